Context: an optimization exercise on an open-source flow, tuned for small area, a short achievable clock period and few clock cycles per item. The choices shown serve that exercise and are no tape-out recipe. The RTL was checked by simulation tests, not by an equivalence proof against the original design. Order is by start time. A run may have started before the one above it ended, and the first run may already hold edits. Not every run is shown, and edits may drop behaviour that the tests do not exercise.

`flow/config.mk`:
```
export PLATFORM = sky130hd
export DESIGN_NAME = path_option_payoff
export DESIGN_NICKNAME = path_option_payoff
export VERILOG_FILES = /design/flow/design.v
export SDC_FILE = /design/flow/constraint.sdc
export NUM_CORES = 4
export LEC_CHECK = 0
export CAP_MARGIN = 20
export CORE_MARGIN = 2
export CORE_UTILIZATION = 40
export SLEW_MARGIN = 20
```
`flow/constraint.sdc`:
```
create_clock -name core_clock -period 11.0 [get_ports {clk_i}]
set_input_delay 2.2000 -clock core_clock [delete_from_list [all_inputs] [get_ports {clk_i}]]
set_output_delay 2.2000 -clock core_clock [all_outputs]
set_load 0.01 [all_outputs]
```
`flow/design.v`:
```
package pop_pkg;
  localparam int PriceW     = 32;
  localparam int DiscW      = 17;
  localparam int ModeW      = 2;
  localparam int CfgIdxW    = 2;
  localparam int CfgDataW   = 32;
  localparam int MaxPathLen = 1024;
  typedef enum logic [ModeW-1:0] {
    PopCall     = 2'd0,
    PopLookback = 2'd1,
    PopBarrier  = 2'd2,
    PopCompound = 2'd3
  } pop_mode_e;
  typedef enum logic [CfgIdxW-1:0] {
    RegPayoffMode     = 2'd0,
    RegStrikeLevel    = 2'd1,
    RegSecondLevel    = 2'd2,
    RegDiscountFactor = 2'd3
  } pop_reg_e;
  typedef enum logic [2:0] {
    StIdle,
    StLbMul,
    StLbSub,
    StDisc,
    StRound,
    StDivPrep,
    StDiv,
    StCmp
  } pop_state_e;
endpackage
module path_option_payoff #(
  parameter int MAX_PATH_LEN = pop_pkg::MaxPathLen
) (
  input  logic                       clk_i,
  input  logic                       rst_ni,
  input  logic                       sample_valid_i,
  output logic                       sample_ready_o,
  input  logic [pop_pkg::PriceW-1:0] sample_price_i,
  input  logic                       sample_last_i,
  output logic                       result_valid_o,
  input  logic                       result_ready_i,
  output logic [pop_pkg::PriceW-1:0] result_payoff_o,
  output logic                       result_crossed_o,
  input  logic                       cfg_valid_i,
  output logic                       cfg_ready_o,
  input  logic [pop_pkg::CfgIdxW-1:0] cfg_index_i,
  input  logic [pop_pkg::CfgDataW-1:0] cfg_data_i
);
  localparam int PriceW = pop_pkg::PriceW;
  localparam int DiscW  = pop_pkg::DiscW;
  localparam int CntW   = $clog2(MAX_PATH_LEN + 1);
  localparam int SumW   = PriceW + CntW;
  localparam int NumW   = SumW + 1;
  localparam int StepW  = $clog2(NumW + 1);
  localparam int MulAW  = PriceW + 1;
  localparam int ProdW  = 2 * PriceW;
  logic [pop_pkg::ModeW-1:0] mode_q;
  logic [PriceW-1:0]     strike_q;
  logic [PriceW-1:0]     second_q;
  logic [DiscW-1:0]      disc_q;
  logic [PriceW-1:0]     min_q, min_d;
  logic                  crossed_q, crossed_d;
  logic [SumW-1:0]       sum_q, sum_d;
  logic [CntW-1:0]       cnt_q, cnt_d;
  pop_pkg::pop_state_e   state_q, state_d;
  logic [pop_pkg::ModeW-1:0] lmode_q;
  logic [PriceW-1:0]     fin_q;
  logic [PriceW-1:0]     lmin_q;
  logic [MulAW-1:0]      a_q;
  logic [ProdW-1:0]      prod_q;
  logic [NumW-1:0]       quo_q;
  logic [CntW-1:0]       rem_q;
  logic [CntW-1:0]       div_q;
  logic [StepW-1:0]      step_q;
  logic                  cr_q;
  logic                  out_valid_q;
  logic [PriceW-1:0]     out_pay_q;
  logic                  out_cr_q;
  logic                  smp_acc;
  logic                  last_acc;
  logic                  out_load;
  logic [PriceW-1:0]     x;
  logic                  above;
  logic [PriceW-1:0]     excess;
  logic [MulAW-1:0]      mul_a;
  logic [PriceW-1:0]     mul_b;
  logic [ProdW:0]        mul_p;
  logic [ProdW-1:0]      fin_w;
  logic [ProdW-1:0]      lb_e;
  logic [ProdW-1:0]      lb_er;
  logic [ProdW-1:0]      rnd;
  logic [CntW:0]         rem_sh;
  logic [CntW:0]         rem_diff;
  logic                  div_ge;
  logic [NumW-1:0]       strike_x;
  logic [NumW-1:0]       cmp_diff;
  assign x        = sample_price_i;
  assign sample_ready_o = (state_q == pop_pkg::StIdle);
  assign smp_acc  = sample_valid_i && sample_ready_o;
  assign last_acc = smp_acc && sample_last_i;
  assign cfg_ready_o = 1'b1;
  assign above  = (x > second_q);
  assign excess = above ? (x - second_q) : '0;
  always_ff @(posedge clk_i or negedge rst_ni) begin
    if (!rst_ni) begin
      mode_q   <= pop_pkg::PopCall;
      strike_q <= '0;
      second_q <= '0;
      disc_q   <= DiscW'(65536);
    end else if (cfg_valid_i && cfg_ready_o) begin
      case (cfg_index_i)
        pop_pkg::RegPayoffMode:     mode_q   <= cfg_data_i[1:0];
        pop_pkg::RegStrikeLevel:    strike_q <= cfg_data_i[PriceW-1:0];
        pop_pkg::RegSecondLevel:    second_q <= cfg_data_i[PriceW-1:0];
        pop_pkg::RegDiscountFactor: disc_q   <= cfg_data_i[DiscW-1:0];
        default: ;
      endcase
    end
  end
  always_comb begin
    min_d     = (x < min_q) ? x : min_q;
    crossed_d = crossed_q | above;
    sum_d     = sum_q;
    cnt_d     = cnt_q;
    if (cnt_q < CntW'(MAX_PATH_LEN)) begin
      sum_d = sum_q + SumW'(excess);
      cnt_d = cnt_q + CntW'(1);
    end
  end
  always_ff @(posedge clk_i or negedge rst_ni) begin
    if (!rst_ni) begin
      min_q     <= '1;
      crossed_q <= 1'b0;
      sum_q     <= '0;
      cnt_q     <= '0;
    end else if (last_acc) begin
      min_q     <= '1;
      crossed_q <= 1'b0;
      sum_q     <= '0;
      cnt_q     <= '0;
    end else if (smp_acc) begin
      min_q     <= min_d;
      crossed_q <= crossed_d;
      sum_q     <= sum_d;
      cnt_q     <= cnt_d;
    end
  end
  always_ff @(posedge clk_i or negedge rst_ni) begin
    if (!rst_ni) begin
      state_q <= pop_pkg::StIdle;
    end else begin
      state_q <= state_d;
    end
  end
  always_comb begin
    state_d  = state_q;
    out_load = 1'b0;
    case (state_q)
      pop_pkg::StIdle: begin
        if (last_acc) begin
          case (mode_q)
            pop_pkg::PopLookback: state_d = pop_pkg::StLbMul;
            pop_pkg::PopCompound: state_d = pop_pkg::StDivPrep;
            default:              state_d = pop_pkg::StDisc;
          endcase
        end
      end
      pop_pkg::StLbMul:   state_d = pop_pkg::StLbSub;
      pop_pkg::StLbSub:   state_d = pop_pkg::StDisc;
      pop_pkg::StDisc:    state_d = pop_pkg::StRound;
      pop_pkg::StDivPrep: state_d = pop_pkg::StDiv;
      pop_pkg::StDiv: begin
        if (step_q == StepW'(NumW - 1)) begin
          state_d = pop_pkg::StCmp;
        end
      end
      pop_pkg::StRound, pop_pkg::StCmp: begin
        if (!out_valid_q || result_ready_i) begin
          out_load = 1'b1;
          state_d  = pop_pkg::StIdle;
        end
      end
      default: state_d = pop_pkg::StIdle;
    endcase
  end
  always_comb begin
    if (state_q == pop_pkg::StLbMul) begin
      mul_a = MulAW'(lmin_q);
      mul_b = second_q;
    end else begin
      mul_a = a_q;
      mul_b = PriceW'(disc_q);
    end
    mul_p = (ProdW + 1)'(mul_a) * (ProdW + 1)'(mul_b);
    fin_w = {16'b0, fin_q, 16'b0};
    lb_e  = (fin_w > prod_q) ? (fin_w - prod_q) : '0;
    lb_er = lb_e + ProdW'(32768);
    rnd = prod_q + ProdW'(32768);
    rem_sh   = {rem_q, quo_q[NumW-1]};
    rem_diff = rem_sh - {1'b0, div_q};
    div_ge   = (rem_sh >= {1'b0, div_q});
    strike_x = NumW'(strike_q);
    cmp_diff = strike_x - quo_q;
  end
  always_ff @(posedge clk_i) begin
    case (state_q)
      pop_pkg::StIdle: begin
        if (last_acc) begin
          lmode_q <= mode_q;
          fin_q   <= x;
          lmin_q  <= min_d;
          cr_q    <= crossed_d;
          if ((mode_q == pop_pkg::PopBarrier) && crossed_d) begin
            a_q <= '0;
          end else begin
            a_q <= (x > strike_q) ? MulAW'(x - strike_q) : '0;
          end
          quo_q <= {1'b0, sum_d};
          div_q <= (cnt_d == '0) ? CntW'(1) : cnt_d;
        end
      end
      pop_pkg::StLbMul: prod_q <= mul_p[ProdW-1:0];
      pop_pkg::StLbSub: a_q    <= lb_er[16 +: MulAW];
      pop_pkg::StDisc:  prod_q <= mul_p[ProdW-1:0];
      pop_pkg::StDivPrep: begin
        quo_q <= quo_q + NumW'(div_q >> 1);
        rem_q <= '0;
      end
      pop_pkg::StDiv: begin
        rem_q <= div_ge ? rem_diff[CntW-1:0] : rem_sh[CntW-1:0];
        quo_q <= {quo_q[NumW-2:0], div_ge};
      end
      default: ;
    endcase
  end
  always_ff @(posedge clk_i or negedge rst_ni) begin
    if (!rst_ni) begin
      step_q <= '0;
    end else if (state_q == pop_pkg::StDiv) begin
      step_q <= step_q + StepW'(1);
    end else begin
      step_q <= '0;
    end
  end
  always_ff @(posedge clk_i or negedge rst_ni) begin
    if (!rst_ni) begin
      out_valid_q <= 1'b0;
    end else if (out_load) begin
      out_valid_q <= 1'b1;
    end else if (result_ready_i) begin
      out_valid_q <= 1'b0;
    end
  end
  always_ff @(posedge clk_i) begin
    if (out_load) begin
      out_pay_q <= (state_q == pop_pkg::StCmp)
                   ? ((strike_x > quo_q) ? cmp_diff[PriceW-1:0] : '0)
                   : ((|rnd[ProdW-1:PriceW+16]) ? '1 : rnd[16 +: PriceW]);
      out_cr_q  <= cr_q;
    end
  end
  assign result_valid_o   = out_valid_q;
  assign result_payoff_o  = out_pay_q;
  assign result_crossed_o = out_cr_q;
endmodule
```
`flow/run.sh`:
```
#!/bin/bash
# synth_recipe.tcl (not shown) runs the flow's synth.tcl, then flattens the netlist and writes it again
# the make line also repeats each setting of config.mk as NAME=value (left out here)
make -C /OpenROAD-flow-scripts/flow DESIGN_CONFIG=/design/flow/config.mk WORK_HOME=/design/flow/orfs CLKGATE_MAP_FILE= SYNTH_SCRIPT=/design/flow/synth_recipe.tcl finish
```
==> results of run 1 <==
## synth_stat cells, drive strengths merged, types with 13 or more instances
cell type  instances
o31ai             25
nand4             60
o22ai             39
a21o             192
xnor2            210
o21ai            260
nor2b             52
a31oi             37
xor2             111
edfxtp           261
clkbuf           266
mux2i             49
nand3            103
and4              13
ha               474
nand2            900
a211oi            23
a22oi             15
fa               931
nor3              63
nand2b            37
dfrtp            147
a22o              21
inv             1226
a21boi            27
and3             230
o21bai            38
nor4              40
buf               20
o21a              28
a21oi            237
nor2             537
dfstp             33
mux2             116
o22a              31
and2              23
## logic make-up (layout without fill, tap and decap cells)
family,after synthesis,count (layout),share of synthesized area
adder cells (fa/ha/maj),1405,1405,0.384
AO/OA/AOI/OAI,1088,1088,0.111
multiplexers,165,165,0.0281
buffers and inverters,1514,1628,0.0892
flip-flops,441,441,0.193
XOR/XNOR,321,321,0.0440
AND/OR/NAND/NOR,2113,2113,0.151
other,2,28,0.000117
## per-layer routing
layer / global-route usage / part of all wire / vias to the layer above
met5: 0 / 0.00039 / -
met3: 0.0439 / 0.079 / 443
li1: - / - / 23100
met1: 0.382 / 0.42 / 26100
met2: 0.432 / 0.44 / 1998
met4: 0.135 / 0.056 / 14
## layout make-up
cell class,count,area share
antenna,13,0.000464
clock buffer,60,0.0191
clock inverter,34,0.00619
inverter,1228,0.0658
multi-input combinational,5107,0.658
sequential,441,0.177
tap,2072,0.0370
timing repair buffer,306,0.0373
## registers in the layout, indices dropped and copies added, names as in the netlist, 17 cells and up
| signal | cells |
|---|---|
| a_q | 33 |
| disc_q | 17 |
| fin_q | 32 |
| lmin_q | 32 |
| min_q | 32 |
| out_pay_q | 32 |
| prod_q | 64 |
| quo_q | 44 |
| second_q | 32 |
| strike_q | 32 |
| sum_q | 43 |
## through the flow
step / worst slack, ns / hold WS (ns)
after floorplan: 0.593 / 0.400
after global placement: 0.672 / 0.435
after detailed placement: 0.550 / 0.419
after CTS: 0.703 / 0.435
after global routing: 0.112 / 0.441
final: 0.515 / 0.432
## worst min-delay path by stage
stage | from | end | cells past startpoint
after floorplan | cr_q$_DFFE_PP_ | out_cr_q$_DFFE_PP_ | 0
after global placement | cr_q$_DFFE_PP_ | out_cr_q$_DFFE_PP_ | 0
after detailed placement | cr_q$_DFFE_PP_ | out_cr_q$_DFFE_PP_ | 0
after CTS | cr_q$_DFFE_PP_ | out_cr_q$_DFFE_PP_ | 0
after global routing | cr_q$_DFFE_PP_ | out_cr_q$_DFFE_PP_ | 0
final | cr_q$_DFFE_PP_ | out_cr_q$_DFFE_PP_ | 0
==> flow_summary.ini, run 1 <==
[yosys]
seq_area_frac_synth = 0.193
yosys.area.top_type = fa_1
async_flop_share = 0.408
synth_edf_count = 261
yosysWarnings = 1
netlist.area_leader.share = 0.291
ys.flop_type = edfxtp_1
synth.area.top_cells = fa_1, edfxtp_1, ha_1, inv_1, dfrtp_1
avgSynthCellArea_um2 = 9.08
synthesis.area_um2 = 64000
netlist_instances = 7049
ys_types = 98
synth-seq-cells = 441

[floorplan]
fp.dieW_um = 404
die_height_um = 404
dieArea_um2 = 163000
io_pins = 108
rows = 146
core-area_um2 = 159000
initial_core_util = 0.403

[setup_path]
cp-start-kind = register
critPathRequiredTime_ns = 11.36
crit_end = prod_q[59]$_DFFE_PP_
worst_ep_arrival_time_ns = 10.85
crit_start = state_q[0]$_DFFE_PN0P_
critPathKind = reg -> reg
path_max_fanout = 32
path_delay_family = adder cells
critPathBufInv = 9
crit_top_cell = fa_1
cp-end-kind = register
crit_slowest_cell = mux2i_1
regToRegStartpoint = state_q[0]$_DFFE_PN0P_
worst-path-stages = 33
r2r_cells = 33
cpPeakStageDelay_ns = 0.79
r2r_setup_slack_ns = 0.52
timing.rr.end = prod_q[59]$_DFFE_PP_

[place]
placedCellCount = 9153
port_buffers = 106
gp_congestion = 1.01
dp_hpwl_mm = 185
placed_area_um2 = 68300

[timing]
finClkSkew_ns = 0.0347
fmax_mhz = 95.4
final_max_slew_viol_count = 0
finalCritPeriodShare = 0.953
hold_viol = 0
setup_viol = 0
worst_pin_slew_ns = 1.18
fin_crit_ns = 10.48
rsz0062_at_grt = false
slew_headroom = 0.201
setup_tns_ns = 0

[cells_and_area]
num-nets-final = 8611
fin_util = 0.442
final_common_cell = inv_1
fin_area_um2 = 70100
drive_above_1_share = 0.0700
final_cells = 9261
nFillCells = 15500
seq_area_um2 = 12400
layout_common_cells = inv_1, fa_1, nand2_1
multiInputGateArea_um2 = 46100
syn_to_final_growth_pct = 9.50

[clocking]
clock_sinks = 441
htreeDepth = 2
hold_buffers = 0
ctsResizeCount = 0
root_buffer = clkbuf_16
cts_setup_buffers = 0
insertion_delay_ns = 0.64
numCtsBuffers = 50
cts_tree = built
cts.clk_slew.worst_paths_ns = 0.07
clock_path_buffers = 3

[flow_run]
cap_violations = 0

[routing]
avgRoutedWirePerCell_um = 24.4
avgViaCountPerCell = 5.57
first_iter_violations = 4451
vias = 51600
routed_wl_mm = 226
antenna_left = 0
drc_errors = 0
firstDrtPassIters = 6

[global_routing]
antenna_found_initial = 24
grt_pass1_wl_mm = 340
grt_usage = 0.279
grt_overflow = 0
grt_pass1_vias = 52800
grt_max_degree = 97

[hold_path]
worstHoldPathType = reg -> reg

[run_status]
outcome = timing/DRC/antenna clean
Testbench counts, summed over its fixed seeds: cycles 93,949, paths 2,560.
Power of run 1 is left out: the tool's default activity adds up to more than one toggle a clock period on the data nets, which glitch-free logic cannot reach.
==> run 2: changes to the inputs <==
==> flow/design.v (replaced) <==
package pop_pkg;
  localparam int PriceW     = 32;
  localparam int DiscW      = 17;
  localparam int ModeW      = 2;
  localparam int CfgIdxW    = 2;
  localparam int CfgDataW   = 32;
  localparam int MaxPathLen = 1024;
  typedef enum logic [ModeW-1:0] {
    PopCall     = 2'd0,
    PopLookback = 2'd1,
    PopBarrier  = 2'd2,
    PopCompound = 2'd3
  } pop_mode_e;
  typedef enum logic [CfgIdxW-1:0] {
    RegPayoffMode     = 2'd0,
    RegStrikeLevel    = 2'd1,
    RegSecondLevel    = 2'd2,
    RegDiscountFactor = 2'd3
  } pop_reg_e;
  typedef enum logic [2:0] {
    StIdle,
    StLbMul,
    StLbSub,
    StDisc,
    StRound,
    StDivPrep,
    StDiv,
    StCmp
  } pop_state_e;
endpackage
module path_option_payoff #(
  parameter int MAX_PATH_LEN = pop_pkg::MaxPathLen
) (
  input  logic                       clk_i,
  input  logic                       rst_ni,
  input  logic                       sample_valid_i,
  output logic                       sample_ready_o,
  input  logic [pop_pkg::PriceW-1:0] sample_price_i,
  input  logic                       sample_last_i,
  output logic                       result_valid_o,
  input  logic                       result_ready_i,
  output logic [pop_pkg::PriceW-1:0] result_payoff_o,
  output logic                       result_crossed_o,
  input  logic                       cfg_valid_i,
  output logic                       cfg_ready_o,
  input  logic [pop_pkg::CfgIdxW-1:0] cfg_index_i,
  input  logic [pop_pkg::CfgDataW-1:0] cfg_data_i
);
  localparam int CntW = $clog2(MAX_PATH_LEN + 1);
  localparam int SumW = 32 + CntW;
  logic [1:0]  mode_q;
  logic [31:0] strike_q;
  logic [31:0] second_q;
  logic [16:0] disc_q;
  assign cfg_ready_o = 1'b1;
  always_ff @(posedge clk_i or negedge rst_ni) begin
    if (!rst_ni) begin
      mode_q   <= 2'd0;
      strike_q <= '0;
      second_q <= '0;
      disc_q   <= 17'd65536;
    end else if (cfg_valid_i) begin
      case (cfg_index_i)
        2'd0: mode_q   <= cfg_data_i[1:0];
        2'd1: strike_q <= cfg_data_i;
        2'd2: second_q <= cfg_data_i;
        default: disc_q <= cfg_data_i[16:0];
      endcase
    end
  end
  logic m_look, m_comp, m_bar;
  assign m_look = (mode_q == 2'd1);
  assign m_bar  = (mode_q == 2'd2);
  assign m_comp = (mode_q == 2'd3);
  typedef enum logic [2:0] {
    PIdle, PMul1, PSub, PMul2, PDiv, PDone
  } pst_e;
  pst_e        pst_q, pst_d;
  logic [3:0]  step_q;
  logic [31:0] xn_q;
  logic [31:0] b_q;
  logic        bx_q;
  logic [31:0] acc_q;
  logic        pcr_q;
  logic        post_idle;
  assign post_idle = (pst_q == PIdle) || ((pst_q == PDone) && result_ready_i);
  logic        rdy_q;
  logic [31:0] x_q;
  logic        v_q;
  logic        lst_q;
  logic        acc_s;
  assign sample_ready_o = rdy_q;
  assign acc_s = sample_valid_i && rdy_q;
  always_ff @(posedge clk_i) begin
    if (rdy_q) begin
      x_q   <= sample_price_i;
      lst_q <= sample_last_i;
    end
  end
  logic [31:0]     min_q;
  logic            cr_q;
  logic [SumW-1:0] sum_q;
  logic [CntW-1:0] cnt_q;
  logic            first_q;    
  logic            pend_q;     
  logic take, blk, proc;
  assign take = pend_q && post_idle;
  assign blk  = pend_q && !post_idle;
  assign proc = v_q && !blk;
  logic [32:0]     diff;
  logic            above;
  logic [31:0]     ex;
  logic            cnt_ok;
  logic [SumW-1:0] sum_base;
  logic [SumW-1:0] sum_add;
  always_comb begin
    diff     = {1'b0, x_q} - {1'b0, second_q};
    above    = !diff[32] && (diff[31:0] != '0);
    cnt_ok   = first_q || !cnt_q[CntW-1];
    ex       = (diff[32] || !cnt_ok) ? '0 : diff[31:0];
    sum_base = (first_q || !m_comp) ? '0 : sum_q;
    sum_add  = m_comp ? SumW'(ex) : SumW'(x_q);
  end
  always_ff @(posedge clk_i) begin
    if (proc) begin
      min_q <= (first_q || (x_q < min_q)) ? x_q : min_q;
      cr_q  <= (cr_q && !first_q) || above;
      sum_q <= sum_base + sum_add;
      cnt_q <= first_q ? CntW'(1) : (cnt_q + CntW'(!cnt_q[CntW-1]));
    end
  end
  logic pend_d, v_d, rdy_d;
  assign pend_d = (proc && lst_q) || (pend_q && !take);
  assign v_d    = acc_s || (v_q && blk);
  assign rdy_d  = !(v_d && pend_d && (pst_d != PIdle));
  always_ff @(posedge clk_i or negedge rst_ni) begin
    if (!rst_ni) begin
      rdy_q   <= 1'b1;
      v_q     <= 1'b0;
      first_q <= 1'b1;
      pend_q  <= 1'b0;
    end else begin
      rdy_q   <= rdy_d;
      v_q     <= v_d;
      pend_q  <= pend_d;
      if (proc) first_q <= lst_q;
    end
  end
  logic [31:0] mul_m;
  logic [3:0]  dig;
  logic [35:0] t;
  assign mul_m = (pst_q == PMul1) ? second_q : {15'd0, disc_q};
  assign dig   = b_q[3:0];
  assign t     = {4'd0, acc_q}
               + (dig[0] ? {4'd0, mul_m}        : 36'd0)
               + (dig[1] ? {3'd0, mul_m, 1'b0}  : 36'd0)
               + (dig[2] ? {2'd0, mul_m, 2'b0}  : 36'd0)
               + (dig[3] ? {1'd0, mul_m, 3'b0}  : 36'd0);
  logic [31:0] mul_res;
  assign mul_res = t[20] ? '1 : {t[19:0], b_q[31:20]};
  logic [10:0] dv;
  logic [9:0]  r0, r1, r2, r3;
  logic [2:0]  qb;
  logic [10:0] s1, s2, s3;
  logic [11:0] d1, d2, d3;
  assign dv = xn_q[10:0];
  always_comb begin
    r0 = acc_q[9:0];
    s1 = {r0, b_q[31]};
    d1 = {1'b0, s1} - {1'b0, dv};
    qb[2] = !d1[11];
    r1 = qb[2] ? d1[9:0] : s1[9:0];
    s2 = {r1, b_q[30]};
    d2 = {1'b0, s2} - {1'b0, dv};
    qb[1] = !d2[11];
    r2 = qb[1] ? d2[9:0] : s2[9:0];
    s3 = {r2, b_q[29]};
    d3 = {1'b0, s3} - {1'b0, dv};
    qb[0] = !d3[11];
    r3 = qb[0] ? d3[9:0] : s3[9:0];
  end
  logic [31:0] sa, sb;
  logic        scin;
  logic        szero;
  logic [32:0] sd;
  logic [31:0] sres;
  always_comb begin
    if (m_comp) begin
      sa    = strike_q;
      sb    = b_q;
      scin  = bx_q;
      szero = 1'b0;
    end else if (m_look) begin
      sa    = xn_q;
      sb    = {acc_q[15:0], b_q[31:16]};
      scin  = 1'b0;
      szero = (acc_q[31:16] != '0);
    end else begin
      sa    = xn_q;
      sb    = strike_q;
      scin  = 1'b0;
      szero = m_bar && pcr_q;
    end
    sd   = {1'b0, sa} - {1'b0, sb} - 33'(scin);
    sres = (sd[32] || szero) ? '0 : sd[31:0];
  end
  logic last_step;
  assign last_step = (pst_q == PDiv) ? (step_q == 4'd10) : (step_q == 4'd7);
  always_comb begin
    pst_d = pst_q;
    case (pst_q)
      PIdle, PDone: begin
        if (pst_q == PDone && result_ready_i) pst_d = PIdle;
        if (take) pst_d = m_look ? PMul1 : (m_comp ? PDiv : PSub);
      end
      PMul1:   if (last_step) pst_d = PSub;
      PSub:    pst_d = m_comp ? PDone : PMul2;
      PMul2:   if (last_step) pst_d = PDone;
      PDiv:    if (last_step) pst_d = PSub;
      default: pst_d = PIdle;
    endcase
  end
  always_ff @(posedge clk_i or negedge rst_ni) begin
    if (!rst_ni) begin
      pst_q  <= PIdle;
      step_q <= '0;
    end else begin
      pst_q  <= pst_d;
      if (pst_d != pst_q) step_q <= '0;
      else                step_q <= step_q + 4'd1;
    end
  end
  always_ff @(posedge clk_i) begin
    if (take) begin
      pcr_q <= cr_q;
      xn_q  <= m_comp ? {21'd0, cnt_q} : sum_q[31:0];
      b_q   <= m_comp ? sum_q[31:0] : min_q;
      bx_q  <= 1'b0;
      acc_q <= m_comp ? {22'd0, sum_q[SumW-1:32]} : 32'h0000_7FFF;
    end else begin
      case (pst_q)
        PMul1: begin
          acc_q <= t[35:4];
          b_q   <= {t[3:0], b_q[31:4]};
        end
        PMul2: begin
          acc_q <= t[35:4];
          b_q   <= {t[3:0], b_q[31:4]};
          if (last_step) xn_q <= mul_res;
        end
        PSub: begin
          if (m_comp) begin
            xn_q <= sres;
          end else begin
            b_q   <= sres;
            acc_q <= 32'h0000_8000;
          end
        end
        PDiv: begin
          acc_q[9:0] <= r3;
          {b_q, bx_q} <= {b_q[28:0], bx_q, qb};
        end
        default: ;
      endcase
    end
  end
  assign result_valid_o   = (pst_q == PDone);
  assign result_payoff_o  = xn_q;
  assign result_crossed_o = pcr_q;
endmodule
==> run 2 against run 1 <==
Via count decreased by 55%. Final cell count decreased by 58%. Core utilization increased by 1.3 points. Worst hold slack improved by 0.018 ns. Wire length decreased by 56%. Register-to-register slack improved by 2.4 ns. Setup slack improved by 2.4 ns. Clock-buffer cell count decreased by 2. Sequential share of layout area increased by 11 points. Critical endpoint is now acc_q[4]$_DFFE_PP_.
==> flow_summary.ini, run 2 <==
[run_status]
outcome = timing/DRC/antenna clean

[floorplan]
initial_core_util = 0.404
io_pins = 108
die_height_um = 265
fp.dieW_um = 265
core-area_um2 = 67300
rows = 95
dieArea_um2 = 70100

[setup_path]
worst_ep_arrival_time_ns = 8.42
cp-start-kind = register
crit_slowest_cell = o41ai_1
cp-end-kind = register
critPathRequiredTime_ns = 11.30
cpPeakStageDelay_ns = 0.63
path_max_fanout = 13
critPathKind = reg -> reg

[timing]
finalCritPeriodShare = 0.738
fin_crit_ns = 8.12
final_max_slew_viol_count = 0
setup_viol = 0
finClkSkew_ns = 0.0452
rsz0062_at_grt = false
slew_headroom = 0.259
setup_tns_ns = 0
worst_pin_slew_ns = 1.10
fmax_mhz = 123
hold_viol = 0

[global_routing]
grt_usage = 0.281
grt_max_degree = 70
grt_pass1_wl_mm = 147
antenna_found_initial = 10
grt_pass1_vias = 22600
grt_overflow = 0

[yosys]
ys.flop_type = edfxtp_1
seq_area_frac_synth = 0.327
synth_edf_count = 217
synthesis.area_um2 = 27200
synth-seq-cells = 312
yosys.area.top_type = edfxtp_1
netlist.area_leader.share = 0.240
ys_types = 92
yosysWarnings = 1
yosysMostFrequentCell = nand2_1
netlist_instances = 2909
avgSynthCellArea_um2 = 9.35
async_flop_share = 0.301
synth.area.top_cells = edfxtp_1, ha_1, dfrtp_1, fa_1, mux2_2
synth_common_cells = nand2_1, inv_1, ha_1

[cells_and_area]
syn_to_final_growth_pct = 12.4
multiInputGateArea_um2 = 16900
final_common_cell = nand2_1
largest_reg_flops = 43
seq_area_um2 = 8890
fin_area_um2 = 30600
num-nets-final = 3376
layout_common_cells = nand2_1, inv_1, ha_1
fin_util = 0.454
largest-register = sum_q
nFillCells = 6428
drive_above_1_share = 0.0875

[clocking]
cts_setup_buffers = 0
htreeDepth = 2
numCtsBuffers = 41
insertion_delay_ns = 0.60
ctsResizeCount = 0
clock_sinks = 312
root_buffer = clkbuf_16
cts.clk_slew.worst_paths_ns = 0.06
cts_tree = built
clock_path_buffers = 3
hold_buffers = 0

[place]
port_buffers = 106
dp_hpwl_mm = 78.2
placed_area_um2 = 29200
gp_congestion = 1.01

[routing]
antenna_left = 0
avgRoutedWirePerCell_um = 25.6
drc_errors = 0
firstDrtPassIters = 6
vias = 23300
avgViaCountPerCell = 6.01
routed_wl_mm = 99.1
first_iter_violations = 2402

[flow_run]
cap_violations = 0

[hold_path]
worstHoldPathType = reg -> reg
## run 2: cells by family (layout without fill, tap and decap cells)
| group | Yosys count | after routing | share of synthesized area |
|---|---|---|---|
| XOR/XNOR | 131 | 131 | 0.0422 |
| AND/OR/NAND/NOR | 873 | 873 | 0.152 |
| flip-flops | 312 | 312 | 0.327 |
| adder cells (fa/ha/maj) | 331 | 331 | 0.180 |
| AO/OA/AOI/OAI | 691 | 691 | 0.168 |
| buffers and inverters | 374 | 470 | 0.0531 |
| other | 1 | 3 | 0.000138 |
| multiplexers | 196 | 196 | 0.0774 |
## run 2: area by class of cell
class,count,share of cell area
clock inverter,17,0.00667
timing repair buffer,137,0.0429
clock buffer,58,0.0383
sequential,312,0.291
tap,873,0.0357
multi-input combinational,2223,0.554
antenna,2,0.000164
inverter,258,0.0317
## run 2: per-layer routing
metal / global-route usage / wire, um / share of wire
met5: 0 / 72 / 0.00073
met4: 0.0994 / 3700 / 0.037
met3: 0.0475 / 8100 / 0.082
met2: 0.447 / 44700 / 0.45
met1: 0.386 / 42600 / 0.43
## run 2: final timing paths
kind | end | slack, ns | start | cells past startpoint
worst max-delay path | acc_q[4]$_DFFE_PP_ | 2.88 | xn_q[1]$_DFFE_PP_ | 30
worst min-delay path | pcr_q$_DFFE_PP_ | 0.45 | cr_q$_DFFE_PP_ | 0
worst max register to register | acc_q[4]$_DFFE_PP_ | 2.88 | xn_q[1]$_DFFE_PP_ | 30
worst min register to register | pcr_q$_DFFE_PP_ | 0.45 | cr_q$_DFFE_PP_ | 0
max in group asynchronous | mode_q[1]$_DFFE_PN0P_ | 8.08 | rst_ni | 2
min in group asynchronous | step_q[2]$_DFF_PN0_ | 1.55 | rst_ni | 1
## run 2: stage by stage
stage / instances / hold slack [ns] / setup slack, ns
3_5_place_dp: 3802 / 0.437 / 3.14
3_3_place_gp: 3802 / 0.437 / 3.39
4_1_cts: 3877 / 0.451 / 3.09
6_report: 3880 / 0.450 / 2.88
5_1_grt: 3880 / 0.463 / 2.29
2_1_floorplan: 2909 / 0.427 / 4.50
## run 2: worst max-delay path, delay by kind of cell, from the launching register on
family                     cells  cell delay (ns)
AOI/OAI and AO/OA             17             4.22
adders and majority gates      3             0.89
buffers and inverters          3             0.72
DFF                            1             0.40
muxes                          2             0.69
and+or+nand+nor                5             0.94
Testbench counts for the RTL of run 2, summed over its fixed seeds: cycles 68,925, paths 2,560.
Power of run 2 is left out for the same reason.
==> run 3: changes to the inputs <==
==> flow/design.v (replaced) <==
package pop_pkg;
  localparam int PriceW     = 32;
  localparam int DiscW      = 17;
  localparam int ModeW      = 2;
  localparam int CfgIdxW    = 2;
  localparam int CfgDataW   = 32;
  localparam int MaxPathLen = 1024;
  typedef enum logic [ModeW-1:0] {
    PopCall     = 2'd0,
    PopLookback = 2'd1,
    PopBarrier  = 2'd2,
    PopCompound = 2'd3
  } pop_mode_e;
  typedef enum logic [CfgIdxW-1:0] {
    RegPayoffMode     = 2'd0,
    RegStrikeLevel    = 2'd1,
    RegSecondLevel    = 2'd2,
    RegDiscountFactor = 2'd3
  } pop_reg_e;
  typedef enum logic [2:0] {
    StIdle,
    StLbMul,
    StLbSub,
    StDisc,
    StRound,
    StDivPrep,
    StDiv,
    StCmp
  } pop_state_e;
endpackage
module path_option_payoff #(
  parameter int MAX_PATH_LEN = pop_pkg::MaxPathLen
) (
  input  logic                       clk_i,
  input  logic                       rst_ni,
  input  logic                       sample_valid_i,
  output logic                       sample_ready_o,
  input  logic [pop_pkg::PriceW-1:0] sample_price_i,
  input  logic                       sample_last_i,
  output logic                       result_valid_o,
  input  logic                       result_ready_i,
  output logic [pop_pkg::PriceW-1:0] result_payoff_o,
  output logic                       result_crossed_o,
  input  logic                       cfg_valid_i,
  output logic                       cfg_ready_o,
  input  logic [pop_pkg::CfgIdxW-1:0] cfg_index_i,
  input  logic [pop_pkg::CfgDataW-1:0] cfg_data_i
);
  localparam int CntW = $clog2(MAX_PATH_LEN + 1);
  localparam int SumW = 32 + CntW;
  logic [1:0]  mode_q;
  logic [31:0] strike_q;
  logic [31:0] second_q;
  logic [16:0] disc_q;
  assign cfg_ready_o = 1'b1;
  always_ff @(posedge clk_i or negedge rst_ni) begin
    if (!rst_ni) begin
      mode_q   <= 2'd0;
      strike_q <= '0;
      second_q <= '0;
      disc_q   <= 17'd65536;
    end else if (cfg_valid_i) begin
      case (cfg_index_i)
        2'd0: mode_q   <= cfg_data_i[1:0];
        2'd1: strike_q <= cfg_data_i;
        2'd2: second_q <= cfg_data_i;
        default: disc_q <= cfg_data_i[16:0];
      endcase
    end
  end
  logic m_look, m_comp, m_bar;
  assign m_look = (mode_q == 2'd1);
  assign m_bar  = (mode_q == 2'd2);
  assign m_comp = (mode_q == 2'd3);
  logic        s_mul1_q, s_sub_q, s_mul2_q, s_div_q, s_done_q;
  logic        s_idle;
  logic [4:0]  step_q;
  logic [31:0] xn_q;
  logic [31:0] b_q;
  logic        bx_q, by_q;
  logic [31:0] acc_q;
  logic        pcr_q;
  logic        post_idle;
  assign s_idle    = !(s_mul1_q || s_sub_q || s_mul2_q || s_div_q || s_done_q);
  assign post_idle = s_idle || (s_done_q && result_ready_i);
  logic        rdy_q;
  logic [31:0] x_q;
  logic        v_q;
  logic        lst_q;
  logic        acc_s;
  assign sample_ready_o = rdy_q;
  assign acc_s = sample_valid_i && rdy_q;
  always_ff @(posedge clk_i) begin
    if (rdy_q) begin
      x_q   <= sample_price_i;
      lst_q <= sample_last_i;
    end
  end
  logic [31:0]     min_q;
  logic            cr_q;
  logic [CntW-1:0] cnt_q;
  logic            first_q;    
  logic            pend_q;     
  logic [31:0]     ex_q;       
  logic            v2_q;       
  logic            first2_q;   
  logic take, blk, proc;
  assign take = pend_q && post_idle;
  assign blk  = pend_q && !post_idle;
  assign proc = v_q && !blk;
  logic [32:0] diff;
  logic        above;
  logic        cnt_ok;
  logic [31:0] ex_d;
  always_comb begin
    diff   = {1'b0, x_q} - {1'b0, second_q};
    above  = !diff[32] && (diff[31:0] != '0);
    cnt_ok = first_q || !cnt_q[CntW-1];
    if (!proc)                     ex_d = '0;
    else if (!m_comp)              ex_d = x_q;
    else if (diff[32] || !cnt_ok)  ex_d = '0;
    else                           ex_d = diff[31:0];
  end
  always_ff @(posedge clk_i) begin
    ex_q <= ex_d;
    if (proc) begin
      min_q <= (first_q || (x_q < min_q)) ? x_q : min_q;
      cr_q  <= (cr_q && !first_q) || above;
      cnt_q <= first_q ? CntW'(1) : (cnt_q + CntW'(!cnt_q[CntW-1]));
    end
  end
  logic [SumW-1:0] sum_q;
  logic [SumW-1:0] sum_n;
  assign sum_n = ((v2_q && (first2_q || !m_comp)) ? '0 : sum_q) + SumW'(ex_q);
  always_ff @(posedge clk_i) begin
    sum_q <= sum_n;
  end
  logic pend_d, v_d, rdy_d;
  logic s_idle_d;
  assign pend_d = (proc && lst_q) || (pend_q && !take);
  assign v_d    = acc_s || (v_q && blk);
  assign rdy_d  = !(v_d && pend_d && !s_idle_d);
  always_ff @(posedge clk_i or negedge rst_ni) begin
    if (!rst_ni) begin
      rdy_q    <= 1'b1;
      v_q      <= 1'b0;
      first_q  <= 1'b1;
      pend_q   <= 1'b0;
      v2_q     <= 1'b0;
      first2_q <= 1'b0;
    end else begin
      rdy_q    <= rdy_d;
      v_q      <= v_d;
      pend_q   <= pend_d;
      v2_q     <= proc;
      first2_q <= proc && first_q;
      if (proc) first_q <= lst_q;
    end
  end
  logic [31:0] mul_m;
  logic [3:0]  dig;
  logic [35:0] t;
  assign mul_m = s_mul1_q ? second_q : {15'd0, disc_q};
  assign dig   = b_q[3:0];
  assign t     = {4'd0, acc_q}
               + (dig[0] ? {4'd0, mul_m}        : 36'd0)
               + (dig[1] ? {3'd0, mul_m, 1'b0}  : 36'd0)
               + (dig[2] ? {2'd0, mul_m, 2'b0}  : 36'd0)
               + (dig[3] ? {1'd0, mul_m, 3'b0}  : 36'd0);
  logic [31:0] mul_res;
  assign mul_res = t[20] ? '1 : {t[19:0], b_q[31:20]};
  logic [10:0] dv;
  logic [9:0]  r0, r1, r2;
  logic [1:0]  qb;
  logic [10:0] s1, s2;
  logic [11:0] d1, d2;
  assign dv = xn_q[10:0];
  always_comb begin
    r0 = acc_q[9:0];
    s1 = {r0, bx_q};
    d1 = {1'b0, s1} - {1'b0, dv};
    qb[1] = !d1[11];
    r1 = qb[1] ? d1[9:0] : s1[9:0];
    s2 = {r1, b_q[31]};
    d2 = {1'b0, s2} - {1'b0, dv};
    qb[0] = !d2[11];
    r2 = qb[0] ? d2[9:0] : s2[9:0];
  end
  logic [31:0] sa, sb;
  logic        scin;
  logic        szero;
  logic [32:0] sd;
  logic [31:0] sres;
  always_comb begin
    if (m_comp) begin
      sa    = strike_q;
      sb    = b_q;
      scin  = by_q;
      szero = 1'b0;
    end else if (m_look) begin
      sa    = xn_q;
      sb    = {acc_q[15:0], b_q[31:16]};
      scin  = 1'b0;
      szero = (acc_q[31:16] != '0);
    end else begin
      sa    = xn_q;
      sb    = strike_q;
      scin  = 1'b0;
      szero = m_bar && pcr_q;
    end
    sd   = {1'b0, sa} - {1'b0, sb} - 33'(scin);
    sres = (sd[32] || szero) ? '0 : sd[31:0];
  end
  logic mul_last, div_last;
  assign mul_last = (step_q[2:0] == 3'd7);
  assign div_last = (step_q == 5'd16);
  logic n_mul1, n_sub, n_mul2, n_div, n_done;
  always_comb begin
    n_mul1 = (take && m_look) || (s_mul1_q && !mul_last);
    n_div  = (take && m_comp) || (s_div_q && !div_last);
    n_sub  = (take && !m_look && !m_comp) || (s_mul1_q && mul_last) || (s_div_q && div_last);
    n_mul2 = (s_sub_q && !m_comp) || (s_mul2_q && !mul_last);
    n_done = (s_sub_q && m_comp) || (s_mul2_q && mul_last) || (s_done_q && !result_ready_i && !take);
    s_idle_d = !(n_mul1 || n_div || n_sub || n_mul2 || n_done);
  end
  always_ff @(posedge clk_i or negedge rst_ni) begin
    if (!rst_ni) begin
      s_mul1_q <= 1'b0;
      s_sub_q  <= 1'b0;
      s_mul2_q <= 1'b0;
      s_div_q  <= 1'b0;
      s_done_q <= 1'b0;
      step_q   <= '0;
    end else begin
      s_mul1_q <= n_mul1;
      s_sub_q  <= n_sub;
      s_mul2_q <= n_mul2;
      s_div_q  <= n_div;
      s_done_q <= n_done;
      if (s_sub_q || (s_mul1_q && mul_last) || (s_div_q && div_last) || !(s_mul1_q || s_mul2_q || s_div_q))
        step_q <= '0;
      else
        step_q <= step_q + 5'd1;
    end
  end
  always_ff @(posedge clk_i) begin
    if (take) begin
      pcr_q <= cr_q;
      xn_q  <= m_comp ? {21'd0, cnt_q} : sum_n[31:0];
    end else if (s_mul2_q && mul_last) begin
      xn_q  <= mul_res;
    end else if (s_sub_q && m_comp) begin
      xn_q  <= sres;
    end
  end
  always_ff @(posedge clk_i) begin
    if (s_mul1_q || s_mul2_q) begin
      acc_q <= t[35:4];
      b_q   <= {t[3:0], b_q[31:4]};
    end else if (s_sub_q) begin
      acc_q <= 32'h0000_8000;
      b_q   <= sres;
    end else if (s_div_q) begin
      acc_q[9:0]  <= r2;
      {bx_q, b_q, by_q} <= {b_q, by_q, qb};
    end else begin
      b_q   <= m_comp ? sum_n[31:0] : min_q;
      bx_q  <= sum_n[32];
      by_q  <= 1'b0;
      acc_q <= m_comp ? {23'd0, sum_n[SumW-1:33]} : 32'h0000_7FFF;
    end
  end
  assign result_valid_o   = s_done_q;
  assign result_payoff_o  = xn_q;
  assign result_crossed_o = pcr_q;
endmodule
==> run 3 against run 2 <==
Core utilization fell by 0.20 points. Sequential share of layout area about the same. Fmax grew 28%. Global-route usage decreased by 1.6 points. Clock skew is 0.0098 ns lower. Critical path type unchanged.
==> flow_summary.ini, run 3 <==
[run_status]
outcome = timing/DRC/antenna clean

[yosys]
netlist.area_leader.share = 0.148
yosys.area.top_type = edfxtp_1
ys_types = 99
netlist_instances = 2940
synth_comb_area_leader = compound AO/OA/AOI/OAI gates
avgSynthCellArea_um2 = 9.23
synth.mux.area_fraction = 0.0708
synth_xor_area_frac = 0.0384
synth_common_cells = inv_1, nand2_1, ha_1
yosysMostFrequentCell = inv_1
synth-seq-cells = 350
yosysWarnings = 1
async_flop_share = 0.283
seq_area_frac_synth = 0.326
ys.flop_type = edfxtp_1
synth-simple-area-share = 0.147
synthAdderAreaFrac = 0.175
synthesis.area_um2 = 27100
synth_edf_count = 134
synth.area.top_cells = edfxtp_1, ha_1, dfrtp_1, dfxtp_1, fa_1
synth_compound_area_frac = 0.186

[timing]
setup_viol = 0
setup_tns_ns = 0
fmax_mhz = 158
finClkSkew_ns = 0.0354
finalCritPeriodShare = 0.576
worst_pin_slew_ns = 1.01
rsz0062_at_grt = false
final_max_slew_viol_count = 0
slew_headroom = 0.312
hold_viol = 0
fin_crit_ns = 6.33

[global_routing]
grt_overflow = 0
grt_pass1_vias = 22200
grt_pass1_wl_mm = 140
antenna_found_initial = 9
grt_usage = 0.265
grt_max_degree = 74

[cells_and_area]
layout_common_cells = inv_1, nand2_1, ha_1
largest-register = sum_q
seq_area_um2 = 8850
drive_above_1_share = 0.0755
nFillCells = 6358
largest_reg_flops = 43
n_antenna_cell = 0
num-nets-final = 3396
multiInputGateArea_um2 = 16800
fin_area_um2 = 30400
syn_to_final_growth_pct = 12.0
final_common_cell = inv_1

[routing]
routed_wl_mm = 93.9
firstDrtPassIters = 6
vias = 23000
avgViaCountPerCell = 5.88
first_iter_violations = 2679
antenna_left = 0
avgRoutedWirePerCell_um = 24.0
drc_errors = 0

[setup_path]
cpPeakStageDelay_ns = 0.50
worst_ep_arrival_time_ns = 6.65
critPathKind = reg -> reg
cp-start-kind = register
path_cells = buf_4 -> mux2i_1 -> nor2b_1 -> fa_1 -> inv_1 -> fa_1 -> inv_1 -> fa_1 -> ha_1 -> fa_1 -> a211oi_1 -> o21bai_1 -> o211ai_1 -> a211oi_1 -> o21ai_0 -> o211a_1 -> nor3_1 -> nor3_1 -> xnor2_1 -> and2_1
path_max_fanout = 38
cp-end-kind = register
critPathBufInv = 3
crit_top_cell = fa_1
crit_slowest_cell = dfrtp_1
critPathRequiredTime_ns = 11.32
path_delay_family = adder cells

[flow_run]
cap_violations = 0

[floorplan]
dieArea_um2 = 69900
core-area_um2 = 67200
initial_core_util = 0.404
rows = 95
die_height_um = 264
io_pins = 108
fp.dieW_um = 264

[clocking]
clock_path_buffers = 3
insertion_delay_ns = 0.59
clock_sinks = 350
ctsResizeCount = 0
numCtsBuffers = 40
hold_buffers = 0
root_buffer = clkbuf_16
cts_tree = built
cts.clk_slew.worst_paths_ns = 0.07
htreeDepth = 2
cts_setup_buffers = 0

[place]
dp_hpwl_mm = 75.0
placed_area_um2 = 29100
port_buffers = 106
gp_congestion = 0.994

[hold_path]
worstHoldPathType = reg -> reg
==> run 3: cell types whose count changed in the layout (fill, tap and decap cells not counted), sizes merged, moves of 36 or more <==
cell / before / now
and3: 83 / 47
dfxtp: 1 / 117
edfxtp: 217 / 134
nand2: 336 / 247
nor2b: 32 / 86
o21ai: 123 / 169
==> run 3: cell type report <==
| cell class | count | share of cell area |
|---|---|---|
| Clock buffer | 54 | 0.0371 |
| Clock inverter | 19 | 0.00424 |
| Inverter | 286 | 0.0353 |
| Multi-Input combinational cell | 2189 | 0.552 |
| Sequential cell | 350 | 0.291 |
| Tap cell | 873 | 0.0360 |
| Timing Repair Buffer | 136 | 0.0436 |
==> run 3: cell families after synthesis <==
family	Yosys count
simple gates	813
mux	181
other cells	1
flops	350
fa+ha+maj	321
compound gates	754
xor+xnor	119
buf+inv	401
==> run 3: final timing paths <==
path / from / to / slack, ns / cells past startpoint
worst max-delay path: s_mul1_q$_DFF_PN0_ / acc_q[27]$_SDFFCE_PP0P_ / 4.67 / 20
worst min-delay path: cr_q$_DFFE_PP_ / pcr_q$_DFFE_PP_ / 0.46 / 0
worst max register to register: s_mul1_q$_DFF_PN0_ / acc_q[27]$_SDFFCE_PP0P_ / 4.67 / 20
worst min register to register: cr_q$_DFFE_PP_ / pcr_q$_DFFE_PP_ / 0.46 / 0
max in group asynchronous: rst_ni / second_q[30]$_DFFE_PN0P_ / 8.12 / 2
min in group asynchronous: rst_ni / strike_q[4]$_DFFE_PN0P_ / 1.53 / 1
==> run 3: metal layers <==
layer	track usage	vias to the layer above	share of wire
li1	-	10600	-
met1	0.378	11200	0.45
met2	0.413	1022	0.44
met3	0.0413	159	0.084
met4	0.0792	0	0.031
met5	0	-	0
==> run 3: per-stage QoR <==
stage	hold slack, ns	util	worst slack, ns	instances
3_5_place_dp	0.439	0.434	4.73	3834
6_report	0.456	0.452	4.67	3907
4_1_cts	0.454	0.452	4.71	3907
5_1_grt	0.487	0.452	4.30	3907
3_3_place_gp	0.426	0.433	4.90	3832
2_1_floorplan	0.418	-	5.47	2940
Testbench counts for the RTL of run 3, summed over its fixed seeds: cycles 70,838, paths 2,560.
Power of run 3 is left out for the same reason.
==> run 4: changes to the inputs <==
--- a/flow/config.mk
+++ b/flow/config.mk
@@ -7,5 +7,6 @@
 export LEC_CHECK = 0
 export CAP_MARGIN = 20
 export CORE_MARGIN = 2
-export CORE_UTILIZATION = 40
+export CORE_UTILIZATION = 55
+export SETUP_SLACK_MARGIN = 5
 export SLEW_MARGIN = 20
==> run 4 against run 3 <==
Clock-buffer cell count is 4 higher. First-iteration DRC count up 1.5%. Setup slack better by 0.55 ns. Still clean. Sequential cell count unchanged.
==> flow_summary.ini, run 4 <==
[cells_and_area]
drive_above_1_share = 0.0859
syn_to_final_growth_pct = 12.2
layout_common_cells = inv_1, nand2_1, ha_1
final_common_cell = inv_1
largest_reg_flops = 43
nFillCells = 4200
multiInputGateArea_um2 = 16900
final_cells = 3716
fin_area_um2 = 30500
num-nets-final = 3408
seq_area_um2 = 8850
largest-register = sum_q

[yosys]
avgSynthCellArea_um2 = 9.23
ys.flop_type = edfxtp_1
synth_common_cells = inv_1, nand2_1, ha_1
yosysWarnings = 1
synth_xor_area_frac = 0.0384
async_flop_share = 0.283
seq_area_frac_synth = 0.326
synthAdderAreaFrac = 0.175
synth_compound_area_frac = 0.186
synth_edf_count = 134
netlist.area_leader.share = 0.148
synthesis.area_um2 = 27100
synth.area.top_cells = edfxtp_1, ha_1, dfrtp_1, dfxtp_1, fa_1
yosysMostFrequentCell = inv_1
synth-simple-area-share = 0.147
synth.mux.area_fraction = 0.0708
yosys.area.top_type = edfxtp_1
synth-seq-cells = 350
ys_types = 99
netlist_instances = 2940
synth_comb_area_leader = compound AO/OA/AOI/OAI gates

[clocking]
cts_tree = built
clock_sinks = 350
insertion_delay_ns = 0.58
clock_path_buffers = 3
cts.clk_slew.worst_paths_ns = 0.06
root_buffer = clkbuf_16
numCtsBuffers = 42
htreeDepth = 2
hold_buffers = 0

[place]
placed_area_um2 = 28800
port_buffers = 106
placedCellCount = 3624
dp_hpwl_mm = 76.0
gp_congestion = 1.04

[hold_path]
min-delay-start = step_q[0]$_DFF_PN0_
hold_depth = 1
worstHoldPathType = reg -> reg
whs_endpoint = step_q[0]$_DFF_PN0_

[run_status]
outcome = timing/DRC/antenna clean

[global_routing]
grt_pass1_wl_mm = 141
grt_pass1_vias = 22400
antenna_found_initial = 8
grt_usage = 0.374
grt_max_degree = 69
grt_overflow = 0

[routing]
firstDrtPassIters = 7
first_iter_violations = 2718
antenna_left = 0
drc_errors = 0
avgViaCountPerCell = 6.30
routed_wl_mm = 95.1
vias = 23400
avgRoutedWirePerCell_um = 25.6

[setup_path]
path_delay_family = adder cells
crit_start = s_mul1_q$_DFF_PN0_
crit_slowest_cell = fa_1
regToRegStartpoint = s_mul1_q$_DFF_PN0_
critPathKind = reg -> reg
path_max_fanout = 43
r2r_cells = 19
cp-start-kind = register
critPathRequiredTime_ns = 11.31
cpPeakStageDelay_ns = 0.55
worst_ep_arrival_time_ns = 6.09
timing.rr.end = xn_q[1]$_DFFE_PP_
critPathBufInv = 4
path_cells = buf_8 -> mux2i_1 -> nor2b_1 -> fa_1 -> fa_1 -> inv_1 -> fa_1 -> inv_1 -> ha_1 -> inv_1 -> o311a_1 -> nand4bb_1 -> a21bo_2 -> mux2i_2 -> nand2_2 -> nor2_1 -> nor2_1 -> a311oi_1 -> a31oi_1
r2r_setup_slack_ns = 5.22
cp-end-kind = register

[timing]
setup_tns_ns = 0
hold_viol = 0
finClkSkew_ns = 0.0145
rsz0062_at_grt = true
worst_pin_slew_ns = 1.20
finalCritPeriodShare = 0.526
final_max_slew_viol_count = 0
fin_crit_ns = 5.78
fmax_mhz = 173
setup_viol = 0
slew_headroom = 0.194

[flow_run]
cap_violations = 0

[floorplan]
core-area_um2 = 48800
die_height_um = 226
io_pins = 108
dieArea_um2 = 51100
initial_core_util = 0.555
rows = 81
fp.dieW_um = 226
run 4: cell counts after synthesis:
No cell type changed its count.
run 4: worst max-delay path by stage:
| stage | slack, ns | end | cells past startpoint |
|---|---|---|---|
| 6_report | 5.22 | xn_q[1]$_DFFE_PP_ | 19 |
| 5_1_grt | 4.91 | acc_q[28]$_SDFFCE_PP0P_ | 19 |
| 4_1_cts | 5.00 | acc_q[29]$_SDFFCE_PP0P_ | 18 |
| 3_5_place_dp | 4.73 | xn_q[31]$_DFFE_PP_ | 18 |
| 3_3_place_gp | 4.99 | acc_q[27]$_SDFFCE_PP0P_ | 18 |
| 2_1_floorplan | 5.47 | acc_q[28]$_SDFFCE_PP0P_ | 20 |
run 4: what timing repair did:
item | 4_1_cts | 5_1_grt
setup buffers | 0 | 9
pin swaps | 0 | 2
resized for setup | 6 | 26
setup endpoints to repair | 16 | 46
run 4: layout make-up:
type	instances	area share
diodes	3	0.000247
well taps	664	0.0273
inverters	286	0.0353
flip-flops and latches	350	0.291
clock inverters	20	0.00542
multi-input cells	2189	0.554
repair buffers	146	0.0463
clock buffers	58	0.0406
run 4: per-layer routing:
metal	wire length (um)	track usage
met1	39000	0.505
met2	41600	0.574
met3	9080	0.0712
met4	5380	0.186
met5	30	0
run 4: worst register-to-register path: cells and delay by family, from the launching register on:
kind / cells / cell delay, ns
compound gates: 4 / 1.07
fa+ha+maj: 4 / 1.89
buf+inv: 4 / 0.46
flops: 1 / 0.35
mux: 2 / 0.72
simple gates: 5 / 1.01
run 4: logic make-up (layout without fill, tap and decap cells):
| family | Yosys count | after routing |
|---|---|---|
| xor gates and xnor gates | 119 | 119 |
| muxes | 181 | 181 |
| and+or+nand+nor | 813 | 813 |
| adders and majority gates | 321 | 321 |
| other | 1 | 4 |
| AOI/OAI and AO/OA | 754 | 754 |
| buffers and inverters | 401 | 510 |
| DFF | 350 | 350 |
run 4: through the flow:
step,hold slack (ns),util,worst slack [ns]
2_1_floorplan,0.418,-,5.47
3_3_place_gp,0.473,0.590,4.99
3_5_place_dp,0.475,0.590,4.73
4_1_cts,0.490,0.619,5.00
5_1_grt,0.513,0.623,4.91
6_report,0.491,0.623,5.22
Power of run 4 is left out for the same reason.
==> run 5: changes to the inputs <==
--- a/flow/design.v
+++ b/flow/design.v
@@ -160,7 +160,9 @@
   logic [31:0] mul_m;
   logic [3:0]  dig;
   logic [35:0] t;
-  assign mul_m = s_mul1_q ? second_q : {15'd0, disc_q};
+  always_ff @(posedge clk_i) begin
+    mul_m <= (m_look && !s_sub_q && !s_mul2_q) ? second_q : {15'd0, disc_q};
+  end
   assign dig   = b_q[3:0];
   assign t     = {4'd0, acc_q}
                + (dig[0] ? {4'd0, mul_m}        : 36'd0)
--- a/flow/config.mk
+++ b/flow/config.mk
@@ -7,6 +7,6 @@
 export LEC_CHECK = 0
 export CAP_MARGIN = 20
 export CORE_MARGIN = 2
-export CORE_UTILIZATION = 55
+export CORE_UTILIZATION = 60
 export SETUP_SLACK_MARGIN = 5
 export SLEW_MARGIN = 20
==> run 5 against run 4 <==
Still clean on timing, DRC and antenna. Register-to-register slack about the same. Synthesized cell count down 0.20%. Final area up 0.95%. Final cell count down 2.3%. Non-clock buffer count down 11. Via count up 1.1%. Critical path depth down 4. Wire length down 3.2%. Sequential share of layout area up 1.8 points. Critical endpoint is now xn_q[10]$_DFFE_PP_. Largest cell class unchanged. Highest routed layer unchanged.
==> flow_summary.ini, run 5 <==
[cells_and_area]
n_antenna_cell = 0
largest_reg_flops = 43
layout_common_cells = inv_1, nand2_1, ha_1
largest-register = sum_q
syn_to_final_growth_pct = 11.2
drive_above_1_share = 0.0828
final_common_cell = inv_1
num-nets-final = 3390

[routing]
firstDrtPassIters = 10
drc_errors = 0
dr.max_layer_used = met5
wl_met1_mm = 37.7
first_iter_violations = 3522
avgViaCountPerCell = 6.52
wl_met2_mm = 40.2
antenna_left = 0
wl_met3_mm = 9.94
vias = 23700
routed_wl_mm = 92.0
avgRoutedWirePerCell_um = 25.3

[timing]
fmax_mhz = 173
hold_viol = 0
fin_crit_ns = 5.78
finalCritPeriodShare = 0.525
rsz0062_at_grt = false
worst_pin_slew_ns = 1.02
finClkSkew_ns = 0.0250
setup_viol = 0
slew_headroom = 0.315
final_max_slew_viol_count = 0
setup_tns_ns = 0

[setup_path]
critPathRequiredTime_ns = 11.33
r2r_cells = 15
critPathKind = reg -> reg
timing.rr.end = xn_q[10]$_DFFE_PP_
regToRegStartpoint = b_q[1]$_DFF_P_
cp-start-kind = register
path_max_fanout = 33
cp-end-kind = register
r2r_setup_slack_ns = 5.22
crit_end = xn_q[10]$_DFFE_PP_
crit_start = b_q[1]$_DFF_P_
worst_ep_arrival_time_ns = 6.11

[yosys]
ys_types = 91
seq_area_frac_synth = 0.343
netlist.area_leader.share = 0.146
async_flop_share = 0.259
synth_common_cells = inv_1, nand2_1, ha_1
synthesis.area_um2 = 27600
ys.flop_type = dfxtp_1
synth_edf_count = 134
yosysMostFrequentCell = inv_1
netlist_instances = 2934
yosys.area.top_type = edfxtp_1
synth.area.top_cells = edfxtp_1, dfxtp_1, ha_1, dfrtp_1, fa_1
synth-seq-cells = 382
avgSynthCellArea_um2 = 9.42
yosysWarnings = 1

[place]
port_buffers = 106
dp_hpwl_mm = 72.7
gp_congestion = 1.02

[clocking]
cts.clk_slew.worst_paths_ns = 0.07
htreeDepth = 2
root_buffer = clkbuf_16
insertion_delay_ns = 0.60
clock_path_buffers = 3
cts_setup_buffers = 0
hold_buffers = 0
numCtsBuffers = 43
clock_sinks = 382
cts_tree = built

[global_routing]
grt_usage = 0.385
grt_overflow = 0
grt_pass1_vias = 22600
grt_max_degree = 71
grt_pass1_wl_mm = 138
antenna_found_initial = 2

[floorplan]
dieArea_um2 = 47800
die_height_um = 219
io_pins = 108
fp.dieW_um = 219
core-area_um2 = 45400
rows = 78
initial_core_util = 0.609

[flow_run]
cap_violations = 0

[hold_path]
worstHoldPathType = reg -> reg

[run_status]
outcome = timing/DRC/antenna clean
run 5: cell types whose count changed in the layout (fill, tap and decap cells not counted), moves of 18 or more:
cell,before,now
nor2b_1,86,20
o21ai_1,5,25
and2_1,50,129
nor4_1,9,27
dfxtp_1,116,147
and3_1,47,25
o21ai_0,161,124
a21oi_1,212,189
run 5: metal layers:
metal  vias to the layer above  GRT usage
met5                         -          0
met4                         2      0.156
met3                       200     0.0745
met2                      1351      0.587
met1                     11500      0.539
li1                      10600          -
run 5: stage by stage:
step | hold slack, ns | utilization | cells | setup slack (ns) | instance area [um^2]
2_1_floorplan | 0.428 | - | 2934 | 5.99 | 27600
3_3_place_gp | 0.454 | 0.644 | 3551 | 4.79 | 29200
3_5_place_dp | 0.457 | 0.644 | 3552 | 4.67 | 29200
4_1_cts | 0.473 | 0.677 | 3632 | 5.03 | 30700
5_1_grt | 0.480 | 0.677 | 3632 | 5.05 | 30700
6_report | 0.475 | 0.677 | 3632 | 5.22 | 30700
run 5: timing repair:
item,in CTS,in global routing
cloned,0,0
gates resized for setup,2,7
setup endpoints to repair,26,37
run 5: area by class of cell:
cell class	instances	area [um^2]
Inverter	275	1030
Timing Repair Buffer	135	1300
Multi-Input combinational cell	2160	16700
Tap cell	600	751
Sequential cell	382	9500
Clock buffer	57	1180
Fill cell	3584	14600
Clock inverter	23	274
run 5: kinds of logic (layout without fill, tap and decap cells):
logic type / Yosys count / in the layout / share of synthesized area
compound gates: 728 / 728 / 0.177
xor+xnor: 133 / 133 / 0.0421
fa+ha+maj: 321 / 321 / 0.172
buf+inv: 392 / 490 / 0.0545
flops: 382 / 382 / 0.343
mux: 177 / 177 / 0.0688
other cells: 1 / 1 / 0.000136
simple gates: 800 / 800 / 0.142
run 5: worst min path at each step:
stage                        start         endpoint  slack [ns]  depth (start not counted)
floorplan           cr_q$_DFFE_PP_  pcr_q$_DFFE_PP_        0.43                          0
global placement    cr_q$_DFFE_PP_  pcr_q$_DFFE_PP_        0.45                          0
detailed placement  cr_q$_DFFE_PP_  pcr_q$_DFFE_PP_        0.46                          0
CTS                 cr_q$_DFFE_PP_  pcr_q$_DFFE_PP_        0.47                          0
global route        cr_q$_DFFE_PP_  pcr_q$_DFFE_PP_        0.48                          0
finish              cr_q$_DFFE_PP_  pcr_q$_DFFE_PP_        0.47                          0
run 5: worst max-delay path, stage by stage, from the launching register on:
cell	delay [ns]
dfxtp_1	0.34
buf_4	0.34
and2_1	0.21
fa_1	0.44
fa_1	0.59
fa_1	0.44
ha_1	0.37
o21a_1	0.19
o21a_1	0.16
o22ai_1	0.35
o21ai_1	0.22
a31o_2	0.31
mux2i_1	0.52
nand2_1	0.49
o41ai_1	0.45
a31oi_1	0.06
Testbench counts for the RTL of run 5, summed over its fixed seeds: cycles 70,838, paths 2,560.
Power of run 5 is left out for the same reason.
==> run 6: changes to the inputs <==
--- a/flow/design.v
+++ b/flow/design.v
@@ -78,7 +78,7 @@
   logic [31:0] xn_q;
   logic [31:0] b_q;
   logic        bx_q, by_q;
-  logic [31:0] acc_q;
+  logic [32:0] acc_q;
   logic        pcr_q;
   logic        post_idle;
   assign s_idle    = !(s_mul1_q || s_sub_q || s_mul2_q || s_div_q || s_done_q);
@@ -158,19 +158,33 @@
     end
   end
   logic [31:0] mul_m;
+  logic        bm_q;
+  logic        mlast_q;    
   logic [3:0]  dig;
-  logic [35:0] t;
+  logic        one0, two0, neg0, one1, two1, neg1;
+  logic [33:0] row0, row1;
+  logic [37:0] t;
   always_ff @(posedge clk_i) begin
     mul_m <= (m_look && !s_sub_q && !s_mul2_q) ? second_q : {15'd0, disc_q};
   end
-  assign dig   = b_q[3:0];
-  assign t     = {4'd0, acc_q}
-               + (dig[0] ? {4'd0, mul_m}        : 36'd0)
-               + (dig[1] ? {3'd0, mul_m, 1'b0}  : 36'd0)
-               + (dig[2] ? {2'd0, mul_m, 2'b0}  : 36'd0)
-               + (dig[3] ? {1'd0, mul_m, 3'b0}  : 36'd0);
+  always_comb begin
+    dig  = mlast_q ? 4'd0 : b_q[3:0];
+    one0 = dig[0] ^ bm_q;
+    two0 = (dig[1] && !dig[0] && !bm_q) || (!dig[1] && dig[0] && bm_q);
+    neg0 = dig[1] && !(dig[0] && bm_q);
+    one1 = dig[2] ^ dig[1];
+    two1 = (dig[3] && !dig[2] && !dig[1]) || (!dig[3] && dig[2] && dig[1]);
+    neg1 = dig[3] && !(dig[2] && dig[1]);
+    row0 = ((one0 ? {2'b0, mul_m} : 34'd0) | (two0 ? {1'b0, mul_m, 1'b0} : 34'd0)) ^ {34{neg0}};
+    row1 = ((one1 ? {2'b0, mul_m} : 34'd0) | (two1 ? {1'b0, mul_m, 1'b0} : 34'd0)) ^ {34{neg1}};
+    t    = {{5{acc_q[32]}}, acc_q}
+         + {{4{row0[33]}}, row0}
+         + {{2{row1[33]}}, row1, 2'b0}
+         + 38'(neg0)
+         + {35'd0, neg1, 2'b0};
+  end
   logic [31:0] mul_res;
-  assign mul_res = t[20] ? '1 : {t[19:0], b_q[31:20]};
+  assign mul_res = t[16] ? '1 : {t[15:0], b_q[31:16]};
   logic [10:0] dv;
   logic [9:0]  r0, r1, r2;
   logic [1:0]  qb;
@@ -201,9 +215,9 @@
       szero = 1'b0;
     end else if (m_look) begin
       sa    = xn_q;
-      sb    = {acc_q[15:0], b_q[31:16]};
+      sb    = {acc_q[11:0], b_q[31:12]};
       scin  = 1'b0;
-      szero = (acc_q[31:16] != '0);
+      szero = (acc_q[32:12] != '0);
     end else begin
       sa    = xn_q;
       sb    = strike_q;
@@ -214,7 +228,7 @@
     sres = (sd[32] || szero) ? '0 : sd[31:0];
   end
   logic mul_last, div_last;
-  assign mul_last = (step_q[2:0] == 3'd7);
+  assign mul_last = mlast_q;
   assign div_last = (step_q == 5'd16);
   logic n_mul1, n_sub, n_mul2, n_div, n_done;
   always_comb begin
@@ -233,12 +247,14 @@
       s_div_q  <= 1'b0;
       s_done_q <= 1'b0;
       step_q   <= '0;
+      mlast_q  <= 1'b0;
     end else begin
       s_mul1_q <= n_mul1;
       s_sub_q  <= n_sub;
       s_mul2_q <= n_mul2;
       s_div_q  <= n_div;
       s_done_q <= n_done;
+      mlast_q <= (s_mul1_q || s_mul2_q) && (step_q[2:0] == 3'd7);
       if (s_sub_q || (s_mul1_q && mul_last) || (s_div_q && div_last) || !(s_mul1_q || s_mul2_q || s_div_q))
         step_q <= '0;
       else
@@ -257,10 +273,12 @@
   end
   always_ff @(posedge clk_i) begin
     if (s_mul1_q || s_mul2_q) begin
-      acc_q <= t[35:4];
+      acc_q <= t[36:4];
       b_q   <= {t[3:0], b_q[31:4]};
+      bm_q  <= b_q[3];
     end else if (s_sub_q) begin
-      acc_q <= 32'h0000_8000;
+      acc_q <= 33'h0_0000_8000;
+      bm_q  <= 1'b0;
       b_q   <= sres;
     end else if (s_div_q) begin
       acc_q[9:0]  <= r2;
@@ -269,7 +287,8 @@
       b_q   <= m_comp ? sum_n[31:0] : min_q;
       bx_q  <= sum_n[32];
       by_q  <= 1'b0;
-      acc_q <= m_comp ? {23'd0, sum_n[SumW-1:33]} : 32'h0000_7FFF;
+      acc_q <= m_comp ? {24'd0, sum_n[SumW-1:33]} : 33'h0_0000_7FFF;
+      bm_q  <= 1'b0;
     end
   end
   assign result_valid_o   = s_done_q;
==> run 6 against run 5 <==
Clock skew up 0.0057 ns. Synthesized area decreased by 1.2%. Final area decreased by 0.64%. Clock-buffer cell count up 5. Non-clock buffer count grew 4. Critical path type unchanged.
==> flow_summary.ini, run 6 <==
[hold_path]
worstHoldPathType = reg -> reg
min-delay-start = cr_q$_DFFE_PP_
whs_endpoint = pcr_q$_DFFE_PP_
hold_depth = 0

[flow_run]
cap_violations = 0

[yosys]
yosysWarnings = 1
synth.area.top_cells = edfxtp_1, ha_1, dfxtp_1, dfrtp_1, xnor2_1
seq_area_frac_synth = 0.350
avgSynthCellArea_um2 = 9.45
netlist.area_leader.share = 0.150
async_flop_share = 0.260
synth_edf_count = 136
synth_common_cells = ha_1, nand2_1, a21oi_1
netlist_instances = 2890
ys.flop_type = dfxtp_1
synth-seq-cells = 385
synthesis.area_um2 = 27300
ys_types = 100
yosysMostFrequentCell = ha_1
yosys.area.top_type = edfxtp_1

[timing]
fin_crit_ns = 5.82
finalCritPeriodShare = 0.529
rsz0062_at_grt = true
setup_viol = 0
setup_tns_ns = 0
hold_viol = 0
slew_headroom = 0.331
worst_pin_slew_ns = 1.00
finClkSkew_ns = 0.0307
fmax_mhz = 172
final_max_slew_viol_count = 0

[clocking]
cts_tree = built
cts.clk_slew.worst_paths_ns = 0.07
htreeDepth = 2
clock_sinks = 385
numCtsBuffers = 44
root_buffer = clkbuf_16
hold_buffers = 0
insertion_delay_ns = 0.60
clock_path_buffers = 3

[global_routing]
grt_usage = 0.390
grt_overflow = 0
grt_max_degree = 73
grt_pass1_wl_mm = 139
grt_pass1_vias = 23200
antenna_found_initial = 3

[cells_and_area]
num-nets-final = 3314
largest_reg_flops = 43
drive_above_1_share = 0.0922
top_regs = sum_q (43), acc_q (33)
syn_to_final_growth_pct = 11.8
final_common_cell = ha_1
layout_common_cells = ha_1, nand2_1, a21oi_1
nFillCells = 3572
largest-register = sum_q

[setup_path]
critPathRequiredTime_ns = 11.30
critPathKind = reg -> reg
worst_ep_arrival_time_ns = 6.12
crit_slowest_cell = fa_1
timing.rr.end = acc_q[32]$_SDFFCE_PP0P_
cp-end-kind = register
cp-start-kind = register
regToRegStartpoint = bm_q$_SDFFCE_PP0P_
r2r_cells = 21
r2r_setup_slack_ns = 5.18
cpPeakStageDelay_ns = 0.56
path_cells = or3b_2 -> a21oi_2 -> buf_8 -> a22oi_1 -> xnor2_1 -> fa_1 -> fa_1 -> ha_1 -> inv_1 -> fa_1 -> nor2b_1 -> o21a_1 -> o21ai_1 -> a31o_2 -> o41ai_2 -> buf_4 -> a221oi_1 -> o31ai_2 -> o21ai_0 -> xnor2_1 -> nor2_1
path_max_fanout = 32
crit_top_cell = fa_1

[run_status]
outcome = timing/DRC/antenna clean

[routing]
first_iter_violations = 3061
drc_errors = 0
avgRoutedWirePerCell_um = 25.9
antenna_left = 0
vias = 23700
routed_wl_mm = 92.9
avgViaCountPerCell = 6.61
firstDrtPassIters = 10

[place]
dp_hpwl_mm = 73.2
port_buffers = 106
gp_congestion = 1.03

[floorplan]
die_height_um = 217
fp.dieW_um = 217
io_pins = 108
dieArea_um2 = 47200
core-area_um2 = 45200
initial_core_util = 0.605
rows = 78
-- run 6: per-stage QoR --
| step | utilization | area [um^2] | std cells | setup slack [ns] | hold WS, ns |
|---|---|---|---|---|---|
| after detailed placement | 0.641 | 29000 | 3502 | 4.90 | 0.477 |
| after global routing | 0.676 | 30500 | 3584 | 4.98 | 0.500 |
| after floorplan | - | 27300 | 2890 | 5.26 | 0.428 |
| final | 0.676 | 30500 | 3587 | 5.18 | 0.490 |
| after global placement | 0.641 | 28900 | 3501 | 5.12 | 0.441 |
| after CTS | 0.675 | 30500 | 3584 | 5.01 | 0.494 |
-- run 6: worst max path at each step --
stage,start,to,depth (start not counted)
3_3_place_gp,mlast_q$_DFF_PN0_,acc_q[32]$_SDFFCE_PP0P_,20
2_1_floorplan,mlast_q$_DFF_PN0_,acc_q[32]$_SDFFCE_PP0P_,21
4_1_cts,b_q[1]$_DFF_P_,acc_q[32]$_SDFFCE_PP0P_,21
3_5_place_dp,mlast_q$_DFF_PN0_,acc_q[32]$_SDFFCE_PP0P_,20
6_report,bm_q$_SDFFCE_PP0P_,acc_q[32]$_SDFFCE_PP0P_,21
5_1_grt,bm_q$_SDFFCE_PP0P_,acc_q[32]$_SDFFCE_PP0P_,21
-- run 6: repair_timing --
item,4_1_cts,5_1_grt
setup buffers,0,0
pin swaps,0,1
setup endpoints to repair,5,15
resized for setup,2,12
-- run 6: cells by family (layout without fill, tap and decap cells) --
| group | after synthesis | after routing | synth area share |
|---|---|---|---|
| AO/OA/AOI/OAI | 754 | 754 | 0.187 |
| XOR/XNOR | 210 | 210 | 0.0673 |
| adder cells (fa/ha/maj) | 294 | 294 | 0.146 |
| buffers and inverters | 332 | 426 | 0.0464 |
| flip-flops | 385 | 385 | 0.350 |
| multiplexers | 188 | 188 | 0.0740 |
| other | 1 | 4 | 0.000137 |
| AND/OR/NAND/NOR | 726 | 726 | 0.129 |
-- run 6: area by class of cell --
| class | count | area (um^2) | share of cell area |
|---|---|---|---|
| inverter | 205 | 774 | 0.0254 |
| tap | 600 | 751 | 0.0246 |
| clock buffer | 62 | 1290 | 0.0424 |
| antenna | 3 | 7.51 | 0.000246 |
| clock inverter | 20 | 210 | 0.00688 |
| sequential | 385 | 9580 | 0.314 |
| timing repair buffer | 139 | 1340 | 0.0438 |
| multi-input combinational | 2173 | 16600 | 0.543 |
-- run 6: metal layers --
metal / vias up / share of wire / global-route usage
li1: 10600 / - / -
met1: 11400 / 0.39 / 0.491
met2: 1293 / 0.45 / 0.621
met3: 353 / 0.096 / 0.0843
met4: 6 / 0.066 / 0.223
met5: - / 0.00032 / 0
-- run 6: critical path, delay by kind of cell (launching register included) --
family | cells | cell delay (ns)
xor+xnor | 2 | 0.41
simple gates | 3 | 0.68
buf+inv | 3 | 0.49
compound gates | 9 | 1.85
flops | 1 | 0.47
fa+ha+maj | 4 | 1.62
Testbench counts for the RTL of run 6, summed over its fixed seeds: cycles 72,016, paths 2,560.
Power of run 6 is left out for the same reason.
==> run 7: changes to the inputs <==
--- a/flow/design.v
+++ b/flow/design.v
@@ -165,7 +165,8 @@
   logic [33:0] row0, row1;
   logic [37:0] t;
   always_ff @(posedge clk_i) begin
-    mul_m <= (m_look && !s_sub_q && !s_mul2_q) ? second_q : {15'd0, disc_q};
+    if (s_sub_q)       mul_m <= sres;
+    else if (!s_mul2_q) mul_m <= second_q;
   end
   always_comb begin
     dig  = mlast_q ? 4'd0 : b_q[3:0];
@@ -184,7 +185,7 @@
          + {35'd0, neg1, 2'b0};
   end
   logic [31:0] mul_res;
-  assign mul_res = t[16] ? '1 : {t[15:0], b_q[31:16]};
+  assign mul_res = t[32] ? '1 : t[31:0];
   logic [10:0] dv;
   logic [9:0]  r0, r1, r2;
   logic [1:0]  qb;
@@ -228,7 +229,7 @@
     sres = (sd[32] || szero) ? '0 : sd[31:0];
   end
   logic mul_last, div_last;
-  assign mul_last = mlast_q;
+  assign mul_last = s_mul1_q ? mlast_q : (step_q[2:0] == 3'd4);
   assign div_last = (step_q == 5'd16);
   logic n_mul1, n_sub, n_mul2, n_div, n_done;
   always_comb begin
@@ -254,7 +255,7 @@
       s_mul2_q <= n_mul2;
       s_div_q  <= n_div;
       s_done_q <= n_done;
-      mlast_q <= (s_mul1_q || s_mul2_q) && (step_q[2:0] == 3'd7);
+      mlast_q <= s_mul1_q && (step_q[2:0] == 3'd7);
       if (s_sub_q || (s_mul1_q && mul_last) || (s_div_q && div_last) || !(s_mul1_q || s_mul2_q || s_div_q))
         step_q <= '0;
       else
@@ -279,7 +280,7 @@
     end else if (s_sub_q) begin
       acc_q <= 33'h0_0000_8000;
       bm_q  <= 1'b0;
-      b_q   <= sres;
+      b_q   <= {15'd0, disc_q};
     end else if (s_div_q) begin
       acc_q[9:0]  <= r2;
       {bx_q, b_q, by_q} <= {b_q, by_q, qb};
==> flow/flow/run.sh (new file) <==
#!/bin/bash
set -euo pipefail
bash standard.sh SETUP_SLACK_MARGIN=6 finish > standard.log 2>&1
==> flow/standard.sh (new file) <==
#!/bin/bash
# synth_recipe.tcl (not shown) runs the flow's synth.tcl, then flattens the netlist and writes it again
# the make line also repeats each setting of config.mk as NAME=value (left out here)
make -C /OpenROAD-flow-scripts/flow DESIGN_CONFIG=/design/flow/config.mk WORK_HOME=/design/flow/orfs CLKGATE_MAP_FILE= SYNTH_SCRIPT=/design/flow/synth_recipe.tcl "${@:-finish}"
--- a/flow/config.mk
+++ b/flow/config.mk
@@ -7,6 +7,6 @@
 export LEC_CHECK = 0
 export CAP_MARGIN = 20
 export CORE_MARGIN = 2
-export CORE_UTILIZATION = 60
+export CORE_UTILIZATION = 55
 export SETUP_SLACK_MARGIN = 5
 export SLEW_MARGIN = 20
removed: flow/run.sh
==> run 7 against run 6 <==
Still clean. Clock skew up 0.0014 ns. Clock-buffer cell count down 6. Worst hold slack worse by 0.0069 ns. Core utilization down 3.4 points. Via count up 0.59%. First-iteration DRC count down 18%. Critical path type unchanged.
==> flow_summary.ini, run 7 <==
[place]
dp_hpwl_mm = 72.0
placed_area_um2 = 29400
placedCellCount = 3596
gp_congestion = 0.990
port_buffers = 106

[clocking]
insertion_delay_ns = 0.60
htreeDepth = 2
clock_sinks = 385
root_buffer = clkbuf_16
clock_path_buffers = 3
numCtsBuffers = 44
cts_tree = built
cts.clk_slew.worst_paths_ns = 0.07

[global_routing]
grt_pass1_wl_mm = 140
grt_overflow = 0
antenna_found_initial = 3
grt_usage = 0.351
grt_max_degree = 73
grt_pass1_vias = 22800

[cells_and_area]
num-nets-final = 3380
top_regs = sum_q (43), acc_q (33)
largest_reg_flops = 43
layout_common_cells = ha_1, nand2_1, inv_1
drive_above_1_share = 0.122
final_cells = 3723
syn_to_final_growth_pct = 15.7
largest-register = sum_q
final_common_cell = ha_1
fin_area_um2 = 32100

[setup_path]
cp-end-kind = register
critPathRequiredTime_ns = 11.33
cpPeakStageDelay_ns = 0.56
critPathKind = reg -> reg
path_cells = or3b_4 -> a21oi_4 -> a22oi_2 -> xnor2_2 -> fa_1 -> fa_1 -> ha_4 -> inv_2 -> fa_2 -> nand2b_4 -> a211oi_4 -> o211ai_1 -> a21oi_1 -> o21ai_2 -> o21ai_2 -> xnor2_2 -> buf_6 -> buf_4 -> a21oi_2 -> a211oi_2 -> a31oi_1
worst_ep_arrival_time_ns = 5.54
cp-start-kind = register
crit_slowest_cell = fa_1
path_max_fanout = 7

[routing]
antenna_left = 0
firstDrtPassIters = 6
first_iter_violations = 2495
routed_wl_mm = 94.4
avgViaCountPerCell = 6.40
avgRoutedWirePerCell_um = 25.4
vias = 23800
drc_errors = 0

[yosys]
netlist.area_leader.share = 0.182
avgSynthCellArea_um2 = 9.49
synth_edf_count = 168
seq_area_frac_synth = 0.357
synth_comb_area_leader = compound AO/OA/AOI/OAI gates
synth-seq-cells = 385
synth_xor_area_frac = 0.0654
synthAdderAreaFrac = 0.144
synth-simple-area-share = 0.119
netlist_instances = 2920
synth_common_cells = ha_1, nand2_1, a21oi_1
yosysWarnings = 1
synth.mux.area_fraction = 0.0700
yosys.area.top_type = edfxtp_1
synth.area.top_cells = edfxtp_1, ha_1, dfrtp_1, dfxtp_1, xnor2_1
synthesis.area_um2 = 27700
synth_compound_area_frac = 0.198
ys.flop_type = edfxtp_1
ys_types = 94
yosysMostFrequentCell = ha_1
async_flop_share = 0.260

[hold_path]
worstHoldPathType = reg -> reg

[timing]
hold_viol = 0
finClkSkew_ns = 0.0321
fmax_mhz = 192
setup_viol = 0
setup_tns_ns = 0
fin_crit_ns = 5.21
slew_headroom = 0.234
final_max_slew_viol_count = 0
worst_pin_slew_ns = 1.14
rsz0062_at_grt = true
finalCritPeriodShare = 0.474

[floorplan]
rows = 82
initial_core_util = 0.555
fp.dieW_um = 229
die_height_um = 229
core-area_um2 = 50000
io_pins = 108
dieArea_um2 = 52200

[run_status]
outcome = timing/DRC/antenna clean

[flow_run]
cap_violations = 0
run 7: cell count changes after synthesis, moves of 15 or more:
cell | before | now
a21o_1 | 71 | 86
a222oi_1 | 23 | 0
a31oi_1 | 19 | 39
dfxtp_1 | 149 | 117
edfxtp_1 | 136 | 168
mux2_2 | 111 | 93
nor2_1 | 185 | 159
nor3_1 | 49 | 26
o211ai_1 | 15 | 32
o21ai_0 | 110 | 152
o21ai_1 | 18 | 35
run 7: worst max-delay path: cells and delay by family (launching register included):
family / cells / cell delay (ns)
adder cells (fa/ha/maj): 4 / 1.53
AND/OR/NAND/NOR: 2 / 0.58
flip-flops: 1 / 0.43
AO/OA/AOI/OAI: 10 / 1.68
buffers and inverters: 3 / 0.39
XOR/XNOR: 2 / 0.32
run 7: per-stage QoR:
stage | worst slack (ns) | util | hold slack [ns]
floorplan | 6.02 | - | 0.428
global placement | 4.88 | 0.588 | 0.471
detailed placement | 4.78 | 0.588 | 0.476
CTS | 5.84 | 0.632 | 0.484
global route | 5.66 | 0.642 | 0.510
finish | 5.79 | 0.642 | 0.484
run 7: cells by family after synthesis:
group | count (synthesis)
muxes | 182
other | 1
adders and majority gates | 294
DFF | 385
buffers and inverters | 334
and+or+nand+nor | 676
xor gates and xnor gates | 207
AOI/OAI and AO/OA | 841
run 7: layout make-up:
| class | count | area, um^2 |
|---|---|---|
| Sequential cell | 385 | 9900 |
| Timing Repair inverter | 1 | 8.76 |
| Clock inverter | 25 | 330 |
| Fill cell | 4111 | 17900 |
| Tap cell | 672 | 841 |
| Clock buffer | 56 | 1230 |
| Multi-Input combinational cell | 2203 | 17200 |
| Timing Repair Buffer | 178 | 1800 |
| Inverter | 201 | 781 |
| Antenna cell | 2 | 5.00 |
run 7: final timing paths:
check | from | end | slack (ns) | cells after the start
worst max-delay path | bm_q$_SDFFCE_PP0P_ | xn_q[5]$_DFFE_PP_ | 5.79 | 21
worst min-delay path | step_q[0]$_DFF_PN0_ | step_q[0]$_DFF_PN0_ | 0.48 | 1
worst max register to register | bm_q$_SDFFCE_PP0P_ | xn_q[5]$_DFFE_PP_ | 5.79 | 21
worst min register to register | step_q[0]$_DFF_PN0_ | step_q[0]$_DFF_PN0_ | 0.48 | 1
max in group asynchronous | rst_ni | strike_q[18]$_DFFE_PN0P_ | 8.16 | 2
min in group asynchronous | rst_ni | v_q$_DFF_PN0_ | 1.54 | 1
run 7: per-layer routing:
metal	part of all wire	GRT usage	wire length, um
met2	0.45	0.561	42800
met1	0.42	0.489	40100
met4	0.040	0.115	3750
met3	0.082	0.0534	7730
met5	0.00036	0	34
run 7: timing repair:
action / CTS / global route
endpoints found under the setup margin: 117 / 83
resized for setup: 90 / 65
hold endpoints to repair: 0 / 0
hold buffers: 0 / 0
gates cloned: 4 / 3
pin swaps: 26 / 30
setup buffers: 24 / 11
Testbench counts for the RTL of run 7, summed over its fixed seeds: cycles 68,934, paths 2,560.
Power of run 7 is left out for the same reason.
==> run 8: changes to the inputs <==
==> flow/run.sh (new file) <==
#!/bin/bash
# synth_recipe.tcl (not shown) runs the flow's synth.tcl, then flattens the netlist and writes it again
# the make line also repeats each setting of config.mk as NAME=value (left out here)
make -C /OpenROAD-flow-scripts/flow DESIGN_CONFIG=/design/flow/config.mk WORK_HOME=/design/flow/orfs CLKGATE_MAP_FILE= SYNTH_SCRIPT=/design/flow/synth_recipe.tcl finish
removed: flow/flow/run.sh
removed: flow/standard.sh
==> run 8 against run 7 <==
Still clean. Via count decreased by 2.3%. Register-to-register slack got worse by 0.59 ns. Core utilization decreased by 2.2 points. Synthesized cell count unchanged. Clock skew increased by 0.015 ns. Final area decreased by 3.4%. Critical path type unchanged.
==> flow_summary.ini, run 8 <==
[run_status]
outcome = timing/DRC/antenna clean

[global_routing]
grt_max_degree = 97
grt_pass1_vias = 22700
grt_pass1_wl_mm = 137
antenna_found_initial = 0
grt_usage = 0.344
grt_overflow = 0

[timing]
finalCritPeriodShare = 0.528
slew_headroom = 0.295
setup_tns_ns = 0
setup_viol = 0
rsz0062_at_grt = true
setup_ws_ns = 5.20
worst_pin_slew_ns = 1.05
fmax_mhz = 172
hold_viol = 0
fin_crit_ns = 5.80
finClkSkew_ns = 0.0471
final_max_slew_viol_count = 0

[routing]
avgRoutedWirePerCell_um = 24.7
first_iter_violations = 2683
antenna_left = 0
firstDrtPassIters = 6
wl_met3_mm = 6.95
routed_wl_mm = 90.9
dr.max_layer_used = met4
wl_met2_mm = 40.7
drc_errors = 0
vias = 23300
avgViaCountPerCell = 6.32
wl_met1_mm = 39.6

[yosys]
avgSynthCellArea_um2 = 9.49
synthesis.area_um2 = 27700
yosysMostFrequentCell = ha_1
yosysWarnings = 1
seq_area_frac_synth = 0.357
ys.flop_type = edfxtp_1
synth_edf_count = 168
synth.area.top_cells = edfxtp_1, ha_1, dfrtp_1, dfxtp_1, xnor2_1
netlist_instances = 2920
ys_types = 94
synth_common_cells = ha_1, nand2_1, a21oi_1
netlist.area_leader.share = 0.182
async_flop_share = 0.260
yosys.area.top_type = edfxtp_1
synth-seq-cells = 385

[cells_and_area]
syn_to_final_growth_pct = 11.7
top_regs = sum_q (43), acc_q (33)
num-nets-final = 3340
largest-register = sum_q
final_common_cell = ha_1
layout_common_cells = ha_1, nand2_1, a21oi_1
n_antenna_cell = 0
drive_above_1_share = 0.0807
largest_reg_flops = 43

[floorplan]
core-area_um2 = 50000
initial_core_util = 0.555
io_pins = 108
dieArea_um2 = 52200
fp.dieW_um = 229
die_height_um = 229
rows = 82

[clocking]
cts.clk_slew.worst_paths_ns = 0.06
insertion_delay_ns = 0.60
cts_tree = built
clock_sinks = 385
numCtsBuffers = 45
clock_path_buffers = 3
root_buffer = clkbuf_16
htreeDepth = 2

[setup_path]
critPathRequiredTime_ns = 11.37
critPathKind = reg -> reg
crit_start = mode_q[1]$_DFFE_PN0P_
regToRegStartpoint = mode_q[1]$_DFFE_PN0P_
path_max_fanout = 51
cp-end-kind = register
crit_end = xn_q[28]$_DFFE_PP_
timing.rr.end = xn_q[28]$_DFFE_PP_
cp-start-kind = register
r2r_cells = 17
r2r_setup_slack_ns = 5.20
worst_ep_arrival_time_ns = 6.17

[hold_path]
worstHoldPathType = reg -> reg

[place]
dp_hpwl_mm = 71.5
preCtsSetupSlack_ns = 4.86
gp_congestion = 0.978
port_buffers = 106

[flow_run]
cap_violations = 0
run 8: cell counts after synthesis:
No cell type changed its count.
run 8: critical path, stage by stage, from the launching register on:
cell	delay, ns
dfrtp_2	0.36
buf_4	0.53
and2_2	0.26
buf_4	0.61
mux2i_1	0.18
ha_1	0.33
inv_1	0.04
ha_1	0.33
a21o_1	0.20
a221oi_2	0.39
o2111ai_1	0.18
a221oi_1	0.58
a31oi_1	0.36
a21o_1	0.32
a21oi_1	0.24
xnor2_1	0.24
a21oi_1	0.12
o31ai_1	0.28
run 8: per-layer routing:
metal / GRT usage / up-vias
met3: 0.0445 / 184
met2: 0.544 / 984
met1: 0.480 / 11400
met5: 0 / -
met4: 0.132 / 0
li1: - / 10700
run 8: final cells by class:
type                    count  area [um^2]
fillers                  4224        19000
multi-input cells        2201        16600
flip-flops and latches    385         9900
repair buffers            140         1370
clock buffers              64         1340
well taps                 672          841
inverters                 201          759
clock inverters            19          155
run 8: worst min path at each step:
stage,start,endpoint,slack (ns),depth (start not counted)
after detailed placement,step_q[0]$_DFF_PN0_,step_q[0]$_DFF_PN0_,0.48,1
after global placement,step_q[0]$_DFF_PN0_,step_q[0]$_DFF_PN0_,0.47,1
after global routing,step_q[0]$_DFF_PN0_,step_q[0]$_DFF_PN0_,0.51,1
after floorplan,cr_q$_DFFE_PP_,pcr_q$_DFFE_PP_,0.43,0
final,step_q[0]$_DFF_PN0_,step_q[0]$_DFF_PN0_,0.49,1
after CTS,step_q[0]$_DFF_PN0_,step_q[0]$_DFF_PN0_,0.49,1
run 8: cell families after synthesis:
logic type | after synthesis | synth area share
adder cells (fa/ha/maj) | 294 | 0.144
flip-flops | 385 | 0.357
multiplexers | 182 | 0.0700
other | 1 | 0.000135
XOR/XNOR | 207 | 0.0654
buffers and inverters | 334 | 0.0466
AO/OA/AOI/OAI | 841 | 0.198
AND/OR/NAND/NOR | 676 | 0.119
run 8: timing repair:
item | 4_1_cts | 5_1_grt
resized for setup | 3 | 12
setup buffers | 0 | 0
hold buffers | 0 | 0
setup endpoints to repair | 22 | 65
run 8: metrics by stage:
stage                     cell area, um^2  std cells  utilization  hold WS (ns)
after floorplan                     27700       2920            -         0.428
after global placement              29400       3597        0.588         0.470
final                               31000       3682        0.620         0.488
after global routing                31000       3682        0.620         0.512
after CTS                           30900       3680        0.618         0.491
after detailed placement            29400       3597        0.588         0.483
Power of run 8 is left out for the same reason.
==> run 9: changes to the inputs <==
--- a/flow/design.v
+++ b/flow/design.v
@@ -158,9 +158,9 @@
     end
   end
   logic [31:0] mul_m;
-  logic        bm_q;
   logic        mlast_q;    
-  logic [3:0]  dig;
+  logic [3:0]  dig_d;
+  logic        bm_d;
   logic        one0, two0, neg0, one1, two1, neg1;
   logic [33:0] row0, row1;
   logic [37:0] t;
@@ -169,13 +169,23 @@
     else if (!s_mul2_q) mul_m <= second_q;
   end
   always_comb begin
-    dig  = mlast_q ? 4'd0 : b_q[3:0];
-    one0 = dig[0] ^ bm_q;
-    two0 = (dig[1] && !dig[0] && !bm_q) || (!dig[1] && dig[0] && bm_q);
-    neg0 = dig[1] && !(dig[0] && bm_q);
-    one1 = dig[2] ^ dig[1];
-    two1 = (dig[3] && !dig[2] && !dig[1]) || (!dig[3] && dig[2] && dig[1]);
-    neg1 = dig[3] && !(dig[2] && dig[1]);
+    if (s_mul1_q || s_mul2_q) begin
+      dig_d = (s_mul1_q && (step_q[2:0] == 3'd7)) ? 4'd0 : b_q[7:4];
+      bm_d  = b_q[3];
+    end else begin
+      dig_d = s_sub_q ? disc_q[3:0] : min_q[3:0];
+      bm_d  = 1'b0;
+    end
+  end
+  always_ff @(posedge clk_i) begin
+    one0 <= dig_d[0] ^ bm_d;
+    two0 <= (dig_d[1] && !dig_d[0] && !bm_d) || (!dig_d[1] && dig_d[0] && bm_d);
+    neg0 <= dig_d[1] && !(dig_d[0] && bm_d);
+    one1 <= dig_d[2] ^ dig_d[1];
+    two1 <= (dig_d[3] && !dig_d[2] && !dig_d[1]) || (!dig_d[3] && dig_d[2] && dig_d[1]);
+    neg1 <= dig_d[3] && !(dig_d[2] && dig_d[1]);
+  end
+  always_comb begin
     row0 = ((one0 ? {2'b0, mul_m} : 34'd0) | (two0 ? {1'b0, mul_m, 1'b0} : 34'd0)) ^ {34{neg0}};
     row1 = ((one1 ? {2'b0, mul_m} : 34'd0) | (two1 ? {1'b0, mul_m, 1'b0} : 34'd0)) ^ {34{neg1}};
     t    = {{5{acc_q[32]}}, acc_q}
@@ -184,8 +194,7 @@
          + 38'(neg0)
          + {35'd0, neg1, 2'b0};
   end
-  logic [31:0] mul_res;
-  assign mul_res = t[32] ? '1 : t[31:0];
+  logic sat_q;
   logic [10:0] dv;
   logic [9:0]  r0, r1, r2;
   logic [1:0]  qb;
@@ -265,9 +274,11 @@
   always_ff @(posedge clk_i) begin
     if (take) begin
       pcr_q <= cr_q;
+      sat_q <= 1'b0;
       xn_q  <= m_comp ? {21'd0, cnt_q} : sum_n[31:0];
     end else if (s_mul2_q && mul_last) begin
-      xn_q  <= mul_res;
+      sat_q <= t[32];
+      xn_q  <= t[31:0];
     end else if (s_sub_q && m_comp) begin
       xn_q  <= sres;
     end
@@ -276,10 +287,8 @@
     if (s_mul1_q || s_mul2_q) begin
       acc_q <= t[36:4];
       b_q   <= {t[3:0], b_q[31:4]};
-      bm_q  <= b_q[3];
     end else if (s_sub_q) begin
       acc_q <= 33'h0_0000_8000;
-      bm_q  <= 1'b0;
       b_q   <= {15'd0, disc_q};
     end else if (s_div_q) begin
       acc_q[9:0]  <= r2;
@@ -289,10 +298,9 @@
       bx_q  <= sum_n[32];
       by_q  <= 1'b0;
       acc_q <= m_comp ? {24'd0, sum_n[SumW-1:33]} : 33'h0_0000_7FFF;
-      bm_q  <= 1'b0;
     end
   end
   assign result_valid_o   = s_done_q;
-  assign result_payoff_o  = xn_q;
+  assign result_payoff_o  = xn_q | {32{sat_q}};
   assign result_crossed_o = pcr_q;
 endmodule
==> flow/flow/run.sh (new file) <==
#!/bin/bash
set -euo pipefail
bash standard.sh SETUP_SLACK_MARGIN=6 finish > standard.log 2>&1
==> flow/standard.sh (new file) <==
#!/bin/bash
# synth_recipe.tcl (not shown) runs the flow's synth.tcl, then flattens the netlist and writes it again
# the make line also repeats each setting of config.mk as NAME=value (left out here)
make -C /OpenROAD-flow-scripts/flow DESIGN_CONFIG=/design/flow/config.mk WORK_HOME=/design/flow/orfs CLKGATE_MAP_FILE= SYNTH_SCRIPT=/design/flow/synth_recipe.tcl "${@:-finish}"
removed: flow/run.sh
==> run 9 against run 8 <==
Still clean. Sequential cell count rose by 6. Critical path depth rose by 1. Final cell count rose by 2.2%. Core utilization rose by 0.97 points. Highest routed layer unchanged.
==> flow_summary.ini, run 9 <==
[setup_path]
timing.rr.end = xn_q[26]$_DFFE_PP_
crit_end = xn_q[26]$_DFFE_PP_
path_max_fanout = 5
crit_start = mul_m[2]$_DFFE_PP_
critPathRequiredTime_ns = 11.32
regToRegStartpoint = mul_m[2]$_DFFE_PP_
worst_ep_arrival_time_ns = 5.19
cp-start-kind = register
cp-end-kind = register
r2r_cells = 18
critPathKind = reg -> reg
r2r_setup_slack_ns = 6.14

[yosys]
synth_common_cells = ha_1, inv_1, a21oi_1
yosys.area.top_type = edfxtp_1
async_flop_share = 0.256
ys_types = 86
yosysWarnings = 1
synth_edf_count = 167
synth.area.top_cells = edfxtp_1, ha_1, dfxtp_1, dfrtp_1, xnor2_1
synth-seq-cells = 391
avgSynthCellArea_um2 = 9.39
synthesis.area_um2 = 28000
ys.flop_type = edfxtp_1
yosysMostFrequentCell = ha_1
netlist_instances = 2980
netlist.area_leader.share = 0.179
seq_area_frac_synth = 0.358

[cells_and_area]
largest-register = sum_q
largest_reg_flops = 43
num-nets-final = 3419
final_common_cell = ha_1
final_cells = 3762
top_regs = sum_q (43), acc_q (33)
layout_common_cells = ha_1, inv_1, a21oi_1
nFillCells = 4239
syn_to_final_growth_pct = 13.0
drive_above_1_share = 0.103

[timing]
finalCritPeriodShare = 0.442
worst_pin_slew_ns = 0.998
final_max_slew_viol_count = 0
setup_viol = 0
fmax_mhz = 206
setup_ws_ns = 6.14
hold_viol = 0
slew_headroom = 0.333
rsz0062_at_grt = false
fin_crit_ns = 4.86
finClkSkew_ns = 0.0265
setup_tns_ns = 0

[flow_run]
cap_violations = 0

[clocking]
clock_sinks = 391
htreeDepth = 2
clock_path_buffers = 3
root_buffer = clkbuf_16
insertion_delay_ns = 0.60
cts_tree = built
numCtsBuffers = 44
cts.clk_slew.worst_paths_ns = 0.06

[place]
port_buffers = 106
dp_hpwl_mm = 70.7
preCtsSetupSlack_ns = 4.91
placedCellCount = 3656
gp_congestion = 0.993

[run_status]
outcome = timing/DRC/antenna clean

[global_routing]
met1_usage = 0.487
gr-usage-met2 = 0.529
grt_overflow = 0
grt_max_degree = 86
grt_pass1_wl_mm = 139
grt-busiest-layer = met2
grt_usage = 0.343
grt_pass1_vias = 22900
grt.met3_usage = 0.0524
antenna_found_initial = 1

[floorplan]
rows = 82
fp.dieW_um = 230
die_height_um = 230
core-area_um2 = 50200
dieArea_um2 = 52700
io_pins = 108
initial_core_util = 0.557

[hold_path]
worstHoldPathType = reg -> reg

[routing]
firstDrtPassIters = 6
avgRoutedWirePerCell_um = 24.3
avgViaCountPerCell = 6.28
routed_wl_mm = 91.4
drc_errors = 0
antenna_left = 0
first_iter_violations = 2509
vias = 23600
-- run 9: cell types whose count changed after synthesis, moves of 10 or more --
cell      delta
o21ai_1     -31
nand2_1     -16
nor2_1      +33
xnor2_1     -14
nand3_1     +37
or2_2       +38
a21o_1      -19
inv_1       +27
o211ai_1    -16
and3_1      +12
and2_1      -10
-- run 9: what timing repair did --
item | 4_1_cts | 5_1_grt
hold buffers | 0 | 0
cloned | 0 | 1
endpoints found under the setup margin | 142 | 41
resized for setup | 33 | 31
setup buffers | 10 | 11
pin swaps | 6 | 11
-- run 9: worst min-delay path by stage --
stage	from	to	slack, ns	cells past startpoint
finish	mlast_q$_DFF_PN0_	s_mul1_q$_DFF_PN0_	0.49	1
global route	second_q[8]$_DFFE_PN0P_	second_q[8]$_DFFE_PN0P_	0.51	1
CTS	mlast_q$_DFF_PN0_	s_mul1_q$_DFF_PN0_	0.48	1
detailed placement	mlast_q$_DFF_PN0_	s_mul1_q$_DFF_PN0_	0.48	1
global placement	mlast_q$_DFF_PN0_	s_mul1_q$_DFF_PN0_	0.46	1
floorplan	cr_q$_DFFE_PP_	pcr_q$_DFFE_PP_	0.42	0
-- run 9: kinds of logic (layout without fill, tap and decap cells) --
family / after synthesis / after routing / synth area share
other: 1 / 3 / 0.000134
xor gates and xnor gates: 203 / 203 / 0.0638
buffers and inverters: 356 / 464 / 0.0482
DFF: 391 / 391 / 0.358
AOI/OAI and AO/OA: 789 / 789 / 0.184
adders and majority gates: 295 / 295 / 0.143
and+or+nand+nor: 763 / 763 / 0.133
muxes: 182 / 182 / 0.0692
-- run 9: metal layers --
metal | vias up | wire (um) | share of wire
met3 | 196 | 7640 | 0.084
met4 | 0 | 3860 | 0.042
li1 | 11000 | - | -
met1 | 11500 | 40100 | 0.44
met2 | 1022 | 39900 | 0.44
met5 | - | 0 | 0
-- run 9: critical path, cell delays in order, from the launching register on --
cell and delay [ns]:
edfxtp_1 0.50, a22oi_2 0.24, xnor2_1 0.10, fa_1 0.49, inv_1 0.06, fa_1 0.53, inv_1 0.04, ha_1 0.23
fa_1 0.42, a21o_1 0.19, a21oi_2 0.16, o21ai_0 0.12, a31oi_2 0.33, a2111oi_2 0.16, or2_4 0.29, o21ai_0 0.16
nand2b_1 0.09, xor2_1 0.18, a221o_1 0.31
-- run 9: stage by stage --
stage / util / hold WS [ns] / cell area (um^2)
floorplan: - / 0.418 / 28000
detailed placement: 0.591 / 0.476 / 29600
global placement: 0.590 / 0.464 / 29600
global route: 0.630 / 0.511 / 31600
finish: 0.630 / 0.486 / 31600
CTS: 0.625 / 0.483 / 31400
-- run 9: final cells by class --
type | instances | area [um^2] | area share
multi-input cells | 2233 | 16800 | 0.531
diodes | 2 | 5.00 | 0.000158
clock inverters | 24 | 267 | 0.00843
flip-flops and latches | 391 | 10000 | 0.317
inverters | 227 | 856 | 0.0271
repair buffers | 155 | 1550 | 0.0491
clock buffers | 58 | 1270 | 0.0401
well taps | 672 | 841 | 0.0266
Testbench counts for the RTL of run 9, summed over its fixed seeds: cycles 68,934, paths 2,560.
Power of run 9 is left out for the same reason.
==> run 10: changes to the inputs <==
--- a/flow/design.v
+++ b/flow/design.v
@@ -165,15 +165,16 @@
   logic [33:0] row0, row1;
   logic [37:0] t;
   always_ff @(posedge clk_i) begin
-    if (s_sub_q)       mul_m <= sres;
+    if (s_sub_q)       mul_m <= sd[31:0];
+    if (s_sub_q)       qz_q  <= sneg;
     else if (!s_mul2_q) mul_m <= second_q;
   end
   always_comb begin
     if (s_mul1_q || s_mul2_q) begin
-      dig_d = (s_mul1_q && (step_q[2:0] == 3'd7)) ? 4'd0 : b_q[7:4];
-      bm_d  = b_q[3];
+      dig_d = ((s_mul1_q && (step_q[2:0] == 3'd7)) || (s_mul2_q && qz_q)) ? 4'd0 : b_q[7:4];
+      bm_d  = b_q[3] && !(s_mul2_q && qz_q);
     end else begin
-      dig_d = s_sub_q ? disc_q[3:0] : min_q[3:0];
+      dig_d = s_sub_q ? (sneg ? 4'd0 : disc_q[3:0]) : min_q[3:0];
       bm_d  = 1'b0;
     end
   end
@@ -217,6 +218,8 @@
   logic        szero;
   logic [32:0] sd;
   logic [31:0] sres;
+  logic        sneg;
+  logic        qz_q;
   always_comb begin
     if (m_comp) begin
       sa    = strike_q;
@@ -235,7 +238,8 @@
       szero = m_bar && pcr_q;
     end
     sd   = {1'b0, sa} - {1'b0, sb} - 33'(scin);
-    sres = (sd[32] || szero) ? '0 : sd[31:0];
+    sneg = sd[32] || szero;
+    sres = sneg ? '0 : sd[31:0];
   end
   logic mul_last, div_last;
   assign mul_last = s_mul1_q ? mlast_q : (step_q[2:0] == 3'd4);
==> run 10 against run 9 <==
Largest cell class unchanged. Core utilization is 0.31 points higher. Fmax is 0.80% higher. Synthesized area is 0.47% higher. Critical endpoint is now xn_q[29]$_DFFE_PP_.
==> flow_summary.ini, run 10 <==
[run_status]
outcome = timing/DRC/antenna clean

[setup_path]
critPathRequiredTime_ns = 11.33
path_cells = buf_12 -> mux2i_1 -> a21oi_1 -> ha_1 -> inv_1 -> ha_1 -> and3_1 -> nand3_1 -> or3_1 -> a21o_1 -> a2111oi_4 -> a311o_2 -> a211oi_1 -> o21ai_2 -> xnor2_1 -> o221ai_1 -> and2_1
crit_slowest_cell = dfrtp_4
crit_start = mode_q[1]$_DFFE_PN0P_
cpPeakStageDelay_ns = 0.53
worst_ep_arrival_time_ns = 5.15
critPathKind = reg -> reg
path_max_fanout = 6
cp-start-kind = register
crit_top_cell = ha_1
regToRegStartpoint = mode_q[1]$_DFFE_PN0P_
cp-end-kind = register

[cells_and_area]
drive_above_1_share = 0.0997
n_antenna_cell = 0
fin_area_um2 = 31800
largest-register = sum_q
top_regs = sum_q (43), acc_q (33)
final_common_cell = inv_1
multiInputGateArea_um2 = 17000
fin_util = 0.633
num-nets-final = 3521
layout_common_cells = inv_1, ha_1, nand2_1
largest_reg_flops = 43
seq_area_um2 = 9740
syn_to_final_growth_pct = 13.2
nFillCells = 4309

[global_routing]
grt_max_degree = 109
antenna_found_initial = 0
grt_pass1_wl_mm = 140
grt_pass1_vias = 23000
grt_overflow = 0
grt_usage = 0.347

[yosys]
seq_area_frac_synth = 0.346
yosysMostFrequentCell = inv_1
synth_common_cells = inv_1, ha_1, nand2_1
avgSynthCellArea_um2 = 9.12
yosysWarnings = 1
synth.area.top_cells = edfxtp_1, ha_1, dfxtp_1, dfrtp_1, inv_1
yosys.area.top_type = edfxtp_1
netlist_instances = 3082
synthesis.area_um2 = 28100
synth_edf_count = 136
ys.flop_type = dfxtp_1
synth-seq-cells = 392
ys_types = 90
netlist.area_leader.share = 0.145
async_flop_share = 0.255

[hold_path]
min-delay-start = lst_q$_DFFE_PP_
worstHoldPathType = reg -> reg

[clocking]
numCtsBuffers = 44
clock_sinks = 392
root_buffer = clkbuf_16
htreeDepth = 2
hold_buffers = 0
cts_tree = built
clock_path_buffers = 3
cts.clk_slew.worst_paths_ns = 0.06
insertion_delay_ns = 0.61

[floorplan]
dieArea_um2 = 52900
core-area_um2 = 50300
fp.dieW_um = 230
rows = 82
io_pins = 108
die_height_um = 230
initial_core_util = 0.559

[routing]
avgViaCountPerCell = 6.25
first_iter_violations = 2580
avgRoutedWirePerCell_um = 24.3
routed_wl_mm = 93.8
antenna_left = 0
firstDrtPassIters = 6
drc_errors = 0
vias = 24100

[timing]
rsz0062_at_grt = false
worst_pin_slew_ns = 1.14
slew_headroom = 0.242
finalCritPeriodShare = 0.439
setup_viol = 0
fin_crit_ns = 4.83
final_max_slew_viol_count = 0
hold_viol = 0
fmax_mhz = 207
finClkSkew_ns = 0.0492
setup_tns_ns = 0

[place]
gp_congestion = 1.01
port_buffers = 106
dp_hpwl_mm = 73.4
placed_area_um2 = 29700

[flow_run]
cap_violations = 0
run 10: cell types whose count changed in the layout (fill, tap and decap cells not counted), sizes merged, moves of 18 or more:
cell,before,now
inv,228,299
nand2,198,225
edfxtp,167,136
a21o,67,90
xor2,72,90
nand3,81,51
o21ai,157,186
dfxtp,124,156
run 10: through the flow:
| stage | hold WS (ns) | instances | worst slack, ns |
|---|---|---|---|
| 4_1_cts | 0.478 | 3837 | 5.95 |
| 6_report | 0.478 | 3861 | 6.17 |
| 3_3_place_gp | 0.453 | 3753 | 5.00 |
| 5_1_grt | 0.504 | 3861 | 5.97 |
| 2_1_floorplan | 0.428 | 3082 | 6.14 |
| 3_5_place_dp | 0.463 | 3753 | 5.12 |
run 10: layout make-up:
cell class / instances / area share
multi-input combinational: 2259 / 0.533
clock inverter: 18 / 0.00830
clock buffer: 63 / 0.0404
inverter: 297 / 0.0351
sequential: 392 / 0.306
timing repair buffer: 160 / 0.0502
tap: 672 / 0.0264
run 10: final timing paths:
check / depth (start not counted) / to / slack [ns]
setup reg to reg: 17 / xn_q[29]$_DFFE_PP_ / 6.17
setup / recovery: 17 / xn_q[29]$_DFFE_PP_ / 6.17
min in group asynchronous: 1 / first2_q$_DFF_PN0_ / 1.60
hold / removal: 2 / first_q$_DFFE_PN1P_ / 0.48
max in group asynchronous: 2 / strike_q[21]$_DFFE_PN0P_ / 8.20
hold reg to reg: 2 / first_q$_DFFE_PN1P_ / 0.48
run 10: kinds of logic (layout without fill, tap and decap cells):
logic type | count (synthesis) | count (layout) | share of synthesized area
adder cells (fa/ha/maj) | 295 | 295 | 0.143
AND/OR/NAND/NOR | 742 | 742 | 0.126
buffers and inverters | 431 | 538 | 0.0579
other | 1 | 1 | 0.000133
multiplexers | 182 | 182 | 0.0686
XOR/XNOR | 209 | 209 | 0.0651
AO/OA/AOI/OAI | 830 | 830 | 0.194
flip-flops | 392 | 392 | 0.346
run 10: what timing repair did:
action	4_1_cts	5_1_grt
pin swaps	1	7
setup endpoints to repair	138	74
setup buffers	3	22
resized for setup	39	30
cloned	0	2
run 10: per-layer routing:
layer / up-vias / GRT usage / part of all wire
li1: 11100 / - / -
met1: 11800 / 0.490 / 0.43
met2: 1047 / 0.542 / 0.45
met3: 194 / 0.0580 / 0.084
met4: 0 / 0.113 / 0.037
met5: - / 0 / 0
run 10: worst max-delay path: cells and delay by family (launching register included):
family	cells	cell delay (ns)
muxes	1	0.31
buffers and inverters	2	0.20
xor gates and xnor gates	1	0.22
adders and majority gates	2	0.68
DFF	1	0.53
AOI/OAI and AO/OA	7	1.58
and+or+nand+nor	4	1.00
Testbench counts for the RTL of run 10, summed over its fixed seeds: cycles 68,934, paths 2,560.
Power of run 10 is left out for the same reason.
==> run 11: changes to the inputs <==
==> flow/flow/run.sh (replaced) <==
#!/bin/bash
set -euo pipefail
bash standard.sh SETUP_SLACK_MARGIN=6.3 finish > standard.log 2>&1
==> run 11 against run 10 <==
Still clean. Non-clock buffer count grew 24. Setup slack better by 0.18 ns. Synthesized cell count is the same. Highest routed layer is now met5.
==> flow_summary.ini, run 11 <==
[routing]
firstDrtPassIters = 8
wl_met3_mm = 7.81
avgRoutedWirePerCell_um = 24.7
wl_met1_mm = 41.6
antenna_left = 0
avgViaCountPerCell = 6.21
routed_wl_mm = 96.0
dr.max_layer_used = met5
vias = 24100
wl_met2_mm = 42.6
first_iter_violations = 2490
drc_errors = 0

[timing]
finClkSkew_ns = 0.0282
setup_viol = 0
slew_headroom = 0.307
hold_viol = 0
finalCritPeriodShare = 0.422
setup_tns_ns = 0
fmax_mhz = 215
fin_crit_ns = 4.64
final_max_slew_viol_count = 0
worst_pin_slew_ns = 1.04
rsz0062_at_grt = true

[place]
port_buffers = 106
placed_area_um2 = 29700
gp_congestion = 1.04
dp_hpwl_mm = 73.0
placedCellCount = 3750

[global_routing]
grt_usage = 0.355
grt_max_degree = 80
grt_pass1_vias = 23500
grt_overflow = 0
antenna_found_initial = 1
grt_pass1_wl_mm = 143

[cells_and_area]
syn_to_final_growth_pct = 14.8
largest_reg_flops = 43
n_antenna_cell = 0
final_cells = 3885
nFillCells = 4236
largest-register = sum_q
drive_above_1_share = 0.120
num-nets-final = 3545
final_common_cell = inv_1
seq_area_um2 = 9750
top_regs = sum_q (43), acc_q (33)
fin_area_um2 = 32200
layout_common_cells = inv_1, ha_1, nand2_1
multiInputGateArea_um2 = 17200

[floorplan]
core-area_um2 = 50300
fp.dieW_um = 230
rows = 82
die_height_um = 230
initial_core_util = 0.559
io_pins = 108
dieArea_um2 = 52900

[clocking]
htreeDepth = 2
cts.clk_slew.worst_paths_ns = 0.06
clock_path_buffers = 3
clock_sinks = 392
cts_tree = built
numCtsBuffers = 44
insertion_delay_ns = 0.60
root_buffer = clkbuf_16
hold_buffers = 0

[yosys]
yosysMostFrequentCell = inv_1
async_flop_share = 0.255
ys_types = 90
avgSynthCellArea_um2 = 9.12
synth.area.top_cells = edfxtp_1, ha_1, dfxtp_1, dfrtp_1, inv_1
yosys.area.top_type = edfxtp_1
synth_edf_count = 136
ys.flop_type = dfxtp_1
synthesis.area_um2 = 28100
yosysWarnings = 1
synth-seq-cells = 392
netlist.area_leader.share = 0.145
synth_common_cells = inv_1, ha_1, nand2_1
seq_area_frac_synth = 0.346
netlist_instances = 3082

[flow_run]
cap_violations = 0

[setup_path]
critPathRequiredTime_ns = 11.33
cp-start-kind = register
cp-end-kind = register
cpPeakStageDelay_ns = 0.54
path_max_fanout = 6
worst_ep_arrival_time_ns = 4.98
crit_slowest_cell = dfrtp_4
path_cells = buf_4 -> mux2i_2 -> a21oi_1 -> ha_1 -> inv_1 -> ha_2 -> and3_1 -> nand3_1 -> or3_4 -> a21o_1 -> a2111oi_4 -> a311o_2 -> a211oi_1 -> o21ai_2 -> xnor2_2 -> o221ai_1 -> and2_1
critPathKind = reg -> reg

[hold_path]
worstHoldPathType = reg -> reg

[run_status]
outcome = timing/DRC/antenna clean
[run 11: cell counts after synthesis]
Identical to the previous run, type by type.
[run 11: what timing repair did]
item / in CTS / in global routing
setup buffers: 24 / 27
gates cloned: 2 / 1
gates resized for setup: 67 / 76
pin swaps: 7 / 25
endpoints found under the setup margin: 205 / 86
[run 11: final timing paths]
check                      depth (start not counted)  slack (ns)             startpoint                        to
hold / removal                                     2        0.48        lst_q$_DFFE_PP_       first_q$_DFFE_PN1P_
min in group asynchronous                          1        1.63                 rst_ni             v_q$_DFF_PN0_
setup reg to reg                                  17        6.36  mode_q[1]$_DFFE_PN0P_        xn_q[29]$_DFFE_PP_
max in group asynchronous                          2        8.20                 rst_ni  strike_q[20]$_DFFE_PN0P_
hold reg to reg                                    2        0.48        lst_q$_DFFE_PP_       first_q$_DFFE_PN1P_
setup / recovery                                  17        6.36  mode_q[1]$_DFFE_PN0P_        xn_q[29]$_DFFE_PP_
[run 11: area by class of cell]
type                    instances  share of cell area
inverters                     297              0.0346
clock inverters                14             0.00524
multi-input cells            2259               0.533
flip-flops and latches        392               0.302
repair buffers                184              0.0585
well taps                     672              0.0261
clock buffers                  67              0.0399
[run 11: through the flow]
step	hold WS (ns)	utilization	setup slack, ns
global placement	0.454	0.591	4.94
floorplan	0.428	-	6.34
global route	0.504	0.641	6.28
detailed placement	0.462	0.591	4.90
CTS	0.481	0.630	6.26
finish	0.475	0.641	6.36
[run 11: routing by layer]
metal	vias up	global-route usage
li1	11100	-
met1	11800	0.498
met2	1045	0.557
met3	195	0.0506
met4	2	0.138
met5	-	0
[run 11: critical path: cells and delay by family (launching register included)]
| kind | cells | cell delay, ns |
|---|---|---|
| buffers and inverters | 2 | 0.23 |
| adders and majority gates | 2 | 0.67 |
| DFF | 1 | 0.54 |
| and+or+nand+nor | 4 | 0.91 |
| AOI/OAI and AO/OA | 7 | 1.56 |
| muxes | 1 | 0.30 |
| xor gates and xnor gates | 1 | 0.15 |
[run 11: kinds of logic (layout without fill, tap and decap cells)]
| logic type | after synthesis | in the layout | share of synthesized area |
|---|---|---|---|
| other | 1 | 1 | 0.000133 |
| AO/OA/AOI/OAI | 830 | 830 | 0.194 |
| buffers and inverters | 431 | 562 | 0.0579 |
| flip-flops | 392 | 392 | 0.346 |
| adder cells (fa/ha/maj) | 295 | 295 | 0.143 |
| multiplexers | 182 | 182 | 0.0686 |
| AND/OR/NAND/NOR | 742 | 742 | 0.126 |
| XOR/XNOR | 209 | 209 | 0.0651 |
Power of run 11 is left out for the same reason.
==> run 12: changes to the inputs <==
==> flow/flow/run.sh (replaced) <==
#!/bin/bash
set -euo pipefail
bash standard.sh SETUP_SLACK_MARGIN=6.5 finish > standard.log 2>&1
==> run 12 against run 11 <==
Sequential cell count unchanged. Clock skew fell by 0.0034 ns. Synthesized area is the same. Synthesized cell count stayed put. Setup slack better by 0.17 ns. Fmax increased by 3.7%. First-iteration DRC count rose by 15%. Final cell count rose by 0.95%. Worst hold slack improved by 0.010 ns. Largest cell class unchanged.
==> flow_summary.ini, run 12 <==
[clocking]
clock_sinks = 392
htreeDepth = 2
root_buffer = clkbuf_16
cts.clk_slew.worst_paths_ns = 0.06
cts_tree = built
insertion_delay_ns = 0.60
numCtsBuffers = 44
clock_path_buffers = 3

[setup_path]
critPathBufInv = 2
crit_top_cell = nand2_1
critPathKind = reg -> reg
worst_ep_arrival_time_ns = 4.81
path_max_fanout = 15
crit_start = mode_q[1]$_DFFE_PN0P_
critPathRequiredTime_ns = 11.33
cp-start-kind = register
regToRegStartpoint = mode_q[1]$_DFFE_PN0P_
cp-end-kind = register
path_delay_family = compound AO/OA/AOI/OAI gates
cpPeakStageDelay_ns = 0.52
path_cells = and2_4 -> buf_16 -> nand2_1 -> nand2_1 -> fa_2 -> ha_4 -> inv_1 -> o311a_1 -> or3_1 -> a21o_1 -> a2111oi_4 -> a311o_1 -> nand2_2 -> o31ai_2 -> a21oi_1 -> xor2_1 -> o221ai_2
crit_slowest_cell = dfrtp_4

[routing]
routed_wl_mm = 98.2
dr.max_layer_used = met4
avgViaCountPerCell = 6.30
vias = 24700
avgRoutedWirePerCell_um = 25.0
first_iter_violations = 2858
drc_errors = 0
wl_met2_mm = 43.7
wl_met3_mm = 8.31
antenna_left = 0
firstDrtPassIters = 18
wl_met1_mm = 42.2

[cells_and_area]
largest_reg_flops = 43
top_regs = sum_q (43), acc_q (33)
final_common_cell = inv_1
nFillCells = 4098
largest-register = sum_q
syn_to_final_growth_pct = 18.2
drive_above_1_share = 0.153
layout_common_cells = inv_1, ha_1, nand2_1
num-nets-final = 3580

[floorplan]
core-area_um2 = 50300
fp.dieW_um = 230
dieArea_um2 = 52900
io_pins = 108
die_height_um = 230
initial_core_util = 0.559
rows = 82

[yosys]
netlist_instances = 3082
yosysWarnings = 1
ys_types = 90
yosys.area.top_type = edfxtp_1
seq_area_frac_synth = 0.346
synthesis.area_um2 = 28100
yosysMostFrequentCell = inv_1
synth-seq-cells = 392
async_flop_share = 0.255
synth_edf_count = 136
synth_common_cells = inv_1, ha_1, nand2_1
ys.flop_type = dfxtp_1
synth.area.top_cells = edfxtp_1, ha_1, dfxtp_1, dfrtp_1, inv_1
avgSynthCellArea_um2 = 9.12
netlist.area_leader.share = 0.145

[global_routing]
grt_usage = 0.359
grt_pass1_vias = 23500
grt_overflow = 0
grt_pass1_wl_mm = 145
grt_max_degree = 109
antenna_found_initial = 2

[timing]
setup_viol = 0
finalCritPeriodShare = 0.407
rsz0062_at_grt = true
fin_crit_ns = 4.48
hold_viol = 0
slew_headroom = 0.206
fmax_mhz = 223
final_max_slew_viol_count = 0
setup_tns_ns = 0
finClkSkew_ns = 0.0248
worst_pin_slew_ns = 1.19

[hold_path]
worstHoldPathType = reg -> reg
min-delay-start = lst_q$_DFFE_PP_

[place]
gp_congestion = 0.997
dp_hpwl_mm = 73.3
port_buffers = 106

[run_status]
outcome = timing/DRC/antenna clean

[flow_run]
cap_violations = 0
run 12: cell types whose count changed in the layout (fill, tap and decap cells not counted), moves of 12 or more:
| cell | previous run | this run |
|---|---|---|
| a21oi_2 | 9 | 23 |
| a21oi_1 | 197 | 184 |
| buf_4 | 57 | 82 |
| ha_1 | 247 | 235 |
run 12: cell families after synthesis:
| logic type | share of synthesized area |
|---|---|
| simple gates | 0.126 |
| mux | 0.0686 |
| buf+inv | 0.0579 |
| fa+ha+maj | 0.143 |
| xor+xnor | 0.0651 |
| other cells | 0.000133 |
| flops | 0.346 |
| compound gates | 0.194 |
run 12: final timing paths:
check	endpoint	depth (start not counted)	slack, ns
min in group asynchronous	v_q$_DFF_PN0_	1	1.56
hold reg to reg	first_q$_DFFE_PN1P_	2	0.49
setup reg to reg	xn_q[31]$_DFFE_PP_	17	6.52
max in group asynchronous	mode_q[1]$_DFFE_PN0P_	2	8.15
setup / recovery	xn_q[31]$_DFFE_PP_	17	6.52
hold / removal	first_q$_DFFE_PN1P_	2	0.49
run 12: stage by stage:
stage          area (um^2)   util  hold slack [ns]  std cells  setup slack (ns)
2_1_floorplan        28100      -            0.428       3082              6.51
3_3_place_gp         29700  0.591            0.464       3753              4.80
3_5_place_dp         29700  0.591            0.475       3753              4.82
4_1_cts              32200  0.641            0.490       3888              6.44
5_1_grt              33200  0.661            0.511       3921              6.33
6_report             33200  0.661            0.485       3922              6.52
run 12: worst reg2reg max path: stages, from the launching register on:
cell and delay, ns:
dfrtp_4 0.52, and2_4 0.18, buf_16 0.16, nand2_1 0.08, nand2_1 0.08, fa_2 0.43
ha_4 0.28, inv_1 0.05, o311a_1 0.32, or3_1 0.40, a21o_1 0.25, a2111oi_4 0.42
a311o_1 0.32, nand2_2 0.09, o31ai_2 0.19, a21oi_1 0.12, xor2_1 0.22, o221ai_2 0.11
run 12: cell type report:
cell class,instances,area [um^2],area share
antenna,1,2.50,0.0000753
multi-input combinational,2260,17600,0.531
clock inverter,22,238,0.00716
sequential,392,9750,0.294
tap,672,841,0.0253
inverter,297,1120,0.0338
clock buffer,60,1330,0.0400
timing repair buffer,218,2310,0.0694
run 12: layer usage:
layer,track usage,vias up
met5,0,-
met4,0.125,0
met3,0.0520,231
met2,0.559,1178
met1,0.509,12100
li1,-,11200
run 12: repair_timing:
item / in CTS / in global routing
setup buffers: 48 / 29
endpoints found under the setup margin: 278 / 97
gates resized for setup: 99 / 140
hold buffers: 0 / 0
gates cloned: 5 / 4
pin swaps: 21 / 51
endpoints found under the hold margin: 0 / 0
Power of run 12 is left out for the same reason.
==> run 13: changes to the inputs <==
==> flow/flow/run.sh (replaced) <==
#!/bin/bash
set -euo pipefail
bash standard.sh SETUP_SLACK_MARGIN=6.3 finish > standard.log 2>&1
--- a/flow/config.mk
+++ b/flow/config.mk
@@ -7,6 +7,6 @@
 export LEC_CHECK = 0
 export CAP_MARGIN = 20
 export CORE_MARGIN = 2
-export CORE_UTILIZATION = 55
+export CORE_UTILIZATION = 65
 export SETUP_SLACK_MARGIN = 5
 export SLEW_MARGIN = 20
==> run 13 against run 12 <==
Synthesized cell count unchanged. Clock-buffer cell count up 4. Die area down 15%. Critical path type unchanged. Setup slack worse by 0.17 ns. Still clean. Highest routed layer unchanged. Fmax down 3.7%. Largest cell class unchanged. Core utilization up 9.2 points. Synthesized area unchanged.
==> flow_summary.ini, run 13 <==
[floorplan]
initial_core_util = 0.655
die_height_um = 212
dieArea_um2 = 44900
rows = 76
core-area_um2 = 42900
fp.dieW_um = 212
io_pins = 108

[routing]
antenna_left = 0
first_iter_violations = 2998
firstDrtPassIters = 8
routed_wl_mm = 93.5
vias = 24800
avgViaCountPerCell = 6.52
avgRoutedWirePerCell_um = 24.5
drc_errors = 0

[run_status]
outcome = timing/DRC/antenna clean

[clocking]
hold_buffers = 0
clock_path_buffers = 3
numCtsBuffers = 43
insertion_delay_ns = 0.61
cts.clk_slew.worst_paths_ns = 0.06
clock_sinks = 392
cts_tree = built
root_buffer = clkbuf_16
htreeDepth = 2

[cells_and_area]
fin_util = 0.752
n_antenna_cell = 0
top_regs = sum_q (43), acc_q (33)
final_common_cell = inv_1
largest-register = sum_q
num-nets-final = 3557
nFillCells = 3064
layout_common_cells = inv_1, ha_1, nand2_1
final_cells = 3810
largest_reg_flops = 43
syn_to_final_growth_pct = 14.8
drive_above_1_share = 0.124
fin_area_um2 = 32300

[global_routing]
grt_usage = 0.409
grt_pass1_wl_mm = 138
grt_max_degree = 110
grt_pass1_vias = 23600
antenna_found_initial = 1
grt_overflow = 0

[yosys]
netlist_instances = 3082
synth_common_cells = inv_1, ha_1, nand2_1
yosysMostFrequentCell = inv_1
yosysWarnings = 1
seq_area_frac_synth = 0.346
async_flop_share = 0.255
netlist.area_leader.share = 0.145
ys.flop_type = dfxtp_1
yosys.area.top_type = edfxtp_1
synthesis.area_um2 = 28100
synth_edf_count = 136
synth.area.top_cells = edfxtp_1, ha_1, dfxtp_1, dfrtp_1, inv_1
synth-seq-cells = 392
avgSynthCellArea_um2 = 9.12
ys_types = 90

[setup_path]
critPathKind = reg -> reg
cpPeakStageDelay_ns = 0.53
r2r_setup_slack_ns = 6.35
critPathRequiredTime_ns = 11.27
path_delay_family = simple AND/OR/NAND/NOR gates
path_cells = ha_1 -> inv_1 -> fa_1 -> a211oi_1 -> o21ai_1 -> nand2_1 -> xor2_1 -> nand3_1 -> nor4_2 -> nand4_1 -> or4_1 -> or3_1 -> nor4_1 -> a31oi_1
r2r_cells = 14
cp-end-kind = register
critPathBufInv = 1
path_max_fanout = 3
timing.rr.end = cr_q$_DFFE_PP_
worst_ep_arrival_time_ns = 4.92
crit_slowest_cell = dfrtp_1
regToRegStartpoint = second_q[0]$_DFFE_PN0P_
cp-start-kind = register

[timing]
hold_viol = 0
setup_tns_ns = 0
setup_viol = 0
rsz0062_at_grt = true
fmax_mhz = 215
finClkSkew_ns = 0.0333
final_max_slew_viol_count = 0
worst_pin_slew_ns = 1.19
fin_crit_ns = 4.65
finalCritPeriodShare = 0.423
slew_headroom = 0.200

[place]
port_buffers = 106
placedCellCount = 3662
placed_area_um2 = 29600
dp_hpwl_mm = 70.9
gp_congestion = 1.07

[flow_run]
cap_violations = 0

[hold_path]
min-delay-start = lst_q$_DFFE_PP_
worstHoldPathType = reg -> reg
whs_endpoint = first_q$_DFFE_PN1P_
hold_depth = 2
[run 13: cell counts after synthesis]
No cell type changed its count.
[run 13: cells by family after synthesis]
group | synth area share
compound gates | 0.194
other cells | 0.000133
buf+inv | 0.0579
fa+ha+maj | 0.143
mux | 0.0686
simple gates | 0.126
flops | 0.346
xor+xnor | 0.0651
[run 13: repair_timing]
action                     in CTS  in global routing
pin swaps                       9                 29
gates resized for setup        73                 69
setup endpoints to repair     248                135
cloned                          2                  2
setup buffers                  22                 42
[run 13: area by class of cell]
class                   instances  area [um^2]  area share
repair buffers                196         1950      0.0604
flip-flops and latches        392         9750       0.302
clock inverters                16          180     0.00558
multi-input cells            2260        17200       0.534
inverters                     297         1120      0.0347
well taps                     585          732      0.0227
clock buffers                  64         1320      0.0409
[run 13: layer usage]
layer | global-route usage | wire, um | vias up
met5 | 0 | 0 | -
met4 | 0.195 | 5020 | 0
met3 | 0.0840 | 9930 | 324
met2 | 0.639 | 41400 | 1409
met1 | 0.546 | 37100 | 11900
li1 | - | - | 11200
[run 13: stage by stage]
stage / setup WS (ns) / hold slack, ns
floorplan: 6.34 / 0.428
global placement: 4.75 / 0.454
detailed placement: 4.47 / 0.455
CTS: 6.27 / 0.466
global route: 6.22 / 0.510
finish: 6.35 / 0.462
[run 13: worst max path at each step]
stage | start | to | slack (ns) | depth (start not counted)
after detailed placement | mode_q[0]$_DFFE_PN0P_ | acc_q[0]$_DFF_P_ | 4.47 | 17
final | second_q[0]$_DFFE_PN0P_ | cr_q$_DFFE_PP_ | 6.35 | 14
after global placement | mode_q[0]$_DFFE_PN0P_ | acc_q[0]$_DFF_P_ | 4.75 | 17
after global routing | neg0$_DFF_P_ | xn_q[29]$_DFFE_PP_ | 6.22 | 18
after CTS | mode_q[0]$_DFFE_PN0P_ | xn_q[25]$_DFFE_PP_ | 6.27 | 18
after floorplan | mode_q[0]$_DFFE_PN0P_ | xn_q[31]$_DFFE_PP_ | 6.34 | 19
[run 13: worst reg2reg max path: cells and delay by family, from the launching register on]
kind / cells / cell delay, ns
compound gates: 3 / 0.88
simple gates: 7 / 1.95
flops: 1 / 0.53
fa+ha+maj: 2 / 0.66
buf+inv: 1 / 0.06
xor+xnor: 1 / 0.25
Power of run 13 is left out for the same reason.
==> run 14: changes to the inputs <==
--- a/flow/design.v
+++ b/flow/design.v
@@ -84,77 +84,72 @@
   assign s_idle    = !(s_mul1_q || s_sub_q || s_mul2_q || s_div_q || s_done_q);
   assign post_idle = s_idle || (s_done_q && result_ready_i);
   logic        rdy_q;
-  logic [31:0] x_q;
-  logic        v_q;
-  logic        lst_q;
-  logic        acc_s;
+  logic [31:0] x;
+  logic        lst;
   assign sample_ready_o = rdy_q;
-  assign acc_s = sample_valid_i && rdy_q;
-  always_ff @(posedge clk_i) begin
-    if (rdy_q) begin
-      x_q   <= sample_price_i;
-      lst_q <= sample_last_i;
-    end
-  end
+  assign x   = sample_price_i;
+  assign lst = sample_last_i;
   logic [31:0]     min_q;
-  logic            cr_q;
   logic [CntW-1:0] cnt_q;
   logic            first_q;    
   logic            pend_q;     
   logic [31:0]     ex_q;       
+  logic            ab_q;       
   logic            v2_q;       
   logic            first2_q;   
-  logic take, blk, proc;
+  logic take, proc;
   assign take = pend_q && post_idle;
-  assign blk  = pend_q && !post_idle;
-  assign proc = v_q && !blk;
+  assign proc = sample_valid_i && rdy_q;
   logic [32:0] diff;
   logic        above;
   logic        cnt_ok;
   logic [31:0] ex_d;
   always_comb begin
-    diff   = {1'b0, x_q} - {1'b0, second_q};
+    diff   = {1'b0, x} - {1'b0, second_q};
     above  = !diff[32] && (diff[31:0] != '0);
     cnt_ok = first_q || !cnt_q[CntW-1];
     if (!proc)                     ex_d = '0;
-    else if (!m_comp)              ex_d = x_q;
+    else if (!m_comp)              ex_d = x;
     else if (diff[32] || !cnt_ok)  ex_d = '0;
     else                           ex_d = diff[31:0];
   end
   always_ff @(posedge clk_i) begin
     ex_q <= ex_d;
+    ab_q <= proc && above;
     if (proc) begin
-      min_q <= (first_q || (x_q < min_q)) ? x_q : min_q;
-      cr_q  <= (cr_q && !first_q) || above;
+      min_q <= (first_q || (x < min_q)) ? x : min_q;
       cnt_q <= first_q ? CntW'(1) : (cnt_q + CntW'(!cnt_q[CntW-1]));
     end
   end
+  logic            clr2;
   logic [SumW-1:0] sum_q;
   logic [SumW-1:0] sum_n;
-  assign sum_n = ((v2_q && (first2_q || !m_comp)) ? '0 : sum_q) + SumW'(ex_q);
+  logic            cr_q;
+  logic            cr_n;
+  assign clr2  = v2_q && first2_q;
+  assign sum_n = ((clr2 || (v2_q && !m_comp)) ? '0 : sum_q) + SumW'(ex_q);
+  assign cr_n  = (cr_q && !clr2) || ab_q;
   always_ff @(posedge clk_i) begin
     sum_q <= sum_n;
+    cr_q  <= cr_n;
   end
-  logic pend_d, v_d, rdy_d;
+  logic pend_d, rdy_d;
   logic s_idle_d;
-  assign pend_d = (proc && lst_q) || (pend_q && !take);
-  assign v_d    = acc_s || (v_q && blk);
-  assign rdy_d  = !(v_d && pend_d && !s_idle_d);
+  assign pend_d = (proc && lst) || (pend_q && !take);
+  assign rdy_d  = !(pend_d && !s_idle_d);
   always_ff @(posedge clk_i or negedge rst_ni) begin
     if (!rst_ni) begin
       rdy_q    <= 1'b1;
-      v_q      <= 1'b0;
       first_q  <= 1'b1;
       pend_q   <= 1'b0;
       v2_q     <= 1'b0;
       first2_q <= 1'b0;
     end else begin
       rdy_q    <= rdy_d;
-      v_q      <= v_d;
       pend_q   <= pend_d;
       v2_q     <= proc;
       first2_q <= proc && first_q;
-      if (proc) first_q <= lst_q;
+      if (proc) first_q <= lst;
     end
   end
   logic [31:0] mul_m;
@@ -277,7 +272,7 @@
   end
   always_ff @(posedge clk_i) begin
     if (take) begin
-      pcr_q <= cr_q;
+      pcr_q <= cr_n;
       sat_q <= 1'b0;
       xn_q  <= m_comp ? {21'd0, cnt_q} : sum_n[31:0];
     end else if (s_mul2_q && mul_last) begin
--- a/flow/config.mk
+++ b/flow/config.mk
@@ -7,6 +7,6 @@
 export LEC_CHECK = 0
 export CAP_MARGIN = 20
 export CORE_MARGIN = 2
-export CORE_UTILIZATION = 65
+export CORE_UTILIZATION = 55
 export SETUP_SLACK_MARGIN = 5
 export SLEW_MARGIN = 20
==> run 14 against run 13 <==
Via count down 2.0%. Setup slack lost 0.23 ns. Final area decreased by 0.28%. Clock-buffer cell count decreased by 12. Fmax shrank 4.6%.
==> flow_summary.ini, run 14 <==
[setup_path]
crit_slowest_cell = fa_1
path_cells = buf_12 -> a22oi_2 -> xnor2_1 -> fa_1 -> inv_2 -> fa_1 -> inv_1 -> ha_2 -> inv_2 -> fa_2 -> nor2b_2 -> o31a_1 -> o311a_1 -> a221o_1 -> a311o_1 -> a221oi_4 -> buf_4 -> o21ai_2 -> xnor2_2 -> nor2_1
r2r_setup_slack_ns = 6.13
regToRegStartpoint = two0$_DFF_P_
cpPeakStageDelay_ns = 0.52
cp-start-kind = register
critPathRequiredTime_ns = 11.31
critPathKind = reg -> reg
worst_ep_arrival_time_ns = 5.18
r2r_cells = 20
timing.rr.end = acc_q[28]$_SDFFCE_PP0P_
path_max_fanout = 4
cp-end-kind = register

[run_status]
outcome = timing/DRC/antenna clean

[clocking]
hold_buffers = 0
htreeDepth = 2
clock_sinks = 359
root_buffer = clkbuf_16
cts_tree = built
numCtsBuffers = 40
clock_path_buffers = 3
insertion_delay_ns = 0.60
cts.clk_slew.worst_paths_ns = 0.06

[timing]
final_max_slew_viol_count = 0
fin_crit_ns = 4.87
setup_tns_ns = 0
rsz0062_at_grt = true
worst_pin_slew_ns = 1.14
setup_ws_ns = 6.13
slew_headroom = 0.237
finClkSkew_ns = 0.0353
setup_viol = 0
finalCritPeriodShare = 0.443
fmax_mhz = 205
hold_viol = 0

[flow_run]
cap_violations = 0

[yosys]
synth_common_cells = inv_1, ha_1, nor2_1
synth.area.top_cells = ha_1, dfxtp_1, edfxtp_1, dfrtp_1, mux2i_1
seq_area_frac_synth = 0.319
netlist_instances = 3075
synth_edf_count = 102
synthesis.area_um2 = 27300
yosys.area.top_type = ha_1
async_flop_share = 0.276
synth-seq-cells = 359
ys_types = 92
yosysMostFrequentCell = inv_1
avgSynthCellArea_um2 = 8.88
ys.flop_type = dfxtp_1
yosysWarnings = 1
netlist.area_leader.share = 0.116

[place]
dp_hpwl_mm = 71.9
gp_congestion = 0.999
port_buffers = 106
preCtsSetupSlack_ns = 4.59

[hold_path]
worstHoldPathType = reg -> reg
hold_depth = 1
min-delay-start = cr_q$_DFF_P_
whs_endpoint = cr_q$_DFF_P_

[cells_and_area]
top_regs = sum_q (43), acc_q (33)
syn_to_final_growth_pct = 17.8
largest-register = sum_q
layout_common_cells = inv_1, ha_1, nor2_1
final_common_cell = inv_1
nFillCells = 4049
largest_reg_flops = 43
drive_above_1_share = 0.146
num-nets-final = 3555

[global_routing]
grt_usage = 0.365
grt-busiest-layer = met2
grt_pass1_vias = 23100
antenna_found_initial = 0
grt_pass1_wl_mm = 141
grt.met3_usage = 0.0507
grt_max_degree = 69
met1_usage = 0.508
gr-usage-met2 = 0.565
grt_overflow = 0

[routing]
avgViaCountPerCell = 6.26
drc_errors = 0
vias = 24300
routed_wl_mm = 96.3
first_iter_violations = 2667
avgRoutedWirePerCell_um = 24.8
firstDrtPassIters = 5
antenna_left = 0

[floorplan]
fp.dieW_um = 227
die_height_um = 227
core-area_um2 = 49000
initial_core_util = 0.558
rows = 81
io_pins = 108
dieArea_um2 = 51500
run 14: cell count changes after synthesis, sizes merged, moves of 10 or more:
cell    previous run  this run
a211o              0        10
edfxtp           136       102
a22o              30         5
nor2             203       228
o21ai            186       151
a22oi             73       109
mux2i             98       109
or3               19         9
inv              295       282
run 14: what timing repair did:
item	CTS	global route
resized for setup	144	88
endpoints found under the setup margin	214	124
gates cloned	9	4
setup buffers	36	28
pin swaps	42	47
hold endpoints to repair	0	0
run 14: logic make-up (layout without fill, tap and decap cells):
group | count (synthesis) | after routing | share of synthesized area
muxes | 199 | 199 | 0.0772
and+or+nand+nor | 773 | 777 | 0.135
other | 1 | 4 | 0.000137
xor gates and xnor gates | 209 | 209 | 0.0670
adders and majority gates | 295 | 295 | 0.147
DFF | 359 | 359 | 0.319
AOI/OAI and AO/OA | 818 | 820 | 0.197
buffers and inverters | 421 | 560 | 0.0585
run 14: worst max-delay path by stage:
stage	end	slack (ns)	cells past startpoint	from
floorplan	ab_q$_DFF_P_	6.15	14	sample_price_i[0]
CTS	xn_q[30]$_DFFE_PP_	6.08	19	two0$_DFF_P_
global route	sat_q$_SDFFE_PP0P_	5.97	21	two0$_DFF_P_
global placement	acc_q[4]$_DFF_P_	4.76	17	mode_q[1]$_DFFE_PN0P_
finish	acc_q[28]$_SDFFCE_PP0P_	6.13	20	two0$_DFF_P_
detailed placement	acc_q[4]$_DFF_P_	4.59	17	mode_q[1]$_DFFE_PN0P_
run 14: cell type report:
class | count | area [um^2] | area share
multi-input cells | 2301 | 18000 | 0.559
flip-flops and latches | 359 | 8740 | 0.272
repair buffers | 203 | 2140 | 0.0665
clock buffers | 52 | 1100 | 0.0341
inverters | 283 | 1070 | 0.0332
well taps | 664 | 831 | 0.0258
clock inverters | 22 | 304 | 0.00945
diodes | 3 | 7.51 | 0.000233
run 14: routing by layer:
layer,share of wire,vias up
met5,0,-
met4,0.048,0
met3,0.087,213
met2,0.44,1108
met1,0.43,11800
li1,-,11200
run 14: worst max-delay path, delay by kind of cell, from the launching register on:
kind	cells	cell delay [ns]
buffers and inverters	5	0.44
AOI/OAI and AO/OA	7	1.94
adders and majority gates	4	1.43
and+or+nand+nor	2	0.11
DFF	1	0.35
xor gates and xnor gates	2	0.31
run 14: metrics by stage:
step | cells | hold WS, ns | area (um^2) | util
after floorplan | 3075 | 0.397 | 27500 | -
final | 3887 | 0.455 | 32200 | 0.657
after detailed placement | 3733 | 0.446 | 29000 | 0.593
after global placement | 3733 | 0.433 | 29000 | 0.593
after CTS | 3852 | 0.460 | 31500 | 0.643
after global routing | 3884 | 0.492 | 32200 | 0.657
Testbench counts for the RTL of run 14, summed over its fixed seeds: cycles 68,614, paths 2,560.
Power of run 14 is left out for the same reason.
==> run 15: changes to the inputs <==
==> flow/design.v: back to that of run 10 <==
--- a/flow/config.mk
+++ b/flow/config.mk
@@ -8,5 +8,6 @@
 export CAP_MARGIN = 20
 export CORE_MARGIN = 2
 export CORE_UTILIZATION = 55
+export CTS_BUF_LIST = sky130_fd_sc_hd__clkbuf_4 sky130_fd_sc_hd__clkbuf_8
 export SETUP_SLACK_MARGIN = 5
 export SLEW_MARGIN = 20
==> run 15 against run 14 <==
Largest cell class unchanged. Global-route usage fell by 0.88 points. Sequential cell count rose by 33. Final cell count up 1.2%. Synthesized area increased by 2.9%. Synthesized cell count up 0.23%. Clock-buffer cell count increased by 62. Non-clock buffer count shrank 21. Highest routed layer is now met5. Die area is 2.8% higher. Via count rose by 0.24%. Fmax increased by 3.8%.
==> flow_summary.ini, run 15 <==
[clocking]
cts.clk_slew.worst_paths_ns = 0.06
cts_tree = built
hold_buffers = 0
insertion_delay_ns = 0.67
clock_path_buffers = 3
numCtsBuffers = 70
root_buffer = clkbuf_8
clock_sinks = 392
htreeDepth = 3

[place]
placed_area_um2 = 29700
port_buffers = 106
dp_hpwl_mm = 73.0
gp_congestion = 1.04

[routing]
avgRoutedWirePerCell_um = 24.3
firstDrtPassIters = 5
vias = 24400
first_iter_violations = 2616
antenna_left = 0
avgViaCountPerCell = 6.20
drc_errors = 0
routed_wl_mm = 95.7

[run_status]
outcome = timing/DRC/antenna clean

[yosys]
ys_types = 90
synth.area.top_cells = edfxtp_1, ha_1, dfxtp_1, dfrtp_1, inv_1
synth-seq-cells = 392
synth_common_cells = inv_1, ha_1, nand2_1
yosysWarnings = 1
yosysMostFrequentCell = inv_1
netlist_instances = 3082
avgSynthCellArea_um2 = 9.12
async_flop_share = 0.255
synthesis.area_um2 = 28100
yosys.area.top_type = edfxtp_1
netlist.area_leader.share = 0.145
synth_edf_count = 136
ys.flop_type = dfxtp_1
seq_area_frac_synth = 0.346

[timing]
hold_viol = 0
setup_tns_ns = 0
setup_viol = 0
worst_pin_slew_ns = 1.03
fin_crit_ns = 4.69
rsz0062_at_grt = true
fmax_mhz = 213
hold_slack_ns = 0.484
finalCritPeriodShare = 0.427
final_max_slew_viol_count = 0
finClkSkew_ns = 0.0276
slew_headroom = 0.313

[setup_path]
critPathRequiredTime_ns = 11.38
critPathKind = reg -> reg
path_max_fanout = 40
cp-end-kind = register
worst_ep_arrival_time_ns = 5.08
cp-start-kind = register

[cells_and_area]
largest-register = sum_q
drive_above_1_share = 0.133
fin_area_um2 = 32300
largest_reg_flops = 43
fin_util = 0.642
final_common_cell = inv_1
layout_common_cells = inv_1, ha_1, nand2_1
top_regs = sum_q (43), acc_q (33)
num-nets-final = 3569
syn_to_final_growth_pct = 14.9

[hold_path]
worstHoldPathType = reg -> reg

[flow_run]
cap_violations = 0

[floorplan]
dieArea_um2 = 52900
rows = 82
die_height_um = 230
initial_core_util = 0.559
io_pins = 108
fp.dieW_um = 230
core-area_um2 = 50300

[global_routing]
antenna_found_initial = 3
grt_overflow = 0
grt_pass1_vias = 23600
grt_max_degree = 80
grt_pass1_wl_mm = 143
grt_usage = 0.356
## run 15: changes by cell type after synthesis, sizes merged, moves of 10 or more
cell,before,now
o21ai,151,186
a211o,10,0
a22o,5,30
inv,282,295
mux2i,109,98
or3,9,19
edfxtp,102,136
a22oi,109,73
nor2,228,203
## run 15: layout make-up
| cell class | instances | area [um^2] |
|---|---|---|
| clock buffers | 114 | 1390 |
| multi-input cells | 2259 | 17100 |
| fillers | 4272 | 18000 |
| diodes | 1 | 2.50 |
| inverters | 297 | 1120 |
| well taps | 672 | 841 |
| repair buffers | 182 | 1840 |
| clock inverters | 16 | 198 |
| flip-flops and latches | 392 | 9750 |
## run 15: what timing repair did
action | CTS | global route
gates cloned | 2 | 1
setup buffers | 23 | 26
pin swaps | 7 | 14
endpoints found under the setup margin | 235 | 79
resized for setup | 61 | 59
## run 15: worst paths after layout
kind                                       startpoint  cells past startpoint  slack (ns)                       end
worst min register to register        lst_q$_DFFE_PP_                      2        0.48       first_q$_DFFE_PN1P_
min in group asynchronous                      rst_ni                      1        1.55             v_q$_DFF_PN0_
worst max-delay path            mode_q[1]$_DFFE_PN0P_                     18        6.31        xn_q[28]$_DFFE_PP_
max in group asynchronous                      rst_ni                      2        8.24  second_q[29]$_DFFE_PN0P_
worst max register to register  mode_q[1]$_DFFE_PN0P_                     18        6.31        xn_q[28]$_DFFE_PP_
worst min-delay path                  lst_q$_DFFE_PP_                      2        0.48       first_q$_DFFE_PN1P_
## run 15: per-layer routing
metal	up-vias	wire length [um]	part of all wire	global-route usage
met3	201	8130	0.085	0.0527
li1	11200	-	-	-
met2	1141	42500	0.44	0.557
met5	-	13	0.00014	0
met1	11800	41300	0.43	0.497
met4	2	3770	0.039	0.140
## run 15: per-stage QoR
step	instances	setup slack, ns
CTS	3905	6.26
global route	3932	6.18
detailed placement	3750	4.90
floorplan	3082	6.34
global placement	3750	4.94
finish	3933	6.31
## run 15: worst max-delay path, cell delays in order (launching register included)
cell and delay [ns]:
dfrtp_4 0.53, nand2_4 0.16, buf_12 0.21, o21ai_2 0.07, clkbuf_8 0.23, and2_1 0.21
ha_1 0.21, fa_1 0.41, a21o_1 0.18, a21oi_1 0.26, o21ai_0 0.21, nand4_1 0.21
nand3_2 0.16, a211oi_4 0.32, o21bai_1 0.11, a21oi_1 0.28, xor2_2 0.30, nand2b_1 0.20
o221ai_1 0.13
## run 15: cell families after synthesis
family,count (synthesis),share of synthesized area
adders and majority gates,295,0.143
DFF,392,0.346
buffers and inverters,431,0.0579
and+or+nand+nor,742,0.126
AOI/OAI and AO/OA,830,0.194
xor gates and xnor gates,209,0.0651
other,1,0.000133
muxes,182,0.0686
Testbench counts for the RTL of run 15, summed over its fixed seeds: cycles 68,934, paths 2,560.
Power of run 15 is left out for the same reason.
==> run 16: changes to the inputs <==
--- a/flow/design.v
+++ b/flow/design.v
@@ -69,9 +69,13 @@
     end
   end
   logic m_look, m_comp, m_bar;
-  assign m_look = (mode_q == 2'd1);
-  assign m_bar  = (mode_q == 2'd2);
-  assign m_comp = (mode_q == 2'd3);
+  logic s_comp;
+  always_ff @(posedge clk_i) begin
+    m_look <= (mode_q == 2'd1);
+    m_bar  <= (mode_q == 2'd2);
+    m_comp <= (mode_q == 2'd3);
+    s_comp <= (mode_q == 2'd3);
+  end
   logic        s_mul1_q, s_sub_q, s_mul2_q, s_div_q, s_done_q;
   logic        s_idle;
   logic [4:0]  step_q;
@@ -117,7 +121,7 @@
     above  = !diff[32] && (diff[31:0] != '0);
     cnt_ok = first_q || !cnt_q[CntW-1];
     if (!proc)                     ex_d = '0;
-    else if (!m_comp)              ex_d = x_q;
+    else if (!s_comp)              ex_d = x_q;
     else if (diff[32] || !cnt_ok)  ex_d = '0;
     else                           ex_d = diff[31:0];
   end
@@ -131,7 +135,7 @@
   end
   logic [SumW-1:0] sum_q;
   logic [SumW-1:0] sum_n;
-  assign sum_n = ((v2_q && (first2_q || !m_comp)) ? '0 : sum_q) + SumW'(ex_q);
+  assign sum_n = ((v2_q && (first2_q || !s_comp)) ? '0 : sum_q) + SumW'(ex_q);
   always_ff @(posedge clk_i) begin
     sum_q <= sum_n;
   end
--- a/flow/config.mk
+++ b/flow/config.mk
@@ -8,6 +8,5 @@
 export CAP_MARGIN = 20
 export CORE_MARGIN = 2
 export CORE_UTILIZATION = 55
-export CTS_BUF_LIST = sky130_fd_sc_hd__clkbuf_4 sky130_fd_sc_hd__clkbuf_8
 export SETUP_SLACK_MARGIN = 5
 export SLEW_MARGIN = 20
==> run 16 against run 15 <==
Still clean on timing, DRC and antenna. Fmax up 2.3%. Register-to-register slack better by 0.11 ns. Critical endpoint is now acc_q[28]$_SDFFCE_PP0P_. Largest cell class unchanged. Synthesized area up 1.2%.
==> flow_summary.ini, run 16 <==
[global_routing]
grt_usage = 0.353
grt_overflow = 0
grt_pass1_vias = 23400
grt_pass1_wl_mm = 143
antenna_found_initial = 4
grt_max_degree = 70

[setup_path]
worst-path-stages = 18
critPathKind = reg -> reg
regToRegStartpoint = two0$_DFF_P_
path_max_fanout = 16
critPathRequiredTime_ns = 11.34
path_cells = buf_12 -> buf_6 -> a22oi_1 -> xnor2_1 -> fa_1 -> inv_1 -> ha_1 -> ha_1 -> a21o_1 -> a21o_1 -> a21oi_1 -> o21ai_0 -> a221oi_2 -> o211ai_1 -> buf_4 -> a31o_2 -> a211o_1 -> and3_4
crit_end = acc_q[28]$_SDFFCE_PP0P_
r2r_cells = 18
worst_ep_arrival_time_ns = 4.93
cp-start-kind = register
crit_slowest_cell = fa_1
cp-end-kind = register
crit_start = two0$_DFF_P_
critPathBufInv = 4
r2r_setup_slack_ns = 6.41
cpPeakStageDelay_ns = 0.51
path_delay_family = compound AO/OA/AOI/OAI gates
timing.rr.end = acc_q[28]$_SDFFCE_PP0P_

[floorplan]
die_height_um = 231
core-area_um2 = 51200
io_pins = 108
fp.dieW_um = 231
rows = 83
dieArea_um2 = 53500
initial_core_util = 0.555

[clocking]
htreeDepth = 2
root_buffer = clkbuf_16
hold_buffers = 0
cts.clk_slew.worst_paths_ns = 0.06
clock_path_buffers = 3
numCtsBuffers = 45
cts_tree = built
insertion_delay_ns = 0.60
clock_sinks = 395

[routing]
firstDrtPassIters = 8
routed_wl_mm = 95.8
first_iter_violations = 2717
antenna_left = 0
avgRoutedWirePerCell_um = 24.8
avgViaCountPerCell = 6.33
drc_errors = 0
vias = 24500

[timing]
setup_viol = 0
rsz0062_at_grt = true
setup_tns_ns = 0
worst_pin_slew_ns = 1.00
fmax_mhz = 218
finalCritPeriodShare = 0.417
slew_headroom = 0.330
final_max_slew_viol_count = 0
hold_viol = 0
finClkSkew_ns = 0.0264
fin_crit_ns = 4.59

[yosys]
ys_types = 98
netlist_instances = 3046
synth_edf_count = 136
ys.flop_type = dfxtp_1
synth.area.top_cells = edfxtp_1, dfxtp_1, ha_1, dfrtp_1, mux2i_1
seq_area_frac_synth = 0.344
netlist.area_leader.share = 0.144
synth-seq-cells = 395
yosysMostFrequentCell = ha_1
avgSynthCellArea_um2 = 9.33
async_flop_share = 0.253
yosys.area.top_type = edfxtp_1
yosysWarnings = 1
synth_common_cells = ha_1, inv_1, nand2_1
synthesis.area_um2 = 28400

[cells_and_area]
num-nets-final = 3516
largest_reg_flops = 43
top_regs = sum_q (43), acc_q (33)
largest-register = sum_q
final_common_cell = ha_1
drive_above_1_share = 0.123
layout_common_cells = ha_1, inv_1, nand2_1
syn_to_final_growth_pct = 14.0

[place]
port_buffers = 106
gp_congestion = 0.980
dp_hpwl_mm = 74.3

[hold_path]
worstHoldPathType = reg -> reg

[run_status]
outcome = timing/DRC/antenna clean

[flow_run]
cap_violations = 0
## run 16: repair_timing
action                     in CTS  in global routing
setup buffers                  13                 29
setup endpoints to repair     144                 90
gates resized for setup        56                 55
pin swaps                       2                 21
## run 16: cell families (layout without fill, tap and decap cells)
logic type,after synthesis,in the layout,share of synthesized area
compound gates,816,816,0.193
buf+inv,378,517,0.0508
flops,395,395,0.344
fa+ha+maj,295,295,0.141
mux,210,210,0.0782
simple gates,750,750,0.131
other cells,1,2,0.000132
xor+xnor,201,201,0.0622
## run 16: how the worst min path moves through the flow
stage	from	endpoint	depth (start not counted)
3_5_place_dp	mode_q[1]$_DFFE_PN0P_	m_look$_DFF_P_	1
3_3_place_gp	mode_q[1]$_DFFE_PN0P_	m_look$_DFF_P_	1
5_1_grt	mode_q[0]$_DFFE_PN0P_	m_bar$_DFF_P_	1
2_1_floorplan	cr_q$_DFFE_PP_	pcr_q$_DFFE_PP_	0
4_1_cts	mode_q[0]$_DFFE_PN0P_	m_bar$_DFF_P_	1
6_report	mode_q[1]$_DFFE_PN0P_	m_look$_DFF_P_	1
## run 16: area by class of cell
| cell class | count | area [um^2] |
|---|---|---|
| inverter | 255 | 968 |
| clock buffer | 56 | 1200 |
| clock inverter | 27 | 248 |
| fill | 4289 | 18800 |
| sequential | 395 | 9820 |
| tap | 680 | 851 |
| timing repair buffer | 179 | 1750 |
| multi-input combinational | 2273 | 17600 |
| antenna | 1 | 2.50 |
## run 16: per-stage QoR
stage	setup WS [ns]	utilization	hold WS, ns	instances	cell area [um^2]
after floorplan	6.36	-	0.428	3046	28400
after global placement	5.37	0.588	0.440	3740	30100
after detailed placement	5.23	0.588	0.467	3740	30100
after CTS	6.25	0.624	0.474	3836	31900
after global routing	6.20	0.633	0.504	3865	32400
final	6.41	0.633	0.482	3866	32400
## run 16: metal layers
metal / track usage / share of wire / vias to the layer above
met2: 0.557 / 0.44 / 1084
met5: 0 / 0.00047 / -
li1: - / - / 11200
met1: 0.489 / 0.43 / 12000
met3: 0.0744 / 0.092 / 202
met4: 0.0998 / 0.033 / 6
Testbench counts for the RTL of run 16, summed over its fixed seeds: cycles 68,934, paths 2,560.
Power of run 16 is left out for the same reason.
==> run 17: changes to the inputs <==
--- a/flow/design.v
+++ b/flow/design.v
@@ -101,7 +101,7 @@
     end
   end
   logic [31:0]     min_q;
-  logic            cr_q;
+  logic            ab_q;       
   logic [CntW-1:0] cnt_q;
   logic            first_q;    
   logic            pend_q;     
@@ -127,17 +127,21 @@
   end
   always_ff @(posedge clk_i) begin
     ex_q <= ex_d;
+    ab_q <= proc && above;
     if (proc) begin
       min_q <= (first_q || (x_q < min_q)) ? x_q : min_q;
-      cr_q  <= (cr_q && !first_q) || above;
       cnt_q <= first_q ? CntW'(1) : (cnt_q + CntW'(!cnt_q[CntW-1]));
     end
   end
   logic [SumW-1:0] sum_q;
   logic [SumW-1:0] sum_n;
+  logic            cr_q;
+  logic            cr_n;
   assign sum_n = ((v2_q && (first2_q || !s_comp)) ? '0 : sum_q) + SumW'(ex_q);
+  assign cr_n  = (cr_q && !(v2_q && first2_q)) || ab_q;
   always_ff @(posedge clk_i) begin
     sum_q <= sum_n;
+    cr_q  <= cr_n;
   end
   logic pend_d, v_d, rdy_d;
   logic s_idle_d;
@@ -245,6 +249,8 @@
     sneg = sd[32] || szero;
     sres = sneg ? '0 : sd[31:0];
   end
+  logic dskip;
+  assign dskip = s_div_q && (acc_q[9:0] == '0) && ({bx_q, b_q[31:25]} == '0) && (step_q <= 5'd12);
   logic mul_last, div_last;
   assign mul_last = s_mul1_q ? mlast_q : (step_q[2:0] == 3'd4);
   assign div_last = (step_q == 5'd16);
@@ -276,12 +282,12 @@
       if (s_sub_q || (s_mul1_q && mul_last) || (s_div_q && div_last) || !(s_mul1_q || s_mul2_q || s_div_q))
         step_q <= '0;
       else
-        step_q <= step_q + 5'd1;
+        step_q <= step_q + (dskip ? 5'd4 : 5'd1);
     end
   end
   always_ff @(posedge clk_i) begin
     if (take) begin
-      pcr_q <= cr_q;
+      pcr_q <= cr_n;
       sat_q <= 1'b0;
       xn_q  <= m_comp ? {21'd0, cnt_q} : sum_n[31:0];
     end else if (s_mul2_q && mul_last) begin
@@ -298,6 +304,8 @@
     end else if (s_sub_q) begin
       acc_q <= 33'h0_0000_8000;
       b_q   <= {15'd0, disc_q};
+    end else if (dskip) begin
+      {bx_q, b_q, by_q} <= {b_q[24:0], by_q, 8'd0};
     end else if (s_div_q) begin
       acc_q[9:0]  <= r2;
       {bx_q, b_q, by_q} <= {b_q, by_q, qb};
==> run 17 against run 16 <==
Sequential cell count increased by 1. Non-clock buffer count increased by 8. Synthesized area increased by 0.47%. Sequential share of layout area increased by 0.077 points. Die area increased by 0.46%. Worst hold slack got worse by 0.0056 ns. Clock skew increased by 0.011 ns. Register-to-register slack got worse by 0.10 ns. Critical path type unchanged.
==> flow_summary.ini, run 17 <==
[run_status]
outcome = timing/DRC/antenna clean

[yosys]
synth_common_cells = ha_1, inv_1, nand2_1
synth_comb_area_leader = compound AO/OA/AOI/OAI gates
ys_types = 91
yosysMostFrequentCell = ha_1
synth-simple-area-share = 0.132
synth.mux.area_fraction = 0.0746
yosysWarnings = 1
netlist.area_leader.share = 0.152
yosys.area.top_type = edfxtp_1
synthesis.area_um2 = 28600
synthAdderAreaFrac = 0.140
ys.flop_type = dfxtp_1
async_flop_share = 0.253
netlist_instances = 3097
synth_compound_area_frac = 0.192
seq_area_frac_synth = 0.346
avgSynthCellArea_um2 = 9.22
synth-seq-cells = 396
synth_edf_count = 145
synth_xor_area_frac = 0.0629
synth.area.top_cells = edfxtp_1, ha_1, dfxtp_1, dfrtp_1, xnor2_1

[timing]
setup_ws_ns = 6.31
worst_pin_slew_ns = 1.26
fmax_mhz = 213
finalCritPeriodShare = 0.426
setup_viol = 0
final_max_slew_viol_count = 0
finClkSkew_ns = 0.0373
slew_headroom = 0.154
rsz0062_at_grt = true
hold_viol = 0
fin_crit_ns = 4.69
setup_tns_ns = 0

[clocking]
insertion_delay_ns = 0.62
cts_tree = built
hold_buffers = 0
clock_path_buffers = 3
numCtsBuffers = 47
root_buffer = clkbuf_16
clock_sinks = 396
cts.clk_slew.worst_paths_ns = 0.06
htreeDepth = 2

[routing]
routed_wl_mm = 99.2
firstDrtPassIters = 5
antenna_left = 0
vias = 25000
drc_errors = 0
avgViaCountPerCell = 6.39
first_iter_violations = 2814
avgRoutedWirePerCell_um = 25.3

[setup_path]
crit_slowest_cell = or4_1
cpPeakStageDelay_ns = 0.63
critPathBufInv = 1
cp-start-kind = register
cp-end-kind = register
path_max_fanout = 3
worst_ep_arrival_time_ns = 5.15
crit_top_cell = nor4_2
critPathKind = reg -> reg
path_delay_family = simple AND/OR/NAND/NOR gates
critPathRequiredTime_ns = 11.46
crit_start = second_q[0]$_DFFE_PN0P_
regToRegStartpoint = second_q[0]$_DFFE_PN0P_
path_cells = ha_1 -> inv_1 -> fa_1 -> xor2_1 -> nor3b_2 -> o21ai_1 -> nor3_1 -> nand3_1 -> nor4_2 -> nand4b_1 -> or4_1 -> nor4_2 -> nor2_1

[cells_and_area]
final_common_cell = ha_1
layout_common_cells = ha_1, inv_1, nand2_1
nFillCells = 4326
top_regs = sum_q (43), acc_q (33)
largest_reg_flops = 43
num-nets-final = 3564
drive_above_1_share = 0.117
syn_to_final_growth_pct = 14.3
n_antenna_cell = 0
largest-register = sum_q

[global_routing]
antenna_found_initial = 6
met1_usage = 0.496
grt_usage = 0.361
grt_pass1_wl_mm = 146
grt.met3_usage = 0.0519
grt-busiest-layer = met2
gr-usage-met2 = 0.573
grt_overflow = 0
grt_pass1_vias = 23800
grt_max_degree = 73

[floorplan]
die_height_um = 232
dieArea_um2 = 53800
io_pins = 108
fp.dieW_um = 232
core-area_um2 = 51300
initial_core_util = 0.557
rows = 83

[hold_path]
min-delay-start = cr_q$_DFF_P_
worstHoldPathType = reg -> reg

[place]
gp_congestion = 0.978
port_buffers = 106
dp_hpwl_mm = 75.6
preCtsSetupSlack_ns = 5.11

[flow_run]
cap_violations = 0
-- run 17: cell types whose count changed after synthesis, moves of 18 or more --
cell / delta
nor3_1: +22
and3_1: -19
nor2_1: +24
o211ai_1: -18
clkbuf_1: +20
o21ai_0: -50
o21ai_1: +71
-- run 17: routing by layer --
layer  vias up  wire length [um]
li1      11400                 -
met1     12200             42300
met2      1188             44500
met3       237              7950
met4         6              4420
met5         -                56
-- run 17: worst paths after layout --
kind / depth (start not counted) / slack (ns) / endpoint
setup reg to reg: 13 / 6.31 / ab_q$_DFF_P_
hold reg to reg: 1 / 0.48 / cr_q$_DFF_P_
min in group asynchronous: 1 / 1.54 / second_q[28]$_DFFE_PN0P_
setup / recovery: 13 / 6.31 / ab_q$_DFF_P_
max in group asynchronous: 2 / 8.12 / s_mul2_q$_DFF_PN0_
hold / removal: 1 / 0.48 / cr_q$_DFF_P_
-- run 17: cell families (layout without fill, tap and decap cells) --
kind of cell,count (synthesis),in the layout
buffers and inverters,391,529
adders and majority gates,295,295
DFF,396,396
other,1,1
and+or+nand+nor,774,774
AOI/OAI and AO/OA,834,835
muxes,201,201
xor gates and xnor gates,205,205
-- run 17: final cells by class --
cell class / count / area [um^2] / area share
Timing Repair Buffer: 187 / 1830 / 0.0562
Inverter: 254 / 962 / 0.0295
Clock buffer: 70 / 1430 / 0.0438
Multi-Input combinational cell: 2311 / 17500 / 0.536
Sequential cell: 396 / 9920 / 0.304
Tap cell: 680 / 851 / 0.0261
Clock inverter: 18 / 143 / 0.00437
-- run 17: repair_timing --
action                                 CTS  global route
pin swaps                               12            18
endpoints found under the hold margin    0             0
cloned                                   1             1
setup endpoints to repair              125            72
resized for setup                       45            43
setup buffers                           37            14
-- run 17: per-stage QoR --
stage	std cells	util	instance area, um^2	hold WS, ns
2_1_floorplan	3097	-	28600	0.397
3_3_place_gp	3774	0.588	30200	0.450
3_5_place_dp	3775	0.589	30200	0.457
4_1_cts	3901	0.629	32300	0.476
5_1_grt	3916	0.636	32600	0.495
6_report	3916	0.636	32600	0.476
Testbench counts for the RTL of run 17, summed over its fixed seeds: cycles 67,214, paths 2,560.
Power of run 17 is left out for the same reason.
==> run 18: changes to the inputs <==
--- a/flow/design.v
+++ b/flow/design.v
@@ -261,7 +261,7 @@
     n_sub  = (take && !m_look && !m_comp) || (s_mul1_q && mul_last) || (s_div_q && div_last);
     n_mul2 = (s_sub_q && !m_comp) || (s_mul2_q && !mul_last);
     n_done = (s_sub_q && m_comp) || (s_mul2_q && mul_last) || (s_done_q && !result_ready_i && !take);
-    s_idle_d = !(n_mul1 || n_div || n_sub || n_mul2 || n_done);
+    s_idle_d = post_idle && !pend_q;
   end
   always_ff @(posedge clk_i or negedge rst_ni) begin
     if (!rst_ni) begin
==> run 18 against run 17 <==
Final cell count increased by 0.33%. Sequential share of layout area decreased by 0.18 points. Global-route usage decreased by 0.088 points. Worst hold slack got worse by 0.0044 ns. Clock-buffer cell count decreased by 9. Via count increased by 0.28%.
==> flow_summary.ini, run 18 <==
[yosys]
async_flop_share = 0.253
yosysMostFrequentCell = inv_1
netlist.area_leader.share = 0.151
yosys.area.top_type = edfxtp_1
ys_types = 92
netlist_instances = 3143
synth.area.top_cells = edfxtp_1, ha_1, dfxtp_1, dfrtp_1, mux2i_1
ys.flop_type = dfxtp_1
synth_edf_count = 145
yosysWarnings = 1
avgSynthCellArea_um2 = 9.17
synthesis.area_um2 = 28800
synth_common_cells = inv_1, ha_1, nand2_1
synth-seq-cells = 396
seq_area_frac_synth = 0.343

[floorplan]
initial_core_util = 0.559
fp.dieW_um = 233
io_pins = 108
die_height_um = 233
dieArea_um2 = 54200
rows = 83
core-area_um2 = 51500

[setup_path]
r2r_cells = 18
regToRegStartpoint = neg0$_DFF_P_
worst_ep_arrival_time_ns = 2.38
r2r_setup_slack_ns = 6.42
critPathKind = reg -> out
cp-end-kind = output pin
cpPeakStageDelay_ns = 1.08
timing.rr.end = xn_q[20]$_DFFE_PP_
cp-start-kind = register
crit_slowest_cell = dfstp_2
path_delay_family = flip-flops
critPathRequiredTime_ns = 8.80
path_cells = clkdlybuf4s50_1
critPathBufInv = 1
path_max_fanout = 35

[timing]
rsz0062_at_grt = true
fmax_mhz = 218
hold_viol = 0
setup_viol = 0
final_max_slew_viol_count = 0
finalCritPeriodShare = 0.416
fin_crit_ns = 4.58
slew_headroom = 0.313
worst_pin_slew_ns = 1.03
finClkSkew_ns = 0.0334
setup_tns_ns = 0

[routing]
antenna_left = 0
routed_wl_mm = 99.5
first_iter_violations = 2671
avgRoutedWirePerCell_um = 25.3
vias = 25100
firstDrtPassIters = 6
avgViaCountPerCell = 6.39
drc_errors = 0

[place]
dp_hpwl_mm = 76.5
port_buffers = 106
placed_area_um2 = 30400
gp_congestion = 1.02

[clocking]
htreeDepth = 2
clock_path_buffers = 3
cts_tree = built
numCtsBuffers = 46
clock_sinks = 396
cts.clk_slew.worst_paths_ns = 0.06
root_buffer = clkbuf_16
insertion_delay_ns = 0.62

[cells_and_area]
drive_above_1_share = 0.107
fin_area_um2 = 32800
num-nets-final = 3576
final_common_cell = inv_1
top_regs = sum_q (43), acc_q (33)
largest_reg_flops = 43
fin_util = 0.637
layout_common_cells = inv_1, ha_1, nand2_1
largest-register = sum_q
syn_to_final_growth_pct = 13.9

[hold_path]
hold_depth = 0
worstHoldPathType = reg -> reg
min-delay-start = x_q[0]$_DFFE_PP_
whs_endpoint = min_q[0]$_DFFE_PP_

[global_routing]
grt_pass1_vias = 23800
grt_pass1_wl_mm = 146
grt_max_degree = 69
grt_usage = 0.360
grt_overflow = 0
antenna_found_initial = 0

[run_status]
outcome = timing/DRC/antenna clean

[flow_run]
cap_violations = 0
==> run 18: cell count changes after synthesis, moves of 15 or more <==
cell | before | now
a22o_1 | 21 | 4
a31oi_1 | 20 | 39
clkbuf_1 | 114 | 129
nand2_1 | 235 | 217
nor2_1 | 170 | 202
o21ai_0 | 127 | 180
o21ai_1 | 86 | 23
==> run 18: through the flow <==
step	hold slack [ns]	std cells	setup slack, ns
final	0.472	3929	6.42
after floorplan	0.397	3143	6.31
after global placement	0.445	3809	5.01
after detailed placement	0.464	3810	4.84
after global routing	0.501	3927	6.20
after CTS	0.477	3911	6.30
==> run 18: what timing repair did <==
item / in CTS / in global routing
gates cloned: 4 / 1
hold buffers: 0 / 0
setup buffers: 11 / 14
gates resized for setup: 52 / 49
endpoints found under the setup margin: 109 / 77
pin swaps: 7 / 14
==> run 18: cell type report <==
class / instances / area (um^2)
Antenna cell: 2 / 5.00
Clock inverter: 25 / 292
Clock buffer: 61 / 1290
Timing Repair Buffer: 165 / 1760
Fill cell: 4275 / 18700
Tap cell: 680 / 851
Inverter: 263 / 991
Multi-Input combinational cell: 2337 / 17700
Sequential cell: 396 / 9910
==> run 18: how the worst max path moves through the flow <==
| stage | start | endpoint | slack, ns | depth (start not counted) |
|---|---|---|---|---|
| global placement | s_comp$_DFF_P_ | xn_q[24]$_DFFE_PP_ | 5.01 | 16 |
| detailed placement | s_comp$_DFF_P_ | xn_q[22]$_DFFE_PP_ | 4.84 | 16 |
| finish | rdy_q$_DFF_PN1_ | sample_ready_o | 6.42 | 1 |
| global route | m_look$_DFF_P_ | xn_q[25]$_DFFE_PP_ | 6.20 | 18 |
| CTS | m_look$_DFF_P_ | xn_q[22]$_DFFE_PP_ | 6.30 | 17 |
| floorplan | s_comp$_DFF_P_ | xn_q[12]$_DFFE_PP_ | 6.31 | 21 |
==> run 18: cells by family after synthesis <==
family	Yosys count	share of synthesized area
AO/OA/AOI/OAI	866	0.197
XOR/XNOR	205	0.0623
adder cells (fa/ha/maj)	296	0.139
buffers and inverters	411	0.0538
flip-flops	396	0.343
multiplexers	209	0.0768
other	1	0.000130
AND/OR/NAND/NOR	759	0.128
==> run 18: routing by layer <==
layer,vias up,part of all wire,GRT usage
met5,-,0,0
met4,0,0.041,0.125
met3,236,0.085,0.0650
met2,1144,0.45,0.571
met1,12200,0.43,0.493
li1,11500,-,-
Testbench counts for the RTL of run 18, summed over its fixed seeds: cycles 67,214, paths 2,560.
Power of run 18 is left out for the same reason.
==> run 19: changes to the inputs <==
==> flow/flow/run.sh (replaced) <==
#!/bin/bash
set -euo pipefail
bash standard.sh SETUP_SLACK_MARGIN=6.5 finish > standard.log 2>&1
==> run 19 against run 18 <==
Still clean. Synthesized area stayed put. Via count is 1.2% higher. Final area rose by 2.3%. Core utilization grew 1.5 points. Worst hold slack lost 0.011 ns. Final cell count is 0.94% higher. Clock-buffer cell count increased by 2. Register-to-register slack improved by 0.05 ns. Non-clock buffer count up 42. Wire length up 3.1%. Critical path type is now reg -> reg. Largest cell class unchanged. Highest routed layer is now met5.
==> flow_summary.ini, run 19 <==
[cells_and_area]
largest_reg_flops = 43
drive_above_1_share = 0.139
num-nets-final = 3616
layout_common_cells = inv_1, ha_1, nand2_1
syn_to_final_growth_pct = 16.5
final_common_cell = inv_1
nFillCells = 4262
largest-register = sum_q
top_regs = sum_q (43), acc_q (33)

[global_routing]
grt_pass1_wl_mm = 151
grt_pass1_vias = 24200
grt_overflow = 0
grt_max_degree = 70
gr-usage-met2 = 0.591
grt.met3_usage = 0.0618
grt_usage = 0.373
met1_usage = 0.506
grt-busiest-layer = met2
antenna_found_initial = 3

[clocking]
cts_tree = built
numCtsBuffers = 44
root_buffer = clkbuf_16
htreeDepth = 2
insertion_delay_ns = 0.59
clock_sinks = 396
clock_path_buffers = 3
cts.clk_slew.worst_paths_ns = 0.07

[yosys]
avgSynthCellArea_um2 = 9.17
ys.flop_type = dfxtp_1
synth-seq-cells = 396
netlist_instances = 3143
yosys.area.top_type = edfxtp_1
synth.area.top_cells = edfxtp_1, ha_1, dfxtp_1, dfrtp_1, mux2i_1
yosysMostFrequentCell = inv_1
ys_types = 92
synth_edf_count = 145
synth_common_cells = inv_1, ha_1, nand2_1
synthesis.area_um2 = 28800
netlist.area_leader.share = 0.151
seq_area_frac_synth = 0.343
yosysWarnings = 1
async_flop_share = 0.253

[floorplan]
io_pins = 108
initial_core_util = 0.559
fp.dieW_um = 233
core-area_um2 = 51500
rows = 83
dieArea_um2 = 54200
die_height_um = 233

[place]
gp_congestion = 1.02
preCtsSetupSlack_ns = 5.09
dp_hpwl_mm = 78.5
port_buffers = 106

[timing]
setup_viol = 0
final_max_slew_viol_count = 0
finClkSkew_ns = 0.0194
setup_tns_ns = 0
hold_viol = 0
setup_ws_ns = 6.47
rsz0062_at_grt = true
finalCritPeriodShare = 0.412
fmax_mhz = 221
worst_pin_slew_ns = 1.16
slew_headroom = 0.221
fin_crit_ns = 4.53

[routing]
antenna_left = 0
avgViaCountPerCell = 6.40
drc_errors = 0
vias = 25400
first_iter_violations = 2651
routed_wl_mm = 103
avgRoutedWirePerCell_um = 25.9
firstDrtPassIters = 6

[setup_path]
critPathRequiredTime_ns = 11.34
r2r_cells = 23
crit_end = xn_q[20]$_DFFE_PP_
cp-end-kind = register
path_max_fanout = 6
r2r_setup_slack_ns = 6.47
crit_start = one0$_DFF_P_
cp-start-kind = register
timing.rr.end = xn_q[20]$_DFFE_PP_
worst_ep_arrival_time_ns = 4.87
critPathKind = reg -> reg
regToRegStartpoint = one0$_DFF_P_

[hold_path]
worstHoldPathType = reg -> reg

[run_status]
outcome = timing/DRC/antenna clean

[flow_run]
cap_violations = 0
-- run 19: cell counts after synthesis --
No cell type changed its count.
-- run 19: timing repair --
item	in CTS	in global routing
gates cloned	4	1
resized for setup	88	93
pin swaps	21	32
hold endpoints to repair	0	0
hold buffers	0	0
setup endpoints to repair	167	102
setup buffers	35	32
-- run 19: routing by layer --
metal	vias up	routed length [um]
li1	11600	-
met4	2	4540
met1	12400	43000
met3	240	8930
met2	1175	46200
met5	-	11
-- run 19: how the worst min path moves through the flow --
stage	from	endpoint	depth (start not counted)
final	mode_q[1]$_DFFE_PN0P_	m_look$_DFF_P_	1
after global routing	x_q[0]$_DFFE_PP_	min_q[0]$_DFFE_PP_	0
after CTS	mode_q[1]$_DFFE_PN0P_	m_look$_DFF_P_	1
after detailed placement	x_q[0]$_DFFE_PP_	min_q[0]$_DFFE_PP_	0
after global placement	mode_q[1]$_DFFE_PN0P_	m_look$_DFF_P_	1
after floorplan	ab_q$_DFF_P_	cr_q$_DFF_P_	1
-- run 19: cell families (layout without fill, tap and decap cells) --
family                     after synthesis  in the layout  share of synthesized area
AOI/OAI and AO/OA                      866            867                      0.197
adders and majority gates              296            296                      0.139
muxes                                  209            209                     0.0768
and+or+nand+nor                        759            759                      0.128
xor gates and xnor gates               205            205                     0.0623
DFF                                    396            396                      0.343
buffers and inverters                  411            551                     0.0538
other                                    1              3                   0.000130
-- run 19: final cells by class --
cell class | instances | area (um^2) | area share
multi-input cells | 2337 | 18200 | 0.542
flip-flops and latches | 396 | 9910 | 0.295
repair buffers | 207 | 2090 | 0.0622
clock buffers | 63 | 1330 | 0.0396
inverters | 263 | 993 | 0.0296
well taps | 680 | 851 | 0.0254
clock inverters | 18 | 181 | 0.00541
diodes | 2 | 5.00 | 0.000149
-- run 19: through the flow --
step / cell area (um^2) / cells / util / hold slack [ns]
floorplan: 28900 / 3143 / - / 0.397
global placement: 30400 / 3811 / 0.591 / 0.445
detailed placement: 30400 / 3811 / 0.591 / 0.453
CTS: 32800 / 3931 / 0.636 / 0.463
global route: 33600 / 3964 / 0.651 / 0.484
finish: 33600 / 3966 / 0.651 / 0.461
-- run 19: worst max-delay path: stages (launching register included) --
cell       delay, ns
dfxtp_4         0.35
buf_12          0.13
a22oi_2         0.18
xnor2_1         0.11
fa_1            0.50
inv_2           0.04
fa_1            0.45
inv_2           0.08
ha_4            0.15
inv_2           0.04
fa_2            0.33
nor2b_1         0.13
o21a_1          0.17
o21ai_2         0.09
a2111oi_4       0.28
buf_4           0.18
buf_6           0.09
nand2b_4        0.11
a21o_1          0.13
a21oi_2         0.06
xor2_1          0.18
buf_4           0.16
nor2_1          0.05
a221o_1         0.29
Power of run 19 is left out for the same reason.
==> run 20: changes to the inputs <==
==> flow/flow/run.sh (replaced) <==
#!/bin/bash
set -euo pipefail
bash standard.sh SETUP_SLACK_MARGIN=6.8 finish > standard.log 2>&1
==> run 20 against run 19 <==
Still clean. First-iteration DRC count is 15% higher. Via count is 2.7% higher. Die area stayed put. Fmax is 1.6% lower. Synthesized area stayed put. Core utilization is 2.8 points higher. Setup slack worse by 0.072 ns. Wire length is 2.8% higher.
==> flow_summary.ini, run 20 <==
[routing]
avgRoutedWirePerCell_um = 26.2
vias = 26100
firstDrtPassIters = 6
drc_errors = 0
antenna_left = 0
routed_wl_mm = 106
avgViaCountPerCell = 6.47
first_iter_violations = 3041

[timing]
final_max_slew_viol_count = 0
hold_viol = 0
worst_pin_slew_ns = 1.40
setup_viol = 0
rsz0062_at_grt = true
finClkSkew_ns = 0.0193
slew_headroom = 0.0626
fin_crit_ns = 4.61
finalCritPeriodShare = 0.419
fmax_mhz = 217
setup_tns_ns = 0

[yosys]
synth-seq-cells = 396
avgSynthCellArea_um2 = 9.17
ys_types = 92
yosysMostFrequentCell = inv_1
synth_common_cells = inv_1, ha_1, nand2_1
synthesis.area_um2 = 28800
netlist_instances = 3143
seq_area_frac_synth = 0.343
synth_edf_count = 145
netlist.area_leader.share = 0.151
ys.flop_type = dfxtp_1
yosysWarnings = 1
async_flop_share = 0.253
synth.area.top_cells = edfxtp_1, ha_1, dfxtp_1, dfrtp_1, mux2i_1
yosys.area.top_type = edfxtp_1

[place]
placedCellCount = 3805
gp_congestion = 0.984
dp_hpwl_mm = 76.2
port_buffers = 106
placed_area_um2 = 30500

[global_routing]
grt_max_degree = 77
grt_usage = 0.377
grt_overflow = 0
antenna_found_initial = 0
grt_pass1_vias = 24800
grt_pass1_wl_mm = 153

[clocking]
htreeDepth = 2
root_buffer = clkbuf_16
insertion_delay_ns = 0.60
cts.clk_slew.worst_paths_ns = 0.06
clock_sinks = 396
numCtsBuffers = 44
clock_path_buffers = 3
cts_tree = built

[setup_path]
critPathKind = reg -> reg
path_max_fanout = 5
r2r_setup_slack_ns = 6.39
cp-start-kind = register
worst_ep_arrival_time_ns = 4.96
critPathRequiredTime_ns = 11.36
cp-end-kind = register

[cells_and_area]
largest-register = sum_q
drive_above_1_share = 0.182
fin_area_um2 = 35000
largest_reg_flops = 43
num-nets-final = 3678
syn_to_final_growth_pct = 21.6
layout_common_cells = inv_1, ha_1, nand2_1
top_regs = sum_q (43), acc_q (33)
final_common_cell = inv_1
final_cells = 4028

[floorplan]
io_pins = 108
core-area_um2 = 51500
die_height_um = 233
initial_core_util = 0.559
dieArea_um2 = 54200
fp.dieW_um = 233
rows = 83

[run_status]
outcome = timing/DRC/antenna clean

[flow_run]
cap_violations = 0

[hold_path]
worstHoldPathType = reg -> reg
run 20: path summary, 6_finish.rpt:
kind,from,to,cells after the start
hold / removal,x_q[0]$_DFFE_PP_,min_q[0]$_DFFE_PP_,0
setup / recovery,one0$_DFF_P_,xn_q[19]$_DFFE_PP_,23
hold reg to reg,x_q[0]$_DFFE_PP_,min_q[0]$_DFFE_PP_,0
setup reg to reg,one0$_DFF_P_,xn_q[19]$_DFFE_PP_,23
max in group asynchronous,rst_ni,second_q[0]$_DFFE_PN0P_,2
min in group asynchronous,rst_ni,second_q[23]$_DFFE_PN0P_,1
run 20: logic make-up (layout without fill, tap and decap cells):
logic type / count (synthesis) / after routing / synth area share
XOR/XNOR: 205 / 205 / 0.0623
AND/OR/NAND/NOR: 759 / 760 / 0.128
adder cells (fa/ha/maj): 296 / 296 / 0.139
buffers and inverters: 411 / 613 / 0.0538
AO/OA/AOI/OAI: 866 / 867 / 0.197
flip-flops: 396 / 396 / 0.343
other: 1 / 2 / 0.000130
multiplexers: 209 / 209 / 0.0768
run 20: repair_timing:
| action | 4_1_cts | 5_1_grt |
|---|---|---|
| hold buffers | 0 | 0 |
| setup buffers | 87 | 42 |
| cloned | 6 | 5 |
| pin swaps | 53 | 91 |
| gates resized for setup | 175 | 175 |
| setup endpoints to repair | 233 | 106 |
run 20: routing by layer:
layer | track usage | wire length (um)
met5 | 0 | 0
met2 | 0.601 | 47300
met3 | 0.0615 | 9720
met1 | 0.507 | 43200
met4 | 0.159 | 5350
run 20: layout make-up:
class | count | area, um^2
Clock buffer | 62 | 1270
Antenna cell | 1 | 2.50
Sequential cell | 396 | 9920
Timing Repair inverter | 1 | 5.00
Fill cell | 4011 | 16500
Inverter | 263 | 997
Timing Repair Buffer | 267 | 2800
Tap cell | 680 | 851
Multi-Input combinational cell | 2338 | 19000
Clock inverter | 20 | 148
run 20: through the flow:
stage | hold slack [ns] | util | setup slack, ns
after CTS | 0.456 | 0.654 | 6.50
after global placement | 0.447 | 0.592 | 4.98
after detailed placement | 0.442 | 0.592 | 4.86
after floorplan | 0.397 | - | 6.80
final | 0.455 | 0.680 | 6.39
after global routing | 0.474 | 0.680 | 6.25
run 20: critical path, stage by stage, from the launching register on:
cell	delay (ns)
dfxtp_4	0.36
buf_12	0.14
a22oi_2	0.20
xnor2_2	0.11
fa_1	0.50
inv_2	0.04
fa_1	0.53
inv_2	0.05
ha_4	0.16
buf_4	0.13
buf_6	0.10
buf_6	0.11
a211oi_4	0.24
o21a_1	0.21
o21ai_4	0.09
a31oi_4	0.24
buf_6	0.12
o21bai_1	0.06
a21o_1	0.22
buf_4	0.15
xnor2_2	0.25
o21ai_2	0.13
a21oi_1	0.18
nor2_1	0.06
Power of run 20 is left out for the same reason.

## what the ideal ports hide
How much do the figures lean on ideal ports? The routed layouts below were timed once more, with nothing changed but the port constraints.
Step 1 assumes that a clkbuf_16 drives the clock port and a buf_2 every other input.
Step 2, shift: input delay + t, output delay - t, t = (earliest + latest rising clock arrival at the registers) / 2. This alone moves slack from input paths to output paths.
a / b / c = ideal ports / drivers / drivers and shift; a / b = the first two.
run | shift t [ns] | setup slack, ns | worst hold slack (ns)
run 1 | 0.694 | 0.515 / 0.515 / 0.445 | 0.432 / 0.432 / 0.432
run 2 | 0.651 | 2.878 / 2.878 / 2.878 | 0.450 / 0.450 / 0.450
run 3 | 0.621 | 4.669 / 4.669 / 4.669 | 0.456 / 0.456 / 0.456
run 4 | 0.633 | 5.218 / 5.218 / 5.218 | 0.491 / 0.491 / 0.491
run 5 | 0.655 | 5.222 / 5.222 / 5.222 | 0.475 / 0.475 / 0.475
run 6 | 0.641 | 5.181 / 5.181 / 5.181 | 0.490 / 0.490 / 0.490
run 7 | 0.648 | 5.790 / 5.790 / 5.790 | 0.484 / 0.484 / 0.484
run 8 | 0.643 | 5.197 / 5.197 / 5.197 | 0.488 / 0.488 / 0.488
run 9 | 0.644 | 6.135 / 6.135 / 6.135 | 0.486 / 0.486 / 0.486
run 10 | 0.645 | 6.174 / 6.174 / 5.784 | 0.478 / 0.478 / 0.478
run 11 | 0.649 | 6.356 / 6.356 / 5.877 | 0.475 / 0.475 / 0.475
run 12 | 0.645 | 6.523 / 6.523 / 6.075 | 0.485 / 0.485 / 0.485
run 13 | 0.649 | 6.352 / 6.352 / 5.935 | 0.462 / 0.462 / 0.462
run 14 | 0.639 | 6.126 / 6.126 / 5.666 | 0.455 / 0.455 / 0.455
run 15 | 0.712 | 6.305 / 6.305 / 5.892 | 0.484 / 0.484 / 0.484
run 16 | 0.651 | 6.411 / 6.411 / 6.019 | 0.482 / 0.482 / 0.482
run 17 | 0.665 | 6.310 / 6.310 / 5.942 | 0.476 / 0.476 / 0.476
run 18 | 0.658 | 6.421 / 6.362 / 5.882 | 0.472 / 0.472 / 0.472
run 19 | 0.644 | 6.466 / 6.466 / 6.109 | 0.461 / 0.461 / 0.461
run 20 | 0.657 | 6.394 / 6.394 / 6.158 | 0.455 / 0.455 / 0.455
After both steps setup and hold are still met in every run listed. The setup slack of run 18, which loses most, moves by -0.059 ns with the drivers and by -0.539 ns with both steps.
